This design comes from an exercise in tuning for small area, a short achievable clock period and few clock cycles per item on the open sky130 flow, not from production work. In this exercise RTL edits were held to simulation tests only and were not proved equivalent to the original. The runs stand in the order in which they began. Some may have run side by side, so a run need not build on the results above it, and the first need not be the original design. Some runs may be left out. An edit can pass the tests and still lose a function that they never use. Power and IR drop assume default switching activity.

==> design.v <==
package wide_addsub_pkg;
endpackage
`default_nettype none
module addsub_pg #(parameter int K = 4, parameter bit HAS_CIN = 0) (
  input  logic [K-1:0] a,
  input  logic [K-1:0] b,
  input  logic         sub,
  output logic [K-1:0] p,
  output logic [K-1:0] lg,
  output logic [K-1:0] lp
);
  logic [K-1:0] bx, g;
  assign bx = b ^ {K{sub}};
  assign p  = a ^ bx;
  assign g  = a & bx;
  always_comb begin
    lg[0] = HAS_CIN ? (g[0] | (p[0] & sub)) : g[0];
    lp[0] = HAS_CIN ? 1'b0 : p[0];
    for (int i = 1; i < K; i++) begin
      lg[i] = g[i] | (p[i] & lg[i-1]);
      lp[i] = p[i] & lp[i-1];
    end
  end
endmodule
module addsub_node (
  input  logic gi, pi, gj, pj,
  output logic go, po
);
  assign go = gi | (pi & gj);
  assign po = pi & pj;
endmodule
module addsub_gnode (
  input  logic gi, pi, gj,
  output logic go
);
  assign go = gi | (pi & gj);
endmodule
module addsub_sum #(parameter int K = 4) (
  input  logic [K-1:0] p,
  input  logic [K-1:0] lg,
  input  logic [K-1:0] lp,
  input  logic         cin,
  output logic [K-1:0] s
);
  logic [K-1:0] c;
  always_comb begin
    c[0] = cin;
    for (int i = 1; i < K; i++) c[i] = lg[i-1] | (lp[i-1] & cin);
  end
  assign s = p ^ c;
endmodule
`default_nettype wire
`default_nettype none
module wide_addsub_seq #(
  parameter int WIDTH = 514,
  parameter int LIMB  = 64
) (
  input  logic             clk,
  input  logic             resetn,
  input  logic             start,
  input  logic             subtract,
  input  logic [WIDTH-1:0] in_a,
  input  logic [WIDTH-1:0] in_b,
  output logic [WIDTH:0]   result,
  output logic             busy,
  output logic             done
);
  localparam int N  = 515;    
  localparam int K  = 4;    
  localparam int NB = 129;   
  logic [NB*K-1:0] w_a, w_b, w_p, w_lg, w_lp, w_s;
  logic [N-1:0]    r_res;
  logic            r_done;
  assign w_a = {{(NB*K-WIDTH){1'b0}}, in_a};
  assign w_b = {{(NB*K-WIDTH){1'b0}}, in_b};
  addsub_pg #(.K(4), .HAS_CIN(1)) u_pg0 (.a(w_a[3:0]), .b(w_b[3:0]), .sub(subtract),
    .p(w_p[3:0]), .lg(w_lg[3:0]), .lp(w_lp[3:0]));
  addsub_pg #(.K(4), .HAS_CIN(0)) u_pg1 (.a(w_a[7:4]), .b(w_b[7:4]), .sub(subtract),
    .p(w_p[7:4]), .lg(w_lg[7:4]), .lp(w_lp[7:4]));
  addsub_pg #(.K(4), .HAS_CIN(0)) u_pg2 (.a(w_a[11:8]), .b(w_b[11:8]), .sub(subtract),
    .p(w_p[11:8]), .lg(w_lg[11:8]), .lp(w_lp[11:8]));
  addsub_pg #(.K(4), .HAS_CIN(0)) u_pg3 (.a(w_a[15:12]), .b(w_b[15:12]), .sub(subtract),
    .p(w_p[15:12]), .lg(w_lg[15:12]), .lp(w_lp[15:12]));
  addsub_pg #(.K(4), .HAS_CIN(0)) u_pg4 (.a(w_a[19:16]), .b(w_b[19:16]), .sub(subtract),
    .p(w_p[19:16]), .lg(w_lg[19:16]), .lp(w_lp[19:16]));
  addsub_pg #(.K(4), .HAS_CIN(0)) u_pg5 (.a(w_a[23:20]), .b(w_b[23:20]), .sub(subtract),
    .p(w_p[23:20]), .lg(w_lg[23:20]), .lp(w_lp[23:20]));
  addsub_pg #(.K(4), .HAS_CIN(0)) u_pg6 (.a(w_a[27:24]), .b(w_b[27:24]), .sub(subtract),
    .p(w_p[27:24]), .lg(w_lg[27:24]), .lp(w_lp[27:24]));
  addsub_pg #(.K(4), .HAS_CIN(0)) u_pg7 (.a(w_a[31:28]), .b(w_b[31:28]), .sub(subtract),
    .p(w_p[31:28]), .lg(w_lg[31:28]), .lp(w_lp[31:28]));
  addsub_pg #(.K(4), .HAS_CIN(0)) u_pg8 (.a(w_a[35:32]), .b(w_b[35:32]), .sub(subtract),
    .p(w_p[35:32]), .lg(w_lg[35:32]), .lp(w_lp[35:32]));
  addsub_pg #(.K(4), .HAS_CIN(0)) u_pg9 (.a(w_a[39:36]), .b(w_b[39:36]), .sub(subtract),
    .p(w_p[39:36]), .lg(w_lg[39:36]), .lp(w_lp[39:36]));
  addsub_pg #(.K(4), .HAS_CIN(0)) u_pg10 (.a(w_a[43:40]), .b(w_b[43:40]), .sub(subtract),
    .p(w_p[43:40]), .lg(w_lg[43:40]), .lp(w_lp[43:40]));
  addsub_pg #(.K(4), .HAS_CIN(0)) u_pg11 (.a(w_a[47:44]), .b(w_b[47:44]), .sub(subtract),
    .p(w_p[47:44]), .lg(w_lg[47:44]), .lp(w_lp[47:44]));
  addsub_pg #(.K(4), .HAS_CIN(0)) u_pg12 (.a(w_a[51:48]), .b(w_b[51:48]), .sub(subtract),
    .p(w_p[51:48]), .lg(w_lg[51:48]), .lp(w_lp[51:48]));
  addsub_pg #(.K(4), .HAS_CIN(0)) u_pg13 (.a(w_a[55:52]), .b(w_b[55:52]), .sub(subtract),
    .p(w_p[55:52]), .lg(w_lg[55:52]), .lp(w_lp[55:52]));
  addsub_pg #(.K(4), .HAS_CIN(0)) u_pg14 (.a(w_a[59:56]), .b(w_b[59:56]), .sub(subtract),
    .p(w_p[59:56]), .lg(w_lg[59:56]), .lp(w_lp[59:56]));
  addsub_pg #(.K(4), .HAS_CIN(0)) u_pg15 (.a(w_a[63:60]), .b(w_b[63:60]), .sub(subtract),
    .p(w_p[63:60]), .lg(w_lg[63:60]), .lp(w_lp[63:60]));
  addsub_pg #(.K(4), .HAS_CIN(0)) u_pg16 (.a(w_a[67:64]), .b(w_b[67:64]), .sub(subtract),
    .p(w_p[67:64]), .lg(w_lg[67:64]), .lp(w_lp[67:64]));
  addsub_pg #(.K(4), .HAS_CIN(0)) u_pg17 (.a(w_a[71:68]), .b(w_b[71:68]), .sub(subtract),
    .p(w_p[71:68]), .lg(w_lg[71:68]), .lp(w_lp[71:68]));
  addsub_pg #(.K(4), .HAS_CIN(0)) u_pg18 (.a(w_a[75:72]), .b(w_b[75:72]), .sub(subtract),
    .p(w_p[75:72]), .lg(w_lg[75:72]), .lp(w_lp[75:72]));
  addsub_pg #(.K(4), .HAS_CIN(0)) u_pg19 (.a(w_a[79:76]), .b(w_b[79:76]), .sub(subtract),
    .p(w_p[79:76]), .lg(w_lg[79:76]), .lp(w_lp[79:76]));
  addsub_pg #(.K(4), .HAS_CIN(0)) u_pg20 (.a(w_a[83:80]), .b(w_b[83:80]), .sub(subtract),
    .p(w_p[83:80]), .lg(w_lg[83:80]), .lp(w_lp[83:80]));
  addsub_pg #(.K(4), .HAS_CIN(0)) u_pg21 (.a(w_a[87:84]), .b(w_b[87:84]), .sub(subtract),
    .p(w_p[87:84]), .lg(w_lg[87:84]), .lp(w_lp[87:84]));
  addsub_pg #(.K(4), .HAS_CIN(0)) u_pg22 (.a(w_a[91:88]), .b(w_b[91:88]), .sub(subtract),
    .p(w_p[91:88]), .lg(w_lg[91:88]), .lp(w_lp[91:88]));
  addsub_pg #(.K(4), .HAS_CIN(0)) u_pg23 (.a(w_a[95:92]), .b(w_b[95:92]), .sub(subtract),
    .p(w_p[95:92]), .lg(w_lg[95:92]), .lp(w_lp[95:92]));
  addsub_pg #(.K(4), .HAS_CIN(0)) u_pg24 (.a(w_a[99:96]), .b(w_b[99:96]), .sub(subtract),
    .p(w_p[99:96]), .lg(w_lg[99:96]), .lp(w_lp[99:96]));
  addsub_pg #(.K(4), .HAS_CIN(0)) u_pg25 (.a(w_a[103:100]), .b(w_b[103:100]), .sub(subtract),
    .p(w_p[103:100]), .lg(w_lg[103:100]), .lp(w_lp[103:100]));
  addsub_pg #(.K(4), .HAS_CIN(0)) u_pg26 (.a(w_a[107:104]), .b(w_b[107:104]), .sub(subtract),
    .p(w_p[107:104]), .lg(w_lg[107:104]), .lp(w_lp[107:104]));
  addsub_pg #(.K(4), .HAS_CIN(0)) u_pg27 (.a(w_a[111:108]), .b(w_b[111:108]), .sub(subtract),
    .p(w_p[111:108]), .lg(w_lg[111:108]), .lp(w_lp[111:108]));
  addsub_pg #(.K(4), .HAS_CIN(0)) u_pg28 (.a(w_a[115:112]), .b(w_b[115:112]), .sub(subtract),
    .p(w_p[115:112]), .lg(w_lg[115:112]), .lp(w_lp[115:112]));
  addsub_pg #(.K(4), .HAS_CIN(0)) u_pg29 (.a(w_a[119:116]), .b(w_b[119:116]), .sub(subtract),
    .p(w_p[119:116]), .lg(w_lg[119:116]), .lp(w_lp[119:116]));
  addsub_pg #(.K(4), .HAS_CIN(0)) u_pg30 (.a(w_a[123:120]), .b(w_b[123:120]), .sub(subtract),
    .p(w_p[123:120]), .lg(w_lg[123:120]), .lp(w_lp[123:120]));
  addsub_pg #(.K(4), .HAS_CIN(0)) u_pg31 (.a(w_a[127:124]), .b(w_b[127:124]), .sub(subtract),
    .p(w_p[127:124]), .lg(w_lg[127:124]), .lp(w_lp[127:124]));
  addsub_pg #(.K(4), .HAS_CIN(0)) u_pg32 (.a(w_a[131:128]), .b(w_b[131:128]), .sub(subtract),
    .p(w_p[131:128]), .lg(w_lg[131:128]), .lp(w_lp[131:128]));
  addsub_pg #(.K(4), .HAS_CIN(0)) u_pg33 (.a(w_a[135:132]), .b(w_b[135:132]), .sub(subtract),
    .p(w_p[135:132]), .lg(w_lg[135:132]), .lp(w_lp[135:132]));
  addsub_pg #(.K(4), .HAS_CIN(0)) u_pg34 (.a(w_a[139:136]), .b(w_b[139:136]), .sub(subtract),
    .p(w_p[139:136]), .lg(w_lg[139:136]), .lp(w_lp[139:136]));
  addsub_pg #(.K(4), .HAS_CIN(0)) u_pg35 (.a(w_a[143:140]), .b(w_b[143:140]), .sub(subtract),
    .p(w_p[143:140]), .lg(w_lg[143:140]), .lp(w_lp[143:140]));
  addsub_pg #(.K(4), .HAS_CIN(0)) u_pg36 (.a(w_a[147:144]), .b(w_b[147:144]), .sub(subtract),
    .p(w_p[147:144]), .lg(w_lg[147:144]), .lp(w_lp[147:144]));
  addsub_pg #(.K(4), .HAS_CIN(0)) u_pg37 (.a(w_a[151:148]), .b(w_b[151:148]), .sub(subtract),
    .p(w_p[151:148]), .lg(w_lg[151:148]), .lp(w_lp[151:148]));
  addsub_pg #(.K(4), .HAS_CIN(0)) u_pg38 (.a(w_a[155:152]), .b(w_b[155:152]), .sub(subtract),
    .p(w_p[155:152]), .lg(w_lg[155:152]), .lp(w_lp[155:152]));
  addsub_pg #(.K(4), .HAS_CIN(0)) u_pg39 (.a(w_a[159:156]), .b(w_b[159:156]), .sub(subtract),
    .p(w_p[159:156]), .lg(w_lg[159:156]), .lp(w_lp[159:156]));
  addsub_pg #(.K(4), .HAS_CIN(0)) u_pg40 (.a(w_a[163:160]), .b(w_b[163:160]), .sub(subtract),
    .p(w_p[163:160]), .lg(w_lg[163:160]), .lp(w_lp[163:160]));
  addsub_pg #(.K(4), .HAS_CIN(0)) u_pg41 (.a(w_a[167:164]), .b(w_b[167:164]), .sub(subtract),
    .p(w_p[167:164]), .lg(w_lg[167:164]), .lp(w_lp[167:164]));
  addsub_pg #(.K(4), .HAS_CIN(0)) u_pg42 (.a(w_a[171:168]), .b(w_b[171:168]), .sub(subtract),
    .p(w_p[171:168]), .lg(w_lg[171:168]), .lp(w_lp[171:168]));
  addsub_pg #(.K(4), .HAS_CIN(0)) u_pg43 (.a(w_a[175:172]), .b(w_b[175:172]), .sub(subtract),
    .p(w_p[175:172]), .lg(w_lg[175:172]), .lp(w_lp[175:172]));
  addsub_pg #(.K(4), .HAS_CIN(0)) u_pg44 (.a(w_a[179:176]), .b(w_b[179:176]), .sub(subtract),
    .p(w_p[179:176]), .lg(w_lg[179:176]), .lp(w_lp[179:176]));
  addsub_pg #(.K(4), .HAS_CIN(0)) u_pg45 (.a(w_a[183:180]), .b(w_b[183:180]), .sub(subtract),
    .p(w_p[183:180]), .lg(w_lg[183:180]), .lp(w_lp[183:180]));
  addsub_pg #(.K(4), .HAS_CIN(0)) u_pg46 (.a(w_a[187:184]), .b(w_b[187:184]), .sub(subtract),
    .p(w_p[187:184]), .lg(w_lg[187:184]), .lp(w_lp[187:184]));
  addsub_pg #(.K(4), .HAS_CIN(0)) u_pg47 (.a(w_a[191:188]), .b(w_b[191:188]), .sub(subtract),
    .p(w_p[191:188]), .lg(w_lg[191:188]), .lp(w_lp[191:188]));
  addsub_pg #(.K(4), .HAS_CIN(0)) u_pg48 (.a(w_a[195:192]), .b(w_b[195:192]), .sub(subtract),
    .p(w_p[195:192]), .lg(w_lg[195:192]), .lp(w_lp[195:192]));
  addsub_pg #(.K(4), .HAS_CIN(0)) u_pg49 (.a(w_a[199:196]), .b(w_b[199:196]), .sub(subtract),
    .p(w_p[199:196]), .lg(w_lg[199:196]), .lp(w_lp[199:196]));
  addsub_pg #(.K(4), .HAS_CIN(0)) u_pg50 (.a(w_a[203:200]), .b(w_b[203:200]), .sub(subtract),
    .p(w_p[203:200]), .lg(w_lg[203:200]), .lp(w_lp[203:200]));
  addsub_pg #(.K(4), .HAS_CIN(0)) u_pg51 (.a(w_a[207:204]), .b(w_b[207:204]), .sub(subtract),
    .p(w_p[207:204]), .lg(w_lg[207:204]), .lp(w_lp[207:204]));
  addsub_pg #(.K(4), .HAS_CIN(0)) u_pg52 (.a(w_a[211:208]), .b(w_b[211:208]), .sub(subtract),
    .p(w_p[211:208]), .lg(w_lg[211:208]), .lp(w_lp[211:208]));
  addsub_pg #(.K(4), .HAS_CIN(0)) u_pg53 (.a(w_a[215:212]), .b(w_b[215:212]), .sub(subtract),
    .p(w_p[215:212]), .lg(w_lg[215:212]), .lp(w_lp[215:212]));
  addsub_pg #(.K(4), .HAS_CIN(0)) u_pg54 (.a(w_a[219:216]), .b(w_b[219:216]), .sub(subtract),
    .p(w_p[219:216]), .lg(w_lg[219:216]), .lp(w_lp[219:216]));
  addsub_pg #(.K(4), .HAS_CIN(0)) u_pg55 (.a(w_a[223:220]), .b(w_b[223:220]), .sub(subtract),
    .p(w_p[223:220]), .lg(w_lg[223:220]), .lp(w_lp[223:220]));
  addsub_pg #(.K(4), .HAS_CIN(0)) u_pg56 (.a(w_a[227:224]), .b(w_b[227:224]), .sub(subtract),
    .p(w_p[227:224]), .lg(w_lg[227:224]), .lp(w_lp[227:224]));
  addsub_pg #(.K(4), .HAS_CIN(0)) u_pg57 (.a(w_a[231:228]), .b(w_b[231:228]), .sub(subtract),
    .p(w_p[231:228]), .lg(w_lg[231:228]), .lp(w_lp[231:228]));
  addsub_pg #(.K(4), .HAS_CIN(0)) u_pg58 (.a(w_a[235:232]), .b(w_b[235:232]), .sub(subtract),
    .p(w_p[235:232]), .lg(w_lg[235:232]), .lp(w_lp[235:232]));
  addsub_pg #(.K(4), .HAS_CIN(0)) u_pg59 (.a(w_a[239:236]), .b(w_b[239:236]), .sub(subtract),
    .p(w_p[239:236]), .lg(w_lg[239:236]), .lp(w_lp[239:236]));
  addsub_pg #(.K(4), .HAS_CIN(0)) u_pg60 (.a(w_a[243:240]), .b(w_b[243:240]), .sub(subtract),
    .p(w_p[243:240]), .lg(w_lg[243:240]), .lp(w_lp[243:240]));
  addsub_pg #(.K(4), .HAS_CIN(0)) u_pg61 (.a(w_a[247:244]), .b(w_b[247:244]), .sub(subtract),
    .p(w_p[247:244]), .lg(w_lg[247:244]), .lp(w_lp[247:244]));
  addsub_pg #(.K(4), .HAS_CIN(0)) u_pg62 (.a(w_a[251:248]), .b(w_b[251:248]), .sub(subtract),
    .p(w_p[251:248]), .lg(w_lg[251:248]), .lp(w_lp[251:248]));
  addsub_pg #(.K(4), .HAS_CIN(0)) u_pg63 (.a(w_a[255:252]), .b(w_b[255:252]), .sub(subtract),
    .p(w_p[255:252]), .lg(w_lg[255:252]), .lp(w_lp[255:252]));
  addsub_pg #(.K(4), .HAS_CIN(0)) u_pg64 (.a(w_a[259:256]), .b(w_b[259:256]), .sub(subtract),
    .p(w_p[259:256]), .lg(w_lg[259:256]), .lp(w_lp[259:256]));
  addsub_pg #(.K(4), .HAS_CIN(0)) u_pg65 (.a(w_a[263:260]), .b(w_b[263:260]), .sub(subtract),
    .p(w_p[263:260]), .lg(w_lg[263:260]), .lp(w_lp[263:260]));
  addsub_pg #(.K(4), .HAS_CIN(0)) u_pg66 (.a(w_a[267:264]), .b(w_b[267:264]), .sub(subtract),
    .p(w_p[267:264]), .lg(w_lg[267:264]), .lp(w_lp[267:264]));
  addsub_pg #(.K(4), .HAS_CIN(0)) u_pg67 (.a(w_a[271:268]), .b(w_b[271:268]), .sub(subtract),
    .p(w_p[271:268]), .lg(w_lg[271:268]), .lp(w_lp[271:268]));
  addsub_pg #(.K(4), .HAS_CIN(0)) u_pg68 (.a(w_a[275:272]), .b(w_b[275:272]), .sub(subtract),
    .p(w_p[275:272]), .lg(w_lg[275:272]), .lp(w_lp[275:272]));
  addsub_pg #(.K(4), .HAS_CIN(0)) u_pg69 (.a(w_a[279:276]), .b(w_b[279:276]), .sub(subtract),
    .p(w_p[279:276]), .lg(w_lg[279:276]), .lp(w_lp[279:276]));
  addsub_pg #(.K(4), .HAS_CIN(0)) u_pg70 (.a(w_a[283:280]), .b(w_b[283:280]), .sub(subtract),
    .p(w_p[283:280]), .lg(w_lg[283:280]), .lp(w_lp[283:280]));
  addsub_pg #(.K(4), .HAS_CIN(0)) u_pg71 (.a(w_a[287:284]), .b(w_b[287:284]), .sub(subtract),
    .p(w_p[287:284]), .lg(w_lg[287:284]), .lp(w_lp[287:284]));
  addsub_pg #(.K(4), .HAS_CIN(0)) u_pg72 (.a(w_a[291:288]), .b(w_b[291:288]), .sub(subtract),
    .p(w_p[291:288]), .lg(w_lg[291:288]), .lp(w_lp[291:288]));
  addsub_pg #(.K(4), .HAS_CIN(0)) u_pg73 (.a(w_a[295:292]), .b(w_b[295:292]), .sub(subtract),
    .p(w_p[295:292]), .lg(w_lg[295:292]), .lp(w_lp[295:292]));
  addsub_pg #(.K(4), .HAS_CIN(0)) u_pg74 (.a(w_a[299:296]), .b(w_b[299:296]), .sub(subtract),
    .p(w_p[299:296]), .lg(w_lg[299:296]), .lp(w_lp[299:296]));
  addsub_pg #(.K(4), .HAS_CIN(0)) u_pg75 (.a(w_a[303:300]), .b(w_b[303:300]), .sub(subtract),
    .p(w_p[303:300]), .lg(w_lg[303:300]), .lp(w_lp[303:300]));
  addsub_pg #(.K(4), .HAS_CIN(0)) u_pg76 (.a(w_a[307:304]), .b(w_b[307:304]), .sub(subtract),
    .p(w_p[307:304]), .lg(w_lg[307:304]), .lp(w_lp[307:304]));
  addsub_pg #(.K(4), .HAS_CIN(0)) u_pg77 (.a(w_a[311:308]), .b(w_b[311:308]), .sub(subtract),
    .p(w_p[311:308]), .lg(w_lg[311:308]), .lp(w_lp[311:308]));
  addsub_pg #(.K(4), .HAS_CIN(0)) u_pg78 (.a(w_a[315:312]), .b(w_b[315:312]), .sub(subtract),
    .p(w_p[315:312]), .lg(w_lg[315:312]), .lp(w_lp[315:312]));
  addsub_pg #(.K(4), .HAS_CIN(0)) u_pg79 (.a(w_a[319:316]), .b(w_b[319:316]), .sub(subtract),
    .p(w_p[319:316]), .lg(w_lg[319:316]), .lp(w_lp[319:316]));
  addsub_pg #(.K(4), .HAS_CIN(0)) u_pg80 (.a(w_a[323:320]), .b(w_b[323:320]), .sub(subtract),
    .p(w_p[323:320]), .lg(w_lg[323:320]), .lp(w_lp[323:320]));
  addsub_pg #(.K(4), .HAS_CIN(0)) u_pg81 (.a(w_a[327:324]), .b(w_b[327:324]), .sub(subtract),
    .p(w_p[327:324]), .lg(w_lg[327:324]), .lp(w_lp[327:324]));
  addsub_pg #(.K(4), .HAS_CIN(0)) u_pg82 (.a(w_a[331:328]), .b(w_b[331:328]), .sub(subtract),
    .p(w_p[331:328]), .lg(w_lg[331:328]), .lp(w_lp[331:328]));
  addsub_pg #(.K(4), .HAS_CIN(0)) u_pg83 (.a(w_a[335:332]), .b(w_b[335:332]), .sub(subtract),
    .p(w_p[335:332]), .lg(w_lg[335:332]), .lp(w_lp[335:332]));
  addsub_pg #(.K(4), .HAS_CIN(0)) u_pg84 (.a(w_a[339:336]), .b(w_b[339:336]), .sub(subtract),
    .p(w_p[339:336]), .lg(w_lg[339:336]), .lp(w_lp[339:336]));
  addsub_pg #(.K(4), .HAS_CIN(0)) u_pg85 (.a(w_a[343:340]), .b(w_b[343:340]), .sub(subtract),
    .p(w_p[343:340]), .lg(w_lg[343:340]), .lp(w_lp[343:340]));
  addsub_pg #(.K(4), .HAS_CIN(0)) u_pg86 (.a(w_a[347:344]), .b(w_b[347:344]), .sub(subtract),
    .p(w_p[347:344]), .lg(w_lg[347:344]), .lp(w_lp[347:344]));
  addsub_pg #(.K(4), .HAS_CIN(0)) u_pg87 (.a(w_a[351:348]), .b(w_b[351:348]), .sub(subtract),
    .p(w_p[351:348]), .lg(w_lg[351:348]), .lp(w_lp[351:348]));
  addsub_pg #(.K(4), .HAS_CIN(0)) u_pg88 (.a(w_a[355:352]), .b(w_b[355:352]), .sub(subtract),
    .p(w_p[355:352]), .lg(w_lg[355:352]), .lp(w_lp[355:352]));
  addsub_pg #(.K(4), .HAS_CIN(0)) u_pg89 (.a(w_a[359:356]), .b(w_b[359:356]), .sub(subtract),
    .p(w_p[359:356]), .lg(w_lg[359:356]), .lp(w_lp[359:356]));
  addsub_pg #(.K(4), .HAS_CIN(0)) u_pg90 (.a(w_a[363:360]), .b(w_b[363:360]), .sub(subtract),
    .p(w_p[363:360]), .lg(w_lg[363:360]), .lp(w_lp[363:360]));
  addsub_pg #(.K(4), .HAS_CIN(0)) u_pg91 (.a(w_a[367:364]), .b(w_b[367:364]), .sub(subtract),
    .p(w_p[367:364]), .lg(w_lg[367:364]), .lp(w_lp[367:364]));
  addsub_pg #(.K(4), .HAS_CIN(0)) u_pg92 (.a(w_a[371:368]), .b(w_b[371:368]), .sub(subtract),
    .p(w_p[371:368]), .lg(w_lg[371:368]), .lp(w_lp[371:368]));
  addsub_pg #(.K(4), .HAS_CIN(0)) u_pg93 (.a(w_a[375:372]), .b(w_b[375:372]), .sub(subtract),
    .p(w_p[375:372]), .lg(w_lg[375:372]), .lp(w_lp[375:372]));
  addsub_pg #(.K(4), .HAS_CIN(0)) u_pg94 (.a(w_a[379:376]), .b(w_b[379:376]), .sub(subtract),
    .p(w_p[379:376]), .lg(w_lg[379:376]), .lp(w_lp[379:376]));
  addsub_pg #(.K(4), .HAS_CIN(0)) u_pg95 (.a(w_a[383:380]), .b(w_b[383:380]), .sub(subtract),
    .p(w_p[383:380]), .lg(w_lg[383:380]), .lp(w_lp[383:380]));
  addsub_pg #(.K(4), .HAS_CIN(0)) u_pg96 (.a(w_a[387:384]), .b(w_b[387:384]), .sub(subtract),
    .p(w_p[387:384]), .lg(w_lg[387:384]), .lp(w_lp[387:384]));
  addsub_pg #(.K(4), .HAS_CIN(0)) u_pg97 (.a(w_a[391:388]), .b(w_b[391:388]), .sub(subtract),
    .p(w_p[391:388]), .lg(w_lg[391:388]), .lp(w_lp[391:388]));
  addsub_pg #(.K(4), .HAS_CIN(0)) u_pg98 (.a(w_a[395:392]), .b(w_b[395:392]), .sub(subtract),
    .p(w_p[395:392]), .lg(w_lg[395:392]), .lp(w_lp[395:392]));
  addsub_pg #(.K(4), .HAS_CIN(0)) u_pg99 (.a(w_a[399:396]), .b(w_b[399:396]), .sub(subtract),
    .p(w_p[399:396]), .lg(w_lg[399:396]), .lp(w_lp[399:396]));
  addsub_pg #(.K(4), .HAS_CIN(0)) u_pg100 (.a(w_a[403:400]), .b(w_b[403:400]), .sub(subtract),
    .p(w_p[403:400]), .lg(w_lg[403:400]), .lp(w_lp[403:400]));
  addsub_pg #(.K(4), .HAS_CIN(0)) u_pg101 (.a(w_a[407:404]), .b(w_b[407:404]), .sub(subtract),
    .p(w_p[407:404]), .lg(w_lg[407:404]), .lp(w_lp[407:404]));
  addsub_pg #(.K(4), .HAS_CIN(0)) u_pg102 (.a(w_a[411:408]), .b(w_b[411:408]), .sub(subtract),
    .p(w_p[411:408]), .lg(w_lg[411:408]), .lp(w_lp[411:408]));
  addsub_pg #(.K(4), .HAS_CIN(0)) u_pg103 (.a(w_a[415:412]), .b(w_b[415:412]), .sub(subtract),
    .p(w_p[415:412]), .lg(w_lg[415:412]), .lp(w_lp[415:412]));
  addsub_pg #(.K(4), .HAS_CIN(0)) u_pg104 (.a(w_a[419:416]), .b(w_b[419:416]), .sub(subtract),
    .p(w_p[419:416]), .lg(w_lg[419:416]), .lp(w_lp[419:416]));
  addsub_pg #(.K(4), .HAS_CIN(0)) u_pg105 (.a(w_a[423:420]), .b(w_b[423:420]), .sub(subtract),
    .p(w_p[423:420]), .lg(w_lg[423:420]), .lp(w_lp[423:420]));
  addsub_pg #(.K(4), .HAS_CIN(0)) u_pg106 (.a(w_a[427:424]), .b(w_b[427:424]), .sub(subtract),
    .p(w_p[427:424]), .lg(w_lg[427:424]), .lp(w_lp[427:424]));
  addsub_pg #(.K(4), .HAS_CIN(0)) u_pg107 (.a(w_a[431:428]), .b(w_b[431:428]), .sub(subtract),
    .p(w_p[431:428]), .lg(w_lg[431:428]), .lp(w_lp[431:428]));
  addsub_pg #(.K(4), .HAS_CIN(0)) u_pg108 (.a(w_a[435:432]), .b(w_b[435:432]), .sub(subtract),
    .p(w_p[435:432]), .lg(w_lg[435:432]), .lp(w_lp[435:432]));
  addsub_pg #(.K(4), .HAS_CIN(0)) u_pg109 (.a(w_a[439:436]), .b(w_b[439:436]), .sub(subtract),
    .p(w_p[439:436]), .lg(w_lg[439:436]), .lp(w_lp[439:436]));
  addsub_pg #(.K(4), .HAS_CIN(0)) u_pg110 (.a(w_a[443:440]), .b(w_b[443:440]), .sub(subtract),
    .p(w_p[443:440]), .lg(w_lg[443:440]), .lp(w_lp[443:440]));
  addsub_pg #(.K(4), .HAS_CIN(0)) u_pg111 (.a(w_a[447:444]), .b(w_b[447:444]), .sub(subtract),
    .p(w_p[447:444]), .lg(w_lg[447:444]), .lp(w_lp[447:444]));
  addsub_pg #(.K(4), .HAS_CIN(0)) u_pg112 (.a(w_a[451:448]), .b(w_b[451:448]), .sub(subtract),
    .p(w_p[451:448]), .lg(w_lg[451:448]), .lp(w_lp[451:448]));
  addsub_pg #(.K(4), .HAS_CIN(0)) u_pg113 (.a(w_a[455:452]), .b(w_b[455:452]), .sub(subtract),
    .p(w_p[455:452]), .lg(w_lg[455:452]), .lp(w_lp[455:452]));
  addsub_pg #(.K(4), .HAS_CIN(0)) u_pg114 (.a(w_a[459:456]), .b(w_b[459:456]), .sub(subtract),
    .p(w_p[459:456]), .lg(w_lg[459:456]), .lp(w_lp[459:456]));
  addsub_pg #(.K(4), .HAS_CIN(0)) u_pg115 (.a(w_a[463:460]), .b(w_b[463:460]), .sub(subtract),
    .p(w_p[463:460]), .lg(w_lg[463:460]), .lp(w_lp[463:460]));
  addsub_pg #(.K(4), .HAS_CIN(0)) u_pg116 (.a(w_a[467:464]), .b(w_b[467:464]), .sub(subtract),
    .p(w_p[467:464]), .lg(w_lg[467:464]), .lp(w_lp[467:464]));
  addsub_pg #(.K(4), .HAS_CIN(0)) u_pg117 (.a(w_a[471:468]), .b(w_b[471:468]), .sub(subtract),
    .p(w_p[471:468]), .lg(w_lg[471:468]), .lp(w_lp[471:468]));
  addsub_pg #(.K(4), .HAS_CIN(0)) u_pg118 (.a(w_a[475:472]), .b(w_b[475:472]), .sub(subtract),
    .p(w_p[475:472]), .lg(w_lg[475:472]), .lp(w_lp[475:472]));
  addsub_pg #(.K(4), .HAS_CIN(0)) u_pg119 (.a(w_a[479:476]), .b(w_b[479:476]), .sub(subtract),
    .p(w_p[479:476]), .lg(w_lg[479:476]), .lp(w_lp[479:476]));
  addsub_pg #(.K(4), .HAS_CIN(0)) u_pg120 (.a(w_a[483:480]), .b(w_b[483:480]), .sub(subtract),
    .p(w_p[483:480]), .lg(w_lg[483:480]), .lp(w_lp[483:480]));
  addsub_pg #(.K(4), .HAS_CIN(0)) u_pg121 (.a(w_a[487:484]), .b(w_b[487:484]), .sub(subtract),
    .p(w_p[487:484]), .lg(w_lg[487:484]), .lp(w_lp[487:484]));
  addsub_pg #(.K(4), .HAS_CIN(0)) u_pg122 (.a(w_a[491:488]), .b(w_b[491:488]), .sub(subtract),
    .p(w_p[491:488]), .lg(w_lg[491:488]), .lp(w_lp[491:488]));
  addsub_pg #(.K(4), .HAS_CIN(0)) u_pg123 (.a(w_a[495:492]), .b(w_b[495:492]), .sub(subtract),
    .p(w_p[495:492]), .lg(w_lg[495:492]), .lp(w_lp[495:492]));
  addsub_pg #(.K(4), .HAS_CIN(0)) u_pg124 (.a(w_a[499:496]), .b(w_b[499:496]), .sub(subtract),
    .p(w_p[499:496]), .lg(w_lg[499:496]), .lp(w_lp[499:496]));
  addsub_pg #(.K(4), .HAS_CIN(0)) u_pg125 (.a(w_a[503:500]), .b(w_b[503:500]), .sub(subtract),
    .p(w_p[503:500]), .lg(w_lg[503:500]), .lp(w_lp[503:500]));
  addsub_pg #(.K(4), .HAS_CIN(0)) u_pg126 (.a(w_a[507:504]), .b(w_b[507:504]), .sub(subtract),
    .p(w_p[507:504]), .lg(w_lg[507:504]), .lp(w_lp[507:504]));
  addsub_pg #(.K(4), .HAS_CIN(0)) u_pg127 (.a(w_a[511:508]), .b(w_b[511:508]), .sub(subtract),
    .p(w_p[511:508]), .lg(w_lg[511:508]), .lp(w_lp[511:508]));
  addsub_pg #(.K(3), .HAS_CIN(0)) u_pg128 (.a(w_a[514:512]), .b(w_b[514:512]), .sub(subtract),
    .p(w_p[514:512]), .lg(w_lg[514:512]), .lp(w_lp[514:512]));
  logic n1_1_g;
  addsub_gnode u_n1_1 (.gi(w_lg[7]), .pi(w_lp[7]), .gj(w_lg[3]), .go(n1_1_g));
  logic n1_3_g, n1_3_p;
  addsub_node u_n1_3 (.gi(w_lg[15]), .pi(w_lp[15]), .gj(w_lg[11]), .pj(w_lp[11]), .go(n1_3_g), .po(n1_3_p));
  logic n1_5_g, n1_5_p;
  addsub_node u_n1_5 (.gi(w_lg[23]), .pi(w_lp[23]), .gj(w_lg[19]), .pj(w_lp[19]), .go(n1_5_g), .po(n1_5_p));
  logic n1_7_g, n1_7_p;
  addsub_node u_n1_7 (.gi(w_lg[31]), .pi(w_lp[31]), .gj(w_lg[27]), .pj(w_lp[27]), .go(n1_7_g), .po(n1_7_p));
  logic n1_9_g, n1_9_p;
  addsub_node u_n1_9 (.gi(w_lg[39]), .pi(w_lp[39]), .gj(w_lg[35]), .pj(w_lp[35]), .go(n1_9_g), .po(n1_9_p));
  logic n1_11_g, n1_11_p;
  addsub_node u_n1_11 (.gi(w_lg[47]), .pi(w_lp[47]), .gj(w_lg[43]), .pj(w_lp[43]), .go(n1_11_g), .po(n1_11_p));
  logic n1_13_g, n1_13_p;
  addsub_node u_n1_13 (.gi(w_lg[55]), .pi(w_lp[55]), .gj(w_lg[51]), .pj(w_lp[51]), .go(n1_13_g), .po(n1_13_p));
  logic n1_15_g, n1_15_p;
  addsub_node u_n1_15 (.gi(w_lg[63]), .pi(w_lp[63]), .gj(w_lg[59]), .pj(w_lp[59]), .go(n1_15_g), .po(n1_15_p));
  logic n1_17_g, n1_17_p;
  addsub_node u_n1_17 (.gi(w_lg[71]), .pi(w_lp[71]), .gj(w_lg[67]), .pj(w_lp[67]), .go(n1_17_g), .po(n1_17_p));
  logic n1_19_g, n1_19_p;
  addsub_node u_n1_19 (.gi(w_lg[79]), .pi(w_lp[79]), .gj(w_lg[75]), .pj(w_lp[75]), .go(n1_19_g), .po(n1_19_p));
  logic n1_21_g, n1_21_p;
  addsub_node u_n1_21 (.gi(w_lg[87]), .pi(w_lp[87]), .gj(w_lg[83]), .pj(w_lp[83]), .go(n1_21_g), .po(n1_21_p));
  logic n1_23_g, n1_23_p;
  addsub_node u_n1_23 (.gi(w_lg[95]), .pi(w_lp[95]), .gj(w_lg[91]), .pj(w_lp[91]), .go(n1_23_g), .po(n1_23_p));
  logic n1_25_g, n1_25_p;
  addsub_node u_n1_25 (.gi(w_lg[103]), .pi(w_lp[103]), .gj(w_lg[99]), .pj(w_lp[99]), .go(n1_25_g), .po(n1_25_p));
  logic n1_27_g, n1_27_p;
  addsub_node u_n1_27 (.gi(w_lg[111]), .pi(w_lp[111]), .gj(w_lg[107]), .pj(w_lp[107]), .go(n1_27_g), .po(n1_27_p));
  logic n1_29_g, n1_29_p;
  addsub_node u_n1_29 (.gi(w_lg[119]), .pi(w_lp[119]), .gj(w_lg[115]), .pj(w_lp[115]), .go(n1_29_g), .po(n1_29_p));
  logic n1_31_g, n1_31_p;
  addsub_node u_n1_31 (.gi(w_lg[127]), .pi(w_lp[127]), .gj(w_lg[123]), .pj(w_lp[123]), .go(n1_31_g), .po(n1_31_p));
  logic n1_33_g, n1_33_p;
  addsub_node u_n1_33 (.gi(w_lg[135]), .pi(w_lp[135]), .gj(w_lg[131]), .pj(w_lp[131]), .go(n1_33_g), .po(n1_33_p));
  logic n1_35_g, n1_35_p;
  addsub_node u_n1_35 (.gi(w_lg[143]), .pi(w_lp[143]), .gj(w_lg[139]), .pj(w_lp[139]), .go(n1_35_g), .po(n1_35_p));
  logic n1_37_g, n1_37_p;
  addsub_node u_n1_37 (.gi(w_lg[151]), .pi(w_lp[151]), .gj(w_lg[147]), .pj(w_lp[147]), .go(n1_37_g), .po(n1_37_p));
  logic n1_39_g, n1_39_p;
  addsub_node u_n1_39 (.gi(w_lg[159]), .pi(w_lp[159]), .gj(w_lg[155]), .pj(w_lp[155]), .go(n1_39_g), .po(n1_39_p));
  logic n1_41_g, n1_41_p;
  addsub_node u_n1_41 (.gi(w_lg[167]), .pi(w_lp[167]), .gj(w_lg[163]), .pj(w_lp[163]), .go(n1_41_g), .po(n1_41_p));
  logic n1_43_g, n1_43_p;
  addsub_node u_n1_43 (.gi(w_lg[175]), .pi(w_lp[175]), .gj(w_lg[171]), .pj(w_lp[171]), .go(n1_43_g), .po(n1_43_p));
  logic n1_45_g, n1_45_p;
  addsub_node u_n1_45 (.gi(w_lg[183]), .pi(w_lp[183]), .gj(w_lg[179]), .pj(w_lp[179]), .go(n1_45_g), .po(n1_45_p));
  logic n1_47_g, n1_47_p;
  addsub_node u_n1_47 (.gi(w_lg[191]), .pi(w_lp[191]), .gj(w_lg[187]), .pj(w_lp[187]), .go(n1_47_g), .po(n1_47_p));
  logic n1_49_g, n1_49_p;
  addsub_node u_n1_49 (.gi(w_lg[199]), .pi(w_lp[199]), .gj(w_lg[195]), .pj(w_lp[195]), .go(n1_49_g), .po(n1_49_p));
  logic n1_51_g, n1_51_p;
  addsub_node u_n1_51 (.gi(w_lg[207]), .pi(w_lp[207]), .gj(w_lg[203]), .pj(w_lp[203]), .go(n1_51_g), .po(n1_51_p));
  logic n1_53_g, n1_53_p;
  addsub_node u_n1_53 (.gi(w_lg[215]), .pi(w_lp[215]), .gj(w_lg[211]), .pj(w_lp[211]), .go(n1_53_g), .po(n1_53_p));
  logic n1_55_g, n1_55_p;
  addsub_node u_n1_55 (.gi(w_lg[223]), .pi(w_lp[223]), .gj(w_lg[219]), .pj(w_lp[219]), .go(n1_55_g), .po(n1_55_p));
  logic n1_57_g, n1_57_p;
  addsub_node u_n1_57 (.gi(w_lg[231]), .pi(w_lp[231]), .gj(w_lg[227]), .pj(w_lp[227]), .go(n1_57_g), .po(n1_57_p));
  logic n1_59_g, n1_59_p;
  addsub_node u_n1_59 (.gi(w_lg[239]), .pi(w_lp[239]), .gj(w_lg[235]), .pj(w_lp[235]), .go(n1_59_g), .po(n1_59_p));
  logic n1_61_g, n1_61_p;
  addsub_node u_n1_61 (.gi(w_lg[247]), .pi(w_lp[247]), .gj(w_lg[243]), .pj(w_lp[243]), .go(n1_61_g), .po(n1_61_p));
  logic n1_63_g, n1_63_p;
  addsub_node u_n1_63 (.gi(w_lg[255]), .pi(w_lp[255]), .gj(w_lg[251]), .pj(w_lp[251]), .go(n1_63_g), .po(n1_63_p));
  logic n1_65_g, n1_65_p;
  addsub_node u_n1_65 (.gi(w_lg[263]), .pi(w_lp[263]), .gj(w_lg[259]), .pj(w_lp[259]), .go(n1_65_g), .po(n1_65_p));
  logic n1_67_g, n1_67_p;
  addsub_node u_n1_67 (.gi(w_lg[271]), .pi(w_lp[271]), .gj(w_lg[267]), .pj(w_lp[267]), .go(n1_67_g), .po(n1_67_p));
  logic n1_69_g, n1_69_p;
  addsub_node u_n1_69 (.gi(w_lg[279]), .pi(w_lp[279]), .gj(w_lg[275]), .pj(w_lp[275]), .go(n1_69_g), .po(n1_69_p));
  logic n1_71_g, n1_71_p;
  addsub_node u_n1_71 (.gi(w_lg[287]), .pi(w_lp[287]), .gj(w_lg[283]), .pj(w_lp[283]), .go(n1_71_g), .po(n1_71_p));
  logic n1_73_g, n1_73_p;
  addsub_node u_n1_73 (.gi(w_lg[295]), .pi(w_lp[295]), .gj(w_lg[291]), .pj(w_lp[291]), .go(n1_73_g), .po(n1_73_p));
  logic n1_75_g, n1_75_p;
  addsub_node u_n1_75 (.gi(w_lg[303]), .pi(w_lp[303]), .gj(w_lg[299]), .pj(w_lp[299]), .go(n1_75_g), .po(n1_75_p));
  logic n1_77_g, n1_77_p;
  addsub_node u_n1_77 (.gi(w_lg[311]), .pi(w_lp[311]), .gj(w_lg[307]), .pj(w_lp[307]), .go(n1_77_g), .po(n1_77_p));
  logic n1_79_g, n1_79_p;
  addsub_node u_n1_79 (.gi(w_lg[319]), .pi(w_lp[319]), .gj(w_lg[315]), .pj(w_lp[315]), .go(n1_79_g), .po(n1_79_p));
  logic n1_81_g, n1_81_p;
  addsub_node u_n1_81 (.gi(w_lg[327]), .pi(w_lp[327]), .gj(w_lg[323]), .pj(w_lp[323]), .go(n1_81_g), .po(n1_81_p));
  logic n1_83_g, n1_83_p;
  addsub_node u_n1_83 (.gi(w_lg[335]), .pi(w_lp[335]), .gj(w_lg[331]), .pj(w_lp[331]), .go(n1_83_g), .po(n1_83_p));
  logic n1_85_g, n1_85_p;
  addsub_node u_n1_85 (.gi(w_lg[343]), .pi(w_lp[343]), .gj(w_lg[339]), .pj(w_lp[339]), .go(n1_85_g), .po(n1_85_p));
  logic n1_87_g, n1_87_p;
  addsub_node u_n1_87 (.gi(w_lg[351]), .pi(w_lp[351]), .gj(w_lg[347]), .pj(w_lp[347]), .go(n1_87_g), .po(n1_87_p));
  logic n1_89_g, n1_89_p;
  addsub_node u_n1_89 (.gi(w_lg[359]), .pi(w_lp[359]), .gj(w_lg[355]), .pj(w_lp[355]), .go(n1_89_g), .po(n1_89_p));
  logic n1_91_g, n1_91_p;
  addsub_node u_n1_91 (.gi(w_lg[367]), .pi(w_lp[367]), .gj(w_lg[363]), .pj(w_lp[363]), .go(n1_91_g), .po(n1_91_p));
  logic n1_93_g, n1_93_p;
  addsub_node u_n1_93 (.gi(w_lg[375]), .pi(w_lp[375]), .gj(w_lg[371]), .pj(w_lp[371]), .go(n1_93_g), .po(n1_93_p));
  logic n1_95_g, n1_95_p;
  addsub_node u_n1_95 (.gi(w_lg[383]), .pi(w_lp[383]), .gj(w_lg[379]), .pj(w_lp[379]), .go(n1_95_g), .po(n1_95_p));
  logic n1_97_g, n1_97_p;
  addsub_node u_n1_97 (.gi(w_lg[391]), .pi(w_lp[391]), .gj(w_lg[387]), .pj(w_lp[387]), .go(n1_97_g), .po(n1_97_p));
  logic n1_99_g, n1_99_p;
  addsub_node u_n1_99 (.gi(w_lg[399]), .pi(w_lp[399]), .gj(w_lg[395]), .pj(w_lp[395]), .go(n1_99_g), .po(n1_99_p));
  logic n1_101_g, n1_101_p;
  addsub_node u_n1_101 (.gi(w_lg[407]), .pi(w_lp[407]), .gj(w_lg[403]), .pj(w_lp[403]), .go(n1_101_g), .po(n1_101_p));
  logic n1_103_g, n1_103_p;
  addsub_node u_n1_103 (.gi(w_lg[415]), .pi(w_lp[415]), .gj(w_lg[411]), .pj(w_lp[411]), .go(n1_103_g), .po(n1_103_p));
  logic n1_105_g, n1_105_p;
  addsub_node u_n1_105 (.gi(w_lg[423]), .pi(w_lp[423]), .gj(w_lg[419]), .pj(w_lp[419]), .go(n1_105_g), .po(n1_105_p));
  logic n1_107_g, n1_107_p;
  addsub_node u_n1_107 (.gi(w_lg[431]), .pi(w_lp[431]), .gj(w_lg[427]), .pj(w_lp[427]), .go(n1_107_g), .po(n1_107_p));
  logic n1_109_g, n1_109_p;
  addsub_node u_n1_109 (.gi(w_lg[439]), .pi(w_lp[439]), .gj(w_lg[435]), .pj(w_lp[435]), .go(n1_109_g), .po(n1_109_p));
  logic n1_111_g, n1_111_p;
  addsub_node u_n1_111 (.gi(w_lg[447]), .pi(w_lp[447]), .gj(w_lg[443]), .pj(w_lp[443]), .go(n1_111_g), .po(n1_111_p));
  logic n1_113_g, n1_113_p;
  addsub_node u_n1_113 (.gi(w_lg[455]), .pi(w_lp[455]), .gj(w_lg[451]), .pj(w_lp[451]), .go(n1_113_g), .po(n1_113_p));
  logic n1_115_g, n1_115_p;
  addsub_node u_n1_115 (.gi(w_lg[463]), .pi(w_lp[463]), .gj(w_lg[459]), .pj(w_lp[459]), .go(n1_115_g), .po(n1_115_p));
  logic n1_117_g, n1_117_p;
  addsub_node u_n1_117 (.gi(w_lg[471]), .pi(w_lp[471]), .gj(w_lg[467]), .pj(w_lp[467]), .go(n1_117_g), .po(n1_117_p));
  logic n1_119_g, n1_119_p;
  addsub_node u_n1_119 (.gi(w_lg[479]), .pi(w_lp[479]), .gj(w_lg[475]), .pj(w_lp[475]), .go(n1_119_g), .po(n1_119_p));
  logic n1_121_g, n1_121_p;
  addsub_node u_n1_121 (.gi(w_lg[487]), .pi(w_lp[487]), .gj(w_lg[483]), .pj(w_lp[483]), .go(n1_121_g), .po(n1_121_p));
  logic n1_123_g, n1_123_p;
  addsub_node u_n1_123 (.gi(w_lg[495]), .pi(w_lp[495]), .gj(w_lg[491]), .pj(w_lp[491]), .go(n1_123_g), .po(n1_123_p));
  logic n1_125_g, n1_125_p;
  addsub_node u_n1_125 (.gi(w_lg[503]), .pi(w_lp[503]), .gj(w_lg[499]), .pj(w_lp[499]), .go(n1_125_g), .po(n1_125_p));
  logic n1_127_g, n1_127_p;
  addsub_node u_n1_127 (.gi(w_lg[511]), .pi(w_lp[511]), .gj(w_lg[507]), .pj(w_lp[507]), .go(n1_127_g), .po(n1_127_p));
  logic n2_2_g;
  addsub_gnode u_n2_2 (.gi(w_lg[11]), .pi(w_lp[11]), .gj(n1_1_g), .go(n2_2_g));
  logic n2_3_g;
  addsub_gnode u_n2_3 (.gi(n1_3_g), .pi(n1_3_p), .gj(n1_1_g), .go(n2_3_g));
  logic n2_6_g, n2_6_p;
  addsub_node u_n2_6 (.gi(w_lg[27]), .pi(w_lp[27]), .gj(n1_5_g), .pj(n1_5_p), .go(n2_6_g), .po(n2_6_p));
  logic n2_7_g, n2_7_p;
  addsub_node u_n2_7 (.gi(n1_7_g), .pi(n1_7_p), .gj(n1_5_g), .pj(n1_5_p), .go(n2_7_g), .po(n2_7_p));
  logic n2_10_g, n2_10_p;
  addsub_node u_n2_10 (.gi(w_lg[43]), .pi(w_lp[43]), .gj(n1_9_g), .pj(n1_9_p), .go(n2_10_g), .po(n2_10_p));
  logic n2_11_g, n2_11_p;
  addsub_node u_n2_11 (.gi(n1_11_g), .pi(n1_11_p), .gj(n1_9_g), .pj(n1_9_p), .go(n2_11_g), .po(n2_11_p));
  logic n2_14_g, n2_14_p;
  addsub_node u_n2_14 (.gi(w_lg[59]), .pi(w_lp[59]), .gj(n1_13_g), .pj(n1_13_p), .go(n2_14_g), .po(n2_14_p));
  logic n2_15_g, n2_15_p;
  addsub_node u_n2_15 (.gi(n1_15_g), .pi(n1_15_p), .gj(n1_13_g), .pj(n1_13_p), .go(n2_15_g), .po(n2_15_p));
  logic n2_18_g, n2_18_p;
  addsub_node u_n2_18 (.gi(w_lg[75]), .pi(w_lp[75]), .gj(n1_17_g), .pj(n1_17_p), .go(n2_18_g), .po(n2_18_p));
  logic n2_19_g, n2_19_p;
  addsub_node u_n2_19 (.gi(n1_19_g), .pi(n1_19_p), .gj(n1_17_g), .pj(n1_17_p), .go(n2_19_g), .po(n2_19_p));
  logic n2_22_g, n2_22_p;
  addsub_node u_n2_22 (.gi(w_lg[91]), .pi(w_lp[91]), .gj(n1_21_g), .pj(n1_21_p), .go(n2_22_g), .po(n2_22_p));
  logic n2_23_g, n2_23_p;
  addsub_node u_n2_23 (.gi(n1_23_g), .pi(n1_23_p), .gj(n1_21_g), .pj(n1_21_p), .go(n2_23_g), .po(n2_23_p));
  logic n2_26_g, n2_26_p;
  addsub_node u_n2_26 (.gi(w_lg[107]), .pi(w_lp[107]), .gj(n1_25_g), .pj(n1_25_p), .go(n2_26_g), .po(n2_26_p));
  logic n2_27_g, n2_27_p;
  addsub_node u_n2_27 (.gi(n1_27_g), .pi(n1_27_p), .gj(n1_25_g), .pj(n1_25_p), .go(n2_27_g), .po(n2_27_p));
  logic n2_30_g, n2_30_p;
  addsub_node u_n2_30 (.gi(w_lg[123]), .pi(w_lp[123]), .gj(n1_29_g), .pj(n1_29_p), .go(n2_30_g), .po(n2_30_p));
  logic n2_31_g, n2_31_p;
  addsub_node u_n2_31 (.gi(n1_31_g), .pi(n1_31_p), .gj(n1_29_g), .pj(n1_29_p), .go(n2_31_g), .po(n2_31_p));
  logic n2_34_g, n2_34_p;
  addsub_node u_n2_34 (.gi(w_lg[139]), .pi(w_lp[139]), .gj(n1_33_g), .pj(n1_33_p), .go(n2_34_g), .po(n2_34_p));
  logic n2_35_g, n2_35_p;
  addsub_node u_n2_35 (.gi(n1_35_g), .pi(n1_35_p), .gj(n1_33_g), .pj(n1_33_p), .go(n2_35_g), .po(n2_35_p));
  logic n2_38_g, n2_38_p;
  addsub_node u_n2_38 (.gi(w_lg[155]), .pi(w_lp[155]), .gj(n1_37_g), .pj(n1_37_p), .go(n2_38_g), .po(n2_38_p));
  logic n2_39_g, n2_39_p;
  addsub_node u_n2_39 (.gi(n1_39_g), .pi(n1_39_p), .gj(n1_37_g), .pj(n1_37_p), .go(n2_39_g), .po(n2_39_p));
  logic n2_42_g, n2_42_p;
  addsub_node u_n2_42 (.gi(w_lg[171]), .pi(w_lp[171]), .gj(n1_41_g), .pj(n1_41_p), .go(n2_42_g), .po(n2_42_p));
  logic n2_43_g, n2_43_p;
  addsub_node u_n2_43 (.gi(n1_43_g), .pi(n1_43_p), .gj(n1_41_g), .pj(n1_41_p), .go(n2_43_g), .po(n2_43_p));
  logic n2_46_g, n2_46_p;
  addsub_node u_n2_46 (.gi(w_lg[187]), .pi(w_lp[187]), .gj(n1_45_g), .pj(n1_45_p), .go(n2_46_g), .po(n2_46_p));
  logic n2_47_g, n2_47_p;
  addsub_node u_n2_47 (.gi(n1_47_g), .pi(n1_47_p), .gj(n1_45_g), .pj(n1_45_p), .go(n2_47_g), .po(n2_47_p));
  logic n2_50_g, n2_50_p;
  addsub_node u_n2_50 (.gi(w_lg[203]), .pi(w_lp[203]), .gj(n1_49_g), .pj(n1_49_p), .go(n2_50_g), .po(n2_50_p));
  logic n2_51_g, n2_51_p;
  addsub_node u_n2_51 (.gi(n1_51_g), .pi(n1_51_p), .gj(n1_49_g), .pj(n1_49_p), .go(n2_51_g), .po(n2_51_p));
  logic n2_54_g, n2_54_p;
  addsub_node u_n2_54 (.gi(w_lg[219]), .pi(w_lp[219]), .gj(n1_53_g), .pj(n1_53_p), .go(n2_54_g), .po(n2_54_p));
  logic n2_55_g, n2_55_p;
  addsub_node u_n2_55 (.gi(n1_55_g), .pi(n1_55_p), .gj(n1_53_g), .pj(n1_53_p), .go(n2_55_g), .po(n2_55_p));
  logic n2_58_g, n2_58_p;
  addsub_node u_n2_58 (.gi(w_lg[235]), .pi(w_lp[235]), .gj(n1_57_g), .pj(n1_57_p), .go(n2_58_g), .po(n2_58_p));
  logic n2_59_g, n2_59_p;
  addsub_node u_n2_59 (.gi(n1_59_g), .pi(n1_59_p), .gj(n1_57_g), .pj(n1_57_p), .go(n2_59_g), .po(n2_59_p));
  logic n2_62_g, n2_62_p;
  addsub_node u_n2_62 (.gi(w_lg[251]), .pi(w_lp[251]), .gj(n1_61_g), .pj(n1_61_p), .go(n2_62_g), .po(n2_62_p));
  logic n2_63_g, n2_63_p;
  addsub_node u_n2_63 (.gi(n1_63_g), .pi(n1_63_p), .gj(n1_61_g), .pj(n1_61_p), .go(n2_63_g), .po(n2_63_p));
  logic n2_66_g, n2_66_p;
  addsub_node u_n2_66 (.gi(w_lg[267]), .pi(w_lp[267]), .gj(n1_65_g), .pj(n1_65_p), .go(n2_66_g), .po(n2_66_p));
  logic n2_67_g, n2_67_p;
  addsub_node u_n2_67 (.gi(n1_67_g), .pi(n1_67_p), .gj(n1_65_g), .pj(n1_65_p), .go(n2_67_g), .po(n2_67_p));
  logic n2_70_g, n2_70_p;
  addsub_node u_n2_70 (.gi(w_lg[283]), .pi(w_lp[283]), .gj(n1_69_g), .pj(n1_69_p), .go(n2_70_g), .po(n2_70_p));
  logic n2_71_g, n2_71_p;
  addsub_node u_n2_71 (.gi(n1_71_g), .pi(n1_71_p), .gj(n1_69_g), .pj(n1_69_p), .go(n2_71_g), .po(n2_71_p));
  logic n2_74_g, n2_74_p;
  addsub_node u_n2_74 (.gi(w_lg[299]), .pi(w_lp[299]), .gj(n1_73_g), .pj(n1_73_p), .go(n2_74_g), .po(n2_74_p));
  logic n2_75_g, n2_75_p;
  addsub_node u_n2_75 (.gi(n1_75_g), .pi(n1_75_p), .gj(n1_73_g), .pj(n1_73_p), .go(n2_75_g), .po(n2_75_p));
  logic n2_78_g, n2_78_p;
  addsub_node u_n2_78 (.gi(w_lg[315]), .pi(w_lp[315]), .gj(n1_77_g), .pj(n1_77_p), .go(n2_78_g), .po(n2_78_p));
  logic n2_79_g, n2_79_p;
  addsub_node u_n2_79 (.gi(n1_79_g), .pi(n1_79_p), .gj(n1_77_g), .pj(n1_77_p), .go(n2_79_g), .po(n2_79_p));
  logic n2_82_g, n2_82_p;
  addsub_node u_n2_82 (.gi(w_lg[331]), .pi(w_lp[331]), .gj(n1_81_g), .pj(n1_81_p), .go(n2_82_g), .po(n2_82_p));
  logic n2_83_g, n2_83_p;
  addsub_node u_n2_83 (.gi(n1_83_g), .pi(n1_83_p), .gj(n1_81_g), .pj(n1_81_p), .go(n2_83_g), .po(n2_83_p));
  logic n2_86_g, n2_86_p;
  addsub_node u_n2_86 (.gi(w_lg[347]), .pi(w_lp[347]), .gj(n1_85_g), .pj(n1_85_p), .go(n2_86_g), .po(n2_86_p));
  logic n2_87_g, n2_87_p;
  addsub_node u_n2_87 (.gi(n1_87_g), .pi(n1_87_p), .gj(n1_85_g), .pj(n1_85_p), .go(n2_87_g), .po(n2_87_p));
  logic n2_90_g, n2_90_p;
  addsub_node u_n2_90 (.gi(w_lg[363]), .pi(w_lp[363]), .gj(n1_89_g), .pj(n1_89_p), .go(n2_90_g), .po(n2_90_p));
  logic n2_91_g, n2_91_p;
  addsub_node u_n2_91 (.gi(n1_91_g), .pi(n1_91_p), .gj(n1_89_g), .pj(n1_89_p), .go(n2_91_g), .po(n2_91_p));
  logic n2_94_g, n2_94_p;
  addsub_node u_n2_94 (.gi(w_lg[379]), .pi(w_lp[379]), .gj(n1_93_g), .pj(n1_93_p), .go(n2_94_g), .po(n2_94_p));
  logic n2_95_g, n2_95_p;
  addsub_node u_n2_95 (.gi(n1_95_g), .pi(n1_95_p), .gj(n1_93_g), .pj(n1_93_p), .go(n2_95_g), .po(n2_95_p));
  logic n2_98_g, n2_98_p;
  addsub_node u_n2_98 (.gi(w_lg[395]), .pi(w_lp[395]), .gj(n1_97_g), .pj(n1_97_p), .go(n2_98_g), .po(n2_98_p));
  logic n2_99_g, n2_99_p;
  addsub_node u_n2_99 (.gi(n1_99_g), .pi(n1_99_p), .gj(n1_97_g), .pj(n1_97_p), .go(n2_99_g), .po(n2_99_p));
  logic n2_102_g, n2_102_p;
  addsub_node u_n2_102 (.gi(w_lg[411]), .pi(w_lp[411]), .gj(n1_101_g), .pj(n1_101_p), .go(n2_102_g), .po(n2_102_p));
  logic n2_103_g, n2_103_p;
  addsub_node u_n2_103 (.gi(n1_103_g), .pi(n1_103_p), .gj(n1_101_g), .pj(n1_101_p), .go(n2_103_g), .po(n2_103_p));
  logic n2_106_g, n2_106_p;
  addsub_node u_n2_106 (.gi(w_lg[427]), .pi(w_lp[427]), .gj(n1_105_g), .pj(n1_105_p), .go(n2_106_g), .po(n2_106_p));
  logic n2_107_g, n2_107_p;
  addsub_node u_n2_107 (.gi(n1_107_g), .pi(n1_107_p), .gj(n1_105_g), .pj(n1_105_p), .go(n2_107_g), .po(n2_107_p));
  logic n2_110_g, n2_110_p;
  addsub_node u_n2_110 (.gi(w_lg[443]), .pi(w_lp[443]), .gj(n1_109_g), .pj(n1_109_p), .go(n2_110_g), .po(n2_110_p));
  logic n2_111_g, n2_111_p;
  addsub_node u_n2_111 (.gi(n1_111_g), .pi(n1_111_p), .gj(n1_109_g), .pj(n1_109_p), .go(n2_111_g), .po(n2_111_p));
  logic n2_114_g, n2_114_p;
  addsub_node u_n2_114 (.gi(w_lg[459]), .pi(w_lp[459]), .gj(n1_113_g), .pj(n1_113_p), .go(n2_114_g), .po(n2_114_p));
  logic n2_115_g, n2_115_p;
  addsub_node u_n2_115 (.gi(n1_115_g), .pi(n1_115_p), .gj(n1_113_g), .pj(n1_113_p), .go(n2_115_g), .po(n2_115_p));
  logic n2_118_g, n2_118_p;
  addsub_node u_n2_118 (.gi(w_lg[475]), .pi(w_lp[475]), .gj(n1_117_g), .pj(n1_117_p), .go(n2_118_g), .po(n2_118_p));
  logic n2_119_g, n2_119_p;
  addsub_node u_n2_119 (.gi(n1_119_g), .pi(n1_119_p), .gj(n1_117_g), .pj(n1_117_p), .go(n2_119_g), .po(n2_119_p));
  logic n2_122_g, n2_122_p;
  addsub_node u_n2_122 (.gi(w_lg[491]), .pi(w_lp[491]), .gj(n1_121_g), .pj(n1_121_p), .go(n2_122_g), .po(n2_122_p));
  logic n2_123_g, n2_123_p;
  addsub_node u_n2_123 (.gi(n1_123_g), .pi(n1_123_p), .gj(n1_121_g), .pj(n1_121_p), .go(n2_123_g), .po(n2_123_p));
  logic n2_126_g, n2_126_p;
  addsub_node u_n2_126 (.gi(w_lg[507]), .pi(w_lp[507]), .gj(n1_125_g), .pj(n1_125_p), .go(n2_126_g), .po(n2_126_p));
  logic n2_127_g, n2_127_p;
  addsub_node u_n2_127 (.gi(n1_127_g), .pi(n1_127_p), .gj(n1_125_g), .pj(n1_125_p), .go(n2_127_g), .po(n2_127_p));
  logic n3_4_g;
  addsub_gnode u_n3_4 (.gi(w_lg[19]), .pi(w_lp[19]), .gj(n2_3_g), .go(n3_4_g));
  logic n3_5_g;
  addsub_gnode u_n3_5 (.gi(n1_5_g), .pi(n1_5_p), .gj(n2_3_g), .go(n3_5_g));
  logic n3_6_g;
  addsub_gnode u_n3_6 (.gi(n2_6_g), .pi(n2_6_p), .gj(n2_3_g), .go(n3_6_g));
  logic n3_7_g;
  addsub_gnode u_n3_7 (.gi(n2_7_g), .pi(n2_7_p), .gj(n2_3_g), .go(n3_7_g));
  logic n3_12_g, n3_12_p;
  addsub_node u_n3_12 (.gi(w_lg[51]), .pi(w_lp[51]), .gj(n2_11_g), .pj(n2_11_p), .go(n3_12_g), .po(n3_12_p));
  logic n3_13_g, n3_13_p;
  addsub_node u_n3_13 (.gi(n1_13_g), .pi(n1_13_p), .gj(n2_11_g), .pj(n2_11_p), .go(n3_13_g), .po(n3_13_p));
  logic n3_14_g, n3_14_p;
  addsub_node u_n3_14 (.gi(n2_14_g), .pi(n2_14_p), .gj(n2_11_g), .pj(n2_11_p), .go(n3_14_g), .po(n3_14_p));
  logic n3_15_g, n3_15_p;
  addsub_node u_n3_15 (.gi(n2_15_g), .pi(n2_15_p), .gj(n2_11_g), .pj(n2_11_p), .go(n3_15_g), .po(n3_15_p));
  logic n3_20_g, n3_20_p;
  addsub_node u_n3_20 (.gi(w_lg[83]), .pi(w_lp[83]), .gj(n2_19_g), .pj(n2_19_p), .go(n3_20_g), .po(n3_20_p));
  logic n3_21_g, n3_21_p;
  addsub_node u_n3_21 (.gi(n1_21_g), .pi(n1_21_p), .gj(n2_19_g), .pj(n2_19_p), .go(n3_21_g), .po(n3_21_p));
  logic n3_22_g, n3_22_p;
  addsub_node u_n3_22 (.gi(n2_22_g), .pi(n2_22_p), .gj(n2_19_g), .pj(n2_19_p), .go(n3_22_g), .po(n3_22_p));
  logic n3_23_g, n3_23_p;
  addsub_node u_n3_23 (.gi(n2_23_g), .pi(n2_23_p), .gj(n2_19_g), .pj(n2_19_p), .go(n3_23_g), .po(n3_23_p));
  logic n3_28_g, n3_28_p;
  addsub_node u_n3_28 (.gi(w_lg[115]), .pi(w_lp[115]), .gj(n2_27_g), .pj(n2_27_p), .go(n3_28_g), .po(n3_28_p));
  logic n3_29_g, n3_29_p;
  addsub_node u_n3_29 (.gi(n1_29_g), .pi(n1_29_p), .gj(n2_27_g), .pj(n2_27_p), .go(n3_29_g), .po(n3_29_p));
  logic n3_30_g, n3_30_p;
  addsub_node u_n3_30 (.gi(n2_30_g), .pi(n2_30_p), .gj(n2_27_g), .pj(n2_27_p), .go(n3_30_g), .po(n3_30_p));
  logic n3_31_g, n3_31_p;
  addsub_node u_n3_31 (.gi(n2_31_g), .pi(n2_31_p), .gj(n2_27_g), .pj(n2_27_p), .go(n3_31_g), .po(n3_31_p));
  logic n3_36_g, n3_36_p;
  addsub_node u_n3_36 (.gi(w_lg[147]), .pi(w_lp[147]), .gj(n2_35_g), .pj(n2_35_p), .go(n3_36_g), .po(n3_36_p));
  logic n3_37_g, n3_37_p;
  addsub_node u_n3_37 (.gi(n1_37_g), .pi(n1_37_p), .gj(n2_35_g), .pj(n2_35_p), .go(n3_37_g), .po(n3_37_p));
  logic n3_38_g, n3_38_p;
  addsub_node u_n3_38 (.gi(n2_38_g), .pi(n2_38_p), .gj(n2_35_g), .pj(n2_35_p), .go(n3_38_g), .po(n3_38_p));
  logic n3_39_g, n3_39_p;
  addsub_node u_n3_39 (.gi(n2_39_g), .pi(n2_39_p), .gj(n2_35_g), .pj(n2_35_p), .go(n3_39_g), .po(n3_39_p));
  logic n3_44_g, n3_44_p;
  addsub_node u_n3_44 (.gi(w_lg[179]), .pi(w_lp[179]), .gj(n2_43_g), .pj(n2_43_p), .go(n3_44_g), .po(n3_44_p));
  logic n3_45_g, n3_45_p;
  addsub_node u_n3_45 (.gi(n1_45_g), .pi(n1_45_p), .gj(n2_43_g), .pj(n2_43_p), .go(n3_45_g), .po(n3_45_p));
  logic n3_46_g, n3_46_p;
  addsub_node u_n3_46 (.gi(n2_46_g), .pi(n2_46_p), .gj(n2_43_g), .pj(n2_43_p), .go(n3_46_g), .po(n3_46_p));
  logic n3_47_g, n3_47_p;
  addsub_node u_n3_47 (.gi(n2_47_g), .pi(n2_47_p), .gj(n2_43_g), .pj(n2_43_p), .go(n3_47_g), .po(n3_47_p));
  logic n3_52_g, n3_52_p;
  addsub_node u_n3_52 (.gi(w_lg[211]), .pi(w_lp[211]), .gj(n2_51_g), .pj(n2_51_p), .go(n3_52_g), .po(n3_52_p));
  logic n3_53_g, n3_53_p;
  addsub_node u_n3_53 (.gi(n1_53_g), .pi(n1_53_p), .gj(n2_51_g), .pj(n2_51_p), .go(n3_53_g), .po(n3_53_p));
  logic n3_54_g, n3_54_p;
  addsub_node u_n3_54 (.gi(n2_54_g), .pi(n2_54_p), .gj(n2_51_g), .pj(n2_51_p), .go(n3_54_g), .po(n3_54_p));
  logic n3_55_g, n3_55_p;
  addsub_node u_n3_55 (.gi(n2_55_g), .pi(n2_55_p), .gj(n2_51_g), .pj(n2_51_p), .go(n3_55_g), .po(n3_55_p));
  logic n3_60_g, n3_60_p;
  addsub_node u_n3_60 (.gi(w_lg[243]), .pi(w_lp[243]), .gj(n2_59_g), .pj(n2_59_p), .go(n3_60_g), .po(n3_60_p));
  logic n3_61_g, n3_61_p;
  addsub_node u_n3_61 (.gi(n1_61_g), .pi(n1_61_p), .gj(n2_59_g), .pj(n2_59_p), .go(n3_61_g), .po(n3_61_p));
  logic n3_62_g, n3_62_p;
  addsub_node u_n3_62 (.gi(n2_62_g), .pi(n2_62_p), .gj(n2_59_g), .pj(n2_59_p), .go(n3_62_g), .po(n3_62_p));
  logic n3_63_g, n3_63_p;
  addsub_node u_n3_63 (.gi(n2_63_g), .pi(n2_63_p), .gj(n2_59_g), .pj(n2_59_p), .go(n3_63_g), .po(n3_63_p));
  logic n3_68_g, n3_68_p;
  addsub_node u_n3_68 (.gi(w_lg[275]), .pi(w_lp[275]), .gj(n2_67_g), .pj(n2_67_p), .go(n3_68_g), .po(n3_68_p));
  logic n3_69_g, n3_69_p;
  addsub_node u_n3_69 (.gi(n1_69_g), .pi(n1_69_p), .gj(n2_67_g), .pj(n2_67_p), .go(n3_69_g), .po(n3_69_p));
  logic n3_70_g, n3_70_p;
  addsub_node u_n3_70 (.gi(n2_70_g), .pi(n2_70_p), .gj(n2_67_g), .pj(n2_67_p), .go(n3_70_g), .po(n3_70_p));
  logic n3_71_g, n3_71_p;
  addsub_node u_n3_71 (.gi(n2_71_g), .pi(n2_71_p), .gj(n2_67_g), .pj(n2_67_p), .go(n3_71_g), .po(n3_71_p));
  logic n3_76_g, n3_76_p;
  addsub_node u_n3_76 (.gi(w_lg[307]), .pi(w_lp[307]), .gj(n2_75_g), .pj(n2_75_p), .go(n3_76_g), .po(n3_76_p));
  logic n3_77_g, n3_77_p;
  addsub_node u_n3_77 (.gi(n1_77_g), .pi(n1_77_p), .gj(n2_75_g), .pj(n2_75_p), .go(n3_77_g), .po(n3_77_p));
  logic n3_78_g, n3_78_p;
  addsub_node u_n3_78 (.gi(n2_78_g), .pi(n2_78_p), .gj(n2_75_g), .pj(n2_75_p), .go(n3_78_g), .po(n3_78_p));
  logic n3_79_g, n3_79_p;
  addsub_node u_n3_79 (.gi(n2_79_g), .pi(n2_79_p), .gj(n2_75_g), .pj(n2_75_p), .go(n3_79_g), .po(n3_79_p));
  logic n3_84_g, n3_84_p;
  addsub_node u_n3_84 (.gi(w_lg[339]), .pi(w_lp[339]), .gj(n2_83_g), .pj(n2_83_p), .go(n3_84_g), .po(n3_84_p));
  logic n3_85_g, n3_85_p;
  addsub_node u_n3_85 (.gi(n1_85_g), .pi(n1_85_p), .gj(n2_83_g), .pj(n2_83_p), .go(n3_85_g), .po(n3_85_p));
  logic n3_86_g, n3_86_p;
  addsub_node u_n3_86 (.gi(n2_86_g), .pi(n2_86_p), .gj(n2_83_g), .pj(n2_83_p), .go(n3_86_g), .po(n3_86_p));
  logic n3_87_g, n3_87_p;
  addsub_node u_n3_87 (.gi(n2_87_g), .pi(n2_87_p), .gj(n2_83_g), .pj(n2_83_p), .go(n3_87_g), .po(n3_87_p));
  logic n3_92_g, n3_92_p;
  addsub_node u_n3_92 (.gi(w_lg[371]), .pi(w_lp[371]), .gj(n2_91_g), .pj(n2_91_p), .go(n3_92_g), .po(n3_92_p));
  logic n3_93_g, n3_93_p;
  addsub_node u_n3_93 (.gi(n1_93_g), .pi(n1_93_p), .gj(n2_91_g), .pj(n2_91_p), .go(n3_93_g), .po(n3_93_p));
  logic n3_94_g, n3_94_p;
  addsub_node u_n3_94 (.gi(n2_94_g), .pi(n2_94_p), .gj(n2_91_g), .pj(n2_91_p), .go(n3_94_g), .po(n3_94_p));
  logic n3_95_g, n3_95_p;
  addsub_node u_n3_95 (.gi(n2_95_g), .pi(n2_95_p), .gj(n2_91_g), .pj(n2_91_p), .go(n3_95_g), .po(n3_95_p));
  logic n3_100_g, n3_100_p;
  addsub_node u_n3_100 (.gi(w_lg[403]), .pi(w_lp[403]), .gj(n2_99_g), .pj(n2_99_p), .go(n3_100_g), .po(n3_100_p));
  logic n3_101_g, n3_101_p;
  addsub_node u_n3_101 (.gi(n1_101_g), .pi(n1_101_p), .gj(n2_99_g), .pj(n2_99_p), .go(n3_101_g), .po(n3_101_p));
  logic n3_102_g, n3_102_p;
  addsub_node u_n3_102 (.gi(n2_102_g), .pi(n2_102_p), .gj(n2_99_g), .pj(n2_99_p), .go(n3_102_g), .po(n3_102_p));
  logic n3_103_g, n3_103_p;
  addsub_node u_n3_103 (.gi(n2_103_g), .pi(n2_103_p), .gj(n2_99_g), .pj(n2_99_p), .go(n3_103_g), .po(n3_103_p));
  logic n3_108_g, n3_108_p;
  addsub_node u_n3_108 (.gi(w_lg[435]), .pi(w_lp[435]), .gj(n2_107_g), .pj(n2_107_p), .go(n3_108_g), .po(n3_108_p));
  logic n3_109_g, n3_109_p;
  addsub_node u_n3_109 (.gi(n1_109_g), .pi(n1_109_p), .gj(n2_107_g), .pj(n2_107_p), .go(n3_109_g), .po(n3_109_p));
  logic n3_110_g, n3_110_p;
  addsub_node u_n3_110 (.gi(n2_110_g), .pi(n2_110_p), .gj(n2_107_g), .pj(n2_107_p), .go(n3_110_g), .po(n3_110_p));
  logic n3_111_g, n3_111_p;
  addsub_node u_n3_111 (.gi(n2_111_g), .pi(n2_111_p), .gj(n2_107_g), .pj(n2_107_p), .go(n3_111_g), .po(n3_111_p));
  logic n3_116_g, n3_116_p;
  addsub_node u_n3_116 (.gi(w_lg[467]), .pi(w_lp[467]), .gj(n2_115_g), .pj(n2_115_p), .go(n3_116_g), .po(n3_116_p));
  logic n3_117_g, n3_117_p;
  addsub_node u_n3_117 (.gi(n1_117_g), .pi(n1_117_p), .gj(n2_115_g), .pj(n2_115_p), .go(n3_117_g), .po(n3_117_p));
  logic n3_118_g, n3_118_p;
  addsub_node u_n3_118 (.gi(n2_118_g), .pi(n2_118_p), .gj(n2_115_g), .pj(n2_115_p), .go(n3_118_g), .po(n3_118_p));
  logic n3_119_g, n3_119_p;
  addsub_node u_n3_119 (.gi(n2_119_g), .pi(n2_119_p), .gj(n2_115_g), .pj(n2_115_p), .go(n3_119_g), .po(n3_119_p));
  logic n3_124_g, n3_124_p;
  addsub_node u_n3_124 (.gi(w_lg[499]), .pi(w_lp[499]), .gj(n2_123_g), .pj(n2_123_p), .go(n3_124_g), .po(n3_124_p));
  logic n3_125_g, n3_125_p;
  addsub_node u_n3_125 (.gi(n1_125_g), .pi(n1_125_p), .gj(n2_123_g), .pj(n2_123_p), .go(n3_125_g), .po(n3_125_p));
  logic n3_126_g, n3_126_p;
  addsub_node u_n3_126 (.gi(n2_126_g), .pi(n2_126_p), .gj(n2_123_g), .pj(n2_123_p), .go(n3_126_g), .po(n3_126_p));
  logic n3_127_g, n3_127_p;
  addsub_node u_n3_127 (.gi(n2_127_g), .pi(n2_127_p), .gj(n2_123_g), .pj(n2_123_p), .go(n3_127_g), .po(n3_127_p));
  logic n4_8_g;
  addsub_gnode u_n4_8 (.gi(w_lg[35]), .pi(w_lp[35]), .gj(n3_7_g), .go(n4_8_g));
  logic n4_9_g;
  addsub_gnode u_n4_9 (.gi(n1_9_g), .pi(n1_9_p), .gj(n3_7_g), .go(n4_9_g));
  logic n4_10_g;
  addsub_gnode u_n4_10 (.gi(n2_10_g), .pi(n2_10_p), .gj(n3_7_g), .go(n4_10_g));
  logic n4_11_g;
  addsub_gnode u_n4_11 (.gi(n2_11_g), .pi(n2_11_p), .gj(n3_7_g), .go(n4_11_g));
  logic n4_12_g;
  addsub_gnode u_n4_12 (.gi(n3_12_g), .pi(n3_12_p), .gj(n3_7_g), .go(n4_12_g));
  logic n4_13_g;
  addsub_gnode u_n4_13 (.gi(n3_13_g), .pi(n3_13_p), .gj(n3_7_g), .go(n4_13_g));
  logic n4_14_g;
  addsub_gnode u_n4_14 (.gi(n3_14_g), .pi(n3_14_p), .gj(n3_7_g), .go(n4_14_g));
  logic n4_15_g;
  addsub_gnode u_n4_15 (.gi(n3_15_g), .pi(n3_15_p), .gj(n3_7_g), .go(n4_15_g));
  logic n4_24_g, n4_24_p;
  addsub_node u_n4_24 (.gi(w_lg[99]), .pi(w_lp[99]), .gj(n3_23_g), .pj(n3_23_p), .go(n4_24_g), .po(n4_24_p));
  logic n4_25_g, n4_25_p;
  addsub_node u_n4_25 (.gi(n1_25_g), .pi(n1_25_p), .gj(n3_23_g), .pj(n3_23_p), .go(n4_25_g), .po(n4_25_p));
  logic n4_26_g, n4_26_p;
  addsub_node u_n4_26 (.gi(n2_26_g), .pi(n2_26_p), .gj(n3_23_g), .pj(n3_23_p), .go(n4_26_g), .po(n4_26_p));
  logic n4_27_g, n4_27_p;
  addsub_node u_n4_27 (.gi(n2_27_g), .pi(n2_27_p), .gj(n3_23_g), .pj(n3_23_p), .go(n4_27_g), .po(n4_27_p));
  logic n4_28_g, n4_28_p;
  addsub_node u_n4_28 (.gi(n3_28_g), .pi(n3_28_p), .gj(n3_23_g), .pj(n3_23_p), .go(n4_28_g), .po(n4_28_p));
  logic n4_29_g, n4_29_p;
  addsub_node u_n4_29 (.gi(n3_29_g), .pi(n3_29_p), .gj(n3_23_g), .pj(n3_23_p), .go(n4_29_g), .po(n4_29_p));
  logic n4_30_g, n4_30_p;
  addsub_node u_n4_30 (.gi(n3_30_g), .pi(n3_30_p), .gj(n3_23_g), .pj(n3_23_p), .go(n4_30_g), .po(n4_30_p));
  logic n4_31_g, n4_31_p;
  addsub_node u_n4_31 (.gi(n3_31_g), .pi(n3_31_p), .gj(n3_23_g), .pj(n3_23_p), .go(n4_31_g), .po(n4_31_p));
  logic n4_40_g, n4_40_p;
  addsub_node u_n4_40 (.gi(w_lg[163]), .pi(w_lp[163]), .gj(n3_39_g), .pj(n3_39_p), .go(n4_40_g), .po(n4_40_p));
  logic n4_41_g, n4_41_p;
  addsub_node u_n4_41 (.gi(n1_41_g), .pi(n1_41_p), .gj(n3_39_g), .pj(n3_39_p), .go(n4_41_g), .po(n4_41_p));
  logic n4_42_g, n4_42_p;
  addsub_node u_n4_42 (.gi(n2_42_g), .pi(n2_42_p), .gj(n3_39_g), .pj(n3_39_p), .go(n4_42_g), .po(n4_42_p));
  logic n4_43_g, n4_43_p;
  addsub_node u_n4_43 (.gi(n2_43_g), .pi(n2_43_p), .gj(n3_39_g), .pj(n3_39_p), .go(n4_43_g), .po(n4_43_p));
  logic n4_44_g, n4_44_p;
  addsub_node u_n4_44 (.gi(n3_44_g), .pi(n3_44_p), .gj(n3_39_g), .pj(n3_39_p), .go(n4_44_g), .po(n4_44_p));
  logic n4_45_g, n4_45_p;
  addsub_node u_n4_45 (.gi(n3_45_g), .pi(n3_45_p), .gj(n3_39_g), .pj(n3_39_p), .go(n4_45_g), .po(n4_45_p));
  logic n4_46_g, n4_46_p;
  addsub_node u_n4_46 (.gi(n3_46_g), .pi(n3_46_p), .gj(n3_39_g), .pj(n3_39_p), .go(n4_46_g), .po(n4_46_p));
  logic n4_47_g, n4_47_p;
  addsub_node u_n4_47 (.gi(n3_47_g), .pi(n3_47_p), .gj(n3_39_g), .pj(n3_39_p), .go(n4_47_g), .po(n4_47_p));
  logic n4_56_g, n4_56_p;
  addsub_node u_n4_56 (.gi(w_lg[227]), .pi(w_lp[227]), .gj(n3_55_g), .pj(n3_55_p), .go(n4_56_g), .po(n4_56_p));
  logic n4_57_g, n4_57_p;
  addsub_node u_n4_57 (.gi(n1_57_g), .pi(n1_57_p), .gj(n3_55_g), .pj(n3_55_p), .go(n4_57_g), .po(n4_57_p));
  logic n4_58_g, n4_58_p;
  addsub_node u_n4_58 (.gi(n2_58_g), .pi(n2_58_p), .gj(n3_55_g), .pj(n3_55_p), .go(n4_58_g), .po(n4_58_p));
  logic n4_59_g, n4_59_p;
  addsub_node u_n4_59 (.gi(n2_59_g), .pi(n2_59_p), .gj(n3_55_g), .pj(n3_55_p), .go(n4_59_g), .po(n4_59_p));
  logic n4_60_g, n4_60_p;
  addsub_node u_n4_60 (.gi(n3_60_g), .pi(n3_60_p), .gj(n3_55_g), .pj(n3_55_p), .go(n4_60_g), .po(n4_60_p));
  logic n4_61_g, n4_61_p;
  addsub_node u_n4_61 (.gi(n3_61_g), .pi(n3_61_p), .gj(n3_55_g), .pj(n3_55_p), .go(n4_61_g), .po(n4_61_p));
  logic n4_62_g, n4_62_p;
  addsub_node u_n4_62 (.gi(n3_62_g), .pi(n3_62_p), .gj(n3_55_g), .pj(n3_55_p), .go(n4_62_g), .po(n4_62_p));
  logic n4_63_g, n4_63_p;
  addsub_node u_n4_63 (.gi(n3_63_g), .pi(n3_63_p), .gj(n3_55_g), .pj(n3_55_p), .go(n4_63_g), .po(n4_63_p));
  logic n4_72_g, n4_72_p;
  addsub_node u_n4_72 (.gi(w_lg[291]), .pi(w_lp[291]), .gj(n3_71_g), .pj(n3_71_p), .go(n4_72_g), .po(n4_72_p));
  logic n4_73_g, n4_73_p;
  addsub_node u_n4_73 (.gi(n1_73_g), .pi(n1_73_p), .gj(n3_71_g), .pj(n3_71_p), .go(n4_73_g), .po(n4_73_p));
  logic n4_74_g, n4_74_p;
  addsub_node u_n4_74 (.gi(n2_74_g), .pi(n2_74_p), .gj(n3_71_g), .pj(n3_71_p), .go(n4_74_g), .po(n4_74_p));
  logic n4_75_g, n4_75_p;
  addsub_node u_n4_75 (.gi(n2_75_g), .pi(n2_75_p), .gj(n3_71_g), .pj(n3_71_p), .go(n4_75_g), .po(n4_75_p));
  logic n4_76_g, n4_76_p;
  addsub_node u_n4_76 (.gi(n3_76_g), .pi(n3_76_p), .gj(n3_71_g), .pj(n3_71_p), .go(n4_76_g), .po(n4_76_p));
  logic n4_77_g, n4_77_p;
  addsub_node u_n4_77 (.gi(n3_77_g), .pi(n3_77_p), .gj(n3_71_g), .pj(n3_71_p), .go(n4_77_g), .po(n4_77_p));
  logic n4_78_g, n4_78_p;
  addsub_node u_n4_78 (.gi(n3_78_g), .pi(n3_78_p), .gj(n3_71_g), .pj(n3_71_p), .go(n4_78_g), .po(n4_78_p));
  logic n4_79_g, n4_79_p;
  addsub_node u_n4_79 (.gi(n3_79_g), .pi(n3_79_p), .gj(n3_71_g), .pj(n3_71_p), .go(n4_79_g), .po(n4_79_p));
  logic n4_88_g, n4_88_p;
  addsub_node u_n4_88 (.gi(w_lg[355]), .pi(w_lp[355]), .gj(n3_87_g), .pj(n3_87_p), .go(n4_88_g), .po(n4_88_p));
  logic n4_89_g, n4_89_p;
  addsub_node u_n4_89 (.gi(n1_89_g), .pi(n1_89_p), .gj(n3_87_g), .pj(n3_87_p), .go(n4_89_g), .po(n4_89_p));
  logic n4_90_g, n4_90_p;
  addsub_node u_n4_90 (.gi(n2_90_g), .pi(n2_90_p), .gj(n3_87_g), .pj(n3_87_p), .go(n4_90_g), .po(n4_90_p));
  logic n4_91_g, n4_91_p;
  addsub_node u_n4_91 (.gi(n2_91_g), .pi(n2_91_p), .gj(n3_87_g), .pj(n3_87_p), .go(n4_91_g), .po(n4_91_p));
  logic n4_92_g, n4_92_p;
  addsub_node u_n4_92 (.gi(n3_92_g), .pi(n3_92_p), .gj(n3_87_g), .pj(n3_87_p), .go(n4_92_g), .po(n4_92_p));
  logic n4_93_g, n4_93_p;
  addsub_node u_n4_93 (.gi(n3_93_g), .pi(n3_93_p), .gj(n3_87_g), .pj(n3_87_p), .go(n4_93_g), .po(n4_93_p));
  logic n4_94_g, n4_94_p;
  addsub_node u_n4_94 (.gi(n3_94_g), .pi(n3_94_p), .gj(n3_87_g), .pj(n3_87_p), .go(n4_94_g), .po(n4_94_p));
  logic n4_95_g, n4_95_p;
  addsub_node u_n4_95 (.gi(n3_95_g), .pi(n3_95_p), .gj(n3_87_g), .pj(n3_87_p), .go(n4_95_g), .po(n4_95_p));
  logic n4_104_g, n4_104_p;
  addsub_node u_n4_104 (.gi(w_lg[419]), .pi(w_lp[419]), .gj(n3_103_g), .pj(n3_103_p), .go(n4_104_g), .po(n4_104_p));
  logic n4_105_g, n4_105_p;
  addsub_node u_n4_105 (.gi(n1_105_g), .pi(n1_105_p), .gj(n3_103_g), .pj(n3_103_p), .go(n4_105_g), .po(n4_105_p));
  logic n4_106_g, n4_106_p;
  addsub_node u_n4_106 (.gi(n2_106_g), .pi(n2_106_p), .gj(n3_103_g), .pj(n3_103_p), .go(n4_106_g), .po(n4_106_p));
  logic n4_107_g, n4_107_p;
  addsub_node u_n4_107 (.gi(n2_107_g), .pi(n2_107_p), .gj(n3_103_g), .pj(n3_103_p), .go(n4_107_g), .po(n4_107_p));
  logic n4_108_g, n4_108_p;
  addsub_node u_n4_108 (.gi(n3_108_g), .pi(n3_108_p), .gj(n3_103_g), .pj(n3_103_p), .go(n4_108_g), .po(n4_108_p));
  logic n4_109_g, n4_109_p;
  addsub_node u_n4_109 (.gi(n3_109_g), .pi(n3_109_p), .gj(n3_103_g), .pj(n3_103_p), .go(n4_109_g), .po(n4_109_p));
  logic n4_110_g, n4_110_p;
  addsub_node u_n4_110 (.gi(n3_110_g), .pi(n3_110_p), .gj(n3_103_g), .pj(n3_103_p), .go(n4_110_g), .po(n4_110_p));
  logic n4_111_g, n4_111_p;
  addsub_node u_n4_111 (.gi(n3_111_g), .pi(n3_111_p), .gj(n3_103_g), .pj(n3_103_p), .go(n4_111_g), .po(n4_111_p));
  logic n4_120_g, n4_120_p;
  addsub_node u_n4_120 (.gi(w_lg[483]), .pi(w_lp[483]), .gj(n3_119_g), .pj(n3_119_p), .go(n4_120_g), .po(n4_120_p));
  logic n4_121_g, n4_121_p;
  addsub_node u_n4_121 (.gi(n1_121_g), .pi(n1_121_p), .gj(n3_119_g), .pj(n3_119_p), .go(n4_121_g), .po(n4_121_p));
  logic n4_122_g, n4_122_p;
  addsub_node u_n4_122 (.gi(n2_122_g), .pi(n2_122_p), .gj(n3_119_g), .pj(n3_119_p), .go(n4_122_g), .po(n4_122_p));
  logic n4_123_g, n4_123_p;
  addsub_node u_n4_123 (.gi(n2_123_g), .pi(n2_123_p), .gj(n3_119_g), .pj(n3_119_p), .go(n4_123_g), .po(n4_123_p));
  logic n4_124_g, n4_124_p;
  addsub_node u_n4_124 (.gi(n3_124_g), .pi(n3_124_p), .gj(n3_119_g), .pj(n3_119_p), .go(n4_124_g), .po(n4_124_p));
  logic n4_125_g, n4_125_p;
  addsub_node u_n4_125 (.gi(n3_125_g), .pi(n3_125_p), .gj(n3_119_g), .pj(n3_119_p), .go(n4_125_g), .po(n4_125_p));
  logic n4_126_g, n4_126_p;
  addsub_node u_n4_126 (.gi(n3_126_g), .pi(n3_126_p), .gj(n3_119_g), .pj(n3_119_p), .go(n4_126_g), .po(n4_126_p));
  logic n4_127_g, n4_127_p;
  addsub_node u_n4_127 (.gi(n3_127_g), .pi(n3_127_p), .gj(n3_119_g), .pj(n3_119_p), .go(n4_127_g), .po(n4_127_p));
  logic n5_16_g;
  addsub_gnode u_n5_16 (.gi(w_lg[67]), .pi(w_lp[67]), .gj(n4_15_g), .go(n5_16_g));
  logic n5_17_g;
  addsub_gnode u_n5_17 (.gi(n1_17_g), .pi(n1_17_p), .gj(n4_15_g), .go(n5_17_g));
  logic n5_18_g;
  addsub_gnode u_n5_18 (.gi(n2_18_g), .pi(n2_18_p), .gj(n4_15_g), .go(n5_18_g));
  logic n5_19_g;
  addsub_gnode u_n5_19 (.gi(n2_19_g), .pi(n2_19_p), .gj(n4_15_g), .go(n5_19_g));
  logic n5_20_g;
  addsub_gnode u_n5_20 (.gi(n3_20_g), .pi(n3_20_p), .gj(n4_15_g), .go(n5_20_g));
  logic n5_21_g;
  addsub_gnode u_n5_21 (.gi(n3_21_g), .pi(n3_21_p), .gj(n4_15_g), .go(n5_21_g));
  logic n5_22_g;
  addsub_gnode u_n5_22 (.gi(n3_22_g), .pi(n3_22_p), .gj(n4_15_g), .go(n5_22_g));
  logic n5_23_g;
  addsub_gnode u_n5_23 (.gi(n3_23_g), .pi(n3_23_p), .gj(n4_15_g), .go(n5_23_g));
  logic n5_24_g;
  addsub_gnode u_n5_24 (.gi(n4_24_g), .pi(n4_24_p), .gj(n4_15_g), .go(n5_24_g));
  logic n5_25_g;
  addsub_gnode u_n5_25 (.gi(n4_25_g), .pi(n4_25_p), .gj(n4_15_g), .go(n5_25_g));
  logic n5_26_g;
  addsub_gnode u_n5_26 (.gi(n4_26_g), .pi(n4_26_p), .gj(n4_15_g), .go(n5_26_g));
  logic n5_27_g;
  addsub_gnode u_n5_27 (.gi(n4_27_g), .pi(n4_27_p), .gj(n4_15_g), .go(n5_27_g));
  logic n5_28_g;
  addsub_gnode u_n5_28 (.gi(n4_28_g), .pi(n4_28_p), .gj(n4_15_g), .go(n5_28_g));
  logic n5_29_g;
  addsub_gnode u_n5_29 (.gi(n4_29_g), .pi(n4_29_p), .gj(n4_15_g), .go(n5_29_g));
  logic n5_30_g;
  addsub_gnode u_n5_30 (.gi(n4_30_g), .pi(n4_30_p), .gj(n4_15_g), .go(n5_30_g));
  logic n5_31_g;
  addsub_gnode u_n5_31 (.gi(n4_31_g), .pi(n4_31_p), .gj(n4_15_g), .go(n5_31_g));
  logic n5_48_g, n5_48_p;
  addsub_node u_n5_48 (.gi(w_lg[195]), .pi(w_lp[195]), .gj(n4_47_g), .pj(n4_47_p), .go(n5_48_g), .po(n5_48_p));
  logic n5_49_g, n5_49_p;
  addsub_node u_n5_49 (.gi(n1_49_g), .pi(n1_49_p), .gj(n4_47_g), .pj(n4_47_p), .go(n5_49_g), .po(n5_49_p));
  logic n5_50_g, n5_50_p;
  addsub_node u_n5_50 (.gi(n2_50_g), .pi(n2_50_p), .gj(n4_47_g), .pj(n4_47_p), .go(n5_50_g), .po(n5_50_p));
  logic n5_51_g, n5_51_p;
  addsub_node u_n5_51 (.gi(n2_51_g), .pi(n2_51_p), .gj(n4_47_g), .pj(n4_47_p), .go(n5_51_g), .po(n5_51_p));
  logic n5_52_g, n5_52_p;
  addsub_node u_n5_52 (.gi(n3_52_g), .pi(n3_52_p), .gj(n4_47_g), .pj(n4_47_p), .go(n5_52_g), .po(n5_52_p));
  logic n5_53_g, n5_53_p;
  addsub_node u_n5_53 (.gi(n3_53_g), .pi(n3_53_p), .gj(n4_47_g), .pj(n4_47_p), .go(n5_53_g), .po(n5_53_p));
  logic n5_54_g, n5_54_p;
  addsub_node u_n5_54 (.gi(n3_54_g), .pi(n3_54_p), .gj(n4_47_g), .pj(n4_47_p), .go(n5_54_g), .po(n5_54_p));
  logic n5_55_g, n5_55_p;
  addsub_node u_n5_55 (.gi(n3_55_g), .pi(n3_55_p), .gj(n4_47_g), .pj(n4_47_p), .go(n5_55_g), .po(n5_55_p));
  logic n5_56_g, n5_56_p;
  addsub_node u_n5_56 (.gi(n4_56_g), .pi(n4_56_p), .gj(n4_47_g), .pj(n4_47_p), .go(n5_56_g), .po(n5_56_p));
  logic n5_57_g, n5_57_p;
  addsub_node u_n5_57 (.gi(n4_57_g), .pi(n4_57_p), .gj(n4_47_g), .pj(n4_47_p), .go(n5_57_g), .po(n5_57_p));
  logic n5_58_g, n5_58_p;
  addsub_node u_n5_58 (.gi(n4_58_g), .pi(n4_58_p), .gj(n4_47_g), .pj(n4_47_p), .go(n5_58_g), .po(n5_58_p));
  logic n5_59_g, n5_59_p;
  addsub_node u_n5_59 (.gi(n4_59_g), .pi(n4_59_p), .gj(n4_47_g), .pj(n4_47_p), .go(n5_59_g), .po(n5_59_p));
  logic n5_60_g, n5_60_p;
  addsub_node u_n5_60 (.gi(n4_60_g), .pi(n4_60_p), .gj(n4_47_g), .pj(n4_47_p), .go(n5_60_g), .po(n5_60_p));
  logic n5_61_g, n5_61_p;
  addsub_node u_n5_61 (.gi(n4_61_g), .pi(n4_61_p), .gj(n4_47_g), .pj(n4_47_p), .go(n5_61_g), .po(n5_61_p));
  logic n5_62_g, n5_62_p;
  addsub_node u_n5_62 (.gi(n4_62_g), .pi(n4_62_p), .gj(n4_47_g), .pj(n4_47_p), .go(n5_62_g), .po(n5_62_p));
  logic n5_63_g, n5_63_p;
  addsub_node u_n5_63 (.gi(n4_63_g), .pi(n4_63_p), .gj(n4_47_g), .pj(n4_47_p), .go(n5_63_g), .po(n5_63_p));
  logic n5_80_g, n5_80_p;
  addsub_node u_n5_80 (.gi(w_lg[323]), .pi(w_lp[323]), .gj(n4_79_g), .pj(n4_79_p), .go(n5_80_g), .po(n5_80_p));
  logic n5_81_g, n5_81_p;
  addsub_node u_n5_81 (.gi(n1_81_g), .pi(n1_81_p), .gj(n4_79_g), .pj(n4_79_p), .go(n5_81_g), .po(n5_81_p));
  logic n5_82_g, n5_82_p;
  addsub_node u_n5_82 (.gi(n2_82_g), .pi(n2_82_p), .gj(n4_79_g), .pj(n4_79_p), .go(n5_82_g), .po(n5_82_p));
  logic n5_83_g, n5_83_p;
  addsub_node u_n5_83 (.gi(n2_83_g), .pi(n2_83_p), .gj(n4_79_g), .pj(n4_79_p), .go(n5_83_g), .po(n5_83_p));
  logic n5_84_g, n5_84_p;
  addsub_node u_n5_84 (.gi(n3_84_g), .pi(n3_84_p), .gj(n4_79_g), .pj(n4_79_p), .go(n5_84_g), .po(n5_84_p));
  logic n5_85_g, n5_85_p;
  addsub_node u_n5_85 (.gi(n3_85_g), .pi(n3_85_p), .gj(n4_79_g), .pj(n4_79_p), .go(n5_85_g), .po(n5_85_p));
  logic n5_86_g, n5_86_p;
  addsub_node u_n5_86 (.gi(n3_86_g), .pi(n3_86_p), .gj(n4_79_g), .pj(n4_79_p), .go(n5_86_g), .po(n5_86_p));
  logic n5_87_g, n5_87_p;
  addsub_node u_n5_87 (.gi(n3_87_g), .pi(n3_87_p), .gj(n4_79_g), .pj(n4_79_p), .go(n5_87_g), .po(n5_87_p));
  logic n5_88_g, n5_88_p;
  addsub_node u_n5_88 (.gi(n4_88_g), .pi(n4_88_p), .gj(n4_79_g), .pj(n4_79_p), .go(n5_88_g), .po(n5_88_p));
  logic n5_89_g, n5_89_p;
  addsub_node u_n5_89 (.gi(n4_89_g), .pi(n4_89_p), .gj(n4_79_g), .pj(n4_79_p), .go(n5_89_g), .po(n5_89_p));
  logic n5_90_g, n5_90_p;
  addsub_node u_n5_90 (.gi(n4_90_g), .pi(n4_90_p), .gj(n4_79_g), .pj(n4_79_p), .go(n5_90_g), .po(n5_90_p));
  logic n5_91_g, n5_91_p;
  addsub_node u_n5_91 (.gi(n4_91_g), .pi(n4_91_p), .gj(n4_79_g), .pj(n4_79_p), .go(n5_91_g), .po(n5_91_p));
  logic n5_92_g, n5_92_p;
  addsub_node u_n5_92 (.gi(n4_92_g), .pi(n4_92_p), .gj(n4_79_g), .pj(n4_79_p), .go(n5_92_g), .po(n5_92_p));
  logic n5_93_g, n5_93_p;
  addsub_node u_n5_93 (.gi(n4_93_g), .pi(n4_93_p), .gj(n4_79_g), .pj(n4_79_p), .go(n5_93_g), .po(n5_93_p));
  logic n5_94_g, n5_94_p;
  addsub_node u_n5_94 (.gi(n4_94_g), .pi(n4_94_p), .gj(n4_79_g), .pj(n4_79_p), .go(n5_94_g), .po(n5_94_p));
  logic n5_95_g, n5_95_p;
  addsub_node u_n5_95 (.gi(n4_95_g), .pi(n4_95_p), .gj(n4_79_g), .pj(n4_79_p), .go(n5_95_g), .po(n5_95_p));
  logic n5_112_g, n5_112_p;
  addsub_node u_n5_112 (.gi(w_lg[451]), .pi(w_lp[451]), .gj(n4_111_g), .pj(n4_111_p), .go(n5_112_g), .po(n5_112_p));
  logic n5_113_g, n5_113_p;
  addsub_node u_n5_113 (.gi(n1_113_g), .pi(n1_113_p), .gj(n4_111_g), .pj(n4_111_p), .go(n5_113_g), .po(n5_113_p));
  logic n5_114_g, n5_114_p;
  addsub_node u_n5_114 (.gi(n2_114_g), .pi(n2_114_p), .gj(n4_111_g), .pj(n4_111_p), .go(n5_114_g), .po(n5_114_p));
  logic n5_115_g, n5_115_p;
  addsub_node u_n5_115 (.gi(n2_115_g), .pi(n2_115_p), .gj(n4_111_g), .pj(n4_111_p), .go(n5_115_g), .po(n5_115_p));
  logic n5_116_g, n5_116_p;
  addsub_node u_n5_116 (.gi(n3_116_g), .pi(n3_116_p), .gj(n4_111_g), .pj(n4_111_p), .go(n5_116_g), .po(n5_116_p));
  logic n5_117_g, n5_117_p;
  addsub_node u_n5_117 (.gi(n3_117_g), .pi(n3_117_p), .gj(n4_111_g), .pj(n4_111_p), .go(n5_117_g), .po(n5_117_p));
  logic n5_118_g, n5_118_p;
  addsub_node u_n5_118 (.gi(n3_118_g), .pi(n3_118_p), .gj(n4_111_g), .pj(n4_111_p), .go(n5_118_g), .po(n5_118_p));
  logic n5_119_g, n5_119_p;
  addsub_node u_n5_119 (.gi(n3_119_g), .pi(n3_119_p), .gj(n4_111_g), .pj(n4_111_p), .go(n5_119_g), .po(n5_119_p));
  logic n5_120_g, n5_120_p;
  addsub_node u_n5_120 (.gi(n4_120_g), .pi(n4_120_p), .gj(n4_111_g), .pj(n4_111_p), .go(n5_120_g), .po(n5_120_p));
  logic n5_121_g, n5_121_p;
  addsub_node u_n5_121 (.gi(n4_121_g), .pi(n4_121_p), .gj(n4_111_g), .pj(n4_111_p), .go(n5_121_g), .po(n5_121_p));
  logic n5_122_g, n5_122_p;
  addsub_node u_n5_122 (.gi(n4_122_g), .pi(n4_122_p), .gj(n4_111_g), .pj(n4_111_p), .go(n5_122_g), .po(n5_122_p));
  logic n5_123_g, n5_123_p;
  addsub_node u_n5_123 (.gi(n4_123_g), .pi(n4_123_p), .gj(n4_111_g), .pj(n4_111_p), .go(n5_123_g), .po(n5_123_p));
  logic n5_124_g, n5_124_p;
  addsub_node u_n5_124 (.gi(n4_124_g), .pi(n4_124_p), .gj(n4_111_g), .pj(n4_111_p), .go(n5_124_g), .po(n5_124_p));
  logic n5_125_g, n5_125_p;
  addsub_node u_n5_125 (.gi(n4_125_g), .pi(n4_125_p), .gj(n4_111_g), .pj(n4_111_p), .go(n5_125_g), .po(n5_125_p));
  logic n5_126_g, n5_126_p;
  addsub_node u_n5_126 (.gi(n4_126_g), .pi(n4_126_p), .gj(n4_111_g), .pj(n4_111_p), .go(n5_126_g), .po(n5_126_p));
  logic n5_127_g, n5_127_p;
  addsub_node u_n5_127 (.gi(n4_127_g), .pi(n4_127_p), .gj(n4_111_g), .pj(n4_111_p), .go(n5_127_g), .po(n5_127_p));
  logic n6_32_g;
  addsub_gnode u_n6_32 (.gi(w_lg[131]), .pi(w_lp[131]), .gj(n5_31_g), .go(n6_32_g));
  logic n6_33_g;
  addsub_gnode u_n6_33 (.gi(n1_33_g), .pi(n1_33_p), .gj(n5_31_g), .go(n6_33_g));
  logic n6_34_g;
  addsub_gnode u_n6_34 (.gi(n2_34_g), .pi(n2_34_p), .gj(n5_31_g), .go(n6_34_g));
  logic n6_35_g;
  addsub_gnode u_n6_35 (.gi(n2_35_g), .pi(n2_35_p), .gj(n5_31_g), .go(n6_35_g));
  logic n6_36_g;
  addsub_gnode u_n6_36 (.gi(n3_36_g), .pi(n3_36_p), .gj(n5_31_g), .go(n6_36_g));
  logic n6_37_g;
  addsub_gnode u_n6_37 (.gi(n3_37_g), .pi(n3_37_p), .gj(n5_31_g), .go(n6_37_g));
  logic n6_38_g;
  addsub_gnode u_n6_38 (.gi(n3_38_g), .pi(n3_38_p), .gj(n5_31_g), .go(n6_38_g));
  logic n6_39_g;
  addsub_gnode u_n6_39 (.gi(n3_39_g), .pi(n3_39_p), .gj(n5_31_g), .go(n6_39_g));
  logic n6_40_g;
  addsub_gnode u_n6_40 (.gi(n4_40_g), .pi(n4_40_p), .gj(n5_31_g), .go(n6_40_g));
  logic n6_41_g;
  addsub_gnode u_n6_41 (.gi(n4_41_g), .pi(n4_41_p), .gj(n5_31_g), .go(n6_41_g));
  logic n6_42_g;
  addsub_gnode u_n6_42 (.gi(n4_42_g), .pi(n4_42_p), .gj(n5_31_g), .go(n6_42_g));
  logic n6_43_g;
  addsub_gnode u_n6_43 (.gi(n4_43_g), .pi(n4_43_p), .gj(n5_31_g), .go(n6_43_g));
  logic n6_44_g;
  addsub_gnode u_n6_44 (.gi(n4_44_g), .pi(n4_44_p), .gj(n5_31_g), .go(n6_44_g));
  logic n6_45_g;
  addsub_gnode u_n6_45 (.gi(n4_45_g), .pi(n4_45_p), .gj(n5_31_g), .go(n6_45_g));
  logic n6_46_g;
  addsub_gnode u_n6_46 (.gi(n4_46_g), .pi(n4_46_p), .gj(n5_31_g), .go(n6_46_g));
  logic n6_47_g;
  addsub_gnode u_n6_47 (.gi(n4_47_g), .pi(n4_47_p), .gj(n5_31_g), .go(n6_47_g));
  logic n6_48_g;
  addsub_gnode u_n6_48 (.gi(n5_48_g), .pi(n5_48_p), .gj(n5_31_g), .go(n6_48_g));
  logic n6_49_g;
  addsub_gnode u_n6_49 (.gi(n5_49_g), .pi(n5_49_p), .gj(n5_31_g), .go(n6_49_g));
  logic n6_50_g;
  addsub_gnode u_n6_50 (.gi(n5_50_g), .pi(n5_50_p), .gj(n5_31_g), .go(n6_50_g));
  logic n6_51_g;
  addsub_gnode u_n6_51 (.gi(n5_51_g), .pi(n5_51_p), .gj(n5_31_g), .go(n6_51_g));
  logic n6_52_g;
  addsub_gnode u_n6_52 (.gi(n5_52_g), .pi(n5_52_p), .gj(n5_31_g), .go(n6_52_g));
  logic n6_53_g;
  addsub_gnode u_n6_53 (.gi(n5_53_g), .pi(n5_53_p), .gj(n5_31_g), .go(n6_53_g));
  logic n6_54_g;
  addsub_gnode u_n6_54 (.gi(n5_54_g), .pi(n5_54_p), .gj(n5_31_g), .go(n6_54_g));
  logic n6_55_g;
  addsub_gnode u_n6_55 (.gi(n5_55_g), .pi(n5_55_p), .gj(n5_31_g), .go(n6_55_g));
  logic n6_56_g;
  addsub_gnode u_n6_56 (.gi(n5_56_g), .pi(n5_56_p), .gj(n5_31_g), .go(n6_56_g));
  logic n6_57_g;
  addsub_gnode u_n6_57 (.gi(n5_57_g), .pi(n5_57_p), .gj(n5_31_g), .go(n6_57_g));
  logic n6_58_g;
  addsub_gnode u_n6_58 (.gi(n5_58_g), .pi(n5_58_p), .gj(n5_31_g), .go(n6_58_g));
  logic n6_59_g;
  addsub_gnode u_n6_59 (.gi(n5_59_g), .pi(n5_59_p), .gj(n5_31_g), .go(n6_59_g));
  logic n6_60_g;
  addsub_gnode u_n6_60 (.gi(n5_60_g), .pi(n5_60_p), .gj(n5_31_g), .go(n6_60_g));
  logic n6_61_g;
  addsub_gnode u_n6_61 (.gi(n5_61_g), .pi(n5_61_p), .gj(n5_31_g), .go(n6_61_g));
  logic n6_62_g;
  addsub_gnode u_n6_62 (.gi(n5_62_g), .pi(n5_62_p), .gj(n5_31_g), .go(n6_62_g));
  logic n6_63_g;
  addsub_gnode u_n6_63 (.gi(n5_63_g), .pi(n5_63_p), .gj(n5_31_g), .go(n6_63_g));
  logic n6_96_g, n6_96_p;
  addsub_node u_n6_96 (.gi(w_lg[387]), .pi(w_lp[387]), .gj(n5_95_g), .pj(n5_95_p), .go(n6_96_g), .po(n6_96_p));
  logic n6_97_g, n6_97_p;
  addsub_node u_n6_97 (.gi(n1_97_g), .pi(n1_97_p), .gj(n5_95_g), .pj(n5_95_p), .go(n6_97_g), .po(n6_97_p));
  logic n6_98_g, n6_98_p;
  addsub_node u_n6_98 (.gi(n2_98_g), .pi(n2_98_p), .gj(n5_95_g), .pj(n5_95_p), .go(n6_98_g), .po(n6_98_p));
  logic n6_99_g, n6_99_p;
  addsub_node u_n6_99 (.gi(n2_99_g), .pi(n2_99_p), .gj(n5_95_g), .pj(n5_95_p), .go(n6_99_g), .po(n6_99_p));
  logic n6_100_g, n6_100_p;
  addsub_node u_n6_100 (.gi(n3_100_g), .pi(n3_100_p), .gj(n5_95_g), .pj(n5_95_p), .go(n6_100_g), .po(n6_100_p));
  logic n6_101_g, n6_101_p;
  addsub_node u_n6_101 (.gi(n3_101_g), .pi(n3_101_p), .gj(n5_95_g), .pj(n5_95_p), .go(n6_101_g), .po(n6_101_p));
  logic n6_102_g, n6_102_p;
  addsub_node u_n6_102 (.gi(n3_102_g), .pi(n3_102_p), .gj(n5_95_g), .pj(n5_95_p), .go(n6_102_g), .po(n6_102_p));
  logic n6_103_g, n6_103_p;
  addsub_node u_n6_103 (.gi(n3_103_g), .pi(n3_103_p), .gj(n5_95_g), .pj(n5_95_p), .go(n6_103_g), .po(n6_103_p));
  logic n6_104_g, n6_104_p;
  addsub_node u_n6_104 (.gi(n4_104_g), .pi(n4_104_p), .gj(n5_95_g), .pj(n5_95_p), .go(n6_104_g), .po(n6_104_p));
  logic n6_105_g, n6_105_p;
  addsub_node u_n6_105 (.gi(n4_105_g), .pi(n4_105_p), .gj(n5_95_g), .pj(n5_95_p), .go(n6_105_g), .po(n6_105_p));
  logic n6_106_g, n6_106_p;
  addsub_node u_n6_106 (.gi(n4_106_g), .pi(n4_106_p), .gj(n5_95_g), .pj(n5_95_p), .go(n6_106_g), .po(n6_106_p));
  logic n6_107_g, n6_107_p;
  addsub_node u_n6_107 (.gi(n4_107_g), .pi(n4_107_p), .gj(n5_95_g), .pj(n5_95_p), .go(n6_107_g), .po(n6_107_p));
  logic n6_108_g, n6_108_p;
  addsub_node u_n6_108 (.gi(n4_108_g), .pi(n4_108_p), .gj(n5_95_g), .pj(n5_95_p), .go(n6_108_g), .po(n6_108_p));
  logic n6_109_g, n6_109_p;
  addsub_node u_n6_109 (.gi(n4_109_g), .pi(n4_109_p), .gj(n5_95_g), .pj(n5_95_p), .go(n6_109_g), .po(n6_109_p));
  logic n6_110_g, n6_110_p;
  addsub_node u_n6_110 (.gi(n4_110_g), .pi(n4_110_p), .gj(n5_95_g), .pj(n5_95_p), .go(n6_110_g), .po(n6_110_p));
  logic n6_111_g, n6_111_p;
  addsub_node u_n6_111 (.gi(n4_111_g), .pi(n4_111_p), .gj(n5_95_g), .pj(n5_95_p), .go(n6_111_g), .po(n6_111_p));
  logic n6_112_g, n6_112_p;
  addsub_node u_n6_112 (.gi(n5_112_g), .pi(n5_112_p), .gj(n5_95_g), .pj(n5_95_p), .go(n6_112_g), .po(n6_112_p));
  logic n6_113_g, n6_113_p;
  addsub_node u_n6_113 (.gi(n5_113_g), .pi(n5_113_p), .gj(n5_95_g), .pj(n5_95_p), .go(n6_113_g), .po(n6_113_p));
  logic n6_114_g, n6_114_p;
  addsub_node u_n6_114 (.gi(n5_114_g), .pi(n5_114_p), .gj(n5_95_g), .pj(n5_95_p), .go(n6_114_g), .po(n6_114_p));
  logic n6_115_g, n6_115_p;
  addsub_node u_n6_115 (.gi(n5_115_g), .pi(n5_115_p), .gj(n5_95_g), .pj(n5_95_p), .go(n6_115_g), .po(n6_115_p));
  logic n6_116_g, n6_116_p;
  addsub_node u_n6_116 (.gi(n5_116_g), .pi(n5_116_p), .gj(n5_95_g), .pj(n5_95_p), .go(n6_116_g), .po(n6_116_p));
  logic n6_117_g, n6_117_p;
  addsub_node u_n6_117 (.gi(n5_117_g), .pi(n5_117_p), .gj(n5_95_g), .pj(n5_95_p), .go(n6_117_g), .po(n6_117_p));
  logic n6_118_g, n6_118_p;
  addsub_node u_n6_118 (.gi(n5_118_g), .pi(n5_118_p), .gj(n5_95_g), .pj(n5_95_p), .go(n6_118_g), .po(n6_118_p));
  logic n6_119_g, n6_119_p;
  addsub_node u_n6_119 (.gi(n5_119_g), .pi(n5_119_p), .gj(n5_95_g), .pj(n5_95_p), .go(n6_119_g), .po(n6_119_p));
  logic n6_120_g, n6_120_p;
  addsub_node u_n6_120 (.gi(n5_120_g), .pi(n5_120_p), .gj(n5_95_g), .pj(n5_95_p), .go(n6_120_g), .po(n6_120_p));
  logic n6_121_g, n6_121_p;
  addsub_node u_n6_121 (.gi(n5_121_g), .pi(n5_121_p), .gj(n5_95_g), .pj(n5_95_p), .go(n6_121_g), .po(n6_121_p));
  logic n6_122_g, n6_122_p;
  addsub_node u_n6_122 (.gi(n5_122_g), .pi(n5_122_p), .gj(n5_95_g), .pj(n5_95_p), .go(n6_122_g), .po(n6_122_p));
  logic n6_123_g, n6_123_p;
  addsub_node u_n6_123 (.gi(n5_123_g), .pi(n5_123_p), .gj(n5_95_g), .pj(n5_95_p), .go(n6_123_g), .po(n6_123_p));
  logic n6_124_g, n6_124_p;
  addsub_node u_n6_124 (.gi(n5_124_g), .pi(n5_124_p), .gj(n5_95_g), .pj(n5_95_p), .go(n6_124_g), .po(n6_124_p));
  logic n6_125_g, n6_125_p;
  addsub_node u_n6_125 (.gi(n5_125_g), .pi(n5_125_p), .gj(n5_95_g), .pj(n5_95_p), .go(n6_125_g), .po(n6_125_p));
  logic n6_126_g, n6_126_p;
  addsub_node u_n6_126 (.gi(n5_126_g), .pi(n5_126_p), .gj(n5_95_g), .pj(n5_95_p), .go(n6_126_g), .po(n6_126_p));
  logic n6_127_g, n6_127_p;
  addsub_node u_n6_127 (.gi(n5_127_g), .pi(n5_127_p), .gj(n5_95_g), .pj(n5_95_p), .go(n6_127_g), .po(n6_127_p));
  logic n7_64_g;
  addsub_gnode u_n7_64 (.gi(w_lg[259]), .pi(w_lp[259]), .gj(n6_63_g), .go(n7_64_g));
  logic n7_65_g;
  addsub_gnode u_n7_65 (.gi(n1_65_g), .pi(n1_65_p), .gj(n6_63_g), .go(n7_65_g));
  logic n7_66_g;
  addsub_gnode u_n7_66 (.gi(n2_66_g), .pi(n2_66_p), .gj(n6_63_g), .go(n7_66_g));
  logic n7_67_g;
  addsub_gnode u_n7_67 (.gi(n2_67_g), .pi(n2_67_p), .gj(n6_63_g), .go(n7_67_g));
  logic n7_68_g;
  addsub_gnode u_n7_68 (.gi(n3_68_g), .pi(n3_68_p), .gj(n6_63_g), .go(n7_68_g));
  logic n7_69_g;
  addsub_gnode u_n7_69 (.gi(n3_69_g), .pi(n3_69_p), .gj(n6_63_g), .go(n7_69_g));
  logic n7_70_g;
  addsub_gnode u_n7_70 (.gi(n3_70_g), .pi(n3_70_p), .gj(n6_63_g), .go(n7_70_g));
  logic n7_71_g;
  addsub_gnode u_n7_71 (.gi(n3_71_g), .pi(n3_71_p), .gj(n6_63_g), .go(n7_71_g));
  logic n7_72_g;
  addsub_gnode u_n7_72 (.gi(n4_72_g), .pi(n4_72_p), .gj(n6_63_g), .go(n7_72_g));
  logic n7_73_g;
  addsub_gnode u_n7_73 (.gi(n4_73_g), .pi(n4_73_p), .gj(n6_63_g), .go(n7_73_g));
  logic n7_74_g;
  addsub_gnode u_n7_74 (.gi(n4_74_g), .pi(n4_74_p), .gj(n6_63_g), .go(n7_74_g));
  logic n7_75_g;
  addsub_gnode u_n7_75 (.gi(n4_75_g), .pi(n4_75_p), .gj(n6_63_g), .go(n7_75_g));
  logic n7_76_g;
  addsub_gnode u_n7_76 (.gi(n4_76_g), .pi(n4_76_p), .gj(n6_63_g), .go(n7_76_g));
  logic n7_77_g;
  addsub_gnode u_n7_77 (.gi(n4_77_g), .pi(n4_77_p), .gj(n6_63_g), .go(n7_77_g));
  logic n7_78_g;
  addsub_gnode u_n7_78 (.gi(n4_78_g), .pi(n4_78_p), .gj(n6_63_g), .go(n7_78_g));
  logic n7_79_g;
  addsub_gnode u_n7_79 (.gi(n4_79_g), .pi(n4_79_p), .gj(n6_63_g), .go(n7_79_g));
  logic n7_80_g;
  addsub_gnode u_n7_80 (.gi(n5_80_g), .pi(n5_80_p), .gj(n6_63_g), .go(n7_80_g));
  logic n7_81_g;
  addsub_gnode u_n7_81 (.gi(n5_81_g), .pi(n5_81_p), .gj(n6_63_g), .go(n7_81_g));
  logic n7_82_g;
  addsub_gnode u_n7_82 (.gi(n5_82_g), .pi(n5_82_p), .gj(n6_63_g), .go(n7_82_g));
  logic n7_83_g;
  addsub_gnode u_n7_83 (.gi(n5_83_g), .pi(n5_83_p), .gj(n6_63_g), .go(n7_83_g));
  logic n7_84_g;
  addsub_gnode u_n7_84 (.gi(n5_84_g), .pi(n5_84_p), .gj(n6_63_g), .go(n7_84_g));
  logic n7_85_g;
  addsub_gnode u_n7_85 (.gi(n5_85_g), .pi(n5_85_p), .gj(n6_63_g), .go(n7_85_g));
  logic n7_86_g;
  addsub_gnode u_n7_86 (.gi(n5_86_g), .pi(n5_86_p), .gj(n6_63_g), .go(n7_86_g));
  logic n7_87_g;
  addsub_gnode u_n7_87 (.gi(n5_87_g), .pi(n5_87_p), .gj(n6_63_g), .go(n7_87_g));
  logic n7_88_g;
  addsub_gnode u_n7_88 (.gi(n5_88_g), .pi(n5_88_p), .gj(n6_63_g), .go(n7_88_g));
  logic n7_89_g;
  addsub_gnode u_n7_89 (.gi(n5_89_g), .pi(n5_89_p), .gj(n6_63_g), .go(n7_89_g));
  logic n7_90_g;
  addsub_gnode u_n7_90 (.gi(n5_90_g), .pi(n5_90_p), .gj(n6_63_g), .go(n7_90_g));
  logic n7_91_g;
  addsub_gnode u_n7_91 (.gi(n5_91_g), .pi(n5_91_p), .gj(n6_63_g), .go(n7_91_g));
  logic n7_92_g;
  addsub_gnode u_n7_92 (.gi(n5_92_g), .pi(n5_92_p), .gj(n6_63_g), .go(n7_92_g));
  logic n7_93_g;
  addsub_gnode u_n7_93 (.gi(n5_93_g), .pi(n5_93_p), .gj(n6_63_g), .go(n7_93_g));
  logic n7_94_g;
  addsub_gnode u_n7_94 (.gi(n5_94_g), .pi(n5_94_p), .gj(n6_63_g), .go(n7_94_g));
  logic n7_95_g;
  addsub_gnode u_n7_95 (.gi(n5_95_g), .pi(n5_95_p), .gj(n6_63_g), .go(n7_95_g));
  logic n7_96_g;
  addsub_gnode u_n7_96 (.gi(n6_96_g), .pi(n6_96_p), .gj(n6_63_g), .go(n7_96_g));
  logic n7_97_g;
  addsub_gnode u_n7_97 (.gi(n6_97_g), .pi(n6_97_p), .gj(n6_63_g), .go(n7_97_g));
  logic n7_98_g;
  addsub_gnode u_n7_98 (.gi(n6_98_g), .pi(n6_98_p), .gj(n6_63_g), .go(n7_98_g));
  logic n7_99_g;
  addsub_gnode u_n7_99 (.gi(n6_99_g), .pi(n6_99_p), .gj(n6_63_g), .go(n7_99_g));
  logic n7_100_g;
  addsub_gnode u_n7_100 (.gi(n6_100_g), .pi(n6_100_p), .gj(n6_63_g), .go(n7_100_g));
  logic n7_101_g;
  addsub_gnode u_n7_101 (.gi(n6_101_g), .pi(n6_101_p), .gj(n6_63_g), .go(n7_101_g));
  logic n7_102_g;
  addsub_gnode u_n7_102 (.gi(n6_102_g), .pi(n6_102_p), .gj(n6_63_g), .go(n7_102_g));
  logic n7_103_g;
  addsub_gnode u_n7_103 (.gi(n6_103_g), .pi(n6_103_p), .gj(n6_63_g), .go(n7_103_g));
  logic n7_104_g;
  addsub_gnode u_n7_104 (.gi(n6_104_g), .pi(n6_104_p), .gj(n6_63_g), .go(n7_104_g));
  logic n7_105_g;
  addsub_gnode u_n7_105 (.gi(n6_105_g), .pi(n6_105_p), .gj(n6_63_g), .go(n7_105_g));
  logic n7_106_g;
  addsub_gnode u_n7_106 (.gi(n6_106_g), .pi(n6_106_p), .gj(n6_63_g), .go(n7_106_g));
  logic n7_107_g;
  addsub_gnode u_n7_107 (.gi(n6_107_g), .pi(n6_107_p), .gj(n6_63_g), .go(n7_107_g));
  logic n7_108_g;
  addsub_gnode u_n7_108 (.gi(n6_108_g), .pi(n6_108_p), .gj(n6_63_g), .go(n7_108_g));
  logic n7_109_g;
  addsub_gnode u_n7_109 (.gi(n6_109_g), .pi(n6_109_p), .gj(n6_63_g), .go(n7_109_g));
  logic n7_110_g;
  addsub_gnode u_n7_110 (.gi(n6_110_g), .pi(n6_110_p), .gj(n6_63_g), .go(n7_110_g));
  logic n7_111_g;
  addsub_gnode u_n7_111 (.gi(n6_111_g), .pi(n6_111_p), .gj(n6_63_g), .go(n7_111_g));
  logic n7_112_g;
  addsub_gnode u_n7_112 (.gi(n6_112_g), .pi(n6_112_p), .gj(n6_63_g), .go(n7_112_g));
  logic n7_113_g;
  addsub_gnode u_n7_113 (.gi(n6_113_g), .pi(n6_113_p), .gj(n6_63_g), .go(n7_113_g));
  logic n7_114_g;
  addsub_gnode u_n7_114 (.gi(n6_114_g), .pi(n6_114_p), .gj(n6_63_g), .go(n7_114_g));
  logic n7_115_g;
  addsub_gnode u_n7_115 (.gi(n6_115_g), .pi(n6_115_p), .gj(n6_63_g), .go(n7_115_g));
  logic n7_116_g;
  addsub_gnode u_n7_116 (.gi(n6_116_g), .pi(n6_116_p), .gj(n6_63_g), .go(n7_116_g));
  logic n7_117_g;
  addsub_gnode u_n7_117 (.gi(n6_117_g), .pi(n6_117_p), .gj(n6_63_g), .go(n7_117_g));
  logic n7_118_g;
  addsub_gnode u_n7_118 (.gi(n6_118_g), .pi(n6_118_p), .gj(n6_63_g), .go(n7_118_g));
  logic n7_119_g;
  addsub_gnode u_n7_119 (.gi(n6_119_g), .pi(n6_119_p), .gj(n6_63_g), .go(n7_119_g));
  logic n7_120_g;
  addsub_gnode u_n7_120 (.gi(n6_120_g), .pi(n6_120_p), .gj(n6_63_g), .go(n7_120_g));
  logic n7_121_g;
  addsub_gnode u_n7_121 (.gi(n6_121_g), .pi(n6_121_p), .gj(n6_63_g), .go(n7_121_g));
  logic n7_122_g;
  addsub_gnode u_n7_122 (.gi(n6_122_g), .pi(n6_122_p), .gj(n6_63_g), .go(n7_122_g));
  logic n7_123_g;
  addsub_gnode u_n7_123 (.gi(n6_123_g), .pi(n6_123_p), .gj(n6_63_g), .go(n7_123_g));
  logic n7_124_g;
  addsub_gnode u_n7_124 (.gi(n6_124_g), .pi(n6_124_p), .gj(n6_63_g), .go(n7_124_g));
  logic n7_125_g;
  addsub_gnode u_n7_125 (.gi(n6_125_g), .pi(n6_125_p), .gj(n6_63_g), .go(n7_125_g));
  logic n7_126_g;
  addsub_gnode u_n7_126 (.gi(n6_126_g), .pi(n6_126_p), .gj(n6_63_g), .go(n7_126_g));
  logic n7_127_g;
  addsub_gnode u_n7_127 (.gi(n6_127_g), .pi(n6_127_p), .gj(n6_63_g), .go(n7_127_g));
  logic n8_128_g;
  addsub_gnode u_n8_128 (.gi(w_lg[514]), .pi(w_lp[514]), .gj(n7_127_g), .go(n8_128_g));
  addsub_sum #(.K(4)) u_sum0 (.p(w_p[3:0]), .lg(w_lg[3:0]), .lp(w_lp[3:0]),
    .cin(subtract), .s(w_s[3:0]));
  addsub_sum #(.K(4)) u_sum1 (.p(w_p[7:4]), .lg(w_lg[7:4]), .lp(w_lp[7:4]),
    .cin(w_lg[3]), .s(w_s[7:4]));
  addsub_sum #(.K(4)) u_sum2 (.p(w_p[11:8]), .lg(w_lg[11:8]), .lp(w_lp[11:8]),
    .cin(n1_1_g), .s(w_s[11:8]));
  addsub_sum #(.K(4)) u_sum3 (.p(w_p[15:12]), .lg(w_lg[15:12]), .lp(w_lp[15:12]),
    .cin(n2_2_g), .s(w_s[15:12]));
  addsub_sum #(.K(4)) u_sum4 (.p(w_p[19:16]), .lg(w_lg[19:16]), .lp(w_lp[19:16]),
    .cin(n2_3_g), .s(w_s[19:16]));
  addsub_sum #(.K(4)) u_sum5 (.p(w_p[23:20]), .lg(w_lg[23:20]), .lp(w_lp[23:20]),
    .cin(n3_4_g), .s(w_s[23:20]));
  addsub_sum #(.K(4)) u_sum6 (.p(w_p[27:24]), .lg(w_lg[27:24]), .lp(w_lp[27:24]),
    .cin(n3_5_g), .s(w_s[27:24]));
  addsub_sum #(.K(4)) u_sum7 (.p(w_p[31:28]), .lg(w_lg[31:28]), .lp(w_lp[31:28]),
    .cin(n3_6_g), .s(w_s[31:28]));
  addsub_sum #(.K(4)) u_sum8 (.p(w_p[35:32]), .lg(w_lg[35:32]), .lp(w_lp[35:32]),
    .cin(n3_7_g), .s(w_s[35:32]));
  addsub_sum #(.K(4)) u_sum9 (.p(w_p[39:36]), .lg(w_lg[39:36]), .lp(w_lp[39:36]),
    .cin(n4_8_g), .s(w_s[39:36]));
  addsub_sum #(.K(4)) u_sum10 (.p(w_p[43:40]), .lg(w_lg[43:40]), .lp(w_lp[43:40]),
    .cin(n4_9_g), .s(w_s[43:40]));
  addsub_sum #(.K(4)) u_sum11 (.p(w_p[47:44]), .lg(w_lg[47:44]), .lp(w_lp[47:44]),
    .cin(n4_10_g), .s(w_s[47:44]));
  addsub_sum #(.K(4)) u_sum12 (.p(w_p[51:48]), .lg(w_lg[51:48]), .lp(w_lp[51:48]),
    .cin(n4_11_g), .s(w_s[51:48]));
  addsub_sum #(.K(4)) u_sum13 (.p(w_p[55:52]), .lg(w_lg[55:52]), .lp(w_lp[55:52]),
    .cin(n4_12_g), .s(w_s[55:52]));
  addsub_sum #(.K(4)) u_sum14 (.p(w_p[59:56]), .lg(w_lg[59:56]), .lp(w_lp[59:56]),
    .cin(n4_13_g), .s(w_s[59:56]));
  addsub_sum #(.K(4)) u_sum15 (.p(w_p[63:60]), .lg(w_lg[63:60]), .lp(w_lp[63:60]),
    .cin(n4_14_g), .s(w_s[63:60]));
  addsub_sum #(.K(4)) u_sum16 (.p(w_p[67:64]), .lg(w_lg[67:64]), .lp(w_lp[67:64]),
    .cin(n4_15_g), .s(w_s[67:64]));
  addsub_sum #(.K(4)) u_sum17 (.p(w_p[71:68]), .lg(w_lg[71:68]), .lp(w_lp[71:68]),
    .cin(n5_16_g), .s(w_s[71:68]));
  addsub_sum #(.K(4)) u_sum18 (.p(w_p[75:72]), .lg(w_lg[75:72]), .lp(w_lp[75:72]),
    .cin(n5_17_g), .s(w_s[75:72]));
  addsub_sum #(.K(4)) u_sum19 (.p(w_p[79:76]), .lg(w_lg[79:76]), .lp(w_lp[79:76]),
    .cin(n5_18_g), .s(w_s[79:76]));
  addsub_sum #(.K(4)) u_sum20 (.p(w_p[83:80]), .lg(w_lg[83:80]), .lp(w_lp[83:80]),
    .cin(n5_19_g), .s(w_s[83:80]));
  addsub_sum #(.K(4)) u_sum21 (.p(w_p[87:84]), .lg(w_lg[87:84]), .lp(w_lp[87:84]),
    .cin(n5_20_g), .s(w_s[87:84]));
  addsub_sum #(.K(4)) u_sum22 (.p(w_p[91:88]), .lg(w_lg[91:88]), .lp(w_lp[91:88]),
    .cin(n5_21_g), .s(w_s[91:88]));
  addsub_sum #(.K(4)) u_sum23 (.p(w_p[95:92]), .lg(w_lg[95:92]), .lp(w_lp[95:92]),
    .cin(n5_22_g), .s(w_s[95:92]));
  addsub_sum #(.K(4)) u_sum24 (.p(w_p[99:96]), .lg(w_lg[99:96]), .lp(w_lp[99:96]),
    .cin(n5_23_g), .s(w_s[99:96]));
  addsub_sum #(.K(4)) u_sum25 (.p(w_p[103:100]), .lg(w_lg[103:100]), .lp(w_lp[103:100]),
    .cin(n5_24_g), .s(w_s[103:100]));
  addsub_sum #(.K(4)) u_sum26 (.p(w_p[107:104]), .lg(w_lg[107:104]), .lp(w_lp[107:104]),
    .cin(n5_25_g), .s(w_s[107:104]));
  addsub_sum #(.K(4)) u_sum27 (.p(w_p[111:108]), .lg(w_lg[111:108]), .lp(w_lp[111:108]),
    .cin(n5_26_g), .s(w_s[111:108]));
  addsub_sum #(.K(4)) u_sum28 (.p(w_p[115:112]), .lg(w_lg[115:112]), .lp(w_lp[115:112]),
    .cin(n5_27_g), .s(w_s[115:112]));
  addsub_sum #(.K(4)) u_sum29 (.p(w_p[119:116]), .lg(w_lg[119:116]), .lp(w_lp[119:116]),
    .cin(n5_28_g), .s(w_s[119:116]));
  addsub_sum #(.K(4)) u_sum30 (.p(w_p[123:120]), .lg(w_lg[123:120]), .lp(w_lp[123:120]),
    .cin(n5_29_g), .s(w_s[123:120]));
  addsub_sum #(.K(4)) u_sum31 (.p(w_p[127:124]), .lg(w_lg[127:124]), .lp(w_lp[127:124]),
    .cin(n5_30_g), .s(w_s[127:124]));
  addsub_sum #(.K(4)) u_sum32 (.p(w_p[131:128]), .lg(w_lg[131:128]), .lp(w_lp[131:128]),
    .cin(n5_31_g), .s(w_s[131:128]));
  addsub_sum #(.K(4)) u_sum33 (.p(w_p[135:132]), .lg(w_lg[135:132]), .lp(w_lp[135:132]),
    .cin(n6_32_g), .s(w_s[135:132]));
  addsub_sum #(.K(4)) u_sum34 (.p(w_p[139:136]), .lg(w_lg[139:136]), .lp(w_lp[139:136]),
    .cin(n6_33_g), .s(w_s[139:136]));
  addsub_sum #(.K(4)) u_sum35 (.p(w_p[143:140]), .lg(w_lg[143:140]), .lp(w_lp[143:140]),
    .cin(n6_34_g), .s(w_s[143:140]));
  addsub_sum #(.K(4)) u_sum36 (.p(w_p[147:144]), .lg(w_lg[147:144]), .lp(w_lp[147:144]),
    .cin(n6_35_g), .s(w_s[147:144]));
  addsub_sum #(.K(4)) u_sum37 (.p(w_p[151:148]), .lg(w_lg[151:148]), .lp(w_lp[151:148]),
    .cin(n6_36_g), .s(w_s[151:148]));
  addsub_sum #(.K(4)) u_sum38 (.p(w_p[155:152]), .lg(w_lg[155:152]), .lp(w_lp[155:152]),
    .cin(n6_37_g), .s(w_s[155:152]));
  addsub_sum #(.K(4)) u_sum39 (.p(w_p[159:156]), .lg(w_lg[159:156]), .lp(w_lp[159:156]),
    .cin(n6_38_g), .s(w_s[159:156]));
  addsub_sum #(.K(4)) u_sum40 (.p(w_p[163:160]), .lg(w_lg[163:160]), .lp(w_lp[163:160]),
    .cin(n6_39_g), .s(w_s[163:160]));
  addsub_sum #(.K(4)) u_sum41 (.p(w_p[167:164]), .lg(w_lg[167:164]), .lp(w_lp[167:164]),
    .cin(n6_40_g), .s(w_s[167:164]));
  addsub_sum #(.K(4)) u_sum42 (.p(w_p[171:168]), .lg(w_lg[171:168]), .lp(w_lp[171:168]),
    .cin(n6_41_g), .s(w_s[171:168]));
  addsub_sum #(.K(4)) u_sum43 (.p(w_p[175:172]), .lg(w_lg[175:172]), .lp(w_lp[175:172]),
    .cin(n6_42_g), .s(w_s[175:172]));
  addsub_sum #(.K(4)) u_sum44 (.p(w_p[179:176]), .lg(w_lg[179:176]), .lp(w_lp[179:176]),
    .cin(n6_43_g), .s(w_s[179:176]));
  addsub_sum #(.K(4)) u_sum45 (.p(w_p[183:180]), .lg(w_lg[183:180]), .lp(w_lp[183:180]),
    .cin(n6_44_g), .s(w_s[183:180]));
  addsub_sum #(.K(4)) u_sum46 (.p(w_p[187:184]), .lg(w_lg[187:184]), .lp(w_lp[187:184]),
    .cin(n6_45_g), .s(w_s[187:184]));
  addsub_sum #(.K(4)) u_sum47 (.p(w_p[191:188]), .lg(w_lg[191:188]), .lp(w_lp[191:188]),
    .cin(n6_46_g), .s(w_s[191:188]));
  addsub_sum #(.K(4)) u_sum48 (.p(w_p[195:192]), .lg(w_lg[195:192]), .lp(w_lp[195:192]),
    .cin(n6_47_g), .s(w_s[195:192]));
  addsub_sum #(.K(4)) u_sum49 (.p(w_p[199:196]), .lg(w_lg[199:196]), .lp(w_lp[199:196]),
    .cin(n6_48_g), .s(w_s[199:196]));
  addsub_sum #(.K(4)) u_sum50 (.p(w_p[203:200]), .lg(w_lg[203:200]), .lp(w_lp[203:200]),
    .cin(n6_49_g), .s(w_s[203:200]));
  addsub_sum #(.K(4)) u_sum51 (.p(w_p[207:204]), .lg(w_lg[207:204]), .lp(w_lp[207:204]),
    .cin(n6_50_g), .s(w_s[207:204]));
  addsub_sum #(.K(4)) u_sum52 (.p(w_p[211:208]), .lg(w_lg[211:208]), .lp(w_lp[211:208]),
    .cin(n6_51_g), .s(w_s[211:208]));
  addsub_sum #(.K(4)) u_sum53 (.p(w_p[215:212]), .lg(w_lg[215:212]), .lp(w_lp[215:212]),
    .cin(n6_52_g), .s(w_s[215:212]));
  addsub_sum #(.K(4)) u_sum54 (.p(w_p[219:216]), .lg(w_lg[219:216]), .lp(w_lp[219:216]),
    .cin(n6_53_g), .s(w_s[219:216]));
  addsub_sum #(.K(4)) u_sum55 (.p(w_p[223:220]), .lg(w_lg[223:220]), .lp(w_lp[223:220]),
    .cin(n6_54_g), .s(w_s[223:220]));
  addsub_sum #(.K(4)) u_sum56 (.p(w_p[227:224]), .lg(w_lg[227:224]), .lp(w_lp[227:224]),
    .cin(n6_55_g), .s(w_s[227:224]));
  addsub_sum #(.K(4)) u_sum57 (.p(w_p[231:228]), .lg(w_lg[231:228]), .lp(w_lp[231:228]),
    .cin(n6_56_g), .s(w_s[231:228]));
  addsub_sum #(.K(4)) u_sum58 (.p(w_p[235:232]), .lg(w_lg[235:232]), .lp(w_lp[235:232]),
    .cin(n6_57_g), .s(w_s[235:232]));
  addsub_sum #(.K(4)) u_sum59 (.p(w_p[239:236]), .lg(w_lg[239:236]), .lp(w_lp[239:236]),
    .cin(n6_58_g), .s(w_s[239:236]));
  addsub_sum #(.K(4)) u_sum60 (.p(w_p[243:240]), .lg(w_lg[243:240]), .lp(w_lp[243:240]),
    .cin(n6_59_g), .s(w_s[243:240]));
  addsub_sum #(.K(4)) u_sum61 (.p(w_p[247:244]), .lg(w_lg[247:244]), .lp(w_lp[247:244]),
    .cin(n6_60_g), .s(w_s[247:244]));
  addsub_sum #(.K(4)) u_sum62 (.p(w_p[251:248]), .lg(w_lg[251:248]), .lp(w_lp[251:248]),
    .cin(n6_61_g), .s(w_s[251:248]));
  addsub_sum #(.K(4)) u_sum63 (.p(w_p[255:252]), .lg(w_lg[255:252]), .lp(w_lp[255:252]),
    .cin(n6_62_g), .s(w_s[255:252]));
  addsub_sum #(.K(4)) u_sum64 (.p(w_p[259:256]), .lg(w_lg[259:256]), .lp(w_lp[259:256]),
    .cin(n6_63_g), .s(w_s[259:256]));
  addsub_sum #(.K(4)) u_sum65 (.p(w_p[263:260]), .lg(w_lg[263:260]), .lp(w_lp[263:260]),
    .cin(n7_64_g), .s(w_s[263:260]));
  addsub_sum #(.K(4)) u_sum66 (.p(w_p[267:264]), .lg(w_lg[267:264]), .lp(w_lp[267:264]),
    .cin(n7_65_g), .s(w_s[267:264]));
  addsub_sum #(.K(4)) u_sum67 (.p(w_p[271:268]), .lg(w_lg[271:268]), .lp(w_lp[271:268]),
    .cin(n7_66_g), .s(w_s[271:268]));
  addsub_sum #(.K(4)) u_sum68 (.p(w_p[275:272]), .lg(w_lg[275:272]), .lp(w_lp[275:272]),
    .cin(n7_67_g), .s(w_s[275:272]));
  addsub_sum #(.K(4)) u_sum69 (.p(w_p[279:276]), .lg(w_lg[279:276]), .lp(w_lp[279:276]),
    .cin(n7_68_g), .s(w_s[279:276]));
  addsub_sum #(.K(4)) u_sum70 (.p(w_p[283:280]), .lg(w_lg[283:280]), .lp(w_lp[283:280]),
    .cin(n7_69_g), .s(w_s[283:280]));
  addsub_sum #(.K(4)) u_sum71 (.p(w_p[287:284]), .lg(w_lg[287:284]), .lp(w_lp[287:284]),
    .cin(n7_70_g), .s(w_s[287:284]));
  addsub_sum #(.K(4)) u_sum72 (.p(w_p[291:288]), .lg(w_lg[291:288]), .lp(w_lp[291:288]),
    .cin(n7_71_g), .s(w_s[291:288]));
  addsub_sum #(.K(4)) u_sum73 (.p(w_p[295:292]), .lg(w_lg[295:292]), .lp(w_lp[295:292]),
    .cin(n7_72_g), .s(w_s[295:292]));
  addsub_sum #(.K(4)) u_sum74 (.p(w_p[299:296]), .lg(w_lg[299:296]), .lp(w_lp[299:296]),
    .cin(n7_73_g), .s(w_s[299:296]));
  addsub_sum #(.K(4)) u_sum75 (.p(w_p[303:300]), .lg(w_lg[303:300]), .lp(w_lp[303:300]),
    .cin(n7_74_g), .s(w_s[303:300]));
  addsub_sum #(.K(4)) u_sum76 (.p(w_p[307:304]), .lg(w_lg[307:304]), .lp(w_lp[307:304]),
    .cin(n7_75_g), .s(w_s[307:304]));
  addsub_sum #(.K(4)) u_sum77 (.p(w_p[311:308]), .lg(w_lg[311:308]), .lp(w_lp[311:308]),
    .cin(n7_76_g), .s(w_s[311:308]));
  addsub_sum #(.K(4)) u_sum78 (.p(w_p[315:312]), .lg(w_lg[315:312]), .lp(w_lp[315:312]),
    .cin(n7_77_g), .s(w_s[315:312]));
  addsub_sum #(.K(4)) u_sum79 (.p(w_p[319:316]), .lg(w_lg[319:316]), .lp(w_lp[319:316]),
    .cin(n7_78_g), .s(w_s[319:316]));
  addsub_sum #(.K(4)) u_sum80 (.p(w_p[323:320]), .lg(w_lg[323:320]), .lp(w_lp[323:320]),
    .cin(n7_79_g), .s(w_s[323:320]));
  addsub_sum #(.K(4)) u_sum81 (.p(w_p[327:324]), .lg(w_lg[327:324]), .lp(w_lp[327:324]),
    .cin(n7_80_g), .s(w_s[327:324]));
  addsub_sum #(.K(4)) u_sum82 (.p(w_p[331:328]), .lg(w_lg[331:328]), .lp(w_lp[331:328]),
    .cin(n7_81_g), .s(w_s[331:328]));
  addsub_sum #(.K(4)) u_sum83 (.p(w_p[335:332]), .lg(w_lg[335:332]), .lp(w_lp[335:332]),
    .cin(n7_82_g), .s(w_s[335:332]));
  addsub_sum #(.K(4)) u_sum84 (.p(w_p[339:336]), .lg(w_lg[339:336]), .lp(w_lp[339:336]),
    .cin(n7_83_g), .s(w_s[339:336]));
  addsub_sum #(.K(4)) u_sum85 (.p(w_p[343:340]), .lg(w_lg[343:340]), .lp(w_lp[343:340]),
    .cin(n7_84_g), .s(w_s[343:340]));
  addsub_sum #(.K(4)) u_sum86 (.p(w_p[347:344]), .lg(w_lg[347:344]), .lp(w_lp[347:344]),
    .cin(n7_85_g), .s(w_s[347:344]));
  addsub_sum #(.K(4)) u_sum87 (.p(w_p[351:348]), .lg(w_lg[351:348]), .lp(w_lp[351:348]),
    .cin(n7_86_g), .s(w_s[351:348]));
  addsub_sum #(.K(4)) u_sum88 (.p(w_p[355:352]), .lg(w_lg[355:352]), .lp(w_lp[355:352]),
    .cin(n7_87_g), .s(w_s[355:352]));
  addsub_sum #(.K(4)) u_sum89 (.p(w_p[359:356]), .lg(w_lg[359:356]), .lp(w_lp[359:356]),
    .cin(n7_88_g), .s(w_s[359:356]));
  addsub_sum #(.K(4)) u_sum90 (.p(w_p[363:360]), .lg(w_lg[363:360]), .lp(w_lp[363:360]),
    .cin(n7_89_g), .s(w_s[363:360]));
  addsub_sum #(.K(4)) u_sum91 (.p(w_p[367:364]), .lg(w_lg[367:364]), .lp(w_lp[367:364]),
    .cin(n7_90_g), .s(w_s[367:364]));
  addsub_sum #(.K(4)) u_sum92 (.p(w_p[371:368]), .lg(w_lg[371:368]), .lp(w_lp[371:368]),
    .cin(n7_91_g), .s(w_s[371:368]));
  addsub_sum #(.K(4)) u_sum93 (.p(w_p[375:372]), .lg(w_lg[375:372]), .lp(w_lp[375:372]),
    .cin(n7_92_g), .s(w_s[375:372]));
  addsub_sum #(.K(4)) u_sum94 (.p(w_p[379:376]), .lg(w_lg[379:376]), .lp(w_lp[379:376]),
    .cin(n7_93_g), .s(w_s[379:376]));
  addsub_sum #(.K(4)) u_sum95 (.p(w_p[383:380]), .lg(w_lg[383:380]), .lp(w_lp[383:380]),
    .cin(n7_94_g), .s(w_s[383:380]));
  addsub_sum #(.K(4)) u_sum96 (.p(w_p[387:384]), .lg(w_lg[387:384]), .lp(w_lp[387:384]),
    .cin(n7_95_g), .s(w_s[387:384]));
  addsub_sum #(.K(4)) u_sum97 (.p(w_p[391:388]), .lg(w_lg[391:388]), .lp(w_lp[391:388]),
    .cin(n7_96_g), .s(w_s[391:388]));
  addsub_sum #(.K(4)) u_sum98 (.p(w_p[395:392]), .lg(w_lg[395:392]), .lp(w_lp[395:392]),
    .cin(n7_97_g), .s(w_s[395:392]));
  addsub_sum #(.K(4)) u_sum99 (.p(w_p[399:396]), .lg(w_lg[399:396]), .lp(w_lp[399:396]),
    .cin(n7_98_g), .s(w_s[399:396]));
  addsub_sum #(.K(4)) u_sum100 (.p(w_p[403:400]), .lg(w_lg[403:400]), .lp(w_lp[403:400]),
    .cin(n7_99_g), .s(w_s[403:400]));
  addsub_sum #(.K(4)) u_sum101 (.p(w_p[407:404]), .lg(w_lg[407:404]), .lp(w_lp[407:404]),
    .cin(n7_100_g), .s(w_s[407:404]));
  addsub_sum #(.K(4)) u_sum102 (.p(w_p[411:408]), .lg(w_lg[411:408]), .lp(w_lp[411:408]),
    .cin(n7_101_g), .s(w_s[411:408]));
  addsub_sum #(.K(4)) u_sum103 (.p(w_p[415:412]), .lg(w_lg[415:412]), .lp(w_lp[415:412]),
    .cin(n7_102_g), .s(w_s[415:412]));
  addsub_sum #(.K(4)) u_sum104 (.p(w_p[419:416]), .lg(w_lg[419:416]), .lp(w_lp[419:416]),
    .cin(n7_103_g), .s(w_s[419:416]));
  addsub_sum #(.K(4)) u_sum105 (.p(w_p[423:420]), .lg(w_lg[423:420]), .lp(w_lp[423:420]),
    .cin(n7_104_g), .s(w_s[423:420]));
  addsub_sum #(.K(4)) u_sum106 (.p(w_p[427:424]), .lg(w_lg[427:424]), .lp(w_lp[427:424]),
    .cin(n7_105_g), .s(w_s[427:424]));
  addsub_sum #(.K(4)) u_sum107 (.p(w_p[431:428]), .lg(w_lg[431:428]), .lp(w_lp[431:428]),
    .cin(n7_106_g), .s(w_s[431:428]));
  addsub_sum #(.K(4)) u_sum108 (.p(w_p[435:432]), .lg(w_lg[435:432]), .lp(w_lp[435:432]),
    .cin(n7_107_g), .s(w_s[435:432]));
  addsub_sum #(.K(4)) u_sum109 (.p(w_p[439:436]), .lg(w_lg[439:436]), .lp(w_lp[439:436]),
    .cin(n7_108_g), .s(w_s[439:436]));
  addsub_sum #(.K(4)) u_sum110 (.p(w_p[443:440]), .lg(w_lg[443:440]), .lp(w_lp[443:440]),
    .cin(n7_109_g), .s(w_s[443:440]));
  addsub_sum #(.K(4)) u_sum111 (.p(w_p[447:444]), .lg(w_lg[447:444]), .lp(w_lp[447:444]),
    .cin(n7_110_g), .s(w_s[447:444]));
  addsub_sum #(.K(4)) u_sum112 (.p(w_p[451:448]), .lg(w_lg[451:448]), .lp(w_lp[451:448]),
    .cin(n7_111_g), .s(w_s[451:448]));
  addsub_sum #(.K(4)) u_sum113 (.p(w_p[455:452]), .lg(w_lg[455:452]), .lp(w_lp[455:452]),
    .cin(n7_112_g), .s(w_s[455:452]));
  addsub_sum #(.K(4)) u_sum114 (.p(w_p[459:456]), .lg(w_lg[459:456]), .lp(w_lp[459:456]),
    .cin(n7_113_g), .s(w_s[459:456]));
  addsub_sum #(.K(4)) u_sum115 (.p(w_p[463:460]), .lg(w_lg[463:460]), .lp(w_lp[463:460]),
    .cin(n7_114_g), .s(w_s[463:460]));
  addsub_sum #(.K(4)) u_sum116 (.p(w_p[467:464]), .lg(w_lg[467:464]), .lp(w_lp[467:464]),
    .cin(n7_115_g), .s(w_s[467:464]));
  addsub_sum #(.K(4)) u_sum117 (.p(w_p[471:468]), .lg(w_lg[471:468]), .lp(w_lp[471:468]),
    .cin(n7_116_g), .s(w_s[471:468]));
  addsub_sum #(.K(4)) u_sum118 (.p(w_p[475:472]), .lg(w_lg[475:472]), .lp(w_lp[475:472]),
    .cin(n7_117_g), .s(w_s[475:472]));
  addsub_sum #(.K(4)) u_sum119 (.p(w_p[479:476]), .lg(w_lg[479:476]), .lp(w_lp[479:476]),
    .cin(n7_118_g), .s(w_s[479:476]));
  addsub_sum #(.K(4)) u_sum120 (.p(w_p[483:480]), .lg(w_lg[483:480]), .lp(w_lp[483:480]),
    .cin(n7_119_g), .s(w_s[483:480]));
  addsub_sum #(.K(4)) u_sum121 (.p(w_p[487:484]), .lg(w_lg[487:484]), .lp(w_lp[487:484]),
    .cin(n7_120_g), .s(w_s[487:484]));
  addsub_sum #(.K(4)) u_sum122 (.p(w_p[491:488]), .lg(w_lg[491:488]), .lp(w_lp[491:488]),
    .cin(n7_121_g), .s(w_s[491:488]));
  addsub_sum #(.K(4)) u_sum123 (.p(w_p[495:492]), .lg(w_lg[495:492]), .lp(w_lp[495:492]),
    .cin(n7_122_g), .s(w_s[495:492]));
  addsub_sum #(.K(4)) u_sum124 (.p(w_p[499:496]), .lg(w_lg[499:496]), .lp(w_lp[499:496]),
    .cin(n7_123_g), .s(w_s[499:496]));
  addsub_sum #(.K(4)) u_sum125 (.p(w_p[503:500]), .lg(w_lg[503:500]), .lp(w_lp[503:500]),
    .cin(n7_124_g), .s(w_s[503:500]));
  addsub_sum #(.K(4)) u_sum126 (.p(w_p[507:504]), .lg(w_lg[507:504]), .lp(w_lp[507:504]),
    .cin(n7_125_g), .s(w_s[507:504]));
  addsub_sum #(.K(4)) u_sum127 (.p(w_p[511:508]), .lg(w_lg[511:508]), .lp(w_lp[511:508]),
    .cin(n7_126_g), .s(w_s[511:508]));
  addsub_sum #(.K(3)) u_sum128 (.p(w_p[514:512]), .lg(w_lg[514:512]), .lp(w_lp[514:512]),
    .cin(n7_127_g), .s(w_s[514:512]));
  always_ff @(posedge clk) begin
    if (start) r_res <= w_s[N-1:0];
  end
  always_ff @(posedge clk or negedge resetn) begin
    if (!resetn) r_done <= 1'b0;
    else         r_done <= start;
  end
  assign result = r_res;
  assign busy   = 1'b0;
  assign done   = r_done;
endmodule
`default_nettype wire
==> run.sh <==
#!/bin/bash
# synth_recipe.tcl (not shown) runs the flow's synth.tcl, then flattens the netlist and writes it again
# the make line also repeats each setting of config.mk as NAME=value (left out here)
make -C /OpenROAD-flow-scripts/flow DESIGN_CONFIG=/design/flow/config.mk WORK_HOME=/design/flow/orfs CLKGATE_MAP_FILE= SYNTH_SCRIPT=/design/flow/synth_recipe.tcl finish
==> config.mk <==
export PLATFORM = sky130hd
export DESIGN_NAME = wide_addsub_seq
export DESIGN_NICKNAME = wide_addsub_seq
export VERILOG_FILES = /design/flow/design.v
export SDC_FILE = /design/flow/constraint.sdc
export NUM_CORES = 4
export LEC_CHECK = 0
export CAP_MARGIN = 20
export CORE_AREA = 5 5 435 435
export DIE_AREA = 0 0 440 440
export SLEW_MARGIN = 20
export SYNTH_HIERARCHICAL = 1
export SYNTH_MINIMUM_KEEP_SIZE = 0
==> constraint.sdc <==
create_clock -name core_clock -period 4.5 [get_ports {clk}]
set_input_delay 0.9000 -clock core_clock [delete_from_list [all_inputs] [get_ports {clk}]]
set_output_delay 0.9000 -clock core_clock [all_outputs]
set_load 0.01 [all_outputs]
==> results.toml, run 1 <==
[cells_and_area]
fin_area_sq_um = 76170
fillerInstances = 17800
drive_above_1_share_pct = 21.03
syn_to_final_growth_pct = 64.91
ff_latch_area_sq_um = 15490
num-nets-final = 8529
multi_input_area_sq_um = 29740

[floorplanning]
die_area_sq_um = 193600
start_util_pct = 25.17
pin_count = 1549
dieHeight_um = 440
rows = 157
die_w_um = 440
core_sq_um = 183500

[power_and_ir_drop]
pwr-share-seq_pct = 28.6
ir_drop_uv = 287.2
swShare_pct = 35.95
leakage_uw = 0.03619
powerDensity_nw_per_um2 = 356.4
intPower_uw = 17390
p_sw_uw = 9757
p_comb_share_pct = 49.2
p_clk_share_pct = 22.2

[drt]
viasPerCell = 4.712
ant_nets = 0
drt-pass1-iter-count = 5
drc_errors = 0
route.detailed.wl_per_inst_um = 29.03
vias = 45100
finalWirelength_um = 277800
drtIter0Drc = 3109

[global_route]
grt_pass1_wl_um = 364900
gr-usage-all-layers_pct = 27.22
antenna_found_initial = 164
grt_max_degree = 106
overflow = 0
first_global_vias = 45390

[yosys]
syn_area_sq_um = 46190
synthCells = 4253
syn_avg_cell_area_sq_um = 10.86
yosysWarnings = 12

[clock_tree]
clk_pin_slew_worst_paths_ps = 60
cts_root_buf = "clkbuf_16"
cts.path.max_buffers = 3
ctsHoldBuffers = 0
htreeDepth = 3
cts.sink_count = 516
cts_tree = "done"
post_cts_buffers = 0
cts_buffers = 73

[sta]
finalHoldViolations = 0
fmax_mhz = 229.0
setup-tns-final_ps = 0
worstMarginPinSlew_ps = 768.5
maxSlewViolCount = 0
rsz0062_at_grt = "no"
setup_viol = 0
period_needed_ps = 4368
period_share_pct = 97.06
slew_headroom_pct = 48.61

[setup_path]
critPathBufInv = 5
worst_path_max_delay_cell = "ha_1"
crit_chain = "buf_12 > buf_12 > buf_12 > buf_4 > xor2_1 > ha_1 > a21o_1 > a31o_1 > a21o_1 > a21o_1 > a21o_1 > a21o_1 > a21o_1 > a21o_4 > buf_12 > a21o_1 > a21oi_1 > xnor2_1"
crit_arrival_ps = 4820
cp-start-kind = "primary input"
cp_slowest_stage_delay_ps = 340
cp_top_family = "compound AO/OA/AOI/OAI gates"
cpMostUsedCell = "a21o_1"
critPathKind = "in2reg"
worstPathRequired_ps = 4950
endpoint_kind = "flop"
path_max_fanout = 26

[run_status]
status = "complete, no violations"

[placed_design]
routabilityCongestion = 1.054
dpl_cell_area_sq_um = 73560
dp_hpwl_um = 244000
port_buffers = 1547

[hold_path]
hold_class = "in2async"

[flow_run]
max-cap-violations = 0
[per-stage QoR]
stage	setup slack, ps	instances	util, %	hold slack [ps]	power, uW
CTS	28.73	9505	41.41	322.6	27240
floorplan	87.97	4257	-	604.4	13010
detailed placement	-900.8	9371	40.09	1110	21000
global placement	-858.8	9371	40.09	1117	20980
finish	132.3	9571	41.52	403.7	27140
global route	23.63	9558	41.50	342.2	28370
[flip-flops by register name, summed over array words and instances, names as in the netlist]
name    flops
r_done      1
r_res     515
[power groups by stage]
stage | sequential, uW | combinational, uW | clock, uW
after floorplan | 7820 | 5190 | 0
after global placement | 7850 | 13100 | 0
after detailed placement | 7800 | 13200 | 0
after CTS | 7750 | 13300 | 6200
after global routing | 7820 | 14200 | 6350
final | 7770 | 13300 | 6020
[cell usage in the layout, fill, tap and decap left out, drive strengths merged]
cell type	instances
a21o	831
a21oi	387
a31o	127
and2	576
and3	127
buf	1238
bufinv	7
clkbuf	92
clkdlybuf4s50	1545
clkinv	32
clkinvlp	3
conb	6
dfrtp	1
diode	65
edfxtp	515
ha	514
inv	3
mux2i	1
nand2	2
nand3	2
o2111ai	1
o21ai	1
xnor2	388
xor2	643
[layout make-up]
type,count,area share [%]
flip-flops and latches,516,20.34
repair buffers,2784,33.20
clock inverters,43,0.5716
diodes,65,0.2135
well taps,2464,4.048
multi-input cells,3606,39.04
inverters,2,0.009856
clock buffers,91,2.584
[worst max path at each step]
stage | endpoint | cells past startpoint | from
after floorplan | r_res[387] | 14 | subtract
after global placement | r_res[499] | 18 | subtract
after detailed placement | r_res[497] | 18 | subtract
after CTS | r_res[487] | 19 | subtract
after global routing | r_res[439] | 19 | subtract
final | r_res[291] | 18 | subtract
[timing repair]
item | CTS | global route
hold endpoints to repair | 0 | 0
endpoints found under the setup margin | 44 | 88
cloned | 0 | 1
gates resized for setup | 1 | 3
[metal layers]
layer	share of wire (%)	global-route usage, %
met1	41	34.18
met3	9.8	9.185
met5	0.085	0
met2	45	42.91
met4	4.0	10.90
Testbench counts, summed over its fixed seeds: cycles 520, items 512.
==> run 2: too many edits to list; what changed since run 1 <==
design.v: 1501 -> 1919 lines; modules unchanged: 0
  addsub_pg3: new, 18 lines
  addsub_pg4: new, 20 lines
  addsub_pg4c: new, 16 lines
  addsub_node_pn: new, 4 lines
  addsub_node_np: new, 4 lines
  addsub_gnode_pn: new, 3 lines
  addsub_gnode_np: new, 3 lines
  addsub_sum: edited, 14 -> 16 lines
  addsub_sum0: new, 8 lines
  wide_addsub_seq: edited, 1447 -> 1821 lines, shown in part
  removed: addsub_pg, addsub_node, addsub_gnode
==> module addsub_pg3 as of run 2 <==
module addsub_pg3 (
  input  logic [2:0] a,
  input  logic [2:0] b,
  input  logic       sub,
  output logic [2:0] p,
  output logic [2:0] lg,
  output logic [2:1] lp
);
  logic [2:0] bx, g;
  assign bx = b ^ {3{sub}};
  assign p  = a ^ bx;
  assign g  = a & bx;
  assign lg[0] = (g[0]);
  assign lg[1] = (g[1]) | (p[1] & g[0]);
  assign lp[1] = p[1] & p[0];
  assign lg[2] = (g[2]) | (p[2] & g[1]) | (p[2] & p[1] & g[0]);
  assign lp[2] = p[2] & p[1] & p[0];
endmodule
==> module addsub_pg4 as of run 2 <==
module addsub_pg4 (
  input  logic [3:0] a,
  input  logic [3:0] b,
  input  logic       sub,
  output logic [3:0] p,
  output logic [3:0] lg,
  output logic [3:1] lp
);
  logic [3:0] bx, g;
  assign bx = b ^ {4{sub}};
  assign p  = a ^ bx;
  assign g  = a & bx;
  assign lg[0] = (g[0]);
  assign lg[1] = (g[1]) | (p[1] & g[0]);
  assign lp[1] = p[1] & p[0];
  assign lg[2] = (g[2]) | (p[2] & g[1]) | (p[2] & p[1] & g[0]);
  assign lp[2] = p[2] & p[1] & p[0];
  assign lg[3] = (g[3]) | (p[3] & g[2]) | (p[3] & p[2] & g[1]) | (p[3] & p[2] & p[1] & g[0]);
  assign lp[3] = p[3] & p[2] & p[1] & p[0];
endmodule
==> module addsub_pg4c as of run 2 <==
module addsub_pg4c (
  input  logic [3:0] a,
  input  logic [3:0] b,
  input  logic       sub,
  output logic [3:0] p,
  output logic [3:0] lg
);
  logic [3:0] bx, g;
  assign bx = b ^ {4{sub}};
  assign p  = a ^ bx;
  assign g  = a & bx;
  assign lg[0] = (g[0]) | (p[0] & sub);
  assign lg[1] = (g[1]) | (p[1] & g[0]) | (p[1] & p[0] & sub);
  assign lg[2] = (g[2]) | (p[2] & g[1]) | (p[2] & p[1] & g[0]) | (p[2] & p[1] & p[0] & sub);
  assign lg[3] = (g[3]) | (p[3] & g[2]) | (p[3] & p[2] & g[1]) | (p[3] & p[2] & p[1] & g[0]) | (p[3] & p[2] & p[1] & p[0] & sub);
endmodule
==> module addsub_node_pn as of run 2 <==
module addsub_node_pn (input logic gi, pi, gj, pj, output logic gon, pon);
  assign gon = ~(gi | (pi & gj));
  assign pon = ~(pi & pj);
endmodule
==> module addsub_node_np as of run 2 <==
module addsub_node_np (input logic gin, pin, gjn, pjn, output logic go, po);
  assign go = ~(gin & (pin | gjn));
  assign po = ~(pin | pjn);
endmodule
==> module addsub_gnode_pn as of run 2 <==
module addsub_gnode_pn (input logic gi, pi, gj, output logic gon);
  assign gon = ~(gi | (pi & gj));
endmodule
==> module addsub_gnode_np as of run 2 <==
module addsub_gnode_np (input logic gin, pin, gjn, output logic go);
  assign go = ~(gin & (pin | gjn));
endmodule
==> module addsub_sum as of run 2 <==
module addsub_sum #(parameter int K = 4, parameter bit CINN = 0) (
  input  logic [K-1:0] p,
  input  logic [K-1:0] lg,
  input  logic [K-1:0] lp,
  input  logic         cin,
  output logic [K-1:0] s
);
  logic         c0;
  logic [K-1:0] c;
  assign c0 = CINN ? ~cin : cin;
  always_comb begin
    c[0] = c0;
    for (int i = 1; i < K; i++) c[i] = lg[i-1] | (lp[i-1] & c0);
  end
  assign s = p ^ c;
endmodule
==> module addsub_sum0 as of run 2 <==
module addsub_sum0 #(parameter int K = 4) (
  input  logic [K-1:0] p,
  input  logic [K-1:0] lg,
  input  logic         cin,
  output logic [K-1:0] s
);
  assign s = p ^ {lg[K-2:0], cin};
endmodule
==> module wide_addsub_seq as of run 2, first 43 of 1821 lines <==
module wide_addsub_seq #(
  parameter int WIDTH = 514,
  parameter int LIMB  = 64
) (
  input  logic             clk,
  input  logic             resetn,
  input  logic             start,
  input  logic             subtract,
  input  logic [WIDTH-1:0] in_a,
  input  logic [WIDTH-1:0] in_b,
  output logic [WIDTH:0]   result,
  output logic             busy,
  output logic             done
);
  localparam int N  = 515;    
  localparam int K  = 4;    
  localparam int NB = 129;   
  logic [NB*K-1:0] w_a, w_b, w_p, w_lg, w_lp, w_s;
  logic [N-1:0]    r_res;
  logic            r_done;
  assign w_a = {{(NB*K-WIDTH){1'b0}}, in_a};
  assign w_b = {{(NB*K-WIDTH){1'b0}}, in_b};
  addsub_pg4c u_pg0 (.a(w_a[3:0]), .b(w_b[3:0]), .sub(subtract),
    .p(w_p[3:0]), .lg(w_lg[3:0]));
  addsub_pg4 u_pg1 (.a(w_a[7:4]), .b(w_b[7:4]), .sub(subtract),
    .p(w_p[7:4]), .lg(w_lg[7:4]), .lp(w_lp[7:5]));
  assign w_lp[4] = w_p[4];
  addsub_pg4 u_pg2 (.a(w_a[11:8]), .b(w_b[11:8]), .sub(subtract),
    .p(w_p[11:8]), .lg(w_lg[11:8]), .lp(w_lp[11:9]));
  assign w_lp[8] = w_p[8];
  addsub_pg4 u_pg3 (.a(w_a[15:12]), .b(w_b[15:12]), .sub(subtract),
    .p(w_p[15:12]), .lg(w_lg[15:12]), .lp(w_lp[15:13]));
  assign w_lp[12] = w_p[12];
  addsub_pg4 u_pg4 (.a(w_a[19:16]), .b(w_b[19:16]), .sub(subtract),
    .p(w_p[19:16]), .lg(w_lg[19:16]), .lp(w_lp[19:17]));
  assign w_lp[16] = w_p[16];
  addsub_pg4 u_pg5 (.a(w_a[23:20]), .b(w_b[23:20]), .sub(subtract),
    .p(w_p[23:20]), .lg(w_lg[23:20]), .lp(w_lp[23:21]));
  assign w_lp[20] = w_p[20];
  addsub_pg4 u_pg6 (.a(w_a[27:24]), .b(w_b[27:24]), .sub(subtract),
    .p(w_p[27:24]), .lg(w_lg[27:24]), .lp(w_lp[27:25]));
  assign w_lp[24] = w_p[24];
  addsub_pg4 u_pg7 (.a(w_a[31:28]), .b(w_b[31:28]), .sub(subtract),
removed: run.sh
==> flow/run.sh (new file) <==
#!/bin/bash
# Layout flow: the standard ORFS flow (standard.sh, unchanged synthesis)
# with two settings changed for the place step:
#  - ports are buffered with buf_1 instead of the flow's default pick
#    (a clkdlybuf4s50_1 delay cell, slower and 2.7x larger);
#  - pins may sit on adjacent routing tracks, so that all 1549 pins fit on
#    the edge of a smaller die.
# The full output of the ORFS make run goes to flow_make.log here; each ORFS
# step also keeps its own log under orfs/logs/.
set -euo pipefail
export BUFFER_PORTS_ARGS="-buffer_cell sky130_fd_sc_hd__buf_1"
export PLACE_PINS_ARGS="-min_distance 1 -min_distance_in_tracks"
bash standard.sh finish > flow_make.log 2>&1
==> standard.sh (new file) <==
#!/bin/bash
# synth_recipe.tcl (not shown) runs the flow's synth.tcl, then flattens the netlist and writes it again
# the make line also repeats each setting of config.mk as NAME=value (left out here)
make -C /OpenROAD-flow-scripts/flow DESIGN_CONFIG=/design/flow/config.mk WORK_HOME=/design/flow/orfs CLKGATE_MAP_FILE= SYNTH_SCRIPT=/design/flow/synth_recipe.tcl "${@:-finish}"
--- a/config.mk
+++ b/config.mk
@@ -6,8 +6,8 @@
 export NUM_CORES = 4
 export LEC_CHECK = 0
 export CAP_MARGIN = 20
-export CORE_AREA = 5 5 435 435
-export DIE_AREA = 0 0 440 440
+export CORE_AREA = 5 5 315 315
+export DIE_AREA = 0 0 320 320
 export SLEW_MARGIN = 20
 export SYNTH_HIERARCHICAL = 1
 export SYNTH_MINIMUM_KEEP_SIZE = 0
==> results.toml, run 2 <==
[global_route]
antenna_found_initial = 162
first_global_vias = 44830
grt_max_degree = 85
gr-usage-all-layers_pct = 36.40
overflow = 0
grt_pass1_wl_um = 277400

[power_and_ir_drop]
ir_drop_uv = 236.0
p_clk_share_pct = 22.5
leakage_uw = 0.02885
intPower_uw = 15040
pwr-share-seq_pct = 30.6
swShare_pct = 36.91
powerDensity_nw_per_um2 = 367.1
p_comb_share_pct = 46.9
totalPowerFinal_uw = 23840
p_sw_uw = 8800

[sta]
rsz0062_at_grt = "no"
maxSlewViolCount = 0
setup_viol = 0
setup-tns-final_ps = 0
period_share_pct = 96.14
finalHoldViolations = 0
fmax_mhz = 231.1
slew_headroom_pct = 40.75
period_needed_ps = 4326
worstMarginPinSlew_ps = 888.8

[floorplanning]
die_w_um = 320
pin_count = 1549
start_util_pct = 48.21
rows = 113
core_sq_um = 95150
die_area_sq_um = 102400
dieHeight_um = 320

[cells_and_area]
drive_above_1_share_pct = 27.76
instances_no_fill = 8519
layout_commonest_cell = "buf_1"
reg_top3 = "r_res x515, r_done x1"
largest_reg_flops = 515
syn_to_final_growth_pct = 41.58
fin_area_sq_um = 64950
final_cell_mix = "buf_1, buf_4, xor2_1"
num-nets-final = 8638
largest-register = "r_res"

[drt]
ant_nets = 0
drt-pass1-iter-count = 7
finalWirelength_um = 193800
vias = 44790
drc_errors = 0
viasPerCell = 5.258
drtIter0Drc = 2707
route.detailed.wl_per_inst_um = 22.75

[flow_run]
max-cap-violations = 0

[placed_design]
dpl_cell_area_sq_um = 62570
dp_hpwl_um = 160400
place_inst = 8285
port_buffers = 1547
routabilityCongestion = 1.039

[clock_tree]
cts.path.max_buffers = 3
cts_buffers = 68
clk_pin_slew_worst_paths_ps = 50
cts_root_buf = "clkbuf_16"
cts_resized = 0
cts.sink_count = 516
ctsHoldBuffers = 0
htreeDepth = 3
post_cts_buffers = 0
cts_tree = "done"

[setup_path]
path_max_fanout = 39
cp_top_family = "compound AO/OA/AOI/OAI gates"
critPathKind = "in2reg"
endpoint_kind = "flop"
worstPathRequired_ps = 4860
crit_arrival_ps = 4680
critPathBufInv = 6
crit_chain = "clkbuf_4 > buf_12 > buf_12 > buf_12 > xor2_1 > ha_1 > a21o_1 > a31o_1 > a21oi_2 > o21ai_2 > a21oi_2 > o21ai_2 > inv_1 > o21ai_2 > a21oi_2 > o21ai_1 > buf_4 > a21oi_1 > xnor2_1"
worst_path_max_delay_cell = "inv_1"
cp_slowest_stage_delay_ps = 410
cp-start-kind = "primary input"

[yosys]
synthCells = 4299
syn_area_sq_um = 45880
yosysWarnings = 10
syn_avg_cell_area_sq_um = 10.67

[run_status]
status = "complete, no violations"

[hold_path]
hold_class = "in2async"
-- run 2: final timing paths --
path,from,end,slack (ps),cells after the start
worst max-delay path,subtract,r_res[511],170,19
max in group asynchronous,resetn,r_done,4350,1
worst min-delay path,resetn,r_done,40,1
min in group core_clock,in_a[497],r_res[497],760,3
-- run 2: per-stage QoR --
stage,utilization [%],hold WS [ps],setup slack (ps)
after global routing,68.14,22.71,14.59
after global placement,65.76,672.2,-360.7
after detailed placement,65.76,674.2,-425.2
after floorplan,-,604.4,-971.9
final,68.26,41.64,173.7
after CTS,67.95,1.941,225.9
-- run 2: cell type report --
| class | instances | area [sq um] |
|---|---|---|
| Fill cell | 8045 | 30200 |
| Multi-Input combinational cell | 3599 | 29780 |
| Sequential cell | 516 | 15490 |
| Timing Repair Buffer | 2721 | 15030 |
| Clock buffer | 89 | 1887 |
| Tap cell | 1265 | 1583 |
| Inverter | 184 | 694.4 |
| Antenna cell | 119 | 297.8 |
| Clock inverter | 26 | 196.4 |
-- run 2: routing by layer --
layer  up-vias  track usage [%]  routed length [um]
li1      21280                -                   -
met1     20560            36.48               64990
met2      2042            55.86               86840
met3       831            16.15               20100
met4        80            35.05               21350
met5         -           0.9722                 512
-- run 2: power groups by stage --
stage	sequential [uW]	combinational (uW)	clock, uW
after CTS	7280	11000	5460
after global placement	7350	10900	0
after floorplan	7820	5420	0
final	7290	11200	5360
after global routing	7370	12000	5660
after detailed placement	7370	11000	0
Testbench counts for the RTL of run 2, summed over its fixed seeds: cycles 520, items 512.
==> run 3, diff against run 2 <==
==> design.v: back to that of run 1 <==
--- a/config.mk
+++ b/config.mk
@@ -6,8 +6,8 @@
 export NUM_CORES = 4
 export LEC_CHECK = 0
 export CAP_MARGIN = 20
-export CORE_AREA = 5 5 315 315
-export DIE_AREA = 0 0 320 320
+export CORE_AREA = 5 5 335 335
+export DIE_AREA = 0 0 340 340
 export SLEW_MARGIN = 20
 export SYNTH_HIERARCHICAL = 1
 export SYNTH_MINIMUM_KEEP_SIZE = 0
==> results.toml, run 3 <==
[drt]
finalWirelength_um = 195600
viasPerCell = 5.207
drt-pass1-iter-count = 5
route.detailed.wl_per_inst_um = 23.35
drtIter0Drc = 2622
vias = 43620
ant_nets = 0
drc_errors = 0

[clock_tree]
cts_root_buf = "clkbuf_16"
post_cts_buffers = 0
cts_tree = "done"
clk_pin_slew_worst_paths_ps = 60
cts.sink_count = 516
ctsHoldBuffers = 1
cts_buffers = 71
cts_resized = 0
htreeDepth = 3
cts.path.max_buffers = 3

[hold_path]
hold_class = "in2async"

[global_route]
grtUsageMet3_pct = 11.33
gr-usage-met1_pct = 32.82
busiest_layer = "met2"
antenna_found_initial = 135
grt_max_degree = 101
first_global_vias = 43950
grtUsageMet2_pct = 48.87
gr-usage-all-layers_pct = 31.99
grt_pass1_wl_um = 276300
overflow = 0

[placed_design]
dp_hpwl_um = 163900
place_ws_ps = -388.4
port_buffers = 1547
routabilityCongestion = 1.078

[floorplanning]
core_sq_um = 108600
die_w_um = 340
dieHeight_um = 340
rows = 121
pin_count = 1549
start_util_pct = 42.55
die_area_sq_um = 115600

[sta]
setup_viol = 0
slew_headroom_pct = 60.70
period_share_pct = 94.13
period_needed_ps = 4236
fmax_mhz = 236.1
rsz0062_at_grt = "no"
finalHoldViolations = 0
hold_ws_ps = 569.3
post-route-worst-setup-slack_ps = 264.1
maxSlewViolCount = 0
worstMarginPinSlew_ps = 589.4

[run_status]
status = "complete, no violations"

[cells_and_area]
fillerInstances = 9774
final_cell_mix = "buf_1, buf_4, a21o_1"
num-nets-final = 8341
largest-register = "r_res"
multi_input_area_sq_um = 29730
largest_reg_flops = 515
layout_commonest_cell = "buf_1"
syn_to_final_growth_pct = 37.59
ff_latch_area_sq_um = 15490
drive_above_1_share_pct = 18.82
reg_top3 = "r_res x515, r_done x1"

[setup_path]
worstPathRequired_ps = 4860
path_max_fanout = 40
crit_arrival_ps = 4590
endpoint_kind = "flop"
critPathKind = "in2reg"
crit_start = "subtract"
cp-start-kind = "primary input"

[yosys]
synthCells = 4253
yosysWarnings = 12
syn_avg_cell_area_sq_um = 10.86
syn_area_sq_um = 46190

[power_and_ir_drop]
powerDensity_nw_per_um2 = 369.8
leakage_uw = 0.03091
ir_drop_uv = 241.5
totalPowerFinal_uw = 23500

[flow_run]
max-cap-violations = 0
run 3: final timing paths:
kind | end | depth (start not counted)
max | r_res[389] | 17
min | r_done | 2
max in group asynchronous | r_done | 2
min in group core_clock | r_res[361] | 3
run 3: through the flow:
| step | cells | cell area [sq um] | utilization (%) | setup TNS (ps) |
|---|---|---|---|---|
| after floorplan | 4257 | 46230 | - | 0 |
| after global placement | 8135 | 61010 | 56.20 | -79570 |
| after detailed placement | 8135 | 61010 | 56.20 | -90930 |
| after CTS | 8263 | 63260 | 58.28 | 0 |
| after global routing | 8348 | 63480 | 58.48 | 0 |
| final | 8377 | 63550 | 58.54 | 0 |
run 3: final cells by class:
cell class / instances / share of cell area, %
tap: 1414 / 2.784
timing repair buffer: 2598 / 22.06
clock inverter: 40 / 0.5080
inverter: 2 / 0.01181
antenna: 114 / 0.4489
clock buffer: 87 / 3.024
sequential: 516 / 24.37
multi-input combinational: 3606 / 46.79
run 3: layer usage:
layer	wire length, um	share of wire, %	up-vias
met5	363	0.19	-
met4	24230	12	54
met3	17730	9.1	834
met2	84960	43	1962
met1	68310	35	20120
li1	-	-	20640
run 3: worst max-delay path: stages:
cell      delay (ps)
clkbuf_4         160
buf_12           200
buf_4            290
xor2_1           180
ha_1             280
a21o_1           190
a31o_1           230
a21o_1           180
a21o_1           170
a21o_2           230
a21o_4           250
a21o_4           230
a21o_4           250
buf_12           190
a21o_1           270
a21oi_1          190
xnor2_1           90
run 3: report_power, final:
part,internal (uW),switching [uW]
Sequential,6860,447
Clock,3310,2300
Combinational,4870,5710
Total,15000,8460
Testbench counts for the RTL of run 3, summed over its fixed seeds: cycles 520, items 512.
--- run 4: outline of the changes from run 3 ---
design.v: 1501 -> 1777 lines; modules unchanged: 3
  addsub_pg: edited, 21 -> 20 lines
  addsub_s0: new, 7 lines
  addsub_inc: new, 9 lines
  wide_addsub_seq: edited, 1447 -> 1708 lines, shown in part
==> module addsub_pg as of run 4 <==
module addsub_pg #(parameter int K = 4, parameter bit HAS_CIN = 0) (
  input  logic [K-1:0] a,
  input  logic [K-1:0] b,
  input  logic         sub,
  output logic [K-1:0] p,
  output logic [K-1:0] lg,
  output logic [K-1:1] lp
);
  logic [K-1:0] bx, g;
  assign bx = b ^ {K{sub}};
  assign p  = a ^ bx;
  assign g  = a & bx;
  always_comb begin
    lg[0] = HAS_CIN ? (g[0] | (p[0] & sub)) : g[0];
    for (int i = 1; i < K; i++) begin
      lg[i] = g[i] | (p[i] & lg[i-1]);
      lp[i] = HAS_CIN ? 1'b0 : (i == 1 ? p[1] & p[0] : p[i] & lp[i-1]);
    end
  end
endmodule
==> module addsub_s0 as of run 4 <==
module addsub_s0 #(parameter int K = 4) (
  input  logic [K-1:0] p,
  input  logic [K-1:0] lg,
  output logic [K-1:0] s0
);
  assign s0 = p ^ {lg[K-2:0], 1'b0};
endmodule
==> module addsub_inc as of run 4 <==
module addsub_inc #(parameter int K = 4) (
  input  logic [K-1:0] s0,
  input  logic         c,
  output logic [K-1:0] r
);
  always_comb begin
    for (int i = 0; i < K; i++) r[i] = s0[i] ^ (c & (&(s0 & ((1 << i) - 1) | ~((1 << i) - 1))));
  end
endmodule
==> module wide_addsub_seq, changes in run 4, first 31 of 1185 lines <==
@@ -21,263 +21,392 @@
   assign w_a = {{(NB*K-WIDTH){1'b0}}, in_a};
   assign w_b = {{(NB*K-WIDTH){1'b0}}, in_b};
   addsub_pg #(.K(4), .HAS_CIN(1)) u_pg0 (.a(w_a[3:0]), .b(w_b[3:0]), .sub(subtract),
-    .p(w_p[3:0]), .lg(w_lg[3:0]), .lp(w_lp[3:0]));
+    .p(w_p[3:0]), .lg(w_lg[3:0]), .lp(w_lp[3:1]));
+  assign w_lp[0] = 1'b0;   
   addsub_pg #(.K(4), .HAS_CIN(0)) u_pg1 (.a(w_a[7:4]), .b(w_b[7:4]), .sub(subtract),
-    .p(w_p[7:4]), .lg(w_lg[7:4]), .lp(w_lp[7:4]));
+    .p(w_p[7:4]), .lg(w_lg[7:4]), .lp(w_lp[7:5]));
+  assign w_lp[4] = w_p[4];
   addsub_pg #(.K(4), .HAS_CIN(0)) u_pg2 (.a(w_a[11:8]), .b(w_b[11:8]), .sub(subtract),
-    .p(w_p[11:8]), .lg(w_lg[11:8]), .lp(w_lp[11:8]));
+    .p(w_p[11:8]), .lg(w_lg[11:8]), .lp(w_lp[11:9]));
+  assign w_lp[8] = w_p[8];
   addsub_pg #(.K(4), .HAS_CIN(0)) u_pg3 (.a(w_a[15:12]), .b(w_b[15:12]), .sub(subtract),
-    .p(w_p[15:12]), .lg(w_lg[15:12]), .lp(w_lp[15:12]));
+    .p(w_p[15:12]), .lg(w_lg[15:12]), .lp(w_lp[15:13]));
+  assign w_lp[12] = w_p[12];
   addsub_pg #(.K(4), .HAS_CIN(0)) u_pg4 (.a(w_a[19:16]), .b(w_b[19:16]), .sub(subtract),
-    .p(w_p[19:16]), .lg(w_lg[19:16]), .lp(w_lp[19:16]));
+    .p(w_p[19:16]), .lg(w_lg[19:16]), .lp(w_lp[19:17]));
+  assign w_lp[16] = w_p[16];
   addsub_pg #(.K(4), .HAS_CIN(0)) u_pg5 (.a(w_a[23:20]), .b(w_b[23:20]), .sub(subtract),
-    .p(w_p[23:20]), .lg(w_lg[23:20]), .lp(w_lp[23:20]));
+    .p(w_p[23:20]), .lg(w_lg[23:20]), .lp(w_lp[23:21]));
+  assign w_lp[20] = w_p[20];
   addsub_pg #(.K(4), .HAS_CIN(0)) u_pg6 (.a(w_a[27:24]), .b(w_b[27:24]), .sub(subtract),
-    .p(w_p[27:24]), .lg(w_lg[27:24]), .lp(w_lp[27:24]));
+    .p(w_p[27:24]), .lg(w_lg[27:24]), .lp(w_lp[27:25]));
+  assign w_lp[24] = w_p[24];
==> results.toml, run 4 <==
[run_status]
status = "complete, no violations"

[sta]
fmax_mhz = 248.1
hold_ws_ps = 540.7
rsz0062_at_grt = "no"
setup_viol = 0
slew_headroom_pct = 41.15
finalHoldViolations = 0
period_needed_ps = 4030
period_share_pct = 89.56
maxSlewViolCount = 0
worstMarginPinSlew_ps = 882.8

[cells_and_area]
reg_top3 = "r_res x515, r_c x128, r_done x1"
drive_above_1_share_pct = 4.722
largest_reg_flops = 515
num-nets-final = 7858
final_cell_mix = "buf_1, xor2_1, a21o_1"
syn_to_final_growth_pct = 21.11
layout_commonest_cell = "buf_1"
fin_area_sq_um = 63130
largest-register = "r_res"

[floorplanning]
core_sq_um = 108600
rows = 121
pin_count = 1549
start_util_pct = 48.02
die_area_sq_um = 115600
die_w_um = 340
dieHeight_um = 340

[clock_tree]
htreeDepth = 3
cts_root_buf = "clkbuf_16"
cts_tree = "done"
cts_resized = 0
cts.path.max_buffers = 3
cts.sink_count = 644
cts_buffers = 81
clk_pin_slew_worst_paths_ps = 60

[placed_design]
dp_hpwl_um = 153800
port_buffers = 1547
dpl_cell_area_sq_um = 60380
routabilityCongestion = 1.044

[drt]
drt-pass1-iter-count = 5
viasPerCell = 5.464
vias = 42480
ant_nets = 0
drc_errors = 0
drtIter0Drc = 2189
route.detailed.wl_per_inst_um = 24.01
finalWirelength_um = 186700

[yosys]
syn_area_sq_um = 52130
yosysWarnings = 13
synthCells = 4511
syn_avg_cell_area_sq_um = 11.56

[flow_run]
max-cap-violations = 0

[global_route]
gr-usage-all-layers_pct = 31.17
overflow = 0
grt_pass1_wl_um = 267200
antenna_found_initial = 133
grt_max_degree = 103
first_global_vias = 43050

[power_and_ir_drop]
powerDensity_nw_per_um2 = 384.2
p_sw_uw = 8899
p_comb_share_pct = 38.0
pwr-share-seq_pct = 36.5
intPower_uw = 15350
swShare_pct = 36.69
leakage_uw = 0.03009
ir_drop_uv = 243.4
p_clk_share_pct = 25.6

[setup_path]
crit_start = "subtract"
endpoint_kind = "flop"
critPathKind = "in2reg"
path_max_fanout = 28
worstPathRequired_ps = 4910
critPathCapture = "r_c[72]"
crit_arrival_ps = 4440
cp-start-kind = "primary input"

[hold_path]
hold_class = "in2async"
run 4: cell type report:
class                      count  area [sq um]
fill                        9721         45420
multi-input combinational   3733         31780
sequential                   644         19330
timing repair buffer        1722          7493
clock buffer                 102          2127
tap                         1414          1769
clock inverter                44         331.6
antenna                      113         282.8
inverter                       2         7.507
run 4: worst min path at each step:
stage | from | cells past startpoint | slack (ps) | endpoint
6_report | resetn | 2 | 540 | r_done
5_1_grt | resetn | 2 | 530 | r_done
4_1_cts | resetn | 2 | 500 | r_done
3_5_place_dp | resetn | 1 | 660 | r_done
3_3_place_gp | resetn | 1 | 660 | r_done
2_1_floorplan | resetn | 0 | 600 | r_done
run 4: metal layers:
| layer | GRT usage [%] | up-vias | share of wire [%] |
|---|---|---|---|
| met3 | 10.58 | 745 | 8.3 |
| met4 | 31.57 | 50 | 12 |
| li1 | - | 19980 | - |
| met2 | 47.61 | 1784 | 44 |
| met1 | 32.75 | 19930 | 35 |
| met5 | 2.500 | - | 0.20 |
run 4: worst max-delay path, cell delays in order:
cell      delay [ps]
clkbuf_4         280
buf_4            320
xor2_1           640
ha_1             370
and3_1           160
and2_1           180
and2_1           180
and2_1           200
and2_1           160
and2_1           210
and2_1           160
a21o_4           260
buf_12           180
a21o_1           190
run 4: per-stage QoR:
| stage | std cells | total power (uW) | worst slack [ps] | TNS (ps) | util, % |
|---|---|---|---|---|---|
| after global routing | 7747 | 25440 | 329.3 | 0 | 58.09 |
| after floorplan | 4515 | 14360 | 103.0 | 0 | - |
| after global placement | 7514 | 17910 | -22.87 | -444.9 | 55.62 |
| after CTS | 7661 | 24310 | 670.6 | 0 | 57.90 |
| final | 7774 | 24250 | 469.6 | 0 | 58.16 |
| after detailed placement | 7514 | 17990 | -25.78 | -451.5 | 55.62 |
run 4: power by group through the flow:
| stage | Sequential, uW | Clock (uW) | Combinational, uW |
|---|---|---|---|
| floorplan | 8730 | 0 | 5630 |
| finish | 8850 | 6200 | 9210 |
| global placement | 8930 | 0 | 8980 |
| global route | 8970 | 6590 | 9880 |
| detailed placement | 8960 | 0 | 9030 |
| CTS | 8840 | 6370 | 9100 |
run 4: what timing repair did:
action	in CTS	in global routing
setup buffers	0	0
hold buffers	1	0
endpoints found under the hold margin	1	0
Testbench counts for the RTL of run 4, summed over its fixed seeds: cycles 520, items 512.
==> run 5: too many edits to list; what changed since run 4 <==
design.v: 1777 -> 2070 lines; modules unchanged: 1
  addsub_pg3: new, 18 lines
  addsub_pg4: new, 20 lines
  addsub_pg4c: new, 16 lines
  addsub_node_pn: new, 4 lines
  addsub_node_np: new, 4 lines
  addsub_gnode_pn: new, 3 lines
  addsub_gnode_np: new, 3 lines
  addsub_sum: edited, 14 -> 16 lines
  addsub_inc: edited, 9 -> 12 lines
  addsub_sum0: new, 8 lines
  wide_addsub_seq: edited, 1708 -> 1953 lines, shown in part
  removed: addsub_pg, addsub_node, addsub_gnode
==> module addsub_pg3 as of run 5 <==
module addsub_pg3 (
  input  logic [2:0] a,
  input  logic [2:0] b,
  input  logic       sub,
  output logic [2:0] p,
  output logic [2:0] lg,
  output logic [2:1] lp
);
  logic [2:0] bx, g;
  assign bx = b ^ {3{sub}};
  assign p  = a ^ bx;
  assign g  = a & bx;
  assign lg[0] = (g[0]);
  assign lg[1] = (g[1]) | (p[1] & g[0]);
  assign lp[1] = p[1] & p[0];
  assign lg[2] = (g[2]) | (p[2] & g[1]) | (p[2] & p[1] & g[0]);
  assign lp[2] = p[2] & p[1] & p[0];
endmodule
==> module addsub_pg4 as of run 5 <==
module addsub_pg4 (
  input  logic [3:0] a,
  input  logic [3:0] b,
  input  logic       sub,
  output logic [3:0] p,
  output logic [3:0] lg,
  output logic [3:1] lp
);
  logic [3:0] bx, g;
  assign bx = b ^ {4{sub}};
  assign p  = a ^ bx;
  assign g  = a & bx;
  assign lg[0] = (g[0]);
  assign lg[1] = (g[1]) | (p[1] & g[0]);
  assign lp[1] = p[1] & p[0];
  assign lg[2] = (g[2]) | (p[2] & g[1]) | (p[2] & p[1] & g[0]);
  assign lp[2] = p[2] & p[1] & p[0];
  assign lg[3] = (g[3]) | (p[3] & g[2]) | (p[3] & p[2] & g[1]) | (p[3] & p[2] & p[1] & g[0]);
  assign lp[3] = p[3] & p[2] & p[1] & p[0];
endmodule
==> module addsub_pg4c as of run 5 <==
module addsub_pg4c (
  input  logic [3:0] a,
  input  logic [3:0] b,
  input  logic       sub,
  output logic [3:0] p,
  output logic [3:0] lg
);
  logic [3:0] bx, g;
  assign bx = b ^ {4{sub}};
  assign p  = a ^ bx;
  assign g  = a & bx;
  assign lg[0] = (g[0]) | (p[0] & sub);
  assign lg[1] = (g[1]) | (p[1] & g[0]) | (p[1] & p[0] & sub);
  assign lg[2] = (g[2]) | (p[2] & g[1]) | (p[2] & p[1] & g[0]) | (p[2] & p[1] & p[0] & sub);
  assign lg[3] = (g[3]) | (p[3] & g[2]) | (p[3] & p[2] & g[1]) | (p[3] & p[2] & p[1] & g[0]) | (p[3] & p[2] & p[1] & p[0] & sub);
endmodule
==> module addsub_node_pn as of run 5 <==
module addsub_node_pn (input logic gi, pi, gj, pj, output logic gon, pon);
  assign gon = ~(gi | (pi & gj));
  assign pon = ~(pi & pj);
endmodule
==> module addsub_node_np as of run 5 <==
module addsub_node_np (input logic gin, pin, gjn, pjn, output logic go, po);
  assign go = ~(gin & (pin | gjn));
  assign po = ~(pin | pjn);
endmodule
==> module addsub_gnode_pn as of run 5 <==
module addsub_gnode_pn (input logic gi, pi, gj, output logic gon);
  assign gon = ~(gi | (pi & gj));
endmodule
==> module addsub_gnode_np as of run 5 <==
module addsub_gnode_np (input logic gin, pin, gjn, output logic go);
  assign go = ~(gin & (pin | gjn));
endmodule
==> module addsub_sum as of run 5 <==
module addsub_sum #(parameter int K = 4, parameter bit CINN = 0) (
  input  logic [K-1:0] p,
  input  logic [K-1:0] lg,
  input  logic [K-1:0] lp,
  input  logic         cin,
  output logic [K-1:0] s
);
  logic         c0;
  logic [K-1:0] c;
  assign c0 = CINN ? ~cin : cin;
  always_comb begin
    c[0] = c0;
    for (int i = 1; i < K; i++) c[i] = lg[i-1] | (lp[i-1] & c0);
  end
  assign s = p ^ c;
endmodule
==> module addsub_inc as of run 5 <==
module addsub_inc #(parameter int K = 4, parameter bit CN = 0) (
  input  logic [K-1:0] s0,
  input  logic         c,
  output logic [K-1:0] r
);
  logic [K-1:0] t;
  always_comb begin
    t[0] = CN ? ~c : c;
    for (int i = 1; i < K; i++) t[i] = t[i-1] & s0[i-1];
  end
  assign r = s0 ^ t;
endmodule
==> module addsub_sum0 as of run 5 <==
module addsub_sum0 #(parameter int K = 4) (
  input  logic [K-1:0] p,
  input  logic [K-1:0] lg,
  input  logic         cin,
  output logic [K-1:0] s
);
  assign s = p ^ {lg[K-2:0], cin};
endmodule
==> module wide_addsub_seq, changes in run 5, first 31 of 2704 lines <==
@@ -20,1550 +20,1795 @@
   logic            r_done;
   assign w_a = {{(NB*K-WIDTH){1'b0}}, in_a};
   assign w_b = {{(NB*K-WIDTH){1'b0}}, in_b};
-  addsub_pg #(.K(4), .HAS_CIN(1)) u_pg0 (.a(w_a[3:0]), .b(w_b[3:0]), .sub(subtract),
-    .p(w_p[3:0]), .lg(w_lg[3:0]), .lp(w_lp[3:1]));
-  assign w_lp[0] = 1'b0;   
-  addsub_pg #(.K(4), .HAS_CIN(0)) u_pg1 (.a(w_a[7:4]), .b(w_b[7:4]), .sub(subtract),
+  addsub_pg4c u_pg0 (.a(w_a[3:0]), .b(w_b[3:0]), .sub(subtract),
+    .p(w_p[3:0]), .lg(w_lg[3:0]));
+  addsub_pg4 u_pg1 (.a(w_a[7:4]), .b(w_b[7:4]), .sub(subtract),
     .p(w_p[7:4]), .lg(w_lg[7:4]), .lp(w_lp[7:5]));
   assign w_lp[4] = w_p[4];
-  addsub_pg #(.K(4), .HAS_CIN(0)) u_pg2 (.a(w_a[11:8]), .b(w_b[11:8]), .sub(subtract),
+  addsub_pg4 u_pg2 (.a(w_a[11:8]), .b(w_b[11:8]), .sub(subtract),
     .p(w_p[11:8]), .lg(w_lg[11:8]), .lp(w_lp[11:9]));
   assign w_lp[8] = w_p[8];
-  addsub_pg #(.K(4), .HAS_CIN(0)) u_pg3 (.a(w_a[15:12]), .b(w_b[15:12]), .sub(subtract),
+  addsub_pg4 u_pg3 (.a(w_a[15:12]), .b(w_b[15:12]), .sub(subtract),
     .p(w_p[15:12]), .lg(w_lg[15:12]), .lp(w_lp[15:13]));
   assign w_lp[12] = w_p[12];
-  addsub_pg #(.K(4), .HAS_CIN(0)) u_pg4 (.a(w_a[19:16]), .b(w_b[19:16]), .sub(subtract),
+  addsub_pg4 u_pg4 (.a(w_a[19:16]), .b(w_b[19:16]), .sub(subtract),
     .p(w_p[19:16]), .lg(w_lg[19:16]), .lp(w_lp[19:17]));
   assign w_lp[16] = w_p[16];
-  addsub_pg #(.K(4), .HAS_CIN(0)) u_pg5 (.a(w_a[23:20]), .b(w_b[23:20]), .sub(subtract),
+  addsub_pg4 u_pg5 (.a(w_a[23:20]), .b(w_b[23:20]), .sub(subtract),
     .p(w_p[23:20]), .lg(w_lg[23:20]), .lp(w_lp[23:21]));
   assign w_lp[20] = w_p[20];
-  addsub_pg #(.K(4), .HAS_CIN(0)) u_pg6 (.a(w_a[27:24]), .b(w_b[27:24]), .sub(subtract),
+  addsub_pg4 u_pg6 (.a(w_a[27:24]), .b(w_b[27:24]), .sub(subtract),
==> results.toml, run 5 <==
[run_status]
status = "complete, no violations"

[drt]
dr_wl_met2_um = 79470
ant_nets = 0
drtIter0Drc = 2099
drc_errors = 0
met3_length_um = 15650
met1Wirelength_um = 65280
finalWirelength_um = 181400
viasPerCell = 5.288
highest_layer = "met5"
drt-pass1-iter-count = 5
route.detailed.wl_per_inst_um = 23.43
vias = 40940

[setup_path]
worstPathRequired_ps = 4900
crit_arrival_ps = 4060
cp-start-kind = "primary input"
critPathKind = "in2reg"
endpoint_kind = "flop"
path_max_fanout = 20

[cells_and_area]
syn_to_final_growth_pct = 21.98
layout_commonest_cell = "buf_1"
drive_above_1_share_pct = 11.58
largest_reg_flops = 515
instances_no_fill = 7742
largest-register = "r_res"
reg_top3 = "r_res x515, r_c x128, r_done x1"
num-nets-final = 8084
final_cell_mix = "buf_1, xor2_1, ha_1"
post-route-util_pct = 58.24

[yosys]
syn_avg_cell_area_sq_um = 11.70
syn_area_sq_um = 51830
synthCells = 4431
yosysWarnings = 10

[sta]
hold_ws_ps = 543.6
period_needed_ps = 3666
setup_viol = 0
maxSlewViolCount = 0
period_share_pct = 81.47
worstMarginPinSlew_ps = 660.1
slew_headroom_pct = 55.99
post-route-worst-setup-slack_ps = 833.9
rsz0062_at_grt = "no"
fmax_mhz = 272.8
finalHoldViolations = 0

[placed_design]
port_buffers = 1547
routabilityCongestion = 0.9873
place_ws_ps = 156.9
dp_hpwl_um = 152000
place_inst = 7483

[global_route]
grt_pass1_wl_um = 259600
overflow = 0
antenna_found_initial = 147
grt_max_degree = 104
first_global_vias = 41780
gr-usage-all-layers_pct = 30.11

[power_and_ir_drop]
powerDensity_nw_per_um2 = 378.4
leakage_uw = 0.02928
ir_drop_uv = 239.7

[clock_tree]
cts.sink_count = 644
cts_buffers = 81
cts_resized = 0
cts_root_buf = "clkbuf_16"
htreeDepth = 3
cts.path.max_buffers = 3
cts_tree = "done"
clk_pin_slew_worst_paths_ps = 60

[floorplanning]
die_w_um = 340
start_util_pct = 47.75
core_sq_um = 108600
dieHeight_um = 340
rows = 121
pin_count = 1549
die_area_sq_um = 115600

[flow_run]
max-cap-violations = 0

[hold_path]
hold_class = "in2async"
[run 5: cell types whose count changed in the layout (fill, tap and decap cells not counted), sizes merged, moves of 49 or more]
cell,delta
a21o,-447
and2,-321
xnor2,-260
ha,+257
a21oi,+253
nand2,+191
o21ai,+191
inv,+181
nand3,-129
nor2,+129
nand4,-127
buf,+49
[run 5: timing repair]
item                      4_1_cts  5_1_grt
hold endpoints to repair        1        0
setup buffers                   0        0
hold buffers                    1        0
[run 5: critical path: stages]
cell and delay (ps):
clkbuf_4 140, buf_12 190, buf_4 280, xor2_1 110
ha_1 360, and3_1 170, and2_1 190, nand2_1 120
nor2_1 320, nand2_1 250, nor2_2 160, nand2_1 110
o21ai_4 240, buf_4 220, buf_12 190, a21oi_2 70
[run 5: metal layers]
metal | up-vias | track usage, %
met2 | 1744 | 45.41
met3 | 684 | 10.21
met5 | - | 0.4583
met4 | 48 | 30.01
met1 | 18950 | 32.49
li1 | 19520 | -
[run 5: layout make-up]
cell class / instances / area (sq um)
diodes: 120 / 300.3
well taps: 1414 / 1769
clock buffers: 107 / 2177
multi-input cells: 3471 / 30850
flip-flops and latches: 644 / 19330
repair buffers: 1771 / 7849
clock inverters: 31 / 250.2
inverters: 184 / 694.4
fillers: 9782 / 45330
[run 5: per-stage QoR]
stage	total power (uW)	TNS (ps)	instance area (sq um)
3_5_place_dp	17680	0	60480
3_3_place_gp	17590	0	60480
2_1_floorplan	14130	-3571	51880
6_report	23920	0	63220
5_1_grt	25180	0	63160
4_1_cts	24040	0	62920
[run 5: how the worst max path moves through the flow]
| stage | cells past startpoint | start | slack (ps) | to |
|---|---|---|---|---|
| finish | 16 | subtract | 830 | r_c[68] |
| CTS | 17 | subtract | 870 | r_c[73] |
| global route | 16 | subtract | 600 | r_c[105] |
| floorplan | 14 | subtract | -120 | r_c[100] |
| global placement | 16 | subtract | 190 | r_c[65] |
| detailed placement | 17 | subtract | 160 | r_c[66] |
[run 5: power breakdown]
group          switching, uW  total (uW)  internal, uW
Combinational           5740        9270          3540
Clock                   2620        6220          3600
Sequential               389        8420          8030
Testbench counts for the RTL of run 5, summed over its fixed seeds: cycles 520, items 512.
==> run 6: too many edits to list; what changed since run 5 <==
design.v: 2070 -> 2372 lines; modules unchanged: 11
  wide_addsub_seq: edited, 1953 -> 2255 lines, shown in part
==> module wide_addsub_seq, changes in run 6, first 39 of 2306 lines <==
@@ -537,1018 +537,1320 @@
   addsub_node_pn u_n1_125 (.gi(w_lg[503]), .pi(w_lp[503]), .gj(w_lg[499]), .pj(w_lp[499]), .gon(n1_125_g), .pon(n1_125_p));
   logic n1_127_g, n1_127_p;
   addsub_node_pn u_n1_127 (.gi(w_lg[511]), .pi(w_lp[511]), .gj(w_lg[507]), .pj(w_lp[507]), .gon(n1_127_g), .pon(n1_127_p));
-  logic x_n1_1_g;
-  assign x_n1_1_g = ~n1_1_g;
+  logic x_lg_11;
+  assign x_lg_11 = ~w_lg[11];
+  logic x_lp_11;
+  assign x_lp_11 = ~w_lp[11];
   logic n2_2_g;
-  addsub_gnode_pn u_n2_2 (.gi(w_lg[11]), .pi(w_lp[11]), .gj(x_n1_1_g), .gon(n2_2_g));
+  addsub_gnode_np u_n2_2 (.gin(x_lg_11), .pin(x_lp_11), .gjn(n1_1_g), .go(n2_2_g));
   logic n2_3_g;
   addsub_gnode_np u_n2_3 (.gin(n1_3_g), .pin(n1_3_p), .gjn(n1_1_g), .go(n2_3_g));
-  logic x_n1_5_g;
-  assign x_n1_5_g = ~n1_5_g;
-  logic x_n1_5_p;
-  assign x_n1_5_p = ~n1_5_p;
+  logic x_lg_27;
+  assign x_lg_27 = ~w_lg[27];
+  logic x_lp_27;
+  assign x_lp_27 = ~w_lp[27];
   logic n2_6_g, n2_6_p;
-  addsub_node_pn u_n2_6 (.gi(w_lg[27]), .pi(w_lp[27]), .gj(x_n1_5_g), .pj(x_n1_5_p), .gon(n2_6_g), .pon(n2_6_p));
+  addsub_node_np u_n2_6 (.gin(x_lg_27), .pin(x_lp_27), .gjn(n1_5_g), .pjn(n1_5_p), .go(n2_6_g), .po(n2_6_p));
   logic n2_7_g, n2_7_p;
   addsub_node_np u_n2_7 (.gin(n1_7_g), .pin(n1_7_p), .gjn(n1_5_g), .pjn(n1_5_p), .go(n2_7_g), .po(n2_7_p));
-  logic x_n1_9_g;
-  assign x_n1_9_g = ~n1_9_g;
-  logic x_n1_9_p;
-  assign x_n1_9_p = ~n1_9_p;
+  logic x_lg_43;
+  assign x_lg_43 = ~w_lg[43];
+  logic x_lp_43;
+  assign x_lp_43 = ~w_lp[43];
   logic n2_10_g, n2_10_p;
-  addsub_node_pn u_n2_10 (.gi(w_lg[43]), .pi(w_lp[43]), .gj(x_n1_9_g), .pj(x_n1_9_p), .gon(n2_10_g), .pon(n2_10_p));
+  addsub_node_np u_n2_10 (.gin(x_lg_43), .pin(x_lp_43), .gjn(n1_9_g), .pjn(n1_9_p), .go(n2_10_g), .po(n2_10_p));
--- a/config.mk
+++ b/config.mk
@@ -8,6 +8,7 @@
 export CAP_MARGIN = 20
 export CORE_AREA = 5 5 335 335
 export DIE_AREA = 0 0 340 340
+export SETUP_SLACK_MARGIN = 1.0
 export SLEW_MARGIN = 20
 export SYNTH_HIERARCHICAL = 1
 export SYNTH_MINIMUM_KEEP_SIZE = 0
==> results.toml, run 6 <==
[run_status]
status = "complete, no violations"

[drt]
finalWirelength_um = 182700
drt-pass1-iter-count = 6
vias = 41310
ant_nets = 0
route.detailed.wl_per_inst_um = 23.25
viasPerCell = 5.257
drtIter0Drc = 2180
drc_errors = 0

[sta]
period_needed_ps = 3448
fmax_mhz = 290.0
post-route-worst-setup-slack_ps = 1052
finalHoldViolations = 0
hold_ws_ps = 546.4
maxSlewViolCount = 0
worstMarginPinSlew_ps = 784.4
period_share_pct = 76.63
setup_viol = 0
slew_headroom_pct = 47.71
rsz0062_at_grt = "yes"

[setup_path]
path_max_fanout = 8
cp-start-kind = "primary input"
cp_top_family = "compound AO/OA/AOI/OAI gates"
crit_chain = "buf_16 > buf_16 > buf_16 > buf_4 > xor2_1 > ha_1 > a21o_1 > a31o_1 > a21oi_4 > o21ai_4 > a21oi_2 > o21ai_2 > a21oi_2 > o21ai_4 > buf_12 > clkbuf_16 > a21oi_2"
crit_arrival_ps = 3840
critPathBufInv = 6
worst_path_max_delay_cell = "ha_1"
endpoint_kind = "flop"
worstPathRequired_ps = 4890
cp_slowest_stage_delay_ps = 330
critPathKind = "in2reg"

[cells_and_area]
reg_top3 = "r_res x515, r_c x128, r_done x1"
num-nets-final = 8188
largest-register = "r_res"
syn_to_final_growth_pct = 22.25
drive_above_1_share_pct = 11.65
instances_no_fill = 7859
layout_commonest_cell = "buf_1"
final_cell_mix = "buf_1, xor2_1, ha_1"
largest_reg_flops = 515
fin_area_sq_um = 64240

[placed_design]
port_buffers = 1547
place_inst = 7524
dp_hpwl_um = 147700
dpl_cell_area_sq_um = 60190
place_ws_ps = 138.0
routabilityCongestion = 1.020

[power_and_ir_drop]
intPower_uw = 15210
p_clk_share_pct = 26.0
powerDensity_nw_per_um2 = 373.6
swShare_pct = 36.61
pwr-share-seq_pct = 35.0
p_sw_uw = 8788
p_comb_share_pct = 39.0
leakage_uw = 0.02997
ir_drop_uv = 235.5

[floorplanning]
start_util_pct = 48.41
die_w_um = 340
die_area_sq_um = 115600
rows = 121
dieHeight_um = 340
pin_count = 1549
core_sq_um = 108600

[global_route]
antenna_found_initial = 150
grt_pass1_wl_um = 254700
first_global_vias = 41070
grt_max_degree = 115
overflow = 0
gr-usage-all-layers_pct = 29.53

[yosys]
yosysWarnings = 10
syn_area_sq_um = 52550
syn_avg_cell_area_sq_um = 11.42
synthCells = 4602

[clock_tree]
cts_root_buf = "clkbuf_16"
cts.sink_count = 644
htreeDepth = 3
cts_buffers = 79
cts.path.max_buffers = 3
clk_pin_slew_worst_paths_ps = 60
cts_tree = "done"

[flow_run]
max-cap-violations = 0

[hold_path]
hold_class = "in2async"
run 6: metal layers:
layer  vias to the layer above  part of all wire, %  track usage, %
met5                         -                 0.15          0.8333
met4                        42                   11           28.18
met3                       669                  8.9           10.00
met2                      1759                   45           45.73
met1                     19110                   36           31.35
li1                      19740                    -               -
run 6: power by group through the flow:
| stage | logic, uW | clock network, uW | registers, uW |
|---|---|---|---|
| after global routing | 10100 | 6630 | 8480 |
| after detailed placement | 8950 | 0 | 8530 |
| final | 9370 | 6230 | 8400 |
| after floorplan | 5820 | 0 | 8400 |
| after CTS | 9030 | 6390 | 8410 |
| after global placement | 8890 | 0 | 8500 |
run 6: how the worst max path moves through the flow:
| stage | slack (ps) | cells after the start | startpoint | to |
|---|---|---|---|---|
| after floorplan | -460 | 12 | subtract | r_c[64] |
| after global placement | 160 | 16 | subtract | r_c[100] |
| after detailed placement | 140 | 16 | subtract | r_c[100] |
| after CTS | 1000 | 17 | subtract | r_c[96] |
| after global routing | 970 | 17 | subtract | r_c[127] |
| final | 1050 | 17 | subtract | r_c[101] |
run 6: per-stage QoR:
stage	total power, uW	setup TNS, ps	utilization, %
2_1_floorplan	14220	-22960	-
3_3_place_gp	17390	0	55.45
3_5_place_dp	17470	0	55.45
4_1_cts	23830	0	57.81
5_1_grt	25260	0	59.15
6_report	24000	0	59.18
run 6: what timing repair did:
| item | in CTS | in global routing |
|---|---|---|
| hold buffers | 1 | 0 |
| setup endpoints to repair | 65 | 96 |
| setup buffers | 1 | 50 |
| endpoints found under the hold margin | 1 | 0 |
| pin swaps | 1 | 55 |
| cloned | 1 | 13 |
| gates resized for setup | 12 | 111 |
run 6: layout make-up:
| class | count | area (sq um) |
|---|---|---|
| Timing Repair Buffer | 1706 | 7721 |
| Tap cell | 1414 | 1769 |
| Clock buffer | 113 | 2230 |
| Antenna cell | 129 | 322.8 |
| Sequential cell | 644 | 19330 |
| Multi-Input combinational cell | 3471 | 31320 |
| Fill cell | 9646 | 44310 |
| Inverter | 355 | 1333 |
| Clock inverter | 27 | 216.5 |
Testbench counts for the RTL of run 6, summed over its fixed seeds: cycles 520, items 512.

==> what the ideal ports hide <==
No port has a modelled driver above. Below, the same layouts with a new extraction and two added sets of constraints. Step 1 assumes that a clkbuf_16 drives the clock port and a buf_2 every other input. Step 2 adds t to the input delays and takes it off the output delays; t is the mean of the earliest and latest rising clock arrival at the registers after step 1. Input paths then give back, and output paths get back, about the clock's delay inside the block. Slacks: ideal ports / drivers / drivers and shift; pairs: ideal ports / drivers.
run | t, ns | slack for setup (ns) | worst hold slack (ns) | worst setup path at the end | worst data-port slew with drivers (ns)
run 1 | 0.780 | 0.132 / 0.144 / -0.637 | 0.404 / 0.365 / 1.146 | input to register | 0.30
run 2 | 0.691 | 0.174 / 0.223 / -0.468 | 0.042 / -0.008 / 0.683 | input to register | 0.30
run 3 | 0.693 | 0.264 / 0.303 / -0.390 | 0.569 / 0.517 / 1.210 | input to register | 0.29
run 4 | 0.730 | 0.470 / 0.514 / -0.215 | 0.541 / 0.503 / 1.233 | input to register | 0.29
run 5 | 0.718 | 0.834 / 0.880 / 0.162 | 0.544 / 0.496 / 1.214 | input to register | 0.23
run 6 | 0.711 | 1.052 / 0.998 / 0.287 | 0.546 / 0.498 / 1.209 | input to register | 0.24
With both steps, setup timing fails in run 1, run 2, run 3 and run 4, where it was met with ideal ports. For run 1, which loses most, drivers alone change the setup slack by +0.012 ns; drivers and shift together by -0.769 ns.
